Background: an optimization exercise with open tools, aiming at small area. Do not read the settings as production practice. RTL that was checked went through simulation tests only; none was proved equivalent to the original. The runs stand in the order in which they began. Some may have run side by side, so a run need not build on the results above it, and the first need not be the original design. Some runs may be left out. An edit can pass the tests and still lose a function that they never use. Only the layout flow was run in runs 2 to 4; the RTL was not checked for function there.

<file path="flow/run.sh">
#!/bin/bash
# synth_recipe.tcl (not shown) runs the flow's synth.tcl, then flattens the netlist and writes it again
# the make line also repeats each setting of config.mk as NAME=value (left out here)
make -C /OpenROAD-flow-scripts/flow DESIGN_CONFIG=/design/flow/config.mk WORK_HOME=/design/flow/orfs CLKGATE_MAP_FILE= SYNTH_SCRIPT=/design/flow/synth_recipe.tcl finish
</file>
<file path="flow/design.v">
package filter_pkg;
    localparam int SAMPLE_W = 16;
    localparam int ACC_W = 32;
    localparam int FRAC_BITS = 14;
    typedef logic signed [SAMPLE_W-1:0] sample_t;    
    typedef logic signed [ACC_W-1:0] acc_t;          
    typedef struct packed {
        sample_t b0;     
        sample_t b1;     
        sample_t b2;     
        sample_t a1;     
        sample_t a2;     
    } biquad_coef_t;
endpackage
package seq_pkg;
    typedef enum logic [2:0] {
        IDLE   = 3'd0,
        TAP_B0 = 3'd1,
        TAP_B1 = 3'd2,
        TAP_B2 = 3'd3,
        TAP_A1 = 3'd4,
        TAP_A2 = 3'd5,
        DRAIN1 = 3'd6,   
        DRAIN2 = 3'd7    
    } seq_state_t;
    typedef enum logic [1:0] {
        MAC_HOLD = 2'd0,     
        MAC_LOAD = 2'd1,     
        MAC_ACC  = 2'd2      
    } mac_op_t;
    typedef enum logic [2:0] {
        SEL_B0, SEL_B1, SEL_B2, SEL_A1, SEL_A2
    } tap_sel_t;
endpackage
`timescale 1ns/100ps
module sample_rate_timer #(
    parameter int SAMPLE_DIV = 16    
) (
    input  logic clk,
    input  logic reset,
    input  logic run,
    output logic sample_req
);
    localparam int CNT_W = (SAMPLE_DIV > 1) ? $clog2(SAMPLE_DIV) : 1;
    localparam logic [CNT_W-1:0] RELOAD = CNT_W'(SAMPLE_DIV - 1);
    logic [CNT_W-1:0] cnt;   
    always_ff @(posedge clk) begin
        if (!reset) begin
            cnt        <= RELOAD;
            sample_req <= 1'b0;
        end else if (!run) begin
            cnt        <= RELOAD;    
            sample_req <= 1'b0;
        end else if (cnt == '0) begin
            cnt        <= RELOAD;
            sample_req <= 1'b1;      
        end else begin
            cnt        <= cnt - 1'b1;
            sample_req <= 1'b0;
        end
    end
endmodule
`timescale 1ns/100ps
import seq_pkg::*;
module biquad_sequencer
(
    input  logic     clk,
    input  logic     reset,
    input  logic     trigger,    
    output logic     capture,    
    output seq_pkg::tap_sel_t tap_sel,
    output seq_pkg::mac_op_t  mac_op,
    output logic     round_en    
);
    seq_pkg::seq_state_t state;
    seq_pkg::seq_state_t next_state;
    always_ff @(posedge clk) begin
        if (!reset)
            state <= IDLE;
        else
            state <= next_state;
    end
    always_comb begin
        next_state = state;
        case (state)
            IDLE:    if (trigger) next_state = TAP_B0;
            TAP_B0:  next_state = TAP_B1;
            TAP_B1:  next_state = TAP_B2;
            TAP_B2:  next_state = TAP_A1;
            TAP_A1:  next_state = TAP_A2;
            TAP_A2:  next_state = DRAIN1;
            DRAIN1:  next_state = DRAIN2;
            DRAIN2:  next_state = IDLE;
            default: next_state = IDLE;
        endcase
    end
    assign capture  = (state == IDLE) && trigger;
    assign round_en = (state == DRAIN2);
    always_comb begin
        tap_sel = SEL_B0;
        mac_op  = MAC_HOLD;      
        case (state)
            TAP_B0: begin
                tap_sel = SEL_B0;
                mac_op  = MAC_LOAD;  
            end
            TAP_B1: begin
                tap_sel = SEL_B1;
                mac_op  = MAC_ACC;
            end
            TAP_B2: begin
                tap_sel = SEL_B2;
                mac_op  = MAC_ACC;
            end
            TAP_A1: begin
                tap_sel = SEL_A1;
                mac_op  = MAC_ACC;
            end
            TAP_A2: begin
                tap_sel = SEL_A2;
                mac_op  = MAC_ACC;
            end
            default: begin
                tap_sel = SEL_B0;
                mac_op  = MAC_HOLD;
            end
        endcase
    end
endmodule
`timescale 1ns/100ps
import filter_pkg::*;
import seq_pkg::*;
module biquad_datapath
(
    input  logic         clk,
    input  logic         reset,
    input  filter_pkg::sample_t      sample,     
    input  filter_pkg::biquad_coef_t coef,
    input  logic         capture,
    input  seq_pkg::tap_sel_t     tap_sel,
    input  logic         round_en,
    input  filter_pkg::acc_t         acc,        
    output filter_pkg::sample_t      mac_coef,
    output filter_pkg::sample_t      mac_data,
    output filter_pkg::sample_t      y,
    output logic         y_valid
);
    filter_pkg::sample_t x_n;                
    filter_pkg::sample_t x_n1;
    filter_pkg::sample_t x_n2;
    filter_pkg::sample_t y_n1;               
    filter_pkg::sample_t y_n2;
    filter_pkg::biquad_coef_t coef_r;        
    always_ff @(posedge clk) begin
        if (!reset) begin
            x_n  <= '0;
            x_n1 <= '0;
            x_n2 <= '0;
            y_n1 <= '0;
            y_n2 <= '0;
        end else if (capture) begin
            x_n  <= sample;
            x_n1 <= x_n;
            x_n2 <= x_n1;
            y_n1 <= y;       
            y_n2 <= y_n1;
        end
    end
    always_ff @(posedge clk) begin
        if (capture)
            coef_r <= coef;
    end
    always_comb begin
        case (tap_sel)
            SEL_B0: begin
                mac_coef = coef_r.b0;
                mac_data = x_n;
            end
            SEL_B1: begin
                mac_coef = coef_r.b1;
                mac_data = x_n1;
            end
            SEL_B2: begin
                mac_coef = coef_r.b2;
                mac_data = x_n2;
            end
            SEL_A1: begin
                mac_coef = -coef_r.a1;
                mac_data = y_n1;
            end
            SEL_A2: begin
                mac_coef = -coef_r.a2;
                mac_data = y_n2;
            end
            default: begin
                mac_coef = '0;
                mac_data = '0;
            end
        endcase
    end
    always_ff @(posedge clk) begin
        if (!reset) begin
            y       <= '0;
            y_valid <= 1'b0;
        end else begin
            y_valid <= round_en;
            if (round_en)
                y <= filter_pkg::sample_t'(acc[FRAC_BITS +: SAMPLE_W] + SAMPLE_W'(acc[FRAC_BITS-1]));
        end
    end
endmodule
`timescale 1ns/100ps
import filter_pkg::*;
import seq_pkg::*;
module mac_accum
(
    input  logic    clk,
    input  logic    reset,
    input  seq_pkg::mac_op_t mac_op,
    input  filter_pkg::sample_t coef,    
    input  filter_pkg::sample_t data,    
    output filter_pkg::acc_t    acc      
);
    filter_pkg::acc_t    prod_r;     
    seq_pkg::mac_op_t op_r;       
    always_ff @(posedge clk) begin
        prod_r <= coef * data;   
    end
    always_ff @(posedge clk) begin
        if (!reset)
            op_r <= MAC_HOLD;
        else
            op_r <= mac_op;
    end
    always_ff @(posedge clk) begin
        if (!reset) begin
            acc <= '0;
        end else begin
            case (op_r)
                MAC_LOAD: acc <= prod_r;
                MAC_ACC:  acc <= acc + prod_r;      
                default:  acc <= acc;               
            endcase
        end
    end
endmodule
`timescale 1ns/100ps
import filter_pkg::*;
import seq_pkg::*;
module biquad_section
(
    input  logic         clk,
    input  logic         reset,
    input  logic         trigger,    
    input  filter_pkg::sample_t      sample,
    input  filter_pkg::biquad_coef_t coef,
    output filter_pkg::sample_t      y,
    output logic         y_valid
);
    logic     capture;
    seq_pkg::tap_sel_t tap_sel;
    seq_pkg::mac_op_t  mac_op;
    logic     round_en;
    filter_pkg::sample_t  mac_coef;
    filter_pkg::sample_t  mac_data;
    filter_pkg::acc_t     acc;
    biquad_sequencer u_seq (
        .clk      (clk),
        .reset    (reset),
        .trigger  (trigger),
        .capture  (capture),
        .tap_sel  (tap_sel),
        .mac_op   (mac_op),
        .round_en (round_en)
    );
    biquad_datapath u_dp (
        .clk      (clk),
        .reset    (reset),
        .sample   (sample),
        .coef     (coef),
        .capture  (capture),
        .tap_sel  (tap_sel),
        .round_en (round_en),
        .acc      (acc),
        .mac_coef (mac_coef),
        .mac_data (mac_data),
        .y        (y),
        .y_valid  (y_valid)
    );
    mac_accum u_mac (
        .clk    (clk),
        .reset  (reset),
        .mac_op (mac_op),
        .coef   (mac_coef),
        .data   (mac_data),
        .acc    (acc)
    );
endmodule
`timescale 1ns/100ps
import filter_pkg::*;
module iir_cascade_top
#(
    parameter int SAMPLE_DIV = 16    
) (
    input  logic         clk,
    input  logic         reset,
    input  logic         run,
    input  filter_pkg::sample_t      sample_in,
    input  filter_pkg::biquad_coef_t coef_s1,
    input  filter_pkg::biquad_coef_t coef_s2,
    output logic         sample_req,     
    output filter_pkg::sample_t      filt_out,
    output logic         out_valid       
);
    filter_pkg::sample_t x_capt;     
    logic    trig1;      
    filter_pkg::sample_t s1_y;
    logic    s1_valid;
    sample_rate_timer #(
        .SAMPLE_DIV (SAMPLE_DIV)
    ) u_timer (
        .clk        (clk),
        .reset      (reset),
        .run        (run),
        .sample_req (sample_req)
    );
    always_ff @(posedge clk) begin
        if (sample_req)
            x_capt <= sample_in;
    end
    always_ff @(posedge clk) begin
        if (!reset)
            trig1 <= 1'b0;
        else
            trig1 <= sample_req;
    end
    biquad_section u_sec1 (
        .clk     (clk),
        .reset   (reset),
        .trigger (trig1),
        .sample  (x_capt),
        .coef    (coef_s1),
        .y       (s1_y),
        .y_valid (s1_valid)
    );
    biquad_section u_sec2 (
        .clk     (clk),
        .reset   (reset),
        .trigger (s1_valid),
        .sample  (s1_y),
        .coef    (coef_s2),
        .y       (filt_out),
        .y_valid (out_valid)
    );
endmodule
</file>
<file path="flow/config.mk">
export PLATFORM = sky130hd
export DESIGN_NAME = iir_cascade_top
export DESIGN_NICKNAME = iir_cascade_top
export VERILOG_FILES = /design/flow/design.v
export SDC_FILE = /design/flow/constraint.sdc
export NUM_CORES = 4
export LEC_CHECK = 0
export CAP_MARGIN = 20
export CORE_MARGIN = 2
export CORE_UTILIZATION = 40
export SLEW_MARGIN = 20
</file>
<file path="flow/constraint.sdc">
create_clock -name core_clock -period 10.0 [get_ports {clk}]
set_input_delay 2.0000 -clock core_clock [delete_from_list [all_inputs] [get_ports {clk}]]
set_output_delay 2.0000 -clock core_clock [all_outputs]
set_load 0.01 [all_outputs]
</file>
==> flow_metrics.tcl, run 1 <==
set metrics [dict create \
    run_status "no timing/DRC/antenna violations" \
    syn_area_per_cell_um2 9.21 \
    grt_pass1_vias 31600 \
    yosysWarnings 5 \
    max_stage_delay_ns 0.87 \
    wl_met1_um 49100 \
    tns_ns 0 \
    cts-hold-fix-buffers 0 \
    cts-root-buf "clkbuf_16" \
    setup_viol 0 \
    endpoint "u_sec2.u_mac.prod_r[29]$_DFF_P_" \
    worstMarginPinSlew_ns 1.10 \
    wl_met3_um 8140 \
    maxSlewViolCount 0 \
    rsz0062_at_grt "no" \
    fin_skew_ns 0.0524 \
    dieWidth_um 325 \
    crit_path_max_fanout 8 \
    grt_max_degree 88 \
    drc_errors 0 \
    grt_pass1_wl_um 178000 \
    top_level_ports 197 \
    ys_seq_elements 506 \
    dr_wl_met2_um 50800 \
    critPathLaunch "u_sec2.u_dp.coef_r[18]$_DFFE_PP_" \
    dp.final_hpwl_um 88400 \
    synth_cells 4482 \
    cts_tree "built" \
    r2r_start "u_sec2.u_dp.coef_r[18]$_DFFE_PP_" \
    antenna_left 0 \
    synth_common_cells "nand2_1 (687), inv_1 (624), fa_1 (498)" \
    hold_viol_final 0 \
    areaGrowthSynthToFinish_pct 13.8 \
    syn_area_mm2 0.0413 \
    ys_seq_area_share_pct 28.8 \
    post_cts_resized 0 \
    drt-initial-drc-count 2305 \
    synth.most_common_cell "nand2_1" \
    grt.overflow.total 0 \
    drive_gt1_share_pct 5.60 \
    async_flop_share_pct 0 \
    rows 117 \
    period_needed_ns 8.51 \
    dieArea_mm2 0.106 \
    min_path_type "register to register" \
    slowest_stage "a221oi_2" \
    cp-end-kind "register" \
    r2r_cells 29 \
    synth_top_area_share_pct 24.2 \
    synth_cell_types 95 \
    synth-edff-count 176 \
    path_class "register to register" \
    floorplan.initialDensity_pct 40.5 \
    grtUsageTotal_pct 21.2 \
    finalNetCount 5543 \
    placed_cell_area_mm2 0.0450 \
    die_h_um 325 \
    post_drt_wl_per_cell_um 18.6 \
    antenna_found_initial 8 \
    start_kind "register" \
    synth_area_leader_cell "fa_1" \
    cp.arrival_ns 9.00 \
    placedCellCount 5943 \
    max_cap_viol_count 0 \
    finalNonFillerCells 6052 \
    cts.reportedPaths.clkPinSlew_ns 0.06 \
    highest_layer "met5" \
    max_freq_mhz 117 \
    clk-insertion-delay-late_ns 0.66 \
    cts_buffers 56 \
    core_mm2 0.102 \
    reg2reg_to "u_sec2.u_mac.prod_r[29]$_DFF_P_" \
    post_cts_buffers 0 \
    required_ns 10.49 \
    vias_per_cell 5.20 \
    clock-sinks 506 \
    firstDrtPassIters 6 \
    post-route-cell-area_mm2 0.0470 \
    ff2ff_setup_slack_ns 1.49 \
    path_common_cell "fa_1" \
    io_buffer_count 196 \
    gp_congestion 0.926 \
    wirelength_um 113000 \
    cts_htree_levels 2 \
    slew_headroom_pct 26.8 \
    synthFlopType "dfxtp_1" \
    cts_max_path_buffers 3 \
    vias 31400 \
    fin_crit_sh_pct 85.1 \
    synthTopCellsByArea "fa_1 (24%), dfxtp_1 (16%), edfxtp_1 (13%)" \
]
[critical path, delay by kind of cell, from the launching register on]
kind,cells,cell delay (ns)
AND/OR/NAND/NOR,7,1.47
buffers and inverters,4,0.20
XOR/XNOR,2,0.18
adder cells (fa/ha/maj),7,3.35
AO/OA/AOI/OAI,9,2.68
flip-flops,1,0.42
[worst min path at each step]
| stage | start | endpoint | depth (start not counted) |
|---|---|---|---|
| detailed placement | u_timer.cnt[0]$_SDFF_PP1_ | u_timer.cnt[0]$_SDFF_PP1_ | 1 |
| floorplan | u_timer.cnt[0]$_SDFF_PP1_ | u_timer.cnt[0]$_SDFF_PP1_ | 1 |
| global placement | u_timer.cnt[0]$_SDFF_PP1_ | u_timer.cnt[0]$_SDFF_PP1_ | 1 |
| global route | u_timer.cnt[0]$_SDFF_PP1_ | u_timer.cnt[0]$_SDFF_PP1_ | 1 |
| finish | u_timer.cnt[0]$_SDFF_PP1_ | u_timer.cnt[0]$_SDFF_PP1_ | 1 |
| CTS | u_timer.cnt[0]$_SDFF_PP1_ | u_timer.cnt[0]$_SDFF_PP1_ | 1 |
[flip-flops by register name, summed over array words and instances (netlist names), 30 cells and up]
name                 count
u_sec1.u_dp.coef_r      80
u_sec1.u_mac.acc        30
u_sec1.u_mac.prod_r     30
u_sec2.u_dp.coef_r      80
u_sec2.u_mac.acc        30
u_sec2.u_mac.prod_r     30
[layout make-up]
class	instances	area, um^2
diodes	2	5.00
clock buffers	73	1580
clock inverters	32	342
fillers	9890	55100
inverters	630	2380
multi-input cells	3161	26400
flip-flops and latches	506	11900
well taps	1368	1710
repair buffers	280	2630
[cells in the final DEF, fill, tap and decap left out, types with 39 or more instances in the layout]
cell	count
nand2_1	687
inv_1	624
fa_1	498
nor2_1	423
dfxtp_1	329
a21oi_1	321
ha_1	231
clkdlybuf4s50_1	195
edfxtp_1	176
xnor2_1	144
o21ai_0	96
buf_4	82
clkbuf_16	59
xor2_1	58
a21o_1	52
a22oi_1	50
nor3_1	48
a211oi_1	48
a221oi_1	43
nand3_1	39
[cells by family (layout without fill, tap and decap cells)]
| family | count (synthesis) | in the layout | synth area share, % |
|---|---|---|---|
| muxes | 39 | 39 | 0.949 |
| xor gates and xnor gates | 202 | 202 | 4.29 |
| AOI/OAI and AO/OA | 793 | 793 | 12.7 |
| buffers and inverters | 815 | 1015 | 7.45 |
| other | 0 | 2 | 0 |
| and+or+nand+nor | 1398 | 1398 | 14.6 |
| adders and majority gates | 729 | 729 | 31.2 |
| DFF | 506 | 506 | 28.8 |
[routing by layer]
metal  track usage (%)  up-vias
met5                 0        -
met4              8.31        6
met3              4.63      200
met2              33.6     1032
met1              28.3    15300
li1                  -    15000
[per-stage QoR]
stage                     setup slack, ns  hold WS, ns  util [%]
after detailed placement             1.52        0.386      44.1
after global routing                 1.06        0.434      46.0
final                                1.49        0.401      46.0
after global placement               1.66        0.383      44.1
after CTS                            1.47        0.401      46.0
after floorplan                      2.40        0.371         -
Power of run 1 is not shown: the default activity estimate is doubtful for this run.
==> run 2, diff against run 1 <==
==> flow/design.v (replaced) <==
package filter_pkg;
    localparam int SAMPLE_W = 16;
    localparam int ACC_W = 32;
    localparam int FRAC_BITS = 14;
    typedef logic signed [SAMPLE_W-1:0] sample_t;    
    typedef logic signed [ACC_W-1:0] acc_t;          
    typedef struct packed {
        sample_t b0;     
        sample_t b1;     
        sample_t b2;     
        sample_t a1;     
        sample_t a2;     
    } biquad_coef_t;
endpackage
package seq_pkg;
    typedef enum logic [2:0] {
        IDLE   = 3'd0,
        TAP_B0 = 3'd1,
        TAP_B1 = 3'd2,
        TAP_B2 = 3'd3,
        TAP_A1 = 3'd4,
        TAP_A2 = 3'd5,
        DRAIN1 = 3'd6,   
        DRAIN2 = 3'd7    
    } seq_state_t;
    typedef enum logic [1:0] {
        MAC_HOLD = 2'd0,     
        MAC_LOAD = 2'd1,     
        MAC_ACC  = 2'd2      
    } mac_op_t;
    typedef enum logic [2:0] {
        SEL_B0, SEL_B1, SEL_B2, SEL_A1, SEL_A2
    } tap_sel_t;
endpackage
`timescale 1ns/100ps
module sample_rate_timer #(
    parameter int SAMPLE_DIV = 16    
) (
    input  logic clk,
    input  logic reset,
    input  logic run,
    output logic sample_req
);
    localparam int CNT_W = (SAMPLE_DIV > 1) ? $clog2(SAMPLE_DIV) : 1;
    localparam logic [CNT_W-1:0] RELOAD = CNT_W'(SAMPLE_DIV - 1);
    logic [CNT_W-1:0] cnt;   
    always_ff @(posedge clk) begin
        if (!reset) begin
            cnt        <= RELOAD;
            sample_req <= 1'b0;
        end else if (!run) begin
            cnt        <= RELOAD;    
            sample_req <= 1'b0;
        end else if (cnt == '0) begin
            cnt        <= RELOAD;
            sample_req <= 1'b1;      
        end else begin
            cnt        <= cnt - 1'b1;
            sample_req <= 1'b0;
        end
    end
endmodule
`timescale 1ns/100ps
module iir_cascade_top
#(
    parameter int SAMPLE_DIV = 16    
) (
    input  logic         clk,
    input  logic         reset,
    input  logic         run,
    input  logic [15:0]  sample_in,
    input  logic [79:0]  coef_s1,
    input  logic [79:0]  coef_s2,
    output logic         sample_req,
    output logic [15:0]  filt_out,
    output logic         out_valid
);
    sample_rate_timer #(
        .SAMPLE_DIV (SAMPLE_DIV)
    ) u_timer (
        .clk        (clk),
        .reset      (reset),
        .run        (run),
        .sample_req (sample_req)
    );
    logic [4:0]  step;
    logic [15:0] x0, x1, x2, y1a, y1b, y2a, y2b;
    logic [15:0] c0, c1, c2, c3;
    logic [29:0] acc;
    always_ff @(posedge clk) begin
        if (!reset)
            step <= '0;
        else if (sample_req)
            step <= 5'd1;
        else if (step == 5'd16)
            step <= '0;
        else if (step != 5'd0)
            step <= step + 5'd1;
    end
    always_ff @(posedge clk) begin
        if (!reset)
            out_valid <= 1'b0;
        else
            out_valid <= (step == 5'd16);
    end
    always_ff @(posedge clk) begin
        if (!reset) begin
            x0 <= '0; x1 <= '0; x2 <= '0;
            y1a <= '0; y1b <= '0; y2a <= '0; y2b <= '0;
        end else begin
            if (sample_req) begin
                x0 <= sample_in;
                x1 <= x0;
                x2 <= x1;
            end
            if (step == 5'd9) begin
                y1a <= acc[29:14];
                y1b <= y1a;
            end
            if (step == 5'd14) begin
                y2a <= acc[29:14];
                y2b <= y2a;
            end
        end
    end
    always_ff @(posedge clk) begin
        if (step == 5'd1) begin
            c0 <= coef_s1[63:48];    
            c1 <= coef_s1[47:32];    
            c2 <= coef_s1[31:16];    
            c3 <= coef_s1[15:0];     
        end else if (step == 5'd9) begin
            c0 <= coef_s2[79:64];    
            c1 <= coef_s2[63:48];    
            c2 <= coef_s2[31:16];    
            c3 <= coef_s2[15:0];     
        end
    end
    logic [15:0] mc, md;
    logic        neg, load;
    always_comb begin
        mc = '0; md = '0; neg = 1'b0; load = 1'b0;
        case (step)
            5'd1:  begin mc = coef_s1[79:64]; md = x0;  load = 1'b1; end
            5'd2:  begin mc = c0; md = x1; end
            5'd3:  begin mc = c1; md = x2; end
            5'd4:  begin mc = c2; md = y1a; neg = 1'b1; end
            5'd5:  begin mc = c3; md = y1b; neg = 1'b1; end
            5'd9:  begin mc = coef_s2[47:32]; md = y1b; load = 1'b1; end
            5'd10: begin mc = c0; md = y1a; end
            5'd11: begin mc = c1; md = y1b; end
            5'd12: begin mc = c2; md = y2a; neg = 1'b1; end
            5'd13: begin mc = c3; md = y2b; neg = 1'b1; end
            default: ;
        endcase
    end
    wire        active = (step >= 5'd1 && step <= 5'd5) || (step >= 5'd9 && step <= 5'd13);
    wire [15:0] mcn = neg ? (16'd0 - mc) : mc;
    wire [29:0] prod = $signed(mcn) * $signed(md);
    wire [29:0] addend = load ? 30'h2000 : acc;
    always_ff @(posedge clk) begin
        if (active)
            acc <= addend + prod;
    end
    assign filt_out = acc[29:14];
endmodule
==> flow_metrics.tcl, run 2 <==
set metrics [dict create \
    grt_pass1_wl_um 93400 \
    grtUsageTotal_pct 22.5 \
    cp.arrival_ns 9.76 \
    grt_pass1_vias 16800 \
    dp.final_hpwl_um 47200 \
    cts_buffers 25 \
    vias_per_cell 5.10 \
    post_drt_wl_per_cell_um 19.1 \
    path_class "input pin to register" \
    maxSlewViolCount 0 \
    largest_register_ffs 30 \
    slowest_stage "fa_1" \
    synth_compound_area_share_pct 9.73 \
    firstDrtPassIters 6 \
    layout_commonest_cell "inv_1" \
    syn_area_per_cell_um2 9.65 \
    top_level_ports 197 \
    io_buffer_count 196 \
    syn_area_mm2 0.0210 \
    max_stage_delay_ns 0.54 \
    worstMarginPinSlew_ns 1.12 \
    place_ws_ns -0.0339 \
    path_buf_inv 5 \
    synth_fa_ha_area_share_pct 32.3 \
    min_path_type "register to register" \
    hold_viol_final 0 \
    ff_latch_area_mm2 0.00529 \
    core_mm2 0.0515 \
    drive_gt1_share_pct 10.9 \
    clk-insertion-delay-late_ns 0.59 \
    run_status "no timing/DRC/antenna violations" \
    rows 83 \
    post_cts_buffers 0 \
    tns_ns 0 \
    grt.overflow.total 0 \
    synth.most_common_cell "inv_1" \
    grt_max_degree 118 \
    cp-end-kind "register" \
    synth_top_area_share_pct 26.4 \
    cts.reportedPaths.clkPinSlew_ns 0.06 \
    fin_skew_ns 0.0435 \
    antenna_left 0 \
    finalNetCount 2938 \
    cts_tree "built" \
    cts_max_path_buffers 3 \
    synth_comb_area_leader "adder cells" \
    synthFlopType "dfxtp_1" \
    yosys.area_share.simple_pct 14.1 \
    dieWidth_um 233 \
    clock-sinks 217 \
    rsz0062_at_grt "no" \
    synthTopCellsByArea "fa_1 (26%), edfxtp_1 (13%), dfxtp_1 (12%)" \
    required_ns 10.29 \
    cp_top_family "adder cells" \
    max_cap_viol_count 0 \
    start_kind "input pin" \
    cts-root-buf "clkbuf_16" \
    drc_errors 0 \
    fillers 4863 \
    worst_slack_ns 0.526 \
    die_h_um 233 \
    cts_htree_levels 1 \
    multi_input_area_mm2 0.0137 \
    synth.area.mux_share_pct 5.95 \
    async_flop_share_pct 0 \
    path_common_cell "fa_1" \
    antenna_found_initial 3 \
    max_freq_mhz 106 \
    top_register "acc" \
    synth_area_leader_cell "fa_1" \
    drt-initial-drc-count 848 \
    floorplan.initialDensity_pct 40.7 \
    vias 15700 \
    areaGrowthSynthToFinish_pct 19.0 \
    synth_cells 2171 \
    fin_crit_sh_pct 94.7 \
    synth_cell_types 86 \
    wirelength_um 59000 \
    final_cell_mix "inv_1 (397), fa_1 (276), nand2_1 (239), clkdlybuf4s50_1 (195), nor2_1 (173)" \
    synth-xor-area-share_pct 2.87 \
    crit_path_max_fanout 4 \
    dieArea_mm2 0.0542 \
    diodes 0 \
    ys_seq_area_share_pct 25.2 \
    gp_congestion 0.908 \
    setup_viol 0 \
    synth-edff-count 94 \
    synth_common_cells "inv_1 (398), fa_1 (276), nand2_1 (240)" \
    yosysWarnings 2 \
    period_needed_ns 9.47 \
    ys_seq_elements 217 \
    slew_headroom_pct 24.6 \
    cts-hold-fix-buffers 0 \
]
[run 2: changes by cell type after synthesis, moves of 65 or more]
cell      delta
a21oi_1    -296
clkbuf_1    -79
dfxtp_1    -207
edfxtp_1    -82
fa_1       -222
ha_1       -132
inv_1      -226
mux2_2      +65
nand2_1    -447
nor2_1     -251
o21ai_0     -85
xnor2_1     -94
[run 2: cells by family (layout without fill, tap and decap cells)]
family	after synthesis	count (layout)
AND/OR/NAND/NOR	623	623
AO/OA/AOI/OAI	260	260
multiplexers	116	116
adder cells (fa/ha/maj)	375	375
flip-flops	217	217
XOR/XNOR	67	67
buffers and inverters	513	744
[run 2: worst register-to-register path, delay by kind of cell (launching register included)]
kind | cells | cell delay (ns)
AND/OR/NAND/NOR | 5 | 0.95
XOR/XNOR | 1 | 0.91
adder cells (fa/ha/maj) | 7 | 3.15
flip-flops | 1 | 0.73
buffers and inverters | 6 | 0.97
multiplexers | 1 | 0.22
AO/OA/AOI/OAI | 7 | 1.75
[run 2: per-stage QoR]
step	instance area, um^2	hold slack, ns	std cells	utilization (%)
after floorplan	21000	0.372	2171	-
after global placement	24100	0.382	3036	46.7
after detailed placement	24100	0.405	3037	46.8
after CTS	24900	0.421	3082	48.4
after global routing	24900	0.430	3082	48.4
final	24900	0.416	3082	48.4
[run 2: cell type report]
class                   count  share of cell area [%]
flip-flops and latches    217                    21.2
clock inverters            11                   0.416
clock buffers              34                    2.98
multi-input cells        1441                    54.8
repair buffers            301                    11.2
well taps                 680                    3.41
inverters                 398                    5.99
[run 2: path summary, 6_finish.rpt]
kind | startpoint | endpoint | slack (ns) | cells after the start
max | coef_s1[64] | acc[28]$_DFFE_PP_ | 0.53 | 29
min | u_timer.cnt[0]$_SDFF_PP1_ | u_timer.cnt[0]$_SDFF_PP1_ | 0.42 | 1
max reg2reg | step[2]$_SDFFE_PP0P_ | acc[28]$_DFFE_PP_ | 1.03 | 27
min reg2reg | u_timer.cnt[0]$_SDFF_PP1_ | u_timer.cnt[0]$_SDFF_PP1_ | 0.42 | 1
[run 2: what timing repair did]
item,CTS,global route
hold endpoints to repair,0,0
gates resized for setup,0,1
endpoints found under the setup margin,0,1
[run 2: routing by layer]
metal | share of wire, % | track usage, % | up-vias | wire [um]
li1 | - | - | 7349 | -
met1 | 42 | 28.6 | 7734 | 25000
met2 | 47 | 37.8 | 531 | 27700
met3 | 7.8 | 5.65 | 89 | 4610
met4 | 2.9 | 6.29 | 0 | 1690
met5 | 0 | 0 | - | 0
Power of run 2 is not shown: the default activity estimate is doubtful for this run.
==> run 3, diff against run 2 <==
--- a/flow/design.v
+++ b/flow/design.v
@@ -61,4 +61,596 @@
     end
 endmodule
+module mac_booth
+(
+    input  logic [15:0] a,
+    input  logic [15:0] b,
+    input  logic        g,
+    input  logic [29:0] c,
+    output logic [29:0] y
+);
+    logic [16:0] ax;
+    assign ax = {a[15], a};
+    wire one0 = b[0] ^ 1'b0;
+    wire two0 = (b[1] ^ b[0]) & ~one0;
+    wire neg0 = b[1] ^ g;
+    wire v0_0;
+    bpp u_pp0_0 (.a1(ax[0]), .a0(1'b0), .x1(one0), .x2(two0), .n(neg0), .y(v0_0));
+    wire v0_1;
+    bpp u_pp0_1 (.a1(ax[1]), .a0(ax[0]), .x1(one0), .x2(two0), .n(neg0), .y(v0_1));
+    wire v0_2;
+    bpp u_pp0_2 (.a1(ax[2]), .a0(ax[1]), .x1(one0), .x2(two0), .n(neg0), .y(v0_2));
+    wire v0_3;
+    bpp u_pp0_3 (.a1(ax[3]), .a0(ax[2]), .x1(one0), .x2(two0), .n(neg0), .y(v0_3));
+    wire v0_4;
+    bpp u_pp0_4 (.a1(ax[4]), .a0(ax[3]), .x1(one0), .x2(two0), .n(neg0), .y(v0_4));
+    wire v0_5;
+    bpp u_pp0_5 (.a1(ax[5]), .a0(ax[4]), .x1(one0), .x2(two0), .n(neg0), .y(v0_5));
+    wire v0_6;
+    bpp u_pp0_6 (.a1(ax[6]), .a0(ax[5]), .x1(one0), .x2(two0), .n(neg0), .y(v0_6));
+    wire v0_7;
+    bpp u_pp0_7 (.a1(ax[7]), .a0(ax[6]), .x1(one0), .x2(two0), .n(neg0), .y(v0_7));
+    wire v0_8;
+    bpp u_pp0_8 (.a1(ax[8]), .a0(ax[7]), .x1(one0), .x2(two0), .n(neg0), .y(v0_8));
+    wire v0_9;
+    bpp u_pp0_9 (.a1(ax[9]), .a0(ax[8]), .x1(one0), .x2(two0), .n(neg0), .y(v0_9));
+    wire v0_10;
+    bpp u_pp0_10 (.a1(ax[10]), .a0(ax[9]), .x1(one0), .x2(two0), .n(neg0), .y(v0_10));
+    wire v0_11;
+    bpp u_pp0_11 (.a1(ax[11]), .a0(ax[10]), .x1(one0), .x2(two0), .n(neg0), .y(v0_11));
+    wire v0_12;
+    bpp u_pp0_12 (.a1(ax[12]), .a0(ax[11]), .x1(one0), .x2(two0), .n(neg0), .y(v0_12));
+    wire v0_13;
+    bpp u_pp0_13 (.a1(ax[13]), .a0(ax[12]), .x1(one0), .x2(two0), .n(neg0), .y(v0_13));
+    wire v0_14;
+    bpp u_pp0_14 (.a1(ax[14]), .a0(ax[13]), .x1(one0), .x2(two0), .n(neg0), .y(v0_14));
+    wire v0_15;
+    bpp u_pp0_15 (.a1(ax[15]), .a0(ax[14]), .x1(one0), .x2(two0), .n(neg0), .y(v0_15));
+    wire v0_16;
+    bppn u_pp0_16 (.a1(ax[16]), .a0(ax[15]), .x1(one0), .x2(two0), .n(neg0), .y(v0_16));
+    wire one1 = b[2] ^ b[1];
+    wire two1 = (b[3] ^ b[2]) & ~one1;
+    wire neg1 = b[3] ^ g;
+    wire v1_0;
+    bpp u_pp1_0 (.a1(ax[0]), .a0(1'b0), .x1(one1), .x2(two1), .n(neg1), .y(v1_0));
+    wire v1_1;
+    bpp u_pp1_1 (.a1(ax[1]), .a0(ax[0]), .x1(one1), .x2(two1), .n(neg1), .y(v1_1));
+    wire v1_2;
+    bpp u_pp1_2 (.a1(ax[2]), .a0(ax[1]), .x1(one1), .x2(two1), .n(neg1), .y(v1_2));
+    wire v1_3;
+    bpp u_pp1_3 (.a1(ax[3]), .a0(ax[2]), .x1(one1), .x2(two1), .n(neg1), .y(v1_3));
+    wire v1_4;
+    bpp u_pp1_4 (.a1(ax[4]), .a0(ax[3]), .x1(one1), .x2(two1), .n(neg1), .y(v1_4));
+    wire v1_5;
+    bpp u_pp1_5 (.a1(ax[5]), .a0(ax[4]), .x1(one1), .x2(two1), .n(neg1), .y(v1_5));
+    wire v1_6;
+    bpp u_pp1_6 (.a1(ax[6]), .a0(ax[5]), .x1(one1), .x2(two1), .n(neg1), .y(v1_6));
+    wire v1_7;
+    bpp u_pp1_7 (.a1(ax[7]), .a0(ax[6]), .x1(one1), .x2(two1), .n(neg1), .y(v1_7));
+    wire v1_8;
+    bpp u_pp1_8 (.a1(ax[8]), .a0(ax[7]), .x1(one1), .x2(two1), .n(neg1), .y(v1_8));
+    wire v1_9;
+    bpp u_pp1_9 (.a1(ax[9]), .a0(ax[8]), .x1(one1), .x2(two1), .n(neg1), .y(v1_9));
+    wire v1_10;
+    bpp u_pp1_10 (.a1(ax[10]), .a0(ax[9]), .x1(one1), .x2(two1), .n(neg1), .y(v1_10));
+    wire v1_11;
+    bpp u_pp1_11 (.a1(ax[11]), .a0(ax[10]), .x1(one1), .x2(two1), .n(neg1), .y(v1_11));
+    wire v1_12;
+    bpp u_pp1_12 (.a1(ax[12]), .a0(ax[11]), .x1(one1), .x2(two1), .n(neg1), .y(v1_12));
+    wire v1_13;
+    bpp u_pp1_13 (.a1(ax[13]), .a0(ax[12]), .x1(one1), .x2(two1), .n(neg1), .y(v1_13));
+    wire v1_14;
+    bpp u_pp1_14 (.a1(ax[14]), .a0(ax[13]), .x1(one1), .x2(two1), .n(neg1), .y(v1_14));
+    wire v1_15;
+    bpp u_pp1_15 (.a1(ax[15]), .a0(ax[14]), .x1(one1), .x2(two1), .n(neg1), .y(v1_15));
+    wire v1_16;
+    bppn u_pp1_16 (.a1(ax[16]), .a0(ax[15]), .x1(one1), .x2(two1), .n(neg1), .y(v1_16));
+    wire one2 = b[4] ^ b[3];
+    wire two2 = (b[5] ^ b[4]) & ~one2;
+    wire neg2 = b[5] ^ g;
+    wire v2_0;
+    bpp u_pp2_0 (.a1(ax[0]), .a0(1'b0), .x1(one2), .x2(two2), .n(neg2), .y(v2_0));
+    wire v2_1;
+    bpp u_pp2_1 (.a1(ax[1]), .a0(ax[0]), .x1(one2), .x2(two2), .n(neg2), .y(v2_1));
+    wire v2_2;
+    bpp u_pp2_2 (.a1(ax[2]), .a0(ax[1]), .x1(one2), .x2(two2), .n(neg2), .y(v2_2));
+    wire v2_3;
+    bpp u_pp2_3 (.a1(ax[3]), .a0(ax[2]), .x1(one2), .x2(two2), .n(neg2), .y(v2_3));
+    wire v2_4;
+    bpp u_pp2_4 (.a1(ax[4]), .a0(ax[3]), .x1(one2), .x2(two2), .n(neg2), .y(v2_4));
+    wire v2_5;
+    bpp u_pp2_5 (.a1(ax[5]), .a0(ax[4]), .x1(one2), .x2(two2), .n(neg2), .y(v2_5));
+    wire v2_6;
+    bpp u_pp2_6 (.a1(ax[6]), .a0(ax[5]), .x1(one2), .x2(two2), .n(neg2), .y(v2_6));
+    wire v2_7;
+    bpp u_pp2_7 (.a1(ax[7]), .a0(ax[6]), .x1(one2), .x2(two2), .n(neg2), .y(v2_7));
+    wire v2_8;
+    bpp u_pp2_8 (.a1(ax[8]), .a0(ax[7]), .x1(one2), .x2(two2), .n(neg2), .y(v2_8));
+    wire v2_9;
+    bpp u_pp2_9 (.a1(ax[9]), .a0(ax[8]), .x1(one2), .x2(two2), .n(neg2), .y(v2_9));
+    wire v2_10;
+    bpp u_pp2_10 (.a1(ax[10]), .a0(ax[9]), .x1(one2), .x2(two2), .n(neg2), .y(v2_10));
+    wire v2_11;
+    bpp u_pp2_11 (.a1(ax[11]), .a0(ax[10]), .x1(one2), .x2(two2), .n(neg2), .y(v2_11));
+    wire v2_12;
+    bpp u_pp2_12 (.a1(ax[12]), .a0(ax[11]), .x1(one2), .x2(two2), .n(neg2), .y(v2_12));
+    wire v2_13;
+    bpp u_pp2_13 (.a1(ax[13]), .a0(ax[12]), .x1(one2), .x2(two2), .n(neg2), .y(v2_13));
+    wire v2_14;
+    bpp u_pp2_14 (.a1(ax[14]), .a0(ax[13]), .x1(one2), .x2(two2), .n(neg2), .y(v2_14));
+    wire v2_15;
+    bpp u_pp2_15 (.a1(ax[15]), .a0(ax[14]), .x1(one2), .x2(two2), .n(neg2), .y(v2_15));
+    wire v2_16;
+    bppn u_pp2_16 (.a1(ax[16]), .a0(ax[15]), .x1(one2), .x2(two2), .n(neg2), .y(v2_16));
+    wire one3 = b[6] ^ b[5];
+    wire two3 = (b[7] ^ b[6]) & ~one3;
+    wire neg3 = b[7] ^ g;
+    wire v3_0;
+    bpp u_pp3_0 (.a1(ax[0]), .a0(1'b0), .x1(one3), .x2(two3), .n(neg3), .y(v3_0));
+    wire v3_1;
+    bpp u_pp3_1 (.a1(ax[1]), .a0(ax[0]), .x1(one3), .x2(two3), .n(neg3), .y(v3_1));
+    wire v3_2;
+    bpp u_pp3_2 (.a1(ax[2]), .a0(ax[1]), .x1(one3), .x2(two3), .n(neg3), .y(v3_2));
+    wire v3_3;
+    bpp u_pp3_3 (.a1(ax[3]), .a0(ax[2]), .x1(one3), .x2(two3), .n(neg3), .y(v3_3));
+    wire v3_4;
+    bpp u_pp3_4 (.a1(ax[4]), .a0(ax[3]), .x1(one3), .x2(two3), .n(neg3), .y(v3_4));
+    wire v3_5;
+    bpp u_pp3_5 (.a1(ax[5]), .a0(ax[4]), .x1(one3), .x2(two3), .n(neg3), .y(v3_5));
+    wire v3_6;
+    bpp u_pp3_6 (.a1(ax[6]), .a0(ax[5]), .x1(one3), .x2(two3), .n(neg3), .y(v3_6));
+    wire v3_7;
+    bpp u_pp3_7 (.a1(ax[7]), .a0(ax[6]), .x1(one3), .x2(two3), .n(neg3), .y(v3_7));
+    wire v3_8;
+    bpp u_pp3_8 (.a1(ax[8]), .a0(ax[7]), .x1(one3), .x2(two3), .n(neg3), .y(v3_8));
+    wire v3_9;
+    bpp u_pp3_9 (.a1(ax[9]), .a0(ax[8]), .x1(one3), .x2(two3), .n(neg3), .y(v3_9));
+    wire v3_10;
+    bpp u_pp3_10 (.a1(ax[10]), .a0(ax[9]), .x1(one3), .x2(two3), .n(neg3), .y(v3_10));
+    wire v3_11;
+    bpp u_pp3_11 (.a1(ax[11]), .a0(ax[10]), .x1(one3), .x2(two3), .n(neg3), .y(v3_11));
+    wire v3_12;
+    bpp u_pp3_12 (.a1(ax[12]), .a0(ax[11]), .x1(one3), .x2(two3), .n(neg3), .y(v3_12));
+    wire v3_13;
+    bpp u_pp3_13 (.a1(ax[13]), .a0(ax[12]), .x1(one3), .x2(two3), .n(neg3), .y(v3_13));
+    wire v3_14;
+    bpp u_pp3_14 (.a1(ax[14]), .a0(ax[13]), .x1(one3), .x2(two3), .n(neg3), .y(v3_14));
+    wire v3_15;
+    bpp u_pp3_15 (.a1(ax[15]), .a0(ax[14]), .x1(one3), .x2(two3), .n(neg3), .y(v3_15));
+    wire v3_16;
+    bppn u_pp3_16 (.a1(ax[16]), .a0(ax[15]), .x1(one3), .x2(two3), .n(neg3), .y(v3_16));
+    wire one4 = b[8] ^ b[7];
+    wire two4 = (b[9] ^ b[8]) & ~one4;
+    wire neg4 = b[9] ^ g;
+    wire v4_0;
+    bpp u_pp4_0 (.a1(ax[0]), .a0(1'b0), .x1(one4), .x2(two4), .n(neg4), .y(v4_0));
+    wire v4_1;
+    bpp u_pp4_1 (.a1(ax[1]), .a0(ax[0]), .x1(one4), .x2(two4), .n(neg4), .y(v4_1));
+    wire v4_2;
+    bpp u_pp4_2 (.a1(ax[2]), .a0(ax[1]), .x1(one4), .x2(two4), .n(neg4), .y(v4_2));
+    wire v4_3;
+    bpp u_pp4_3 (.a1(ax[3]), .a0(ax[2]), .x1(one4), .x2(two4), .n(neg4), .y(v4_3));
+    wire v4_4;
+    bpp u_pp4_4 (.a1(ax[4]), .a0(ax[3]), .x1(one4), .x2(two4), .n(neg4), .y(v4_4));
+    wire v4_5;
+    bpp u_pp4_5 (.a1(ax[5]), .a0(ax[4]), .x1(one4), .x2(two4), .n(neg4), .y(v4_5));
+    wire v4_6;
+    bpp u_pp4_6 (.a1(ax[6]), .a0(ax[5]), .x1(one4), .x2(two4), .n(neg4), .y(v4_6));
+    wire v4_7;
+    bpp u_pp4_7 (.a1(ax[7]), .a0(ax[6]), .x1(one4), .x2(two4), .n(neg4), .y(v4_7));
+    wire v4_8;
+    bpp u_pp4_8 (.a1(ax[8]), .a0(ax[7]), .x1(one4), .x2(two4), .n(neg4), .y(v4_8));
+    wire v4_9;
+    bpp u_pp4_9 (.a1(ax[9]), .a0(ax[8]), .x1(one4), .x2(two4), .n(neg4), .y(v4_9));
+    wire v4_10;
+    bpp u_pp4_10 (.a1(ax[10]), .a0(ax[9]), .x1(one4), .x2(two4), .n(neg4), .y(v4_10));
+    wire v4_11;
+    bpp u_pp4_11 (.a1(ax[11]), .a0(ax[10]), .x1(one4), .x2(two4), .n(neg4), .y(v4_11));
+    wire v4_12;
+    bpp u_pp4_12 (.a1(ax[12]), .a0(ax[11]), .x1(one4), .x2(two4), .n(neg4), .y(v4_12));
+    wire v4_13;
+    bpp u_pp4_13 (.a1(ax[13]), .a0(ax[12]), .x1(one4), .x2(two4), .n(neg4), .y(v4_13));
+    wire v4_14;
+    bpp u_pp4_14 (.a1(ax[14]), .a0(ax[13]), .x1(one4), .x2(two4), .n(neg4), .y(v4_14));
+    wire v4_15;
+    bpp u_pp4_15 (.a1(ax[15]), .a0(ax[14]), .x1(one4), .x2(two4), .n(neg4), .y(v4_15));
+    wire v4_16;
+    bppn u_pp4_16 (.a1(ax[16]), .a0(ax[15]), .x1(one4), .x2(two4), .n(neg4), .y(v4_16));
+    wire one5 = b[10] ^ b[9];
+    wire two5 = (b[11] ^ b[10]) & ~one5;
+    wire neg5 = b[11] ^ g;
+    wire v5_0;
+    bpp u_pp5_0 (.a1(ax[0]), .a0(1'b0), .x1(one5), .x2(two5), .n(neg5), .y(v5_0));
+    wire v5_1;
+    bpp u_pp5_1 (.a1(ax[1]), .a0(ax[0]), .x1(one5), .x2(two5), .n(neg5), .y(v5_1));
+    wire v5_2;
+    bpp u_pp5_2 (.a1(ax[2]), .a0(ax[1]), .x1(one5), .x2(two5), .n(neg5), .y(v5_2));
+    wire v5_3;
+    bpp u_pp5_3 (.a1(ax[3]), .a0(ax[2]), .x1(one5), .x2(two5), .n(neg5), .y(v5_3));
+    wire v5_4;
+    bpp u_pp5_4 (.a1(ax[4]), .a0(ax[3]), .x1(one5), .x2(two5), .n(neg5), .y(v5_4));
+    wire v5_5;
+    bpp u_pp5_5 (.a1(ax[5]), .a0(ax[4]), .x1(one5), .x2(two5), .n(neg5), .y(v5_5));
+    wire v5_6;
+    bpp u_pp5_6 (.a1(ax[6]), .a0(ax[5]), .x1(one5), .x2(two5), .n(neg5), .y(v5_6));
+    wire v5_7;
+    bpp u_pp5_7 (.a1(ax[7]), .a0(ax[6]), .x1(one5), .x2(two5), .n(neg5), .y(v5_7));
+    wire v5_8;
+    bpp u_pp5_8 (.a1(ax[8]), .a0(ax[7]), .x1(one5), .x2(two5), .n(neg5), .y(v5_8));
+    wire v5_9;
+    bpp u_pp5_9 (.a1(ax[9]), .a0(ax[8]), .x1(one5), .x2(two5), .n(neg5), .y(v5_9));
+    wire v5_10;
+    bpp u_pp5_10 (.a1(ax[10]), .a0(ax[9]), .x1(one5), .x2(two5), .n(neg5), .y(v5_10));
+    wire v5_11;
+    bpp u_pp5_11 (.a1(ax[11]), .a0(ax[10]), .x1(one5), .x2(two5), .n(neg5), .y(v5_11));
+    wire v5_12;
+    bpp u_pp5_12 (.a1(ax[12]), .a0(ax[11]), .x1(one5), .x2(two5), .n(neg5), .y(v5_12));
+    wire v5_13;
+    bpp u_pp5_13 (.a1(ax[13]), .a0(ax[12]), .x1(one5), .x2(two5), .n(neg5), .y(v5_13));
+    wire v5_14;
+    bpp u_pp5_14 (.a1(ax[14]), .a0(ax[13]), .x1(one5), .x2(two5), .n(neg5), .y(v5_14));
+    wire v5_15;
+    bpp u_pp5_15 (.a1(ax[15]), .a0(ax[14]), .x1(one5), .x2(two5), .n(neg5), .y(v5_15));
+    wire v5_16;
+    bppn u_pp5_16 (.a1(ax[16]), .a0(ax[15]), .x1(one5), .x2(two5), .n(neg5), .y(v5_16));
+    wire one6 = b[12] ^ b[11];
+    wire two6 = (b[13] ^ b[12]) & ~one6;
+    wire neg6 = b[13] ^ g;
+    wire v6_0;
+    bpp u_pp6_0 (.a1(ax[0]), .a0(1'b0), .x1(one6), .x2(two6), .n(neg6), .y(v6_0));
+    wire v6_1;
+    bpp u_pp6_1 (.a1(ax[1]), .a0(ax[0]), .x1(one6), .x2(two6), .n(neg6), .y(v6_1));
+    wire v6_2;
+    bpp u_pp6_2 (.a1(ax[2]), .a0(ax[1]), .x1(one6), .x2(two6), .n(neg6), .y(v6_2));
+    wire v6_3;
+    bpp u_pp6_3 (.a1(ax[3]), .a0(ax[2]), .x1(one6), .x2(two6), .n(neg6), .y(v6_3));
+    wire v6_4;
+    bpp u_pp6_4 (.a1(ax[4]), .a0(ax[3]), .x1(one6), .x2(two6), .n(neg6), .y(v6_4));
+    wire v6_5;
+    bpp u_pp6_5 (.a1(ax[5]), .a0(ax[4]), .x1(one6), .x2(two6), .n(neg6), .y(v6_5));
+    wire v6_6;
+    bpp u_pp6_6 (.a1(ax[6]), .a0(ax[5]), .x1(one6), .x2(two6), .n(neg6), .y(v6_6));
+    wire v6_7;
+    bpp u_pp6_7 (.a1(ax[7]), .a0(ax[6]), .x1(one6), .x2(two6), .n(neg6), .y(v6_7));
+    wire v6_8;
+    bpp u_pp6_8 (.a1(ax[8]), .a0(ax[7]), .x1(one6), .x2(two6), .n(neg6), .y(v6_8));
+    wire v6_9;
+    bpp u_pp6_9 (.a1(ax[9]), .a0(ax[8]), .x1(one6), .x2(two6), .n(neg6), .y(v6_9));
+    wire v6_10;
+    bpp u_pp6_10 (.a1(ax[10]), .a0(ax[9]), .x1(one6), .x2(two6), .n(neg6), .y(v6_10));
+    wire v6_11;
+    bpp u_pp6_11 (.a1(ax[11]), .a0(ax[10]), .x1(one6), .x2(two6), .n(neg6), .y(v6_11));
+    wire v6_12;
+    bpp u_pp6_12 (.a1(ax[12]), .a0(ax[11]), .x1(one6), .x2(two6), .n(neg6), .y(v6_12));
+    wire v6_13;
+    bpp u_pp6_13 (.a1(ax[13]), .a0(ax[12]), .x1(one6), .x2(two6), .n(neg6), .y(v6_13));
+    wire v6_14;
+    bpp u_pp6_14 (.a1(ax[14]), .a0(ax[13]), .x1(one6), .x2(two6), .n(neg6), .y(v6_14));
+    wire v6_15;
+    bpp u_pp6_15 (.a1(ax[15]), .a0(ax[14]), .x1(one6), .x2(two6), .n(neg6), .y(v6_15));
+    wire v6_16;
+    bppn u_pp6_16 (.a1(ax[16]), .a0(ax[15]), .x1(one6), .x2(two6), .n(neg6), .y(v6_16));
+    wire one7 = b[14] ^ b[13];
+    wire two7 = (b[15] ^ b[14]) & ~one7;
+    wire neg7 = b[15] ^ g;
+    wire v7_0;
+    bpp u_pp7_0 (.a1(ax[0]), .a0(1'b0), .x1(one7), .x2(two7), .n(neg7), .y(v7_0));
+    wire v7_1;
+    bpp u_pp7_1 (.a1(ax[1]), .a0(ax[0]), .x1(one7), .x2(two7), .n(neg7), .y(v7_1));
+    wire v7_2;
+    bpp u_pp7_2 (.a1(ax[2]), .a0(ax[1]), .x1(one7), .x2(two7), .n(neg7), .y(v7_2));
+    wire v7_3;
+    bpp u_pp7_3 (.a1(ax[3]), .a0(ax[2]), .x1(one7), .x2(two7), .n(neg7), .y(v7_3));
+    wire v7_4;
+    bpp u_pp7_4 (.a1(ax[4]), .a0(ax[3]), .x1(one7), .x2(two7), .n(neg7), .y(v7_4));
+    wire v7_5;
+    bpp u_pp7_5 (.a1(ax[5]), .a0(ax[4]), .x1(one7), .x2(two7), .n(neg7), .y(v7_5));
+    wire v7_6;
+    bpp u_pp7_6 (.a1(ax[6]), .a0(ax[5]), .x1(one7), .x2(two7), .n(neg7), .y(v7_6));
+    wire v7_7;
+    bpp u_pp7_7 (.a1(ax[7]), .a0(ax[6]), .x1(one7), .x2(two7), .n(neg7), .y(v7_7));
+    wire v7_8;
+    bpp u_pp7_8 (.a1(ax[8]), .a0(ax[7]), .x1(one7), .x2(two7), .n(neg7), .y(v7_8));
+    wire v7_9;
+    bpp u_pp7_9 (.a1(ax[9]), .a0(ax[8]), .x1(one7), .x2(two7), .n(neg7), .y(v7_9));
+    wire v7_10;
+    bpp u_pp7_10 (.a1(ax[10]), .a0(ax[9]), .x1(one7), .x2(two7), .n(neg7), .y(v7_10));
+    wire v7_11;
+    bpp u_pp7_11 (.a1(ax[11]), .a0(ax[10]), .x1(one7), .x2(two7), .n(neg7), .y(v7_11));
+    wire v7_12;
+    bpp u_pp7_12 (.a1(ax[12]), .a0(ax[11]), .x1(one7), .x2(two7), .n(neg7), .y(v7_12));
+    wire v7_13;
+    bpp u_pp7_13 (.a1(ax[13]), .a0(ax[12]), .x1(one7), .x2(two7), .n(neg7), .y(v7_13));
+    wire v7_14;
+    bpp u_pp7_14 (.a1(ax[14]), .a0(ax[13]), .x1(one7), .x2(two7), .n(neg7), .y(v7_14));
+    wire v7_15;
+    bpp u_pp7_15 (.a1(ax[15]), .a0(ax[14]), .x1(one7), .x2(two7), .n(neg7), .y(v7_15));
+    wire s0, k0;
+    ha2 u_ha1 (.a(v0_14), .b(v1_12), .s(s0), .co(k0));
+    wire s1, k1;
+    ha2 u_ha2 (.a(v0_15), .b(v1_13), .s(s1), .co(k1));
+    wire s2, k2;
+    ha2 u_ha3 (.a(v0_16), .b(v1_14), .s(s2), .co(k2));
+    wire s3, k3;
+    ha2 u_ha4 (.a(v0_8), .b(v1_6), .s(s3), .co(k3));
+    wire s4, k4;
+    ha2 u_ha5 (.a(v0_9), .b(v1_7), .s(s4), .co(k4));
+    wire s5, k5;
+    fa3 u_fa6 (.a(v0_10), .b(v1_8), .c(v2_6), .s(s5), .co(k5));
+    wire s6, k6;
+    ha2 u_ha7 (.a(v3_4), .b(v4_2), .s(s6), .co(k6));
+    wire s7, k7;
+    fa3 u_fa8 (.a(v0_11), .b(v1_9), .c(v2_7), .s(s7), .co(k7));
+    wire s8, k8;
+    ha2 u_ha9 (.a(v3_5), .b(v4_3), .s(s8), .co(k8));
+    wire s9, k9;
+    fa3 u_fa10 (.a(v0_12), .b(v1_10), .c(v2_8), .s(s9), .co(k9));
+    wire s10, k10;
+    fa3 u_fa11 (.a(v3_6), .b(v4_4), .c(v5_2), .s(s10), .co(k10));
+    wire s11, k11;
+    ha2 u_ha12 (.a(v6_0), .b(neg6), .s(s11), .co(k11));
+    wire s12, k12;
+    fa3 u_fa13 (.a(v0_13), .b(v1_11), .c(v2_9), .s(s12), .co(k12));
+    wire s13, k13;
+    fa3 u_fa14 (.a(v3_7), .b(v4_5), .c(v5_3), .s(s13), .co(k13));
+    wire s14, k14;
+    ha2 u_ha15 (.a(v6_1), .b(c[13]), .s(s14), .co(k14));
+    wire s15, k15;
+    fa3 u_fa16 (.a(v2_10), .b(v3_8), .c(v4_6), .s(s15), .co(k15));
+    wire s16, k16;
+    fa3 u_fa17 (.a(v5_4), .b(v6_2), .c(v7_0), .s(s16), .co(k16));
+    wire s17, k17;
+    fa3 u_fa18 (.a(neg7), .b(c[14]), .c(s0), .s(s17), .co(k17));
+    wire s18, k18;
+    fa3 u_fa19 (.a(v2_11), .b(v3_9), .c(v4_7), .s(s18), .co(k18));
+    wire s19, k19;
+    fa3 u_fa20 (.a(v5_5), .b(v6_3), .c(v7_1), .s(s19), .co(k19));
+    wire s20, k20;
+    fa3 u_fa21 (.a(c[15]), .b(s1), .c(k0), .s(s20), .co(k20));
+    wire s21, k21;
+    fa3 u_fa22 (.a(v2_12), .b(v3_10), .c(v4_8), .s(s21), .co(k21));
+    wire s22, k22;
+    fa3 u_fa23 (.a(v5_6), .b(v6_4), .c(v7_2), .s(s22), .co(k22));
+    wire s23, k23;
+    fa3 u_fa24 (.a(c[16]), .b(s2), .c(k1), .s(s23), .co(k23));
+    wire s24, k24;
+    fa3 u_fa25 (.a(v1_15), .b(v2_13), .c(v3_11), .s(s24), .co(k24));
+    wire s25, k25;
+    fa3 u_fa26 (.a(v4_9), .b(v5_7), .c(v6_5), .s(s25), .co(k25));
+    wire s26, k26;
+    fa3 u_fa27 (.a(v7_3), .b(c[17]), .c(k2), .s(s26), .co(k26));
+    wire s27, k27;
+    fa3 u_fa28 (.a(v1_16), .b(v2_14), .c(v3_12), .s(s27), .co(k27));
+    wire s28, k28;
+    fa3 u_fa29 (.a(v4_10), .b(v5_8), .c(v6_6), .s(s28), .co(k28));
+    wire s29, k29;
+    ha2 u_ha30 (.a(v7_4), .b(c[18]), .s(s29), .co(k29));
+    wire s30, k30;
+    fa3 u_fa31 (.a(v2_15), .b(v3_13), .c(v4_11), .s(s30), .co(k30));
+    wire s31, k31;
+    fa3 u_fa32 (.a(v5_9), .b(v6_7), .c(v7_5), .s(s31), .co(k31));
+    wire s32, k32;
+    fa3 u_fa33 (.a(v2_16), .b(v3_14), .c(v4_12), .s(s32), .co(k32));
+    wire s33, k33;
+    ha2 u_ha34 (.a(v5_10), .b(v6_8), .s(s33), .co(k33));
+    wire s34, k34;
+    fa3 u_fa35 (.a(v3_15), .b(v4_13), .c(v5_11), .s(s34), .co(k34));
+    wire s35, k35;
+    ha2 u_ha36 (.a(v3_16), .b(v4_14), .s(s35), .co(k35));
+    wire s36, k36;
+    ha2 u_ha37 (.a(v0_4), .b(v1_2), .s(s36), .co(k36));
+    wire s37, k37;
+    ha2 u_ha38 (.a(v0_5), .b(v1_3), .s(s37), .co(k37));
+    wire s38, k38;
+    fa3 u_fa39 (.a(v0_6), .b(v1_4), .c(v2_2), .s(s38), .co(k38));
+    wire s39, k39;
+    ha2 u_ha40 (.a(v3_0), .b(neg3), .s(s39), .co(k39));
+    wire s40, k40;
+    fa3 u_fa41 (.a(v0_7), .b(v1_5), .c(v2_3), .s(s40), .co(k40));
+    wire s41, k41;
+    ha2 u_ha42 (.a(v3_1), .b(c[7]), .s(s41), .co(k41));
+    wire s42, k42;
+    fa3 u_fa43 (.a(v2_4), .b(v3_2), .c(v4_0), .s(s42), .co(k42));
+    wire s43, k43;
+    fa3 u_fa44 (.a(neg4), .b(c[8]), .c(s3), .s(s43), .co(k43));
+    wire s44, k44;
+    fa3 u_fa45 (.a(v2_5), .b(v3_3), .c(v4_1), .s(s44), .co(k44));
+    wire s45, k45;
+    fa3 u_fa46 (.a(c[9]), .b(s4), .c(k3), .s(s45), .co(k45));
+    wire s46, k46;
+    fa3 u_fa47 (.a(v5_0), .b(neg5), .c(c[10]), .s(s46), .co(k46));
+    wire s47, k47;
+    fa3 u_fa48 (.a(s5), .b(s6), .c(k4), .s(s47), .co(k47));
+    wire s48, k48;
+    fa3 u_fa49 (.a(v5_1), .b(c[11]), .c(s7), .s(s48), .co(k48));
+    wire s49, k49;
+    fa3 u_fa50 (.a(s8), .b(k5), .c(k6), .s(s49), .co(k49));
+    wire s50, k50;
+    fa3 u_fa51 (.a(c[12]), .b(s9), .c(s10), .s(s50), .co(k50));
+    wire s51, k51;
+    fa3 u_fa52 (.a(s11), .b(k7), .c(k8), .s(s51), .co(k51));
+    wire s52, k52;
+    fa3 u_fa53 (.a(s12), .b(s13), .c(s14), .s(s52), .co(k52));
+    wire s53, k53;
+    fa3 u_fa54 (.a(k9), .b(k10), .c(k11), .s(s53), .co(k53));
+    wire s54, k54;
+    fa3 u_fa55 (.a(s15), .b(s16), .c(s17), .s(s54), .co(k54));
+    wire s55, k55;
+    fa3 u_fa56 (.a(k12), .b(k13), .c(k14), .s(s55), .co(k55));
+    wire s56, k56;
+    fa3 u_fa57 (.a(s18), .b(s19), .c(s20), .s(s56), .co(k56));
+    wire s57, k57;
+    fa3 u_fa58 (.a(k15), .b(k16), .c(k17), .s(s57), .co(k57));
+    wire s58, k58;
+    fa3 u_fa59 (.a(s21), .b(s22), .c(s23), .s(s58), .co(k58));
+    wire s59, k59;
+    fa3 u_fa60 (.a(k18), .b(k19), .c(k20), .s(s59), .co(k59));
+    wire s60, k60;
+    fa3 u_fa61 (.a(s24), .b(s25), .c(s26), .s(s60), .co(k60));
+    wire s61, k61;
+    fa3 u_fa62 (.a(k21), .b(k22), .c(k23), .s(s61), .co(k61));
+    wire s62, k62;
+    fa3 u_fa63 (.a(s27), .b(s28), .c(s29), .s(s62), .co(k62));
+    wire s63, k63;
+    fa3 u_fa64 (.a(k24), .b(k25), .c(k26), .s(s63), .co(k63));
+    wire s64, k64;
+    fa3 u_fa65 (.a(c[19]), .b(s30), .c(s31), .s(s64), .co(k64));
+    wire s65, k65;
+    fa3 u_fa66 (.a(k27), .b(k28), .c(k29), .s(s65), .co(k65));
+    wire s66, k66;
+    fa3 u_fa67 (.a(v7_6), .b(c[20]), .c(s32), .s(s66), .co(k66));
+    wire s67, k67;
+    fa3 u_fa68 (.a(s33), .b(k30), .c(k31), .s(s67), .co(k67));
+    wire s68, k68;
+    fa3 u_fa69 (.a(v6_9), .b(v7_7), .c(c[21]), .s(s68), .co(k68));
+    wire s69, k69;
+    fa3 u_fa70 (.a(s34), .b(k32), .c(k33), .s(s69), .co(k69));
+    wire s70, k70;
+    fa3 u_fa71 (.a(v5_12), .b(v6_10), .c(v7_8), .s(s70), .co(k70));
+    wire s71, k71;
+    fa3 u_fa72 (.a(c[22]), .b(s35), .c(k34), .s(s71), .co(k71));
+    wire s72, k72;
+    fa3 u_fa73 (.a(v4_15), .b(v5_13), .c(v6_11), .s(s72), .co(k72));
+    wire s73, k73;
+    fa3 u_fa74 (.a(v7_9), .b(c[23]), .c(k35), .s(s73), .co(k73));
+    wire s74, k74;
+    fa3 u_fa75 (.a(v4_16), .b(v5_14), .c(v6_12), .s(s74), .co(k74));
+    wire s75, k75;
+    ha2 u_ha76 (.a(v7_10), .b(c[24]), .s(s75), .co(k75));
+    wire s76, k76;
+    fa3 u_fa77 (.a(v5_15), .b(v6_13), .c(v7_11), .s(s76), .co(k76));
+    wire s77, k77;
+    ha2 u_ha78 (.a(v5_16), .b(v6_14), .s(s77), .co(k77));
+    wire s78, k78;
+    ha2 u_ha79 (.a(v0_2), .b(v1_0), .s(s78), .co(k78));
+    wire s79, k79;
+    ha2 u_ha80 (.a(v0_3), .b(v1_1), .s(s79), .co(k79));
+    wire s80, k80;
+    fa3 u_fa81 (.a(v2_0), .b(neg2), .c(c[4]), .s(s80), .co(k80));
+    wire s81, k81;
+    fa3 u_fa82 (.a(v2_1), .b(c[5]), .c(s37), .s(s81), .co(k81));
+    wire s82, k82;
+    fa3 u_fa83 (.a(c[6]), .b(s38), .c(s39), .s(s82), .co(k82));
+    wire s83, k83;
+    fa3 u_fa84 (.a(s40), .b(s41), .c(k38), .s(s83), .co(k83));
+    wire s84, k84;
+    fa3 u_fa85 (.a(s42), .b(s43), .c(k40), .s(s84), .co(k84));
+    wire s85, k85;
+    fa3 u_fa86 (.a(s44), .b(s45), .c(k42), .s(s85), .co(k85));
+    wire s86, k86;
+    fa3 u_fa87 (.a(s46), .b(s47), .c(k44), .s(s86), .co(k86));
+    wire s87, k87;
+    fa3 u_fa88 (.a(s48), .b(s49), .c(k46), .s(s87), .co(k87));
+    wire s88, k88;
+    fa3 u_fa89 (.a(s50), .b(s51), .c(k48), .s(s88), .co(k88));
+    wire s89, k89;
+    fa3 u_fa90 (.a(s52), .b(s53), .c(k50), .s(s89), .co(k89));
+    wire s90, k90;
+    fa3 u_fa91 (.a(s54), .b(s55), .c(k52), .s(s90), .co(k90));
+    wire s91, k91;
+    fa3 u_fa92 (.a(s56), .b(s57), .c(k54), .s(s91), .co(k91));
+    wire s92, k92;
+    fa3 u_fa93 (.a(s58), .b(s59), .c(k56), .s(s92), .co(k92));
+    wire s93, k93;
+    fa3 u_fa94 (.a(s60), .b(s61), .c(k58), .s(s93), .co(k93));
+    wire s94, k94;
+    fa3 u_fa95 (.a(s62), .b(s63), .c(k60), .s(s94), .co(k94));
+    wire s95, k95;
+    fa3 u_fa96 (.a(s64), .b(s65), .c(k62), .s(s95), .co(k95));
+    wire s96, k96;
+    fa3 u_fa97 (.a(s66), .b(s67), .c(k64), .s(s96), .co(k96));
+    wire s97, k97;
+    fa3 u_fa98 (.a(s68), .b(s69), .c(k66), .s(s97), .co(k97));
+    wire s98, k98;
+    fa3 u_fa99 (.a(s70), .b(s71), .c(k68), .s(s98), .co(k98));
+    wire s99, k99;
+    fa3 u_fa100 (.a(s72), .b(s73), .c(k70), .s(s99), .co(k99));
+    wire s100, k100;
+    fa3 u_fa101 (.a(s74), .b(s75), .c(k72), .s(s100), .co(k100));
+    wire s101, k101;
+    fa3 u_fa102 (.a(c[25]), .b(s76), .c(k74), .s(s101), .co(k101));
+    wire s102, k102;
+    fa3 u_fa103 (.a(v7_12), .b(c[26]), .c(s77), .s(s102), .co(k102));
+    wire s103, k103;
+    fa3 u_fa104 (.a(v6_15), .b(v7_13), .c(c[27]), .s(s103), .co(k103));
+    wire s104, k104;
+    ha2 u_ha105 (.a(v6_16), .b(v7_14), .s(s104), .co(k104));
+    wire s105, k105;
+    ha2 u_ha106 (.a(v0_0), .b(neg0), .s(s105), .co(k105));
+    wire s106, k106;
+    ha2 u_ha107 (.a(v0_1), .b(c[1]), .s(s106), .co(k106));
+    wire s107, k107;
+    fa3 u_fa108 (.a(neg1), .b(c[2]), .c(s78), .s(s107), .co(k107));
+    wire s108, k108;
+    fa3 u_fa109 (.a(c[3]), .b(s79), .c(k78), .s(s108), .co(k108));
+    wire s109, k109;
+    fa3 u_fa110 (.a(s36), .b(s80), .c(k79), .s(s109), .co(k109));
+    wire s110, k110;
+    fa3 u_fa111 (.a(k36), .b(s81), .c(k80), .s(s110), .co(k110));
+    wire s111, k111;
+    fa3 u_fa112 (.a(k37), .b(s82), .c(k81), .s(s111), .co(k111));
+    wire s112, k112;
+    fa3 u_fa113 (.a(k39), .b(s83), .c(k82), .s(s112), .co(k112));
+    wire s113, k113;
+    fa3 u_fa114 (.a(k41), .b(s84), .c(k83), .s(s113), .co(k113));
+    wire s114, k114;
+    fa3 u_fa115 (.a(k43), .b(s85), .c(k84), .s(s114), .co(k114));
+    wire s115, k115;
+    fa3 u_fa116 (.a(k45), .b(s86), .c(k85), .s(s115), .co(k115));
+    wire s116, k116;
+    fa3 u_fa117 (.a(k47), .b(s87), .c(k86), .s(s116), .co(k116));
+    wire s117, k117;
+    fa3 u_fa118 (.a(k49), .b(s88), .c(k87), .s(s117), .co(k117));
+    wire s118, k118;
+    fa3 u_fa119 (.a(k51), .b(s89), .c(k88), .s(s118), .co(k118));
+    wire s119, k119;
+    fa3 u_fa120 (.a(k53), .b(s90), .c(k89), .s(s119), .co(k119));
+    wire s120, k120;
+    fa3 u_fa121 (.a(k55), .b(s91), .c(k90), .s(s120), .co(k120));
+    wire s121, k121;
+    fa3 u_fa122 (.a(k57), .b(s92), .c(k91), .s(s121), .co(k121));
+    wire s122, k122;
+    fa3 u_fa123 (.a(k59), .b(s93), .c(k92), .s(s122), .co(k122));
+    wire s123, k123;
+    fa3 u_fa124 (.a(k61), .b(s94), .c(k93), .s(s123), .co(k123));
+    wire s124, k124;
+    fa3 u_fa125 (.a(k63), .b(s95), .c(k94), .s(s124), .co(k124));
+    wire s125, k125;
+    fa3 u_fa126 (.a(k65), .b(s96), .c(k95), .s(s125), .co(k125));
+    wire s126, k126;
+    fa3 u_fa127 (.a(k67), .b(s97), .c(k96), .s(s126), .co(k126));
+    wire s127, k127;
+    fa3 u_fa128 (.a(k69), .b(s98), .c(k97), .s(s127), .co(k127));
+    wire s128, k128;
+    fa3 u_fa129 (.a(k71), .b(s99), .c(k98), .s(s128), .co(k128));
+    wire s129, k129;
+    fa3 u_fa130 (.a(k73), .b(s100), .c(k99), .s(s129), .co(k129));
+    wire s130, k130;
+    fa3 u_fa131 (.a(k75), .b(s101), .c(k100), .s(s130), .co(k130));
+    wire s131, k131;
+    fa3 u_fa132 (.a(k76), .b(s102), .c(k101), .s(s131), .co(k131));
+    wire s132, k132;
+    fa3 u_fa133 (.a(k77), .b(s103), .c(k102), .s(s132), .co(k132));
+    wire s133, k133;
+    fa3 u_fa134 (.a(c[28]), .b(s104), .c(k103), .s(s133), .co(k133));
+    wire s134, k134;
+    fa3 u_fa135 (.a(v7_15), .b(c[29]), .c(k104), .s(s134), .co(k134));
+    wire [29:0] r0 = {s134, s133, s132, s131, s130, s129, s128, s127, s126, s125, s124, s123, s122, s121, s120, s119, s118, s117, s116, s115, s114, s113, s112, s111, s110, s109, s108, s107, s106, c[0]};
+    wire [29:0] r1 = {k133, k132, k131, k130, k129, k128, k127, k126, k125, k124, k123, k122, k121, k120, k119, k118, k117, k116, k115, k114, k113, k112, k111, k110, k109, k108, k107, k106, k105, s105};
+    assign y = r0 + r1;
+endmodule
+module fa3 (input logic a, input logic b, input logic c, output logic s, output logic co);
+    assign s  = a ^ b ^ c;
+    assign co = (a & b) | (a & c) | (b & c);
+endmodule
+module bpp (input logic a1, input logic a0, input logic x1, input logic x2, input logic n, output logic y);
+    assign y = ((a1 & x1) | (a0 & x2)) ^ n;
+endmodule
+module bppn (input logic a1, input logic a0, input logic x1, input logic x2, input logic n, output logic y);
+    assign y = ~(((a1 & x1) | (a0 & x2)) ^ n);
+endmodule
+module ha2 (input logic a, input logic b, output logic s, output logic co);
+    assign s  = a ^ b;
+    assign co = a & b;
+endmodule
 `timescale 1ns/100ps
 module iir_cascade_top
@@ -76,4 +668,5 @@
     output logic         out_valid
 );
+    localparam logic [29:0] ACC_INIT = 30'h15572000;
     sample_rate_timer #(
         .SAMPLE_DIV (SAMPLE_DIV)
@@ -84,7 +677,11 @@
         .sample_req (sample_req)
     );
-    logic [4:0]  step;
-    logic [15:0] x0, x1, x2, y1a, y1b, y2a, y2b;
-    logic [15:0] c0, c1, c2, c3;
+    logic [4:0]  step;           
+    logic        hist_ok1;       
+    logic        hist_ok2;       
+    logic [15:0] x0, x1, x2;     
+    logic [15:0] y1a, y1b;       
+    logic [15:0] y2a, y2b;       
+    logic [15:0] c0, c1, c2, c3; 
     logic [29:0] acc;
     always_ff @(posedge clk) begin
@@ -106,60 +703,80 @@
     always_ff @(posedge clk) begin
         if (!reset) begin
-            x0 <= '0; x1 <= '0; x2 <= '0;
-            y1a <= '0; y1b <= '0; y2a <= '0; y2b <= '0;
-        end else begin
-            if (sample_req) begin
-                x0 <= sample_in;
-                x1 <= x0;
-                x2 <= x1;
-            end
-            if (step == 5'd9) begin
-                y1a <= acc[29:14];
-                y1b <= y1a;
-            end
-            if (step == 5'd14) begin
-                y2a <= acc[29:14];
-                y2b <= y2a;
-            end
+            hist_ok1 <= 1'b0;
+            hist_ok2 <= 1'b0;
+        end else if (step == 5'd14) begin
+            hist_ok1 <= 1'b1;
+            hist_ok2 <= hist_ok1;
         end
     end
     always_ff @(posedge clk) begin
-        if (step == 5'd1) begin
+        if (sample_req) begin
+            x0 <= sample_in;
+            x1 <= x0;
+            x2 <= x1;
+        end
+        if (step == 5'd9) begin
+            y1a <= acc[29:14];
+            y1b <= y1a;
+        end
+        if (step == 5'd14) begin
+            y2a <= acc[29:14];
+            y2b <= y2a;
+        end
+    end
+    wire ld1 = (step == 5'd1);
+    wire ld2 = (step == 5'd9);
+    always_ff @(posedge clk) begin
+        if (ld1) begin
             c0 <= coef_s1[63:48];    
             c1 <= coef_s1[47:32];    
             c2 <= coef_s1[31:16];    
             c3 <= coef_s1[15:0];     
-        end else if (step == 5'd9) begin
+        end else if (ld2) begin
             c0 <= coef_s2[79:64];    
             c1 <= coef_s2[63:48];    
             c2 <= coef_s2[31:16];    
             c3 <= coef_s2[15:0];     
+        end else begin
+            c0 <= c1;
+            c1 <= c2;
+            c2 <= c3;
+            c3 <= coef_s1[15:0];     
         end
     end
     logic [15:0] mc, md;
-    logic        neg, load;
+    logic        fb;             
     always_comb begin
-        mc = '0; md = '0; neg = 1'b0; load = 1'b0;
+        mc = c0;
+        md = '0;
+        fb = 1'b0;
         case (step)
-            5'd1:  begin mc = coef_s1[79:64]; md = x0;  load = 1'b1; end
-            5'd2:  begin mc = c0; md = x1; end
-            5'd3:  begin mc = c1; md = x2; end
-            5'd4:  begin mc = c2; md = y1a; neg = 1'b1; end
-            5'd5:  begin mc = c3; md = y1b; neg = 1'b1; end
-            5'd9:  begin mc = coef_s2[47:32]; md = y1b; load = 1'b1; end
-            5'd10: begin mc = c0; md = y1a; end
-            5'd11: begin mc = c1; md = y1b; end
-            5'd12: begin mc = c2; md = y2a; neg = 1'b1; end
-            5'd13: begin mc = c3; md = y2b; neg = 1'b1; end
+            5'd1:  begin mc = coef_s1[79:64]; md = x0; end
+            5'd2:  md = hist_ok1 ? x1 : '0;
+            5'd3:  md = hist_ok2 ? x2 : '0;
+            5'd4:  begin md = hist_ok1 ? y1a : '0; fb = 1'b1; end
+            5'd5:  begin md = hist_ok2 ? y1b : '0; fb = 1'b1; end
+            5'd9:  begin mc = coef_s2[47:32]; md = hist_ok2 ? y1b : '0; end
+            5'd10: md = y1a;
+            5'd11: md = hist_ok1 ? y1b : '0;
+            5'd12: begin md = hist_ok1 ? y2a : '0; fb = 1'b1; end
+            5'd13: begin md = hist_ok2 ? y2b : '0; fb = 1'b1; end
             default: ;
         endcase
     end
-    wire        active = (step >= 5'd1 && step <= 5'd5) || (step >= 5'd9 && step <= 5'd13);
-    wire [15:0] mcn = neg ? (16'd0 - mc) : mc;
-    wire [29:0] prod = $signed(mcn) * $signed(md);
-    wire [29:0] addend = load ? 30'h2000 : acc;
+    wire neg = fb && (mc != 16'h8000);
+    wire acc_load = ld1 || ld2;
+    wire acc_en = (step >= 5'd1 && step <= 5'd5) || (step >= 5'd9 && step <= 5'd13);
+    logic [29:0] mac_y;
+    mac_booth u_mac (
+        .a (mc),
+        .b (md),
+        .g (neg),
+        .c (acc_load ? ACC_INIT : acc),
+        .y (mac_y)
+    );
     always_ff @(posedge clk) begin
-        if (active)
-            acc <= addend + prod;
+        if (acc_en)
+            acc <= mac_y;
     end
     assign filt_out = acc[29:14];
--- a/flow/config.mk
+++ b/flow/config.mk
@@ -10,2 +10,4 @@
 export CORE_UTILIZATION = 40
 export SLEW_MARGIN = 20
+export SYNTH_HIERARCHICAL = 1
+export SYNTH_MINIMUM_KEEP_SIZE = 0
==> flow_metrics.tcl, run 3 <==
set metrics [dict create \
    run_status "no timing/DRC/antenna violations" \
    synth.most_common_cell "xnor2_1" \
    dieWidth_um 205 \
    synth_common_cells "xnor2_1 (150), edfxtp_1 (142), a22oi_2 (135)" \
    clk-insertion-delay-late_ns 0.56 \
    r2r_cells 21 \
    tns_ns 0 \
    endpoint "acc[27]$_DFFE_PP_" \
    core_mm2 0.0398 \
    period_needed_ns 8.71 \
    synthFlopType "edfxtp_1" \
    post-route-cell-area_mm2 0.0200 \
    layout_commonest_cell "clkdlybuf4s50_1" \
    grt_pass1_wl_um 69400 \
    grtUsageTotal_pct 21.3 \
    synthTopCellsByArea "edfxtp_1 (26%), fa_1 (14%), a22oi_2 (10%)" \
    fin_skew_ns 0.00973 \
    post_cts_resized 0 \
    grt.overflow.total 0 \
    syn_area_per_cell_um2 12.0 \
    ys_seq_elements 219 \
    die_h_um 205 \
    vias_per_cell 5.53 \
    cp.arrival_ns 9.02 \
    yosysWarnings 8 \
    synth_cell_types 71 \
    cts_tree "built" \
    dieArea_mm2 0.0420 \
    drt-initial-drc-count 905 \
    clock-sinks 219 \
    crit_path_max_fanout 10 \
    top_level_ports 197 \
    drive_gt1_share_pct 19.8 \
    gp_congestion 0.874 \
    synth_top_area_share_pct 26.4 \
    grt_pass1_vias 12000 \
    dp.final_hpwl_um 34100 \
    wirelength_um 44500 \
    slew_headroom_pct 24.2 \
    top_register "acc" \
    rows 73 \
    async_flop_share_pct 0 \
    floorplan.initialDensity_pct 40.6 \
    syn_area_mm2 0.0162 \
    hold_viol_final 0 \
    setup_viol 0 \
    worstMarginPinSlew_ns 1.14 \
    grt_max_degree 69 \
    critPathLaunch "coef_s2[44]" \
    final_cell_mix "clkdlybuf4s50_1 (196), xnor2_1 (150), edfxtp_1 (142), a22oi_2 (135), fa_1 (113)" \
    min_path_cells 1 \
    antenna_found_initial 2 \
    hold_ws_ns 0.410 \
    synth_cells 1341 \
    cp-end-kind "register" \
    reg2reg_to "acc[27]$_DFFE_PP_" \
    diodes 0 \
    post_cts_buffers 0 \
    max_cap_viol_count 0 \
    largest_register_ffs 30 \
    cts_buffers 26 \
    synth-edff-count 142 \
    post_drt_wl_per_cell_um 21.1 \
    ys_seq_area_share_pct 35.9 \
    areaGrowthSynthToFinish_pct 23.9 \
    vias 11700 \
    cts_max_path_buffers 3 \
    cts.reportedPaths.clkPinSlew_ns 0.06 \
    io_buffer_count 196 \
    antenna_left 0 \
    min_path_type "register to register" \
    finalNetCount 1915 \
    fin_crit_sh_pct 87.1 \
    firstDrtPassIters 6 \
    cts-hold-fix-buffers 0 \
    maxSlewViolCount 0 \
    required_ns 10.31 \
    fin_util_pct 50.3 \
    drc_errors 0 \
    path_class "input pin to register" \
    synth_area_leader_cell "edfxtp_1" \
    ff2ff_setup_slack_ns 1.82 \
    cts_htree_levels 1 \
    rsz0062_at_grt "no" \
    placed_cell_area_mm2 0.0191 \
    max_freq_mhz 115 \
    r2r_start "step[0]$_SDFFE_PN0P_" \
    cts-root-buf "clkbuf_16" \
    start_kind "input pin" \
]
[run 3: critical path, cell delays in order]
cell and delay [ns]:
clkdlybuf4s50_1 0.42, or4_1 0.52, or3_1 0.31, o311a_1 0.14, nor4_1 0.30, a31oi_2 0.18, buf_4 0.25, xor2_2 0.67
buf_4 0.34, xnor2_1 0.13, fa_1 0.59, fa_1 0.46, fa_1 0.58, fa_1 0.42, ha_1 0.46, nand2_1 0.12
a2111oi_0 0.40, a21boi_1 0.27, nand4b_1 0.21, a21oi_1 0.11, xnor2_1 0.13
[run 3: worst min-delay path by stage]
stage,start,endpoint
after global placement,u_timer.cnt[0]$_SDFF_PP1_,u_timer.cnt[0]$_SDFF_PP1_
after detailed placement,u_timer.cnt[0]$_SDFF_PP1_,u_timer.cnt[0]$_SDFF_PP1_
after floorplan,u_timer.cnt[0]$_SDFF_PP1_,u_timer.cnt[0]$_SDFF_PP1_
final,u_timer.cnt[0]$_SDFF_PP1_,u_timer.cnt[0]$_SDFF_PP1_
after CTS,u_timer.cnt[0]$_SDFF_PP1_,u_timer.cnt[0]$_SDFF_PP1_
after global routing,u_timer.cnt[0]$_SDFF_PP1_,u_timer.cnt[0]$_SDFF_PP1_
[run 3: layer usage]
layer | wire (um) | global-route usage [%] | vias to the layer above
met2 | 20400 | 34.7 | 431
li1 | - | - | 5451
met4 | 1050 | 5.52 | 0
met5 | 0 | 0 | -
met1 | 19600 | 29.2 | 5735
met3 | 3360 | 4.12 | 62
[run 3: per-module statistics from Yosys (local to each module, per instance), a selection]
module	flip-flops and latches	area (um^2)	cells inside
bppn	0	21.3	2
bpp	0	21.3	2
ha2	0	12.5	1
fa3	0	20.0	1
iir_cascade_top	214	8680	651
mac_booth	0	1870	263
[run 3: through the flow]
step	std cells	worst slack (ns)
2_1_floorplan	1348	0.198
3_3_place_gp	2063	0.928
3_5_place_dp	2063	0.774
4_1_cts	2111	1.36
5_1_grt	2111	0.980
6_report	2111	1.29
[run 3: logic make-up after synthesis]
| family | synth area share (%) |
|---|---|
| buffers and inverters | 2.61 |
| XOR/XNOR | 9.87 |
| AO/OA/AOI/OAI | 20.7 |
| AND/OR/NAND/NOR | 7.27 |
| other | 0.0232 |
| adder cells (fa/ha/maj) | 18.4 |
| multiplexers | 5.14 |
| flip-flops | 35.9 |
[run 3: cell type report]
class / count / area, um^2
clock buffers: 33 / 714
clock inverters: 15 / 165
fillers: 3625 / 19800
inverters: 18 / 67.6
multi-input cells: 1044 / 10200
flip-flops and latches: 219 / 5810
well taps: 525 / 657
repair buffers: 257 / 2420
Power of run 3 is not shown: the default activity estimate is doubtful for this run.
==> run 4, diff against run 3 <==
--- a/flow/design.v
+++ b/flow/design.v
@@ -66,4 +66,7 @@
     input  logic [15:0] b,
     input  logic        g,
+    input  logic        sg,        
+    input  logic [3:1] ci,        
+    output logic [3:1] co,        
     input  logic [29:0] c,
     output logic [29:0] y
@@ -108,4 +111,5 @@
     wire v0_16;
     bppn u_pp0_16 (.a1(ax[16]), .a0(ax[15]), .x1(one0), .x2(two0), .n(neg0), .y(v0_16));
+    wire vs0 = v0_16 & sg;
     wire one1 = b[2] ^ b[1];
     wire two1 = (b[3] ^ b[2]) & ~one1;
@@ -145,4 +149,5 @@
     wire v1_16;
     bppn u_pp1_16 (.a1(ax[16]), .a0(ax[15]), .x1(one1), .x2(two1), .n(neg1), .y(v1_16));
+    wire vs1 = v1_16 & sg;
     wire one2 = b[4] ^ b[3];
     wire two2 = (b[5] ^ b[4]) & ~one2;
@@ -182,4 +187,5 @@
     wire v2_16;
     bppn u_pp2_16 (.a1(ax[16]), .a0(ax[15]), .x1(one2), .x2(two2), .n(neg2), .y(v2_16));
+    wire vs2 = v2_16 & sg;
     wire one3 = b[6] ^ b[5];
     wire two3 = (b[7] ^ b[6]) & ~one3;
@@ -219,4 +225,5 @@
     wire v3_16;
     bppn u_pp3_16 (.a1(ax[16]), .a0(ax[15]), .x1(one3), .x2(two3), .n(neg3), .y(v3_16));
+    wire vs3 = v3_16 & sg;
     wire one4 = b[8] ^ b[7];
     wire two4 = (b[9] ^ b[8]) & ~one4;
@@ -256,4 +263,5 @@
     wire v4_16;
     bppn u_pp4_16 (.a1(ax[16]), .a0(ax[15]), .x1(one4), .x2(two4), .n(neg4), .y(v4_16));
+    wire vs4 = v4_16 & sg;
     wire one5 = b[10] ^ b[9];
     wire two5 = (b[11] ^ b[10]) & ~one5;
@@ -293,4 +301,5 @@
     wire v5_16;
     bppn u_pp5_16 (.a1(ax[16]), .a0(ax[15]), .x1(one5), .x2(two5), .n(neg5), .y(v5_16));
+    wire vs5 = v5_16 & sg;
     wire one6 = b[12] ^ b[11];
     wire two6 = (b[13] ^ b[12]) & ~one6;
@@ -330,4 +339,5 @@
     wire v6_16;
     bppn u_pp6_16 (.a1(ax[16]), .a0(ax[15]), .x1(one6), .x2(two6), .n(neg6), .y(v6_16));
+    wire vs6 = v6_16 & sg;
     wire one7 = b[14] ^ b[13];
     wire two7 = (b[15] ^ b[14]) & ~one7;
@@ -370,5 +380,5 @@
     ha2 u_ha2 (.a(v0_15), .b(v1_13), .s(s1), .co(k1));
     wire s2, k2;
-    ha2 u_ha3 (.a(v0_16), .b(v1_14), .s(s2), .co(k2));
+    ha2 u_ha3 (.a(vs0), .b(v1_14), .s(s2), .co(k2));
     wire s3, k3;
     ha2 u_ha4 (.a(v0_8), .b(v1_6), .s(s3), .co(k3));
@@ -420,5 +430,5 @@
     fa3 u_fa27 (.a(v7_3), .b(c[17]), .c(k2), .s(s26), .co(k26));
     wire s27, k27;
-    fa3 u_fa28 (.a(v1_16), .b(v2_14), .c(v3_12), .s(s27), .co(k27));
+    fa3 u_fa28 (.a(vs1), .b(v2_14), .c(v3_12), .s(s27), .co(k27));
     wire s28, k28;
     fa3 u_fa29 (.a(v4_10), .b(v5_8), .c(v6_6), .s(s28), .co(k28));
@@ -430,5 +440,5 @@
     fa3 u_fa32 (.a(v5_9), .b(v6_7), .c(v7_5), .s(s31), .co(k31));
     wire s32, k32;
-    fa3 u_fa33 (.a(v2_16), .b(v3_14), .c(v4_12), .s(s32), .co(k32));
+    fa3 u_fa33 (.a(vs2), .b(v3_14), .c(v4_12), .s(s32), .co(k32));
     wire s33, k33;
     ha2 u_ha34 (.a(v5_10), .b(v6_8), .s(s33), .co(k33));
@@ -436,5 +446,5 @@
     fa3 u_fa35 (.a(v3_15), .b(v4_13), .c(v5_11), .s(s34), .co(k34));
     wire s35, k35;
-    ha2 u_ha36 (.a(v3_16), .b(v4_14), .s(s35), .co(k35));
+    ha2 u_ha36 (.a(vs3), .b(v4_14), .s(s35), .co(k35));
     wire s36, k36;
     ha2 u_ha37 (.a(v0_4), .b(v1_2), .s(s36), .co(k36));
@@ -514,5 +524,5 @@
     fa3 u_fa74 (.a(v7_9), .b(c[23]), .c(k35), .s(s73), .co(k73));
     wire s74, k74;
-    fa3 u_fa75 (.a(v4_16), .b(v5_14), .c(v6_12), .s(s74), .co(k74));
+    fa3 u_fa75 (.a(vs4), .b(v5_14), .c(v6_12), .s(s74), .co(k74));
     wire s75, k75;
     ha2 u_ha76 (.a(v7_10), .b(c[24]), .s(s75), .co(k75));
@@ -520,5 +530,5 @@
     fa3 u_fa77 (.a(v5_15), .b(v6_13), .c(v7_11), .s(s76), .co(k76));
     wire s77, k77;
-    ha2 u_ha78 (.a(v5_16), .b(v6_14), .s(s77), .co(k77));
+    ha2 u_ha78 (.a(vs5), .b(v6_14), .s(s77), .co(k77));
     wire s78, k78;
     ha2 u_ha79 (.a(v0_2), .b(v1_0), .s(s78), .co(k78));
@@ -574,5 +584,5 @@
     fa3 u_fa104 (.a(v6_15), .b(v7_13), .c(c[27]), .s(s103), .co(k103));
     wire s104, k104;
-    ha2 u_ha105 (.a(v6_16), .b(v7_14), .s(s104), .co(k104));
+    ha2 u_ha105 (.a(vs6), .b(v7_14), .s(s104), .co(k104));
     wire s105, k105;
     ha2 u_ha106 (.a(v0_0), .b(neg0), .s(s105), .co(k105));
@@ -637,5 +647,97 @@
     wire [29:0] r0 = {s134, s133, s132, s131, s130, s129, s128, s127, s126, s125, s124, s123, s122, s121, s120, s119, s118, s117, s116, s115, s114, s113, s112, s111, s110, s109, s108, s107, s106, c[0]};
     wire [29:0] r1 = {k133, k132, k131, k130, k129, k128, k127, k126, k125, k124, k123, k122, k121, k120, k119, k118, k117, k116, k115, k114, k113, k112, k111, k110, k109, k108, k107, k106, k105, s105};
-    assign y = r0 + r1;
+    wire rs0, rc0;
+    ha2 u_rha0 (.a(c[0]), .b(s105), .s(rs0), .co(rc0));
+    assign y[0] = rs0;
+    wire rs1, rc1;
+    fa3 u_rfa1 (.a(s106), .b(k105), .c(rc0), .s(rs1), .co(rc1));
+    assign y[1] = rs1;
+    wire rs2, rc2;
+    fa3 u_rfa2 (.a(s107), .b(k106), .c(rc1), .s(rs2), .co(rc2));
+    assign y[2] = rs2;
+    wire rs3, rc3;
+    fa3 u_rfa3 (.a(s108), .b(k107), .c(rc2), .s(rs3), .co(rc3));
+    assign y[3] = rs3;
+    wire rs4, rc4;
+    fa3 u_rfa4 (.a(s109), .b(k108), .c(rc3), .s(rs4), .co(rc4));
+    assign y[4] = rs4;
+    wire rs5, rc5;
+    fa3 u_rfa5 (.a(s110), .b(k109), .c(rc4), .s(rs5), .co(rc5));
+    assign y[5] = rs5;
+    wire rs6, rc6;
+    fa3 u_rfa6 (.a(s111), .b(k110), .c(rc5), .s(rs6), .co(rc6));
+    assign y[6] = rs6;
+    wire rs7, rc7;
+    fa3 u_rfa7 (.a(s112), .b(k111), .c(rc6), .s(rs7), .co(rc7));
+    assign y[7] = rs7;
+    assign co[1] = rc7;
+    wire rs8, rc8;
+    fa3 u_rfa8 (.a(s113), .b(k112), .c(ci[1]), .s(rs8), .co(rc8));
+    assign y[8] = rs8;
+    wire rs9, rc9;
+    fa3 u_rfa9 (.a(s114), .b(k113), .c(rc8), .s(rs9), .co(rc9));
+    assign y[9] = rs9;
+    wire rs10, rc10;
+    fa3 u_rfa10 (.a(s115), .b(k114), .c(rc9), .s(rs10), .co(rc10));
+    assign y[10] = rs10;
+    wire rs11, rc11;
+    fa3 u_rfa11 (.a(s116), .b(k115), .c(rc10), .s(rs11), .co(rc11));
+    assign y[11] = rs11;
+    wire rs12, rc12;
+    fa3 u_rfa12 (.a(s117), .b(k116), .c(rc11), .s(rs12), .co(rc12));
+    assign y[12] = rs12;
+    wire rs13, rc13;
+    fa3 u_rfa13 (.a(s118), .b(k117), .c(rc12), .s(rs13), .co(rc13));
+    assign y[13] = rs13;
+    wire rs14, rc14;
+    fa3 u_rfa14 (.a(s119), .b(k118), .c(rc13), .s(rs14), .co(rc14));
+    assign y[14] = rs14;
+    wire rs15, rc15;
+    fa3 u_rfa15 (.a(s120), .b(k119), .c(rc14), .s(rs15), .co(rc15));
+    assign y[15] = rs15;
+    assign co[2] = rc15;
+    wire rs16, rc16;
+    fa3 u_rfa16 (.a(s121), .b(k120), .c(ci[2]), .s(rs16), .co(rc16));
+    assign y[16] = rs16;
+    wire rs17, rc17;
+    fa3 u_rfa17 (.a(s122), .b(k121), .c(rc16), .s(rs17), .co(rc17));
+    assign y[17] = rs17;
+    wire rs18, rc18;
+    fa3 u_rfa18 (.a(s123), .b(k122), .c(rc17), .s(rs18), .co(rc18));
+    assign y[18] = rs18;
+    wire rs19, rc19;
+    fa3 u_rfa19 (.a(s124), .b(k123), .c(rc18), .s(rs19), .co(rc19));
+    assign y[19] = rs19;
+    wire rs20, rc20;
+    fa3 u_rfa20 (.a(s125), .b(k124), .c(rc19), .s(rs20), .co(rc20));
+    assign y[20] = rs20;
+    wire rs21, rc21;
+    fa3 u_rfa21 (.a(s126), .b(k125), .c(rc20), .s(rs21), .co(rc21));
+    assign y[21] = rs21;
+    wire rs22, rc22;
+    fa3 u_rfa22 (.a(s127), .b(k126), .c(rc21), .s(rs22), .co(rc22));
+    assign y[22] = rs22;
+    assign co[3] = rc22;
+    wire rs23, rc23;
+    fa3 u_rfa23 (.a(s128), .b(k127), .c(ci[3]), .s(rs23), .co(rc23));
+    assign y[23] = rs23;
+    wire rs24, rc24;
+    fa3 u_rfa24 (.a(s129), .b(k128), .c(rc23), .s(rs24), .co(rc24));
+    assign y[24] = rs24;
+    wire rs25, rc25;
+    fa3 u_rfa25 (.a(s130), .b(k129), .c(rc24), .s(rs25), .co(rc25));
+    assign y[25] = rs25;
+    wire rs26, rc26;
+    fa3 u_rfa26 (.a(s131), .b(k130), .c(rc25), .s(rs26), .co(rc26));
+    assign y[26] = rs26;
+    wire rs27, rc27;
+    fa3 u_rfa27 (.a(s132), .b(k131), .c(rc26), .s(rs27), .co(rc27));
+    assign y[27] = rs27;
+    wire rs28, rc28;
+    fa3 u_rfa28 (.a(s133), .b(k132), .c(rc27), .s(rs28), .co(rc28));
+    assign y[28] = rs28;
+    wire rs29, rc29;
+    fa3 u_rfa29 (.a(s134), .b(k133), .c(rc28), .s(rs29), .co(rc29));
+    assign y[29] = rs29;
 endmodule
 module fa3 (input logic a, input logic b, input logic c, output logic s, output logic co);
@@ -680,5 +782,6 @@
     logic        hist_ok1;       
     logic        hist_ok2;       
-    logic [15:0] x0, x1, x2;     
+    logic [15:0] x1, x2;         
+    logic [1:0]  xs_hi;          
     logic [15:0] y1a, y1b;       
     logic [15:0] y2a, y2b;       
@@ -705,13 +808,16 @@
             hist_ok1 <= 1'b0;
             hist_ok2 <= 1'b0;
-        end else if (step == 5'd14) begin
+        end else if (step == 5'd16) begin
             hist_ok1 <= 1'b1;
             hist_ok2 <= hist_ok1;
         end
     end
+    wire ld1 = (step == 5'd1);
+    wire ld2 = (step == 5'd9);
     always_ff @(posedge clk) begin
-        if (sample_req) begin
-            x0 <= sample_in;
-            x1 <= x0;
+        if (sample_req)
+            xs_hi <= sample_in[15:14];
+        if (ld1) begin
+            x1 <= {xs_hi, acc[13:0]};
             x2 <= x1;
         end
@@ -720,15 +826,13 @@
             y1b <= y1a;
         end
-        if (step == 5'd14) begin
+        if (out_valid) begin
             y2a <= acc[29:14];
             y2b <= y2a;
         end
     end
-    wire ld1 = (step == 5'd1);
-    wire ld2 = (step == 5'd9);
     always_ff @(posedge clk) begin
         if (ld1) begin
-            c0 <= coef_s1[63:48];    
-            c1 <= coef_s1[47:32];    
+            c0 <= coef_s1[79:64];    
+            c1 <= coef_s1[63:48];    
             c2 <= coef_s1[31:16];    
             c3 <= coef_s1[15:0];     
@@ -752,7 +856,7 @@
         fb = 1'b0;
         case (step)
-            5'd1:  begin mc = coef_s1[79:64]; md = x0; end
-            5'd2:  md = hist_ok1 ? x1 : '0;
-            5'd3:  md = hist_ok2 ? x2 : '0;
+            5'd1:  begin mc = coef_s1[47:32]; md = hist_ok2 ? x2 : '0; end
+            5'd2:  md = x1;
+            5'd3:  md = hist_ok1 ? x2 : '0;
             5'd4:  begin md = hist_ok1 ? y1a : '0; fb = 1'b1; end
             5'd5:  begin md = hist_ok2 ? y1b : '0; fb = 1'b1; end
@@ -765,18 +869,24 @@
         endcase
     end
-    wire neg = fb && (mc != 16'h8000);
+    wire neg = fb && (c0 != 16'h8000);
     wire acc_load = ld1 || ld2;
-    wire acc_en = (step >= 5'd1 && step <= 5'd5) || (step >= 5'd9 && step <= 5'd13);
+    wire mac_on = (step >= 5'd1 && step <= 5'd5) || (step >= 5'd9 && step <= 5'd13);
     logic [29:0] mac_y;
+    logic [3:1]  cy;             
+    logic [3:1]  mac_co;
     mac_booth u_mac (
-        .a (mc),
-        .b (md),
-        .g (neg),
-        .c (acc_load ? ACC_INIT : acc),
-        .y (mac_y)
+        .a  (mc),
+        .b  (md),
+        .g  (neg),
+        .sg (mac_on),
+        .ci (acc_load ? 3'b000 : cy),
+        .co (mac_co),
+        .c  (acc_load ? ACC_INIT : acc),
+        .y  (mac_y)
     );
     always_ff @(posedge clk) begin
-        if (acc_en)
-            acc <= mac_y;
+        acc[29:14] <= mac_y[29:14];
+        acc[13:0]  <= sample_req ? sample_in[13:0] : mac_y[13:0];
+        cy         <= mac_co;
     end
     assign filt_out = acc[29:14];
==> flow/flow/run.sh (new file) <==
#!/bin/bash
set -o pipefail
export BUFFER_PORTS_ARGS="-buffer_cell sky130_fd_sc_hd__buf_1"
export RECOVER_POWER=100
bash standard.sh > standard.log 2>&1
==> flow/standard.sh (new file) <==
#!/bin/bash
# synth_recipe.tcl (not shown) runs the flow's synth.tcl, then flattens the netlist and writes it again
# the make line also repeats each setting of config.mk as NAME=value (left out here)
make -C /OpenROAD-flow-scripts/flow DESIGN_CONFIG=/design/flow/config.mk WORK_HOME=/design/flow/orfs CLKGATE_MAP_FILE= SYNTH_SCRIPT=/design/flow/synth_recipe.tcl "${@:-finish}"
--- a/flow/config.mk
+++ b/flow/config.mk
@@ -9,4 +9,5 @@
 export CORE_MARGIN = 2
 export CORE_UTILIZATION = 40
+export CTS_BUF_LIST = sky130_fd_sc_hd__clkbuf_4
 export SLEW_MARGIN = 20
 export SYNTH_HIERARCHICAL = 1
removed: flow/run.sh
==> flow_metrics.tcl, run 4 <==
set metrics [dict create \
    yosysWarnings 8 \
    critPathLaunch "step[3]$_SDFFE_PP0P_" \
    grt_pass1_vias 12100 \
    dieArea_mm2 0.0409 \
    synth-edff-count 98 \
    synth_area_leader_cell "edfxtp_1" \
    gp_congestion 0.886 \
    cp-end-kind "register" \
    min_path_type "register to register" \
    wirelength_um 44900 \
    ff_latch_area_mm2 0.00515 \
    ys_seq_elements 208 \
    grt_max_degree 114 \
    period_needed_ns 9.06 \
    required_ns 10.60 \
    cts-root-buf "clkbuf_4" \
    dieWidth_um 202 \
    setup_viol 0 \
    cts_max_path_buffers 3 \
    grt_pass1_wl_um 70700 \
    post-route-cell-area_mm2 0.0178 \
    dp.final_hpwl_um 32000 \
    path_buf_inv 1 \
    cp.arrival_ns 9.66 \
    cts_buffers 60 \
    cts-hold-fix-buffers 0 \
    tns_ns 0 \
    syn_area_mm2 0.0157 \
    multi_input_area_mm2 0.0100 \
    worstPathCellList "nor2_1 > a32o_1 > a211o_1 > nand2b_1 > o21ai_2 > buf_4 > a22oi_2 > xnor2_1 > fa_1 > fa_1 > fa_1 > fa_1 > fa_1 > fa_1 > fa_1 > fa_1 > fa_1 > fa_1 > fa_1" \
    ys_seq_area_share_pct 32.7 \
    antenna_found_initial 1 \
    placed_cell_area_mm2 0.0170 \
    cts_tree "built" \
    slowest_stage "nor2_1" \
    floorplan.initialDensity_pct 40.6 \
    hold_viol_final 0 \
    largest_register_ffs 30 \
    vias 11300 \
    cts_htree_levels 2 \
    async_flop_share_pct 0 \
    fillers 3650 \
    fin_crit_sh_pct 90.6 \
    areaGrowthSynthToFinish_pct 12.8 \
    grt.overflow.total 0 \
    io_buffer_count 196 \
    r2r_cells 19 \
    start_kind "register" \
    post_cts_buffers 0 \
    clock-sinks 208 \
    path_class "register to register" \
    synth_cells 1296 \
    grtUsageTotal_pct 22.5 \
    r2r_start "step[3]$_SDFFE_PP0P_" \
    run_status "failed layout checks" \
    core_mm2 0.0387 \
    die_h_um 202 \
    synth_top_area_share_pct 18.7 \
    top_register "acc" \
    synthFlopType "dfxtp_1" \
    synth_common_cells "fa_1 (141), a22oi_2 (135), xnor2_1 (130)" \
    max_freq_mhz 110 \
    fin_skew_ns 0.0470 \
    finalNetCount 1847 \
    syn_area_per_cell_um2 12.1 \
    final_cell_mix "buf_1 (195), fa_1 (141), a22oi_2 (132), xnor2_1 (130), dfxtp_1 (109)" \
    rsz0062_at_grt "no" \
    firstDrtPassIters 5 \
    maxSlewViolCount 269 \
    worstMarginPinSlew_ns 2.99 \
    slew_headroom_pct -99.5 \
    drt-initial-drc-count 808 \
    crit_path_max_fanout 56 \
    violatedChecks "capacitance limit, slew limit" \
    max_cap_viol_count 7 \
    drive_gt1_share_pct 22.7 \
    drc_errors 0 \
    synth.most_common_cell "fa_1" \
    max_stage_delay_ns 1.37 \
    endpoint "acc[15]$_DFF_P_" \
    reg2reg_to "acc[15]$_DFF_P_" \
    path_common_cell "fa_1" \
    clk-insertion-delay-late_ns 0.77 \
    cts.reportedPaths.clkPinSlew_ns 0.06 \
    antenna_left 0 \
    top_level_ports 197 \
    post_drt_wl_per_cell_um 21.8 \
    cp_top_family "adder cells" \
    ff2ff_setup_slack_ns 0.94 \
    synth_cell_types 50 \
    vias_per_cell 5.48 \
    synthTopCellsByArea "edfxtp_1 (19%), fa_1 (18%), dfxtp_1 (14%)" \
    rows 72 \
    post_cts_resized 0 \
    layout_commonest_cell "buf_1" \
    path_depth 19 \
]
-- run 4: cell count changes after synthesis, moves of 34 or more --
cell,previous run,this run
buf_4,17,57
edfxtp_1,142,98
nor3b_1,1,46
mux2_2,0,45
o31ai_1,0,45
a21oi_1,98,20
nor2_1,87,53
-- run 4: per-module statistics from Yosys (local to each module, per instance), excerpt --
module | cells inside | copies in the design
bpp | 2 | 128
iir_cascade_top | 760 | 1
fa3 | 1 | 141
bppn | 2 | 7
ha2 | 1 | 24
mac_booth | 79 | 1
-- run 4: routing by layer --
layer  global-route usage (%)  wire length (um)
met2                     36.3             21700
met4                     8.76              1380
met1                     30.2             19100
met5                        0                 0
met3                     3.74              2710
-- run 4: worst min-delay path by stage --
| stage | startpoint | cells past startpoint | to |
|---|---|---|---|
| after global routing | xs_hi[0]$_DFFE_PP_ | 0 | x1[14]$_DFFE_PP_ |
| final | xs_hi[1]$_DFFE_PP_ | 0 | x1[15]$_DFFE_PP_ |
| after global placement | u_timer.cnt[0]$_SDFF_PP1_ | 1 | u_timer.cnt[0]$_SDFF_PP1_ |
| after floorplan | u_timer.cnt[0]$_SDFF_PP1_ | 1 | u_timer.cnt[0]$_SDFF_PP1_ |
| after detailed placement | acc[3]$_DFF_P_ | 0 | x1[3]$_DFFE_PP_ |
| after CTS | x1[13]$_DFFE_PP_ | 0 | x2[13]$_DFFE_PP_ |
-- run 4: per-stage QoR --
| step | setup WS (ns) | utilization [%] | instances | hold slack [ns] |
|---|---|---|---|---|
| finish | 0.942 | 45.8 | 2064 | 0.420 |
| global route | 0.551 | 45.8 | 2064 | 0.433 |
| CTS | 1.46 | 46.0 | 2063 | 0.421 |
| detailed placement | 1.47 | 44.0 | 1954 | 0.410 |
| global placement | 1.47 | 44.0 | 1954 | 0.398 |
| floorplan | 1.09 | - | 1303 | 0.384 |
-- run 4: cells by family (layout without fill, tap and decap cells) --
family                   Yosys count  after routing  share of synthesized area [%]
AND/OR/NAND/NOR                  248            248                           8.85
buffers and inverters            124            366                           4.63
AO/OA/AOI/OAI                    295            295                           18.5
other                              1              9                         0.0238
adder cells (fa/ha/maj)          170            170                           20.2
XOR/XNOR                         154            154                           8.57
flip-flops                       208            208                           32.7
multiplexers                      96             96                           6.47
-- run 4: area by class of cell --
class / count / share of cell area [%]
diodes: 1 / 0.0141
well taps: 518 / 3.65
multi-input cells: 971 / 56.5
clock inverters: 16 / 0.374
clock buffers: 93 / 3.93
repair buffers: 252 / 6.43
flip-flops and latches: 208 / 29.0
inverters: 5 / 0.106
Power of run 4 is not shown: the default activity estimate is doubtful for this run.
==> run 5, diff against run 4 <==
--- a/flow/design.v
+++ b/flow/design.v
@@ -783,5 +783,4 @@
     logic        hist_ok2;       
     logic [15:0] x1, x2;         
-    logic [1:0]  xs_hi;          
     logic [15:0] y1a, y1b;       
     logic [15:0] y2a, y2b;       
@@ -813,11 +812,9 @@
         end
     end
-    wire ld1 = (step == 5'd1);
-    wire ld2 = (step == 5'd9);
+    wire ld1 = (step == 5'd1);      
+    wire ld2 = (step == 5'd9);      
     always_ff @(posedge clk) begin
-        if (sample_req)
-            xs_hi <= sample_in[15:14];
         if (ld1) begin
-            x1 <= {xs_hi, acc[13:0]};
+            x1 <= c3;                
             x2 <= x1;
         end
@@ -831,45 +828,35 @@
         end
     end
+    wire ld = ld1 | ld2;
     always_ff @(posedge clk) begin
-        if (ld1) begin
-            c0 <= coef_s1[79:64];    
-            c1 <= coef_s1[63:48];    
-            c2 <= coef_s1[31:16];    
-            c3 <= coef_s1[15:0];     
-        end else if (ld2) begin
-            c0 <= coef_s2[79:64];    
-            c1 <= coef_s2[63:48];    
-            c2 <= coef_s2[31:16];    
-            c3 <= coef_s2[15:0];     
-        end else begin
-            c0 <= c1;
-            c1 <= c2;
-            c2 <= c3;
-            c3 <= coef_s1[15:0];     
-        end
-    end
-    logic [15:0] mc, md;
-    logic        fb;             
-    always_comb begin
-        mc = c0;
-        md = '0;
-        fb = 1'b0;
-        case (step)
-            5'd1:  begin mc = coef_s1[47:32]; md = hist_ok2 ? x2 : '0; end
-            5'd2:  md = x1;
-            5'd3:  md = hist_ok1 ? x2 : '0;
-            5'd4:  begin md = hist_ok1 ? y1a : '0; fb = 1'b1; end
-            5'd5:  begin md = hist_ok2 ? y1b : '0; fb = 1'b1; end
-            5'd9:  begin mc = coef_s2[47:32]; md = hist_ok2 ? y1b : '0; end
-            5'd10: md = y1a;
-            5'd11: md = hist_ok1 ? y1b : '0;
-            5'd12: begin md = hist_ok1 ? y2a : '0; fb = 1'b1; end
-            5'd13: begin md = hist_ok2 ? y2b : '0; fb = 1'b1; end
-            default: ;
-        endcase
-    end
+        c0 <= ({16{ld1}} & coef_s1[79:64]) | ({16{ld2}} & coef_s2[79:64]) | ({16{!ld}} & c1);  
+        c1 <= ({16{ld1}} & coef_s1[63:48]) | ({16{ld2}} & coef_s2[63:48]) | ({16{!ld}} & c2);  
+        c2 <= ({16{ld1}} & coef_s1[31:16]) | ({16{ld2}} & coef_s2[31:16]) | ({16{!ld}} & c3);  
+        c3 <= sample_req ? sample_in : ld2 ? coef_s2[15:0] : coef_s1[15:0];                    
+    end
+    wire s1  = (step == 5'd1);
+    wire s2  = (step == 5'd2);
+    wire s3  = (step == 5'd3);
+    wire s4  = (step == 5'd4);
+    wire s5  = (step == 5'd5);
+    wire s9  = (step == 5'd9);
+    wire s10 = (step == 5'd10);
+    wire s11 = (step == 5'd11);
+    wire s12 = (step == 5'd12);
+    wire s13 = (step == 5'd13);
+    wire sel_x1  = s2;
+    wire sel_x2  = (s1 & hist_ok2) | (s3 & hist_ok1);
+    wire sel_y1a = (s4 & hist_ok1) | s10;
+    wire sel_y1b = ((s5 | s9) & hist_ok2) | (s11 & hist_ok1);
+    wire sel_y2a = s12 & hist_ok1;
+    wire sel_y2b = s13 & hist_ok2;
+    wire fb      = s4 | s5 | s12 | s13;      
+    wire [15:0] mc = ({16{ld1}} & coef_s1[47:32]) | ({16{ld2}} & coef_s2[47:32]) | ({16{!ld}} & c0);
+    wire [15:0] md = ({16{sel_x1}} & x1)  | ({16{sel_x2}} & x2)  |
+                     ({16{sel_y1a}} & y1a) | ({16{sel_y1b}} & y1b) |
+                     ({16{sel_y2a}} & y2a) | ({16{sel_y2b}} & y2b);
     wire neg = fb && (c0 != 16'h8000);
-    wire acc_load = ld1 || ld2;
-    wire mac_on = (step >= 5'd1 && step <= 5'd5) || (step >= 5'd9 && step <= 5'd13);
+    wire acc_load = ld;
+    wire mac_on = s1 | s2 | s3 | s4 | s5 | s9 | s10 | s11 | s12 | s13;
     logic [29:0] mac_y;
     logic [3:1]  cy;             
@@ -886,7 +873,6 @@
     );
     always_ff @(posedge clk) begin
-        acc[29:14] <= mac_y[29:14];
-        acc[13:0]  <= sample_req ? sample_in[13:0] : mac_y[13:0];
-        cy         <= mac_co;
+        acc <= mac_y;
+        cy  <= mac_co;
     end
     assign filt_out = acc[29:14];
==> flow/flow/run.sh (replaced) <==
#!/bin/bash
set -o pipefail
export BUFFER_PORTS_ARGS="-buffer_cell sky130_fd_sc_hd__buf_1"
export CTS_ARGS="-sink_clustering_enable -repair_clock_nets -dont_use_dummy_load -buf_list sky130_fd_sc_hd__clkbuf_4 -sink_clustering_size 12 -sink_clustering_max_diameter 50"
bash standard.sh > standard.log 2>&1
--- a/flow/config.mk
+++ b/flow/config.mk
@@ -7,7 +7,7 @@
 export LEC_CHECK = 0
 export CAP_MARGIN = 20
+export CELL_PAD_IN_SITES_DETAIL_PLACEMENT = 1
 export CORE_MARGIN = 2
 export CORE_UTILIZATION = 40
-export CTS_BUF_LIST = sky130_fd_sc_hd__clkbuf_4
 export SLEW_MARGIN = 20
 export SYNTH_HIERARCHICAL = 1
==> flow_metrics.tcl, run 5 <==
set metrics [dict create \
    run_status "no timing/DRC/antenna violations" \
    clock-sinks 206 \
    path_common_cell "fa_1" \
    grt.overflow.total 0 \
    core_mm2 0.0354 \
    max_stage_delay_ns 0.67 \
    drt-initial-drc-count 739 \
    ys_seq_area_share_pct 35.5 \
    min_path_type "register to register" \
    wl_met3_um 2410 \
    ys_seq_elements 206 \
    dieWidth_um 193 \
    post_drt_wl_per_cell_um 24.5 \
    cts_buffers 29 \
    maxSlewViolCount 0 \
    start_kind "register" \
    cts_tree "built" \
    async_flop_share_pct 0 \
    synth_common_cells "fa_1 (141), a22oi_2 (135), xnor2_1 (129)" \
    dp.final_hpwl_um 33200 \
    critPathLaunch "step[1]$_SDFFE_PP0P_" \
    max_freq_mhz 114 \
    dr_wl_met2_um 21800 \
    synth_cells 1112 \
    die_h_um 193 \
    synth.most_common_cell "fa_1" \
    synthTopCellsByArea "edfxtp_1 (20%), fa_1 (20%), dfxtp_1 (15%)" \
    antenna_left 0 \
    cts-root-buf "clkbuf_4" \
    yosysWarnings 8 \
    cp.arrival_ns 9.37 \
    layout_commonest_cell "buf_1" \
    dieArea_mm2 0.0374 \
    grt_max_degree 62 \
    cts_max_path_buffers 3 \
    reg2reg_to "acc[15]$_DFF_P_" \
    io_buffer_count 196 \
    slew_headroom_pct 25.9 \
    top_register "acc" \
    cts.reportedPaths.clkPinSlew_ns 0.12 \
    grt_pass1_vias 11300 \
    wirelength_um 43300 \
    fin_skew_ns 0.0777 \
    synth-edff-count 96 \
    vias_per_cell 5.77 \
    max_cap_viol_count 0 \
    ff2ff_setup_slack_ns 1.20 \
    synth_top_area_share_pct 20.1 \
    syn_area_mm2 0.0143 \
    cts-hold-fix-buffers 0 \
    post_cts_buffers 0 \
    vias 10200 \
    synth_area_leader_cell "edfxtp_1" \
    endpoint "acc[15]$_DFF_P_" \
    r2r_start "step[1]$_SDFFE_PP0P_" \
    worstMarginPinSlew_ns 1.11 \
    highest_layer "met5" \
    syn_area_per_cell_um2 12.9 \
    setup_viol 0 \
    grtUsageTotal_pct 23.1 \
    wl_met1_um 17500 \
    final_cell_mix "buf_1 (196), fa_1 (141), a22oi_2 (135), xnor2_1 (129), dfxtp_1 (110)" \
    top_level_ports 197 \
    largest_register_ffs 30 \
    synth_cell_types 48 \
    r2r_cells 23 \
    slowest_stage "and3b_1" \
    cts_htree_levels 1 \
    hold_ws_ns 0.435 \
    grt_pass1_wl_um 67000 \
    path_class "register to register" \
    clk-insertion-delay-late_ns 0.75 \
    rsz0062_at_grt "no" \
    gp_congestion 1.04 \
    tns_ns 0 \
    period_needed_ns 8.80 \
    rows 69 \
    post_cts_resized 0 \
    drive_gt1_share_pct 18.9 \
    antenna_found_initial 2 \
    worst_slack_ns 1.20 \
    firstDrtPassIters 6 \
    fin_util_pct 44.8 \
    hold_viol_final 0 \
    crit_path_max_fanout 17 \
    place_ws_ns 1.20 \
    required_ns 10.57 \
    synthFlopType "dfxtp_1" \
    worstPathCellList "inv_1 > ha_1 > and3b_1 > nand3b_1 > o31ai_4 > a221o_1 > nand2b_1 > o22ai_2 > buf_4 > a22oi_2 > xnor2_1 > ha_1 > fa_1 > fa_1 > fa_1 > fa_1 > fa_1 > fa_1 > fa_1 > fa_1 > fa_1 > fa_1 > fa_1" \
    cp-end-kind "register" \
    finalNetCount 1653 \
    fin_crit_sh_pct 88.0 \
    floorplan.initialDensity_pct 40.5 \
    areaGrowthSynthToFinish_pct 10.7 \
    drc_errors 0 \
]
run 5: cell types whose count changed after synthesis, sizes merged, moves of 16 or more:
cell	delta
o31ai	-44
a222oi	+64
nand2	-25
mux2	-44
and3	-18
nor2	-42
mux2i	-34
o22ai	-16
nor3b	-47
buf	-24
inv	+66
run 5: worst min-delay path by stage:
stage / start / end / slack (ns) / cells past startpoint
finish: c2[11]$_DFF_P_ / c1[11]$_DFF_P_ / 0.44 / 2
global route: c3[11]$_DFF_P_ / x1[11]$_DFFE_PN_ / 0.44 / 0
CTS: c3[11]$_DFF_P_ / x1[11]$_DFFE_PN_ / 0.44 / 0
detailed placement: u_timer.cnt[0]$_SDFF_PP1_ / u_timer.cnt[0]$_SDFF_PP1_ / 0.42 / 1
global placement: u_timer.cnt[0]$_SDFF_PP1_ / u_timer.cnt[0]$_SDFF_PP1_ / 0.40 / 1
floorplan: u_timer.cnt[0]$_SDFF_PP1_ / u_timer.cnt[0]$_SDFF_PP1_ / 0.38 / 1
run 5: cell type report:
| cell class | count | area [um^2] |
|---|---|---|
| fill | 3843 | 19500 |
| multi-input combinational | 750 | 8610 |
| sequential | 206 | 5080 |
| timing repair buffer | 246 | 1110 |
| tap | 461 | 577 |
| inverter | 71 | 267 |
| clock buffer | 29 | 218 |
| antenna | 1 | 2.50 |
run 5: per-layer routing:
layer	track usage, %	vias to the layer above
met1	28.8	5293
li1	-	4441
met3	3.52	82
met5	0	-
met2	40.7	362
met4	8.23	2
run 5: critical path: cells and delay by family, from the launching register on:
kind,cells,cell delay (ns)
buf+inv,2,0.45
xor+xnor,1,0.17
flops,1,0.36
compound gates,4,1.22
simple gates,3,1.02
fa+ha+maj,13,5.40
run 5: cells by family (layout without fill, tap and decap cells):
family / count (synthesis) / after routing / share of synthesized area, %
fa+ha+maj: 170 / 170 / 22.2
other cells: 1 / 9 / 0.0262
flops: 206 / 206 / 35.5
xor+xnor: 152 / 152 / 9.29
mux: 18 / 18 / 1.27
compound gates: 285 / 285 / 21.1
buf+inv: 163 / 346 / 5.87
simple gates: 117 / 117 / 4.73
run 5: per-stage QoR:
stage,instances,cell area (um^2)
6_report,1764,15900
5_1_grt,1764,15900
4_1_cts,1763,15900
3_5_place_dp,1734,15600
3_3_place_gp,1734,15600
2_1_floorplan,1119,14400
run 5: modules after synthesis (local to each module, per instance), a selection:
module,flops+latches,cells
ha2,0,1
mac_booth,0,79
iir_cascade_top,201,576
bppn,0,2
fa3,0,1
bpp,0,2
Power of run 5 is not shown: the default activity estimate is doubtful for this run.
==> run 6, diff against run 5 <==
==> flow/flow/run.sh (replaced) <==
#!/bin/bash
set -o pipefail
export BUFFER_PORTS_ARGS="-buffer_cell sky130_fd_sc_hd__buf_1"
export CTS_ARGS="-sink_clustering_enable -repair_clock_nets -dont_use_dummy_load -buf_list sky130_fd_sc_hd__clkbuf_8 -sink_clustering_size 20 -sink_clustering_max_diameter 60"
bash standard.sh > standard.log 2>&1
--- a/flow/config.mk
+++ b/flow/config.mk
@@ -7,5 +7,4 @@
 export LEC_CHECK = 0
 export CAP_MARGIN = 20
-export CELL_PAD_IN_SITES_DETAIL_PLACEMENT = 1
 export CORE_MARGIN = 2
 export CORE_UTILIZATION = 40
==> flow_metrics.tcl, run 6 <==
set metrics [dict create \
    run_status "no timing/DRC/antenna violations" \
    grtUsageTotal_pct 21.4 \
    cts-root-buf "clkbuf_8" \
    synthTopCellsByArea "edfxtp_1 (20%), fa_1 (20%), dfxtp_1 (15%)" \
    syn_area_mm2 0.0143 \
    grt_max_degree 62 \
    synth-edff-count 96 \
    slew_headroom_pct 25.1 \
    dieWidth_um 193 \
    grt_pass1_wl_um 61500 \
    multi_input_area_mm2 0.00861 \
    period_needed_ns 8.79 \
    drive_gt1_share_pct 18.5 \
    grt_pass1_vias 10500 \
    synth_cell_types 48 \
    rsz0062_at_grt "no" \
    final_cell_mix "buf_1 (196), fa_1 (141), a22oi_2 (135), xnor2_1 (129), dfxtp_1 (110)" \
    grt.overflow.total 0 \
    setup_viol 0 \
    vias_per_cell 5.63 \
    fin_crit_sh_pct 87.9 \
    drt-initial-drc-count 809 \
    post_drt_wl_per_cell_um 22.9 \
    max_freq_mhz 114 \
    placed_cell_area_mm2 0.0156 \
    die_h_um 193 \
    max_cap_viol_count 0 \
    cp-end-kind "register" \
    synthFlopType "dfxtp_1" \
    top_level_ports 197 \
    fin_util_pct 45.1 \
    finalNetCount 1646 \
    cts_tree "built" \
    maxSlewViolCount 0 \
    async_flop_share_pct 0 \
    wirelength_um 40100 \
    post_cts_buffers 0 \
    post-route-cell-area_mm2 0.0160 \
    yosysWarnings 8 \
    fillers 3344 \
    tns_ns 0 \
    top_register "acc" \
    cts_max_path_buffers 3 \
    clock-sinks 206 \
    antenna_found_initial 0 \
    dp.final_hpwl_um 30600 \
    areaGrowthSynthToFinish_pct 11.3 \
    synth_common_cells "fa_1 (141), a22oi_2 (135), xnor2_1 (129)" \
    min_path_type "register to register" \
    cts.reportedPaths.clkPinSlew_ns 0.12 \
    hold_viol_final 0 \
    largest_register_ffs 30 \
    synth_area_leader_cell "edfxtp_1" \
    start_kind "register" \
    crit_path_max_fanout 17 \
    antenna_left 0 \
    synth_cells 1112 \
    floorplan.initialDensity_pct 40.5 \
    ys_seq_elements 206 \
    synth.most_common_cell "fa_1" \
    firstDrtPassIters 9 \
    required_ns 10.35 \
    io_buffer_count 196 \
    fin_skew_ns 0.125 \
    ff_latch_area_mm2 0.00508 \
    rows 69 \
    core_mm2 0.0354 \
    cts_htree_levels 1 \
    ys_seq_area_share_pct 35.5 \
    clk-insertion-delay-late_ns 0.60 \
    worstMarginPinSlew_ns 1.12 \
    synth_top_area_share_pct 20.1 \
    dieArea_mm2 0.0374 \
    layout_commonest_cell "buf_1" \
    diodes 0 \
    gp_congestion 1.04 \
    cts_buffers 22 \
    cts-hold-fix-buffers 0 \
    drc_errors 0 \
    syn_area_per_cell_um2 12.9 \
    cp.arrival_ns 9.14 \
    post_cts_resized 0 \
    vias 9885 \
    path_class "register to register" \
]
## run 6: changes by cell type in the layout (fill, tap and decap cells not counted)
cell	before	now
clkbuf_4	29	0
clkbuf_8	0	22
diode_2	1	0
## run 6: per-module statistics from Yosys, one instance, submodules excluded, excerpt
module           copies in the design  flops+latches  cells
fa3                               141              0      1
mac_booth                           1              0     79
bpp                               128              0      2
ha2                                24              0      1
bppn                                7              0      2
iir_cascade_top                     1            201    576
## run 6: area by class of cell
cell class	instances	area share (%)
multi-input cells	750	54.0
flip-flops and latches	206	31.9
repair buffers	246	6.96
well taps	461	3.62
clock buffers	22	1.90
inverters	71	1.67
## run 6: metrics by stage
step | setup WS, ns | std cells | hold slack, ns
3_5_place_dp | 1.27 | 1734 | 0.404
2_1_floorplan | 0.946 | 1119 | 0.384
4_1_cts | 1.11 | 1756 | 0.414
3_3_place_gp | 1.33 | 1734 | 0.396
5_1_grt | 0.863 | 1756 | 0.413
6_report | 1.21 | 1756 | 0.407
## run 6: metal layers
metal	vias to the layer above	routed length (um)	track usage, %
met5	-	0	0
li1	4415	-	-
met4	0	1840	9.33
met1	5032	16800	28.0
met3	67	2280	3.33
met2	371	19200	35.2
## run 6: critical path, stage by stage, from the launching register on
cell      delay, ns
dfxtp_1        0.43
ha_1           0.28
and3b_1        0.66
nand3b_1       0.23
o31ai_4        0.24
a221o_1        0.49
nand2b_1       0.12
o21ai_2        0.62
buf_4          0.32
a22oi_2        0.08
xnor2_1        0.28
fa_1           0.49
fa_1           0.52
fa_1           0.44
fa_1           0.47
fa_1           0.44
fa_1           0.41
fa_1           0.40
fa_1           0.39
fa_1           0.40
fa_1           0.39
fa_1           0.43
## run 6: final timing paths
check	from	end	slack, ns	depth (start not counted)
worst max-delay path	step[0]$_SDFFE_PN0P_	acc[22]$_DFF_P_	1.21	21
worst min-delay path	acc[28]$_DFF_P_	y2a[14]$_DFFE_PP_	0.41	0
worst max register to register	step[0]$_SDFFE_PN0P_	acc[22]$_DFF_P_	1.21	21
worst min register to register	acc[28]$_DFF_P_	y2a[14]$_DFFE_PP_	0.41	0
## run 6: kinds of logic after synthesis
group	Yosys count	synth area share [%]
AO/OA/AOI/OAI	285	21.1
flip-flops	206	35.5
adder cells (fa/ha/maj)	170	22.2
buffers and inverters	163	5.87
XOR/XNOR	152	9.29
AND/OR/NAND/NOR	117	4.73
multiplexers	18	1.27
other	1	0.0262
Power of run 6 is not shown: the default activity estimate is doubtful for this run.
==> run 7, diff against run 6 <==
==> flow/flow/run.sh (replaced) <==
#!/bin/bash
set -euo pipefail
export BUFFER_PORTS_ARGS="-buffer_cell sky130_fd_sc_hd__buf_1"
export CTS_ARGS="-sink_clustering_enable -repair_clock_nets -dont_use_dummy_load -buf_list sky130_fd_sc_hd__clkbuf_4 -sink_clustering_size 10 -sink_clustering_max_diameter 50"
bash standard.sh synth > synth.log 2>&1
ODB=orfs/results/$FLOW_PLATFORM/iir_cascade_top/base/1_synth.odb \
LIB_FILE=$FLOW_HOME/platforms/$FLOW_PLATFORM/lib/sky130_fd_sc_hd__tt_025C_1v80.lib \
  openroad -no_init -exit flow/downsize.tcl > downsize.log 2>&1
bash standard.sh > standard.log 2>&1
==> flow/flow/downsize.tcl (new file) <==
# Area recovery before floorplan: every combinational cell of the synthesized netlist that
# has a smaller variant of the same function (same base name, e.g. a22oi_2 -> a22oi_1) is
# swapped for the smallest one. Flip-flops, latches, clock cells, buffers and inverters are
# left alone. The standard flow's later repair steps size cells back up where timing,
# slew or capacitance needs it.
read_liberty $::env(LIB_FILE)
read_db $::env(ODB)
set skip {df dl clk buf inv fill tap decap conb diode probe lpflow ebuf einv mux4 dlygate dlymetal}
set best [dict create]
foreach lc [get_lib_cells *] {
  set name [get_name $lc]
  if {![regexp {^(sky130_fd_sc_hd__[a-z0-9]+)_([0-9]+)$} $name -> base sz]} { continue }
  set bad 0
  foreach s $skip { if {[string first $s $base] >= 0} { set bad 1 } }
  if {$bad} { continue }
  set a [get_property $lc area]
  if {![dict exists $best $base] || $a < [lindex [dict get $best $base] 1]} {
    dict set best $base [list $name $a]
  }
}
set n 0
set saved 0.0
foreach inst [get_cells *] {
  set ref [get_property $inst ref_name]
  if {![regexp {^(sky130_fd_sc_hd__[a-z0-9]+)_([0-9]+)$} $ref -> base sz]} { continue }
  if {![dict exists $best $base]} { continue }
  lassign [dict get $best $base] to ato
  if {$to eq $ref} { continue }
  set afrom [get_property [get_lib_cells */$ref] area]
  if {$ato >= $afrom} { continue }
  replace_cell $inst $to
  incr n
  set saved [expr {$saved + $afrom - $ato}]
}
puts "downsize: replaced $n cells, [format %.1f $saved] um2 less"
write_db $::env(ODB)
--- a/flow/config.mk
+++ b/flow/config.mk
@@ -7,4 +7,5 @@
 export LEC_CHECK = 0
 export CAP_MARGIN = 20
+export CELL_PAD_IN_SITES_DETAIL_PLACEMENT = 1
 export CORE_MARGIN = 2
 export CORE_UTILIZATION = 40
==> flow_metrics.tcl, run 7 <==
set metrics [dict create \
    run_status "no timing/DRC/antenna violations" \
    multi_input_area_mm2 0.00784 \
    path_class "register to register" \
    cts.reportedPaths.clkPinSlew_ns 0.11 \
    ff2ff_setup_slack_ns 1.15 \
    critPathLaunch "step[1]$_SDFFE_PP0P_" \
    required_ns 10.60 \
    wirelength_um 41800 \
    antenna_found_initial 2 \
    setup_viol 0 \
    r2r_start "step[1]$_SDFFE_PP0P_" \
    grt_pass1_vias 11200 \
    post_drt_wl_per_cell_um 24.0 \
    dieWidth_um 189 \
    ff_latch_area_mm2 0.00508 \
    top_register "acc" \
    post_cts_resized 0 \
    clock-sinks 206 \
    yosysWarnings 8 \
    top_level_ports 197 \
    die_h_um 189 \
    cts_htree_levels 1 \
    cts-root-buf "clkbuf_4" \
    syn_area_mm2 0.0136 \
    floorplan.initialDensity_pct 40.7 \
    layout_commonest_cell "buf_1" \
    areaGrowthSynthToFinish_pct 10.2 \
    cts_buffers 30 \
    worstMarginPinSlew_ns 0.977 \
    cp-end-kind "register" \
    clk-insertion-delay-late_ns 0.77 \
    endpoint "acc[22]$_DFF_P_" \
    firstDrtPassIters 8 \
    min_path_type "register to register" \
    hold_viol_final 0 \
    period_needed_ns 8.85 \
    dp.final_hpwl_um 31800 \
    grt.overflow.total 0 \
    start_kind "register" \
    final_cell_mix "buf_1 (196), fa_1 (141), a22oi_1 (136), xnor2_1 (129), dfxtp_1 (110)" \
    cts_max_path_buffers 3 \
    grt_max_degree 56 \
    drive_gt1_share_pct 6.80 \
    largest_register_ffs 30 \
    dieArea_mm2 0.0356 \
    r2r_cells 23 \
    antenna_left 0 \
    cts-hold-fix-buffers 0 \
    fin_skew_ns 0.0803 \
    drc_errors 0 \
    vias 10100 \
    fin_crit_sh_pct 88.5 \
    holdCritStartpoint "c2[8]$_DFF_P_" \
    max_freq_mhz 113 \
    synth_cells 1112 \
    post_cts_buffers 0 \
    cp.arrival_ns 9.44 \
    cts_tree "built" \
    grt_pass1_wl_um 64600 \
    slew_headroom_pct 34.8 \
    core_mm2 0.0335 \
    reg2reg_to "acc[22]$_DFF_P_" \
    grtUsageTotal_pct 23.7 \
    max_cap_viol_count 0 \
    fillers 3720 \
    io_buffer_count 196 \
    rsz0062_at_grt "no" \
    tns_ns 0 \
    drt-initial-drc-count 891 \
    crit_path_max_fanout 18 \
    vias_per_cell 5.77 \
    maxSlewViolCount 0 \
    finalNetCount 1645 \
    syn_area_per_cell_um2 12.3 \
    gp_congestion 0.970 \
    rows 67 \
]
## run 7: cell types whose count changed in the layout (fill, tap and decap cells not counted), moves of 7 or more
cell	before	now
buf_4	50	41
xor2_2	15	8
clkbuf_8	22	0
clkbuf_4	0	30
a22oi_2	135	0
xor2_1	8	15
a22oi_1	1	136
## run 7: how the worst min path moves through the flow
stage                                endpoint  slack [ns]  cells after the start
floorplan           u_timer.cnt[0]$_SDFF_PP1_        0.38                      1
global placement    u_timer.cnt[0]$_SDFF_PP1_        0.40                      1
detailed placement           x1[10]$_DFFE_PN_        0.43                      0
CTS                             c1[8]$_DFF_P_        0.43                      2
global route                    c1[8]$_DFF_P_        0.45                      2
finish                          c1[8]$_DFF_P_        0.43                      2
## run 7: critical path: stages, from the launching register on
cell      delay [ns]
dfxtp_1         0.41
inv_1           0.10
ha_1            0.24
and3b_1         0.41
nand3b_1        0.21
o31ai_2         0.09
buf_4           0.22
a221o_1         0.63
nor2b_2         0.63
a22oi_1         0.16
xor2_1          0.19
and2_1          0.16
ha_1            0.31
fa_1            0.53
fa_1            0.44
fa_1            0.59
fa_1            0.46
fa_1            0.45
fa_1            0.40
fa_1            0.39
fa_1            0.39
fa_1            0.39
fa_1            0.42
fa_1            0.45
## run 7: routing by layer
layer / vias up / global-route usage (%) / wire length (um)
li1: 4432 / - / -
met1: 5131 / 28.7 / 16500
met2: 421 / 41.3 / 20700
met3: 83 / 4.99 / 2950
met4: 0 / 9.28 / 1680
met5: - / 0 / 0
## run 7: layout make-up
| cell class | instances | share of cell area [%] |
|---|---|---|
| multi-input combinational | 750 | 52.2 |
| sequential | 206 | 33.8 |
| timing repair buffer | 237 | 6.94 |
| tap | 448 | 3.73 |
| inverter | 71 | 1.77 |
| clock buffer | 30 | 1.50 |
| antenna | 3 | 0.0500 |
## run 7: through the flow
step	utilization, %	hold WS (ns)	area, um^2	std cells	setup WS [ns]
2_1_floorplan	-	0.384	13700	1119	1.36
3_3_place_gp	44.1	0.396	14800	1712	1.20
3_5_place_dp	44.1	0.429	14800	1712	0.945
4_1_cts	44.8	0.431	15000	1742	0.873
5_1_grt	44.8	0.450	15000	1744	0.826
6_report	44.8	0.426	15000	1745	1.15
Power of run 7 is not shown: the default activity estimate is doubtful for this run.
==> run 8, diff against run 7 <==
==> flow/flow/run.sh (replaced) <==
#!/bin/bash
set -euo pipefail
export BUFFER_PORTS_ARGS="-buffer_cell sky130_fd_sc_hd__buf_1"
export CTS_ARGS="-sink_clustering_enable -repair_clock_nets -dont_use_dummy_load -buf_list sky130_fd_sc_hd__clkbuf_4 -sink_clustering_size 8 -sink_clustering_max_diameter 40"
bash standard.sh synth > synth.log 2>&1
ODB=orfs/results/$FLOW_PLATFORM/iir_cascade_top/base/1_synth.odb \
LIB_FILE=$FLOW_HOME/platforms/$FLOW_PLATFORM/lib/sky130_fd_sc_hd__tt_025C_1v80.lib \
  openroad -no_init -exit flow/downsize.tcl > downsize.log 2>&1
bash standard.sh > standard.log 2>&1
--- a/flow/config.mk
+++ b/flow/config.mk
@@ -9,5 +9,6 @@
 export CELL_PAD_IN_SITES_DETAIL_PLACEMENT = 1
 export CORE_MARGIN = 2
-export CORE_UTILIZATION = 40
+export CORE_UTILIZATION = 50
+export PLACE_DENSITY = 0.65
 export SLEW_MARGIN = 20
 export SYNTH_HIERARCHICAL = 1
==> flow_metrics.tcl, run 8 <==
set metrics [dict create \
    maxSlewViolCount 0 \
    required_ns 10.48 \
    worstMarginPinSlew_ns 0.993 \
    syn_area_per_cell_um2 12.3 \
    path_class "register to register" \
    tns_ns 0 \
    drc_errors 0 \
    firstDrtPassIters 7 \
    areaGrowthSynthToFinish_pct 9.34 \
    yosysWarnings 8 \
    post_cts_resized 0 \
    min_path_type "register to register" \
    max_freq_mhz 110 \
    top_register "acc" \
    die_h_um 169 \
    cts_max_path_buffers 3 \
    crit_path_max_fanout 18 \
    clk-insertion-delay-late_ns 0.70 \
    synth_cells 1112 \
    layout_commonest_cell "buf_1" \
    rsz0062_at_grt "no" \
    cts-hold-fix-buffers 0 \
    cp-end-kind "register" \
    fin_crit_sh_pct 90.8 \
    grt.overflow.total 0 \
    grtUsageTotal_pct 28.9 \
    grt_pass1_vias 11300 \
    vias_per_cell 6.26 \
    clock-sinks 206 \
    cts-root-buf "clkbuf_4" \
    syn_area_mm2 0.0136 \
    max_cap_viol_count 0 \
    wirelength_um 40200 \
    period_needed_ns 9.08 \
    vias 10300 \
    cts_buffers 38 \
    setup_viol 0 \
    run_status "no timing/DRC/antenna violations" \
    rows 60 \
    floorplan.initialDensity_pct 50.7 \
    final_cell_mix "buf_1 (196), fa_1 (141), a22oi_1 (136), xnor2_1 (129), dfxtp_1 (110)" \
    dp.final_hpwl_um 30000 \
    cts_tree "built" \
    largest_register_ffs 30 \
    fillers 2871 \
    start_kind "register" \
    hold_viol_final 0 \
    antenna_found_initial 1 \
    io_buffer_count 196 \
    drt-initial-drc-count 1093 \
    cts.reportedPaths.clkPinSlew_ns 0.09 \
    fin_skew_ns 0.125 \
    grt_pass1_wl_um 63000 \
    finalNetCount 1648 \
    antenna_left 0 \
    post_drt_wl_per_cell_um 24.5 \
    post_cts_buffers 0 \
    cp.arrival_ns 9.55 \
    grt_max_degree 69 \
    core_mm2 0.0269 \
    dieArea_mm2 0.0286 \
    dieWidth_um 169 \
    cts_htree_levels 2 \
    drive_gt1_share_pct 7.02 \
    slew_headroom_pct 33.6 \
    gp_congestion 0.874 \
    top_level_ports 197 \
]
## run 8: worst paths after layout
check / start / end / slack, ns / depth (start not counted)
max: step[2]$_SDFFE_PP0P_ / acc[15]$_DFF_P_ / 0.92 / 22
min: y2a[7]$_DFFE_PP_ / y2b[7]$_DFFE_PP_ / 0.40 / 0
max reg2reg: step[2]$_SDFFE_PP0P_ / acc[15]$_DFF_P_ / 0.92 / 22
min reg2reg: y2a[7]$_DFFE_PP_ / y2b[7]$_DFFE_PP_ / 0.40 / 0
## run 8: per-layer routing
metal	up-vias	wire (um)	track usage [%]	share of wire [%]
met4	0	1760	12.3	4.4
met3	119	3040	5.74	7.6
met2	545	19900	49.5	50
met5	-	0	0	0
met1	5153	15500	35.7	39
li1	4442	-	-	-
## run 8: layout make-up
type	instances	area (um^2)	area share, %
diodes	1	2.50	0.0168
well taps	341	427	2.86
inverters	71	267	1.79
repair buffers	232	1010	6.75
clock buffers	38	285	1.91
multi-input cells	750	7840	52.6
flip-flops and latches	206	5080	34.1
## run 8: per-stage QoR
step	hold WS, ns	utilization [%]	cell area [um^2]	cells	setup slack, ns
floorplan	0.384	-	13700	1119	1.36
global placement	0.395	54.4	14600	1600	1.22
detailed placement	0.418	54.4	14600	1600	0.940
CTS	0.402	55.5	14900	1638	0.903
global route	0.432	55.5	14900	1639	0.617
finish	0.404	55.5	14900	1639	0.924
## run 8: critical path: stages, from the launching register on
cell and delay (ns):
dfxtp_1 0.66, and2_0 0.20, buf_4 0.24, and4b_1 0.70, a221o_1 0.28, a221o_1 0.28, nand2b_1 0.09, o22ai_1 0.77
buf_4 0.30, a22oi_1 0.09, xnor2_1 0.17, ha_1 0.35, fa_1 0.52, fa_1 0.44, fa_1 0.50, fa_1 0.46
fa_1 0.41, fa_1 0.42, fa_1 0.41, fa_1 0.41, fa_1 0.39, fa_1 0.38, fa_1 0.44
Power of run 8 is not shown: the default activity estimate is doubtful for this run.
==> run 9, diff against run 8 <==
--- a/flow/config.mk
+++ b/flow/config.mk
@@ -6,10 +6,10 @@
 export NUM_CORES = 4
 export LEC_CHECK = 0
-export CAP_MARGIN = 20
+export CAP_MARGIN = 0
 export CELL_PAD_IN_SITES_DETAIL_PLACEMENT = 1
 export CORE_MARGIN = 2
 export CORE_UTILIZATION = 50
 export PLACE_DENSITY = 0.65
-export SLEW_MARGIN = 20
+export SLEW_MARGIN = 0
 export SYNTH_HIERARCHICAL = 1
 export SYNTH_MINIMUM_KEEP_SIZE = 0
==> flow_metrics.tcl, run 9 <==
set metrics [dict create \
    run_status "no timing/DRC/antenna violations" \
    path_class "register to register" \
    syn_area_per_cell_um2 12.3 \
    firstDrtPassIters 10 \
    fin_util_pct 55.5 \
    io_buffer_count 196 \
    max_freq_mhz 109 \
    endpoint "acc[22]$_DFF_P_" \
    start_kind "register" \
    dieArea_mm2 0.0286 \
    grt_pass1_vias 11300 \
    period_needed_ns 9.16 \
    clock-sinks 206 \
    cts_max_path_buffers 3 \
    clk-insertion-delay-late_ns 0.70 \
    critPathLaunch "step[2]$_SDFFE_PP0P_" \
    areaGrowthSynthToFinish_pct 9.32 \
    cts_buffers 38 \
    crit_path_max_fanout 18 \
    drive_gt1_share_pct 6.94 \
    rsz0062_at_grt "no" \
    wirelength_um 40200 \
    yosysWarnings 8 \
    worstMarginPinSlew_ns 1.03 \
    rows 60 \
    ff_latch_area_mm2 0.00508 \
    cts_htree_levels 2 \
    fin_crit_sh_pct 91.6 \
    grt.overflow.total 0 \
    cts.reportedPaths.clkPinSlew_ns 0.09 \
    grt_pass1_wl_um 63000 \
    dp.final_hpwl_um 30000 \
    path_common_cell "fa_1" \
    setup_viol 0 \
    min_path_type "register to register" \
    drt-initial-drc-count 1093 \
    fillers 2871 \
    cts_tree "built" \
    tns_ns 0 \
    grt_max_degree 69 \
    floorplan.initialDensity_pct 50.7 \
    vias_per_cell 6.26 \
    multi_input_area_mm2 0.00784 \
    post_drt_wl_per_cell_um 24.5 \
    top_level_ports 197 \
    cp.arrival_ns 9.65 \
    cts-root-buf "clkbuf_4" \
    max_stage_delay_ns 0.86 \
    die_h_um 169 \
    r2r_cells 21 \
    largest_register_ffs 30 \
    slew_headroom_pct 31.1 \
    hold_viol_final 0 \
    vias 10300 \
    grtUsageTotal_pct 28.9 \
    post_cts_buffers 0 \
    dieWidth_um 169 \
    maxSlewViolCount 0 \
    core_mm2 0.0269 \
    r2r_start "step[2]$_SDFFE_PP0P_" \
    top_register "acc" \
    synth_cells 1112 \
    cp-end-kind "register" \
    syn_area_mm2 0.0136 \
    required_ns 10.49 \
    drc_errors 0 \
    cts-hold-fix-buffers 0 \
    antenna_found_initial 1 \
    reg2reg_to "acc[22]$_DFF_P_" \
    ff2ff_setup_slack_ns 0.84 \
    max_cap_viol_count 0 \
    final_cell_mix "buf_1 (196), fa_1 (141), a22oi_1 (136), xnor2_1 (129), dfxtp_1 (110)" \
    gp_congestion 0.874 \
    worstPathCellList "and2_0 > buf_4 > and4b_1 > a221o_1 > a221o_1 > nor2b_1 > a22oi_1 > xor2_1 > and2_1 > ha_1 > fa_1 > fa_1 > fa_1 > fa_1 > fa_1 > fa_1 > fa_1 > fa_1 > fa_1 > fa_1 > fa_1" \
    finalNetCount 1648 \
    layout_commonest_cell "buf_1" \
    post_cts_resized 0 \
    antenna_left 0 \
    fin_skew_ns 0.126 \
    slowest_stage "nor2b_1" \
]
[run 9: final cells by class]
class / count / area share (%)
Timing Repair Buffer: 232 / 6.75
Clock buffer: 38 / 1.91
Antenna cell: 1 / 0.0168
Sequential cell: 206 / 34.1
Tap cell: 341 / 2.86
Inverter: 71 / 1.79
Multi-Input combinational cell: 750 / 52.6
[run 9: critical path, delay by kind of cell, from the launching register on]
family | cells | cell delay [ns]
AOI/OAI and AO/OA | 3 | 0.71
xor gates and xnor gates | 1 | 0.21
adders and majority gates | 12 | 5.25
buffers and inverters | 1 | 0.24
DFF | 1 | 0.66
and+or+nand+nor | 4 | 1.93
[run 9: worst min-delay path by stage]
stage	startpoint	to	slack [ns]	cells after the start
finish	y2a[7]$_DFFE_PP_	y2b[7]$_DFFE_PP_	0.40	0
global route	y2a[7]$_DFFE_PP_	y2b[7]$_DFFE_PP_	0.43	0
CTS	y2a[7]$_DFFE_PP_	y2b[7]$_DFFE_PP_	0.40	0
detailed placement	u_timer.cnt[0]$_SDFF_PP1_	u_timer.cnt[0]$_SDFF_PP1_	0.42	1
global placement	u_timer.cnt[0]$_SDFF_PP1_	u_timer.cnt[0]$_SDFF_PP1_	0.39	1
floorplan	u_timer.cnt[0]$_SDFF_PP1_	u_timer.cnt[0]$_SDFF_PP1_	0.38	1
[run 9: stage by stage]
step / instances / setup slack (ns) / hold slack [ns] / instance area (um^2)
4_1_cts: 1638 / 0.903 / 0.402 / 14900
2_1_floorplan: 1119 / 1.36 / 0.384 / 13700
3_5_place_dp: 1600 / 0.940 / 0.418 / 14600
3_3_place_gp: 1600 / 1.22 / 0.395 / 14600
5_1_grt: 1639 / 0.343 / 0.432 / 14900
6_report: 1639 / 0.844 / 0.404 / 14900
[run 9: per-layer routing]
metal  global-route usage (%)  vias up  share of wire (%)
met5                        0        -                  0
met4                     12.3        0                4.0
met3                     5.74      106                7.5
met2                     49.5      528                 50
met1                     35.7     5178                 39
li1                         -     4441                  -
Power of run 9 is not shown: the default activity estimate is doubtful for this run.
==> run 10, diff against run 9 <==
==> flow/flow/run.sh (replaced) <==
#!/bin/bash
set -euo pipefail
export BUFFER_PORTS_ARGS="-buffer_cell sky130_fd_sc_hd__buf_1"
export CTS_ARGS="-sink_clustering_enable -repair_clock_nets -dont_use_dummy_load -buf_list sky130_fd_sc_hd__clkbuf_4 -sink_clustering_size 11 -sink_clustering_max_diameter 40"
bash standard.sh synth > synth.log 2>&1
ODB=orfs/results/$FLOW_PLATFORM/iir_cascade_top/base/1_synth.odb \
LIB_FILE=$FLOW_HOME/platforms/$FLOW_PLATFORM/lib/sky130_fd_sc_hd__tt_025C_1v80.lib \
  openroad -no_init -exit flow/downsize.tcl > downsize.log 2>&1
bash standard.sh > standard.log 2>&1
--- a/flow/config.mk
+++ b/flow/config.mk
@@ -6,10 +6,10 @@
 export NUM_CORES = 4
 export LEC_CHECK = 0
-export CAP_MARGIN = 0
+export CAP_MARGIN = 20
 export CELL_PAD_IN_SITES_DETAIL_PLACEMENT = 1
 export CORE_MARGIN = 2
 export CORE_UTILIZATION = 50
 export PLACE_DENSITY = 0.65
-export SLEW_MARGIN = 0
+export SLEW_MARGIN = 20
 export SYNTH_HIERARCHICAL = 1
 export SYNTH_MINIMUM_KEEP_SIZE = 0
==> flow_metrics.tcl, run 10 <==
set metrics [dict create \
    gp_congestion 0.874 \
    drc_errors 0 \
    finalNetCount 1645 \
    holdCritStartpoint "y1a[6]$_DFFE_PN_" \
    fin_skew_ns 0.123 \
    start_kind "register" \
    post_cts_resized 0 \
    run_status "no timing/DRC/antenna violations" \
    path_class "register to register" \
    synth_cells 1112 \
    max_cap_viol_count 0 \
    setup_viol 0 \
    cts_max_path_buffers 3 \
    layout_commonest_cell "buf_1" \
    clk-insertion-delay-late_ns 0.70 \
    dieWidth_um 169 \
    post_cts_buffers 0 \
    hold_ws_ns 0.418 \
    min_path_type "register to register" \
    dp.final_hpwl_um 30000 \
    cp.arrival_ns 9.58 \
    cts_tree "built" \
    required_ns 10.49 \
    die_h_um 169 \
    cts_htree_levels 2 \
    syn_area_per_cell_um2 12.3 \
    clock-sinks 206 \
    max_freq_mhz 110 \
    r2r_start "step[2]$_SDFFE_PP0P_" \
    worstPathCellList "and2_0 > buf_4 > and4b_1 > a221o_1 > a221o_1 > nand2b_1 > o22ai_1 > buf_4 > a22oi_1 > xnor2_1 > ha_1 > fa_1 > fa_1 > fa_1 > fa_1 > fa_1 > fa_1 > fa_1 > fa_1 > fa_1 > fa_1 > fa_1" \
    slowest_stage "o22ai_1" \
    cts.reportedPaths.clkPinSlew_ns 0.12 \
    post-route-cell-area_mm2 0.0149 \
    io_buffer_count 196 \
    firstDrtPassIters 7 \
    antenna_found_initial 1 \
    max_stage_delay_ns 0.78 \
    fin_crit_sh_pct 90.9 \
    dieArea_mm2 0.0286 \
    cp_top_family "adder cells" \
    final_cell_mix "buf_1 (196), fa_1 (141), a22oi_1 (136), xnor2_1 (129), dfxtp_1 (110)" \
    path_buf_inv 2 \
    worstMarginPinSlew_ns 1.02 \
    critPathLaunch "step[2]$_SDFFE_PP0P_" \
    top_register "acc" \
    grt_pass1_wl_um 62900 \
    cts-hold-fix-buffers 0 \
    top_level_ports 197 \
    vias_per_cell 6.27 \
    hold_viol_final 0 \
    antenna_left 0 \
    areaGrowthSynthToFinish_pct 9.17 \
    post_drt_wl_per_cell_um 24.5 \
    rows 60 \
    cts-root-buf "clkbuf_4" \
    period_needed_ns 9.09 \
    floorplan.initialDensity_pct 50.7 \
    grtUsageTotal_pct 28.8 \
    cp-end-kind "register" \
    grt_max_degree 69 \
    syn_area_mm2 0.0136 \
    maxSlewViolCount 0 \
    fillers 2878 \
    drive_gt1_share_pct 6.80 \
    cts_buffers 35 \
    grt_pass1_vias 11300 \
    placed_cell_area_mm2 0.0146 \
    yosysWarnings 8 \
    wirelength_um 40100 \
    core_mm2 0.0269 \
    vias 10300 \
    path_common_cell "fa_1" \
    fin_util_pct 55.4 \
    crit_path_max_fanout 18 \
    slew_headroom_pct 32.3 \
    largest_register_ffs 30 \
    rsz0062_at_grt "no" \
    grt.overflow.total 0 \
    drt-initial-drc-count 1011 \
    tns_ns 0 \
]
run 10: metal layers:
metal	share of wire, %	wire (um)	track usage, %	vias to the layer above
li1	-	-	-	4432
met1	39	15500	35.8	5170
met2	50	19900	49.3	537
met3	7.7	3070	5.62	113
met4	4.1	1640	12.3	0
met5	0	0	0	-
run 10: worst paths after layout:
path | to | slack, ns | cells past startpoint
worst max-delay path | acc[15]$_DFF_P_ | 0.91 | 22
worst min-delay path | y1b[6]$_DFFE_PN_ | 0.42 | 0
worst max register to register | acc[15]$_DFF_P_ | 0.91 | 22
worst min register to register | y1b[6]$_DFFE_PN_ | 0.42 | 0
run 10: worst register-to-register path, stage by stage (launching register included):
cell	delay, ns
dfxtp_1	0.67
and2_0	0.20
buf_4	0.24
and4b_1	0.69
a221o_1	0.28
a221o_1	0.28
nand2b_1	0.09
o22ai_1	0.78
buf_4	0.31
a22oi_1	0.09
xnor2_1	0.17
ha_1	0.35
fa_1	0.52
fa_1	0.44
fa_1	0.50
fa_1	0.46
fa_1	0.41
fa_1	0.42
fa_1	0.41
fa_1	0.41
fa_1	0.39
fa_1	0.38
fa_1	0.44
run 10: layout make-up:
class	count	area, um^2	share of cell area, %
inverter	71	267	1.79
timing repair buffer	232	1010	6.76
tap	341	427	2.87
clock buffer	35	263	1.76
antenna	1	2.50	0.0168
sequential	206	5080	34.1
multi-input combinational	750	7840	52.7
run 10: metrics by stage:
step	setup WS, ns	std cells
2_1_floorplan	1.36	1119
3_3_place_gp	1.22	1600
3_5_place_dp	0.940	1600
4_1_cts	0.902	1635
5_1_grt	0.598	1636
6_report	0.907	1636
Power of run 10 is not shown: the default activity estimate is doubtful for this run.
==> run 11, diff against run 10 <==
--- a/flow/design.v
+++ b/flow/design.v
@@ -77,6 +77,5 @@
     wire two0 = (b[1] ^ b[0]) & ~one0;
     wire neg0 = b[1] ^ g;
-    wire v0_0;
-    bpp u_pp0_0 (.a1(ax[0]), .a0(1'b0), .x1(one0), .x2(two0), .n(neg0), .y(v0_0));
+    wire v0_0 = (one0 & ax[0]) ^ neg0;
     wire v0_1;
     bpp u_pp0_1 (.a1(ax[1]), .a0(ax[0]), .x1(one0), .x2(two0), .n(neg0), .y(v0_1));
@@ -115,6 +114,5 @@
     wire two1 = (b[3] ^ b[2]) & ~one1;
     wire neg1 = b[3] ^ g;
-    wire v1_0;
-    bpp u_pp1_0 (.a1(ax[0]), .a0(1'b0), .x1(one1), .x2(two1), .n(neg1), .y(v1_0));
+    wire v1_0 = (one1 & ax[0]) ^ neg1;
     wire v1_1;
     bpp u_pp1_1 (.a1(ax[1]), .a0(ax[0]), .x1(one1), .x2(two1), .n(neg1), .y(v1_1));
@@ -153,6 +151,5 @@
     wire two2 = (b[5] ^ b[4]) & ~one2;
     wire neg2 = b[5] ^ g;
-    wire v2_0;
-    bpp u_pp2_0 (.a1(ax[0]), .a0(1'b0), .x1(one2), .x2(two2), .n(neg2), .y(v2_0));
+    wire v2_0 = (one2 & ax[0]) ^ neg2;
     wire v2_1;
     bpp u_pp2_1 (.a1(ax[1]), .a0(ax[0]), .x1(one2), .x2(two2), .n(neg2), .y(v2_1));
@@ -191,6 +188,5 @@
     wire two3 = (b[7] ^ b[6]) & ~one3;
     wire neg3 = b[7] ^ g;
-    wire v3_0;
-    bpp u_pp3_0 (.a1(ax[0]), .a0(1'b0), .x1(one3), .x2(two3), .n(neg3), .y(v3_0));
+    wire v3_0 = (one3 & ax[0]) ^ neg3;
     wire v3_1;
     bpp u_pp3_1 (.a1(ax[1]), .a0(ax[0]), .x1(one3), .x2(two3), .n(neg3), .y(v3_1));
@@ -229,6 +225,5 @@
     wire two4 = (b[9] ^ b[8]) & ~one4;
     wire neg4 = b[9] ^ g;
-    wire v4_0;
-    bpp u_pp4_0 (.a1(ax[0]), .a0(1'b0), .x1(one4), .x2(two4), .n(neg4), .y(v4_0));
+    wire v4_0 = (one4 & ax[0]) ^ neg4;
     wire v4_1;
     bpp u_pp4_1 (.a1(ax[1]), .a0(ax[0]), .x1(one4), .x2(two4), .n(neg4), .y(v4_1));
@@ -267,6 +262,5 @@
     wire two5 = (b[11] ^ b[10]) & ~one5;
     wire neg5 = b[11] ^ g;
-    wire v5_0;
-    bpp u_pp5_0 (.a1(ax[0]), .a0(1'b0), .x1(one5), .x2(two5), .n(neg5), .y(v5_0));
+    wire v5_0 = (one5 & ax[0]) ^ neg5;
     wire v5_1;
     bpp u_pp5_1 (.a1(ax[1]), .a0(ax[0]), .x1(one5), .x2(two5), .n(neg5), .y(v5_1));
@@ -305,6 +299,5 @@
     wire two6 = (b[13] ^ b[12]) & ~one6;
     wire neg6 = b[13] ^ g;
-    wire v6_0;
-    bpp u_pp6_0 (.a1(ax[0]), .a0(1'b0), .x1(one6), .x2(two6), .n(neg6), .y(v6_0));
+    wire v6_0 = (one6 & ax[0]) ^ neg6;
     wire v6_1;
     bpp u_pp6_1 (.a1(ax[1]), .a0(ax[0]), .x1(one6), .x2(two6), .n(neg6), .y(v6_1));
@@ -343,6 +336,5 @@
     wire two7 = (b[15] ^ b[14]) & ~one7;
     wire neg7 = b[15] ^ g;
-    wire v7_0;
-    bpp u_pp7_0 (.a1(ax[0]), .a0(1'b0), .x1(one7), .x2(two7), .n(neg7), .y(v7_0));
+    wire v7_0 = (one7 & ax[0]) ^ neg7;
     wire v7_1;
     bpp u_pp7_1 (.a1(ax[1]), .a0(ax[0]), .x1(one7), .x2(two7), .n(neg7), .y(v7_1));
==> flow/flow/run.sh (replaced) <==
#!/bin/bash
set -euo pipefail
export BUFFER_PORTS_ARGS="-buffer_cell sky130_fd_sc_hd__buf_1"
export CTS_ARGS="-sink_clustering_enable -repair_clock_nets -dont_use_dummy_load -buf_list sky130_fd_sc_hd__clkbuf_4 -sink_clustering_size 8 -sink_clustering_max_diameter 40"
bash standard.sh synth > synth.log 2>&1
ODB=orfs/results/$FLOW_PLATFORM/iir_cascade_top/base/1_synth.odb \
LIB_FILE=$FLOW_HOME/platforms/$FLOW_PLATFORM/lib/sky130_fd_sc_hd__tt_025C_1v80.lib \
  openroad -no_init -exit flow/downsize.tcl > downsize.log 2>&1
bash standard.sh > standard.log 2>&1
==> flow_metrics.tcl, run 11 <==
set metrics [dict create \
    vias_per_cell 6.22 \
    cts_buffers 39 \
    cp.arrival_ns 9.64 \
    die_h_um 169 \
    maxSlewViolCount 0 \
    max_freq_mhz 109 \
    floorplan.initialDensity_pct 50.7 \
    drt-initial-drc-count 976 \
    path_class "register to register" \
    grt.overflow.total 0 \
    slowest_stage "nor2b_1" \
    dieWidth_um 169 \
    dp.final_hpwl_um 30300 \
    io_buffer_count 196 \
    post-route-cell-area_mm2 0.0149 \
    start_kind "register" \
    setup_viol 0 \
    post_drt_wl_per_cell_um 24.8 \
    cts-root-buf "clkbuf_4" \
    max_cap_viol_count 0 \
    tns_ns 0 \
    run_status "no timing/DRC/antenna violations" \
    gp_congestion 0.880 \
    core_mm2 0.0269 \
    fin_skew_ns 0.0746 \
    r2r_cells 20 \
    fin_crit_sh_pct 91.4 \
    place_ws_ns 0.939 \
    largest_register_ffs 30 \
    period_needed_ns 9.14 \
    syn_area_mm2 0.0136 \
    clock-sinks 206 \
    areaGrowthSynthToFinish_pct 9.18 \
    reg2reg_to "acc[22]$_DFF_P_" \
    critPathLaunch "step[4]$_SDFFE_PP0P_" \
    grtUsageTotal_pct 29.0 \
    wirelength_um 40500 \
    cts_max_path_buffers 3 \
    path_common_cell "fa_1" \
    cts.reportedPaths.clkPinSlew_ns 0.09 \
    vias 10200 \
    hold_ws_ns 0.429 \
    grt_pass1_vias 11200 \
    cp-end-kind "register" \
    clk-insertion-delay-late_ns 0.66 \
    syn_area_per_cell_um2 12.2 \
    layout_commonest_cell "buf_1" \
    drive_gt1_share_pct 7.06 \
    post_cts_resized 0 \
    firstDrtPassIters 9 \
    worstMarginPinSlew_ns 1.02 \
    cts-hold-fix-buffers 0 \
    dieArea_mm2 0.0286 \
    synth_cells 1112 \
    rows 60 \
    ff2ff_setup_slack_ns 0.86 \
    required_ns 10.50 \
    antenna_found_initial 2 \
    grt_pass1_wl_um 63200 \
    r2r_start "step[4]$_SDFFE_PP0P_" \
    post_cts_buffers 0 \
    min_path_type "register to register" \
    hold_viol_final 0 \
    top_register "acc" \
    cts_tree "built" \
    cts_htree_levels 2 \
    slew_headroom_pct 31.6 \
    crit_path_max_fanout 18 \
    rsz0062_at_grt "no" \
    antenna_left 0 \
    worstPathCellList "and3b_1 > a32o_1 > a221o_1 > a221o_1 > nor2b_1 > a22oi_1 > xor2_1 > and2_1 > ha_1 > fa_1 > fa_1 > fa_1 > fa_1 > fa_1 > fa_1 > fa_1 > fa_1 > fa_1 > fa_1 > fa_1" \
    drc_errors 0 \
    placed_cell_area_mm2 0.0146 \
    worst_slack_ns 0.864 \
    endpoint "acc[22]$_DFF_P_" \
    grt_max_degree 57 \
    yosysWarnings 8 \
    final_cell_mix "buf_1 (196), fa_1 (141), xnor2_1 (129), a22oi_1 (128), dfxtp_1 (109)" \
    max_stage_delay_ns 0.88 \
    top_level_ports 197 \
    finalNetCount 1640 \
]
## run 11: metrics by stage
stage / util (%) / std cells
5_1_grt: 55.3 / 1631
4_1_cts: 55.3 / 1630
3_5_place_dp: 54.2 / 1591
6_report: 55.3 / 1632
2_1_floorplan: - / 1112
3_3_place_gp: 54.2 / 1591
## run 11: layer usage
| layer | vias up | global-route usage [%] | wire length [um] |
|---|---|---|---|
| li1 | 4414 | - | - |
| met5 | - | 0 | 13 |
| met3 | 93 | 5.92 | 3100 |
| met2 | 503 | 49.8 | 20200 |
| met4 | 2 | 11.0 | 1460 |
| met1 | 5142 | 36.2 | 15700 |
## run 11: worst min-delay path by stage
| stage | depth (start not counted) | endpoint | startpoint | slack, ns |
|---|---|---|---|---|
| finish | 1 | u_timer.cnt[0]$_SDFF_PP1_ | u_timer.cnt[0]$_SDFF_PP1_ | 0.43 |
| global route | 1 | u_timer.cnt[0]$_SDFF_PP1_ | u_timer.cnt[0]$_SDFF_PP1_ | 0.46 |
| CTS | 0 | y2b[5]$_DFFE_PP_ | y2a[5]$_DFFE_PP_ | 0.43 |
| detailed placement | 1 | u_timer.cnt[0]$_SDFF_PP1_ | u_timer.cnt[0]$_SDFF_PP1_ | 0.41 |
| global placement | 1 | u_timer.cnt[0]$_SDFF_PP1_ | u_timer.cnt[0]$_SDFF_PP1_ | 0.40 |
| floorplan | 1 | u_timer.cnt[0]$_SDFF_PP1_ | u_timer.cnt[0]$_SDFF_PP1_ | 0.38 |
## run 11: worst max-delay path: cells and delay by family, from the launching register on
kind                     cells  cell delay, ns
AO/OA/AOI/OAI                4            1.33
flip-flops                   1            0.72
AND/OR/NAND/NOR              3            1.52
adder cells (fa/ha/maj)     12            5.26
XOR/XNOR                     1            0.21
## run 11: area by class of cell
type,count,area [um^2]
repair buffers,231,998
clock buffers,39,293
fillers,2877,12000
inverters,71,267
multi-input cells,742,7790
flip-flops and latches,206,5090
well taps,341,427
diodes,2,5.00
Power of run 11 is not shown: the default activity estimate is doubtful for this run.
==> run 12, diff against run 11 <==
==> flow/flow/run.sh (replaced) <==
#!/bin/bash
set -euo pipefail
export BUFFER_PORTS_ARGS="-buffer_cell sky130_fd_sc_hd__buf_1"
export CTS_ARGS="-sink_clustering_enable -repair_clock_nets -dont_use_dummy_load -buf_list sky130_fd_sc_hd__clkbuf_2 -sink_clustering_size 5 -sink_clustering_max_diameter 30"
bash standard.sh synth > synth.log 2>&1
ODB=orfs/results/$FLOW_PLATFORM/iir_cascade_top/base/1_synth.odb \
LIB_FILE=$FLOW_HOME/platforms/$FLOW_PLATFORM/lib/sky130_fd_sc_hd__tt_025C_1v80.lib \
  openroad -no_init -exit flow/downsize.tcl > downsize.log 2>&1
bash standard.sh > standard.log 2>&1
==> flow_metrics.tcl, run 12 <==
set metrics [dict create \
    run_status "no timing/DRC/antenna violations" \
    die_h_um 169 \
    core_mm2 0.0269 \
    top_level_ports 197 \
    cp_top_family "adder cells" \
    clock-sinks 206 \
    fillers 2886 \
    path_buf_inv 0 \
    fin_skew_ns 0.199 \
    slew_headroom_pct 32.5 \
    grt_pass1_wl_um 63900 \
    grt_pass1_vias 11400 \
    yosysWarnings 8 \
    reg2reg_to "acc[22]$_DFF_P_" \
    wirelength_um 40900 \
    dieArea_mm2 0.0286 \
    grt.overflow.total 0 \
    hold_viol_final 0 \
    vias_per_cell 6.26 \
    holdCritStartpoint "y2a[5]$_DFFE_PP_" \
    required_ns 10.73 \
    final_cell_mix "buf_1 (196), fa_1 (141), xnor2_1 (129), a22oi_1 (128), dfxtp_1 (110)" \
    rows 60 \
    layout_commonest_cell "buf_1" \
    worstPathCellList "and3b_1 > a32o_1 > a221o_1 > a221o_1 > nor2b_1 > a22oi_1 > xor2_1 > and2_1 > ha_1 > fa_1 > fa_1 > fa_1 > fa_1 > fa_1 > fa_1 > fa_1 > fa_1 > fa_1 > fa_1 > fa_1" \
    post_drt_wl_per_cell_um 24.8 \
    post_cts_buffers 0 \
    path_common_cell "fa_1" \
    maxSlewViolCount 0 \
    drc_errors 0 \
    cp-end-kind "register" \
    floorplan.initialDensity_pct 50.7 \
    post_cts_resized 0 \
    max_freq_mhz 110 \
    firstDrtPassIters 10 \
    path_depth 20 \
    grtUsageTotal_pct 29.1 \
    cts_htree_levels 2 \
    cts.reportedPaths.clkPinSlew_ns 0.10 \
    syn_area_mm2 0.0136 \
    min_path_type "register to register" \
    syn_area_per_cell_um2 12.2 \
    rsz0062_at_grt "no" \
    cts_tree "built" \
    r2r_cells 20 \
    drt-initial-drc-count 926 \
    dp.final_hpwl_um 30300 \
    fin_crit_sh_pct 91.0 \
    min_path_cells 0 \
    cp.arrival_ns 9.82 \
    synth_cells 1112 \
    max_stage_delay_ns 0.88 \
    clk-insertion-delay-late_ns 0.93 \
    largest_register_ffs 30 \
    whs_endpoint "y2b[5]$_DFFE_PP_" \
    antenna_left 0 \
    gp_congestion 0.880 \
    cts-hold-fix-buffers 0 \
    cts-root-buf "clkbuf_2" \
    r2r_start "step[4]$_SDFFE_PP0P_" \
    finalNetCount 1658 \
    areaGrowthSynthToFinish_pct 9.11 \
    path_class "register to register" \
    vias 10300 \
    crit_path_max_fanout 18 \
    slowest_stage "nor2b_1" \
    max_cap_viol_count 0 \
    dieWidth_um 169 \
    setup_viol 0 \
    ff2ff_setup_slack_ns 0.90 \
    cts_max_path_buffers 3 \
    antenna_found_initial 2 \
    grt_max_degree 57 \
    tns_ns 0 \
    cts_buffers 57 \
    drive_gt1_share_pct 8.26 \
    start_kind "register" \
    period_needed_ns 9.10 \
    worstMarginPinSlew_ns 1.01 \
    top_register "acc" \
    io_buffer_count 196 \
]
-- run 12: area by class of cell --
| type | count | area, um^2 | area share [%] |
|---|---|---|---|
| sequential | 206 | 5080 | 34.2 |
| antenna | 2 | 5.00 | 0.0337 |
| tap | 341 | 427 | 2.87 |
| timing repair buffer | 231 | 998 | 6.72 |
| inverter | 71 | 267 | 1.79 |
| multi-input combinational | 742 | 7790 | 52.4 |
| clock buffer | 57 | 285 | 1.92 |
-- run 12: worst max-delay path by stage --
stage / end / slack (ns) / startpoint
2_1_floorplan: acc[22]$_DFF_P_ / 1.36 / step[0]$_SDFFE_PN0P_
3_5_place_dp: acc[22]$_DFF_P_ / 0.94 / step[4]$_SDFFE_PP0P_
4_1_cts: acc[22]$_DFF_P_ / 0.95 / step[4]$_SDFFE_PP0P_
6_report: acc[22]$_DFF_P_ / 0.90 / step[4]$_SDFFE_PP0P_
5_1_grt: acc[22]$_DFF_P_ / 0.58 / step[4]$_SDFFE_PP0P_
3_3_place_gp: acc[22]$_DFF_P_ / 1.26 / step[4]$_SDFFE_PP0P_
-- run 12: per-stage QoR --
step / std cells / hold WS (ns) / worst slack [ns] / cell area, um^2 / utilization, %
detailed placement: 1591 / 0.412 / 0.939 / 14600 / 54.2
CTS: 1648 / 0.306 / 0.950 / 14900 / 55.3
finish: 1650 / 0.289 / 0.904 / 14900 / 55.3
floorplan: 1112 / 0.384 / 1.36 / 13600 / -
global placement: 1591 / 0.400 / 1.26 / 14600 / 54.2
global route: 1650 / 0.311 / 0.577 / 14900 / 55.3
-- run 12: routing by layer --
| layer | share of wire (%) | vias up | routed length [um] | global-route usage, % |
|---|---|---|---|---|
| met4 | 3.8 | 2 | 1570 | 11.4 |
| met3 | 7.2 | 99 | 2930 | 5.05 |
| li1 | - | 4457 | - | - |
| met1 | 39 | 5262 | 16000 | 36.6 |
| met2 | 50 | 503 | 20300 | 50.3 |
| met5 | 0.032 | - | 13 | 0 |
-- run 12: worst register-to-register path: stages (launching register included) --
cell and delay (ns):
dfxtp_1 0.71, and3b_1 0.47, a32o_1 0.37, a221o_1 0.26
a221o_1 0.52, nor2b_1 0.88, a22oi_1 0.20, xor2_1 0.21
and2_1 0.17, ha_1 0.32, fa_1 0.54, fa_1 0.45
fa_1 0.59, fa_1 0.46, fa_1 0.47, fa_1 0.42
fa_1 0.40, fa_1 0.39, fa_1 0.40, fa_1 0.40
fa_1 0.44
Power of run 12 is not shown: the default activity estimate is doubtful for this run.

separate check: timing with driven ports:
No port has a modelled driver above. Below, the same layouts with a new extraction and two added sets of constraints.
Step 1 assumes that a clkbuf_16 drives the clock port and a buf_2 every other input.
Step 2, shift: input delay + t, output delay - t, t = (earliest + latest rising clock arrival at the registers) / 2. This alone moves slack from input paths to output paths.
Slacks: ideal / step 1 / step 2; pairs: ideal / step 1.
run | shift t [ns] | setup slack, ns | pins driven straight from the clock port
run 1 | 0.716 | 1.489 / 1.489 / 1.489 | 1
run 2 | 0.625 | 0.526 / 0.553 / -0.072 | 1
run 3 | 0.603 | 1.287 / 1.305 / 0.702 | 1
run 4 | 0.794 | 0.942 / 0.942 / 0.942 | 1
run 5 | 0.757 | 1.199 / 1.199 / 1.144 | 1
run 6 | 0.587 | 1.214 / 1.214 / 1.214 | 1
run 7 | 0.777 | 1.152 / 1.152 / 1.152 | 1
run 8 | 0.689 | 0.924 / 0.924 / 0.924 | 1
run 9 | 0.689 | 0.844 / 0.844 / 0.844 | 1
run 10 | 0.689 | 0.907 / 0.907 / 0.907 | 1
run 11 | 0.663 | 0.864 / 0.864 / 0.864 | 1
run 12 | 0.889 | 0.904 / 0.904 / 0.904 | 1
Met with ideal ports but missed after step 2: setup timing in run 2. For run 2, which loses most, drivers alone change the setup slack by +0.027 ns; drivers and shift together by -0.598 ns.
